What follows belongs to an exercise in optimizing a design on an open flow for small area, a short achievable clock period and few clock cycles per item; a production flow would make more cautious choices.
In this exercise RTL edits were held to simulation tests only and were not proved equivalent to the original.
Runs are listed by start time; runs that overlapped did not see each other's results, and the first one shown may already differ from the original design.
Some runs may be left out. An edit can pass the tests and still lose a function that they never use.
No activity file was given, so power comes from the tool's default toggle rates.

<file path="config.mk">
export PLATFORM = sky130hd
export DESIGN_NAME = lms_two_input_neuron_trainer
export DESIGN_NICKNAME = lms_two_input_neuron_trainer
export VERILOG_FILES = /design/flow/design.v
export SDC_FILE = /design/flow/constraint.sdc
export NUM_CORES = 4
export LEC_CHECK = 0
export CAP_MARGIN = 20
export CORE_MARGIN = 2
export CORE_UTILIZATION = 40
export SLEW_MARGIN = 20
</file>
<file path="constraint.sdc">
create_clock -name core_clock -period 7.5 [get_ports {clk}]
set_input_delay 1.5000 -clock core_clock [delete_from_list [all_inputs] [get_ports {clk}]]
set_output_delay 1.5000 -clock core_clock [all_outputs]
set_load 0.01 [all_outputs]
</file>
<file path="design.v">
package lmsnt_pkg;
  localparam int DATA_WIDTH   = 16;   
  localparam int WEIGHT_WIDTH = 24;   
  localparam int RATE_WIDTH   = 16;   
  localparam int DATA_FRAC    = 8;
  localparam int WEIGHT_FRAC  = 16;
  localparam int RATE_FRAC    = 16;
  localparam int G_WIDTH     = RATE_WIDTH + DATA_WIDTH + 2;
  localparam int MCAND_WIDTH = (G_WIDTH > WEIGHT_WIDTH) ? G_WIDTH : WEIGHT_WIDTH;
  localparam int PROD_WIDTH  = MCAND_WIDTH + DATA_WIDTH;
  localparam int ACC_WIDTH   = PROD_WIDTH + 2;
  localparam int UPD_WIDTH   = PROD_WIDTH + 1;
  localparam int WSH = RATE_FRAC + DATA_FRAC + DATA_FRAC - WEIGHT_FRAC;
  localparam int BSH = RATE_FRAC + DATA_FRAC - WEIGHT_FRAC;
  localparam int CFG_INDEX_WIDTH = 2;
  localparam int CFG_DATA_WIDTH  = WEIGHT_WIDTH;
  localparam logic [CFG_INDEX_WIDTH-1:0] REG_LEARN_RATE = 2'd0;
  localparam logic [CFG_INDEX_WIDTH-1:0] REG_INIT_W1    = 2'd1;
  localparam logic [CFG_INDEX_WIDTH-1:0] REG_INIT_W2    = 2'd2;
  localparam logic [CFG_INDEX_WIDTH-1:0] REG_INIT_BIAS  = 2'd3;
  localparam logic [RATE_WIDTH-1:0] RATE_RESET = 16'd16384;   
  localparam logic [1:0] OP_PREDICT = 2'd0;
  localparam logic [1:0] OP_TRAIN   = 2'd1;
  localparam logic [1:0] OP_RELOAD  = 2'd2;
  localparam logic signed [ACC_WIDTH-1:0] DATA_HI =
    {{(ACC_WIDTH-DATA_WIDTH+1){1'b0}}, {(DATA_WIDTH-1){1'b1}}};
  localparam logic signed [ACC_WIDTH-1:0] DATA_LO =
    {{(ACC_WIDTH-DATA_WIDTH+1){1'b1}}, {(DATA_WIDTH-1){1'b0}}};
  localparam logic signed [UPD_WIDTH-1:0] WGT_HI =
    {{(UPD_WIDTH-WEIGHT_WIDTH+1){1'b0}}, {(WEIGHT_WIDTH-1){1'b1}}};
  localparam logic signed [UPD_WIDTH-1:0] WGT_LO =
    {{(UPD_WIDTH-WEIGHT_WIDTH+1){1'b1}}, {(WEIGHT_WIDTH-1){1'b0}}};
  typedef struct packed {
    logic [1:0]                   op;
    logic signed [DATA_WIDTH-1:0] first_input;
    logic signed [DATA_WIDTH-1:0] second_input;
    logic signed [DATA_WIDTH-1:0] target_value;
  } sample_t;
  typedef struct packed {
    logic signed [DATA_WIDTH-1:0]   prediction;
    logic signed [DATA_WIDTH-1:0]   error_value;
    logic signed [WEIGHT_WIDTH-1:0] weight_one_now;
    logic signed [WEIGHT_WIDTH-1:0] weight_two_now;
    logic signed [WEIGHT_WIDTH-1:0] bias_now;
    logic                           saturated_flag;
  } result_t;
  typedef struct packed {
    logic busy;
    logic done;
  } mul_stat_t;
  typedef enum logic [3:0] {
    ST_IDLE,
    ST_MUL_W1,
    ST_MUL_W2,
    ST_ROUND,
    ST_ERROR,
    ST_MUL_G,
    ST_MUL_D1,
    ST_UPD_W1,
    ST_MUL_D2,
    ST_UPD_W2,
    ST_RND_B,
    ST_UPD_B,
    ST_EMIT
  } state_t;
  typedef struct packed {
    logic signed [DATA_WIDTH-1:0] value;
    logic                         clipped;
  } data_clip_t;
  typedef struct packed {
    logic signed [WEIGHT_WIDTH-1:0] value;
    logic                           clipped;
  } weight_clip_t;
endpackage
import lmsnt_pkg::*;
module lmsnt_serial_mul
(
  input  logic                           clk,
  input  logic                           rst,
  input  logic                           start,
  input  logic signed [MCAND_WIDTH-1:0]  mcand,
  input  logic signed [DATA_WIDTH-1:0]   mplr,
  output logic signed [PROD_WIDTH-1:0]   product,
  output lmsnt_pkg::mul_stat_t           stat
);
  localparam int CNT_WIDTH = $clog2(DATA_WIDTH);
  localparam logic [CNT_WIDTH-1:0] CNT_LAST = CNT_WIDTH'(DATA_WIDTH - 1);
  logic                         busy;
  logic                         done;
  logic [CNT_WIDTH-1:0]         cnt;
  logic signed [PROD_WIDTH-1:0] mcand_sh;
  logic [DATA_WIDTH-1:0]        mplr_sh;
  logic signed [PROD_WIDTH-1:0] prod;
  logic signed [PROD_WIDTH-1:0] addend;
  logic signed [PROD_WIDTH-1:0] prod_next;
  logic                         last;
  assign last = (cnt == CNT_LAST);
  always_comb begin
    addend    = mplr_sh[0] ? mcand_sh : '0;
    prod_next = last ? (prod - addend) : (prod + addend);
  end
  always_ff @(posedge clk) begin
    if (rst) begin
      busy <= 1'b0;
      done <= 1'b0;
      cnt  <= '0;
    end else begin
      done <= 1'b0;
      if (start && !busy) begin
        busy <= 1'b1;
        cnt  <= '0;
      end else if (busy) begin
        cnt <= cnt + 1'b1;
        if (last) begin
          busy <= 1'b0;
          done <= 1'b1;
        end
      end
    end
  end
  always_ff @(posedge clk) begin
    if (start && !busy) begin
      mcand_sh <= $signed({{(PROD_WIDTH-MCAND_WIDTH){mcand[MCAND_WIDTH-1]}}, mcand});
      mplr_sh  <= mplr;
      prod     <= '0;
    end else if (busy) begin
      mcand_sh <= mcand_sh <<< 1;
      mplr_sh  <= mplr_sh >> 1;
      prod     <= prod_next;
    end
  end
  assign product   = prod;
  assign stat.busy = busy;
  assign stat.done = done;
endmodule
import lmsnt_pkg::*;
module lms_two_input_neuron_trainer
(
  input  logic                       clk,
  input  logic                       rst,
  input  logic                       sample_valid,
  output logic                       sample_ready,
  input  lmsnt_pkg::sample_t         sample,
  output logic                       result_valid,
  input  logic                       result_ready,
  output lmsnt_pkg::result_t         result,
  input  logic                       cfg_write,
  input  logic [CFG_INDEX_WIDTH-1:0] cfg_index,
  input  logic [CFG_DATA_WIDTH-1:0]  cfg_data
);
  localparam logic signed [ACC_WIDTH-1:0] PRED_HALF =
    {{(ACC_WIDTH-WEIGHT_FRAC){1'b0}}, 1'b1, {(WEIGHT_FRAC-1){1'b0}}};
  localparam logic signed [PROD_WIDTH-1:0] DELTA_HALF =
    {{(PROD_WIDTH-WSH){1'b0}}, 1'b1, {(WSH-1){1'b0}}};
  localparam logic signed [PROD_WIDTH-1:0] BIAS_HALF =
    {{(PROD_WIDTH-BSH){1'b0}}, 1'b1, {(BSH-1){1'b0}}};
  lmsnt_pkg::state_t state;
  lmsnt_pkg::state_t state_next;
  logic [RATE_WIDTH-1:0]          learn_rate;
  logic signed [WEIGHT_WIDTH-1:0] init_weight_one;
  logic signed [WEIGHT_WIDTH-1:0] init_weight_two;
  logic signed [WEIGHT_WIDTH-1:0] init_bias;
  logic signed [WEIGHT_WIDTH-1:0] weight_one;
  logic signed [WEIGHT_WIDTH-1:0] weight_two;
  logic signed [WEIGHT_WIDTH-1:0] bias_value;
  logic [1:0]                   op_q;
  logic signed [DATA_WIDTH-1:0] x1_q;
  logic signed [DATA_WIDTH-1:0] x2_q;
  logic signed [DATA_WIDTH-1:0] tgt_q;
  logic signed [ACC_WIDTH-1:0]  acc;
  logic signed [DATA_WIDTH-1:0] pred_q;
  logic signed [DATA_WIDTH-1:0] err_q;
  logic signed [G_WIDTH-1:0]    g_q;
  logic signed [PROD_WIDTH-1:0] d_q;
  logic                         flag_q;
  logic                          mul_start;
  logic signed [MCAND_WIDTH-1:0] mul_mcand;
  logic signed [DATA_WIDTH-1:0]  mul_mplr;
  logic signed [PROD_WIDTH-1:0]  mul_product;
  lmsnt_pkg::mul_stat_t                     mul_stat;
  logic                          mul_state;
  logic sample_accept;
  logic load_result;
  logic signed [ACC_WIDTH-1:0]    bias_shifted;
  logic signed [ACC_WIDTH-1:0]    prod_ext;
  logic signed [ACC_WIDTH-1:0]    acc_round;
  logic signed [ACC_WIDTH-1:0]    pred_wide;
  lmsnt_pkg::data_clip_t                     pred_clip;
  logic [DATA_WIDTH:0]            err_diff;
  logic signed [ACC_WIDTH-1:0]    err_wide;
  lmsnt_pkg::data_clip_t                     err_clip;
  logic signed [PROD_WIDTH-1:0]   prod_round;
  logic signed [PROD_WIDTH-1:0]   delta_prod;
  logic signed [PROD_WIDTH-1:0]   g_ext;
  logic signed [PROD_WIDTH-1:0]   g_round;
  logic signed [PROD_WIDTH-1:0]   delta_bias;
  logic signed [WEIGHT_WIDTH-1:0] w_sel;
  logic signed [UPD_WIDTH-1:0]    w_sel_ext;
  logic signed [UPD_WIDTH-1:0]    d_ext;
  logic signed [UPD_WIDTH-1:0]    upd_diff;
  lmsnt_pkg::weight_clip_t                   upd_clip;
  function automatic [DATA_WIDTH:0] clip_data(input logic signed [ACC_WIDTH-1:0] v);
    if (v > DATA_HI) begin
      clip_data = {DATA_HI[DATA_WIDTH-1:0], 1'b1};
    end else if (v < DATA_LO) begin
      clip_data = {DATA_LO[DATA_WIDTH-1:0], 1'b1};
    end else begin
      clip_data = {v[DATA_WIDTH-1:0], 1'b0};
    end
  endfunction
  function automatic [WEIGHT_WIDTH:0] clip_weight(input logic signed [UPD_WIDTH-1:0] v);
    if (v > WGT_HI) begin
      clip_weight = {WGT_HI[WEIGHT_WIDTH-1:0], 1'b1};
    end else if (v < WGT_LO) begin
      clip_weight = {WGT_LO[WEIGHT_WIDTH-1:0], 1'b1};
    end else begin
      clip_weight = {v[WEIGHT_WIDTH-1:0], 1'b0};
    end
  endfunction
  assign sample_accept = sample_valid && sample_ready;
  lmsnt_serial_mul u_mul (
    .clk     (clk),
    .rst     (rst),
    .start   (mul_start),
    .mcand   (mul_mcand),
    .mplr    (mul_mplr),
    .product (mul_product),
    .stat    (mul_stat)
  );
  always_comb begin
    state_next = state;
    case (state)
      ST_IDLE: begin
        if (sample_valid) begin
          state_next = (sample.op == OP_RELOAD) ? ST_EMIT : ST_MUL_W1;
        end
      end
      ST_MUL_W1: if (mul_stat.done) state_next = ST_MUL_W2;
      ST_MUL_W2: if (mul_stat.done) state_next = ST_ROUND;
      ST_ROUND:  state_next = ST_ERROR;
      ST_ERROR:  state_next = (op_q == OP_TRAIN) ? ST_MUL_G : ST_EMIT;
      ST_MUL_G:  if (mul_stat.done) state_next = ST_MUL_D1;
      ST_MUL_D1: if (mul_stat.done) state_next = ST_UPD_W1;
      ST_UPD_W1: state_next = ST_MUL_D2;
      ST_MUL_D2: if (mul_stat.done) state_next = ST_UPD_W2;
      ST_UPD_W2: state_next = ST_RND_B;
      ST_RND_B:  state_next = ST_UPD_B;
      ST_UPD_B:  state_next = ST_EMIT;
      ST_EMIT: begin
        if (!result_valid || result_ready) begin
          state_next = ST_IDLE;
        end
      end
      default:   state_next = ST_IDLE;
    endcase
  end
  always_comb begin
    sample_ready = 1'b0;
    load_result  = 1'b0;
    mul_state    = 1'b0;
    mul_mcand    = '0;
    mul_mplr     = '0;
    case (state)
      ST_IDLE: sample_ready = 1'b1;
      ST_MUL_W1: begin
        mul_state = 1'b1;
        mul_mcand = $signed({{(MCAND_WIDTH-WEIGHT_WIDTH){weight_one[WEIGHT_WIDTH-1]}},
                             weight_one});
        mul_mplr  = x1_q;
      end
      ST_MUL_W2: begin
        mul_state = 1'b1;
        mul_mcand = $signed({{(MCAND_WIDTH-WEIGHT_WIDTH){weight_two[WEIGHT_WIDTH-1]}},
                             weight_two});
        mul_mplr  = x2_q;
      end
      ST_MUL_G: begin
        mul_state = 1'b1;
        mul_mcand = $signed({{(MCAND_WIDTH-RATE_WIDTH){1'b0}}, learn_rate});
        mul_mplr  = err_q;
      end
      ST_MUL_D1: begin
        mul_state = 1'b1;
        mul_mcand = MCAND_WIDTH'(g_q);
        mul_mplr  = x1_q;
      end
      ST_MUL_D2: begin
        mul_state = 1'b1;
        mul_mcand = MCAND_WIDTH'(g_q);
        mul_mplr  = x2_q;
      end
      ST_EMIT: load_result = !result_valid || result_ready;
      default: ;
    endcase
    mul_start = mul_state && !mul_stat.busy && !mul_stat.done;
  end
  always_comb begin
    bias_shifted = $signed({{(ACC_WIDTH-WEIGHT_WIDTH-DATA_FRAC){bias_value[WEIGHT_WIDTH-1]}},
                            bias_value, {DATA_FRAC{1'b0}}});
    prod_ext     = $signed({{(ACC_WIDTH-PROD_WIDTH){mul_product[PROD_WIDTH-1]}},
                            mul_product});
    acc_round    = acc + PRED_HALF;
    pred_wide    = acc_round >>> WEIGHT_FRAC;
    pred_clip    = clip_data(pred_wide);
    err_diff     = {pred_q[DATA_WIDTH-1], pred_q} - {tgt_q[DATA_WIDTH-1], tgt_q};
    err_wide     = $signed({{(ACC_WIDTH-DATA_WIDTH-1){err_diff[DATA_WIDTH]}}, err_diff});
    err_clip     = clip_data(err_wide);
    prod_round   = mul_product + DELTA_HALF;
    delta_prod   = prod_round >>> WSH;
    g_ext        = $signed({{(PROD_WIDTH-G_WIDTH){g_q[G_WIDTH-1]}}, g_q});
    g_round      = g_ext + BIAS_HALF;
    delta_bias   = g_round >>> BSH;
    case (state)
      ST_UPD_W1: w_sel = weight_one;
      ST_UPD_W2: w_sel = weight_two;
      default:   w_sel = bias_value;
    endcase
    w_sel_ext = $signed({{(UPD_WIDTH-WEIGHT_WIDTH){w_sel[WEIGHT_WIDTH-1]}}, w_sel});
    d_ext     = $signed({d_q[PROD_WIDTH-1], d_q});
    upd_diff  = w_sel_ext - d_ext;
    upd_clip  = clip_weight(upd_diff);
  end
  always_ff @(posedge clk) begin
    if (rst) begin
      state           <= ST_IDLE;
      result_valid    <= 1'b0;
      learn_rate      <= RATE_RESET;
      init_weight_one <= '0;
      init_weight_two <= '0;
      init_bias       <= '0;
      weight_one      <= '0;
      weight_two      <= '0;
      bias_value      <= '0;
    end else begin
      state <= state_next;
      if (load_result) begin
        result_valid <= 1'b1;
      end else if (result_ready) begin
        result_valid <= 1'b0;
      end
      if (cfg_write) begin
        case (cfg_index)
          REG_LEARN_RATE: learn_rate      <= cfg_data[RATE_WIDTH-1:0];
          REG_INIT_W1:    init_weight_one <= cfg_data[WEIGHT_WIDTH-1:0];
          REG_INIT_W2:    init_weight_two <= cfg_data[WEIGHT_WIDTH-1:0];
          REG_INIT_BIAS:  init_bias       <= cfg_data[WEIGHT_WIDTH-1:0];
          default: ;
        endcase
      end
      if (sample_accept && sample.op == OP_RELOAD) begin
        weight_one <= init_weight_one;
        weight_two <= init_weight_two;
        bias_value <= init_bias;
      end
      if (state == ST_UPD_W1) weight_one <= upd_clip.value;
      if (state == ST_UPD_W2) weight_two <= upd_clip.value;
      if (state == ST_UPD_B)  bias_value <= upd_clip.value;
    end
  end
  always_ff @(posedge clk) begin
    if (sample_accept) begin
      op_q   <= sample.op;
      x1_q   <= sample.first_input;
      x2_q   <= sample.second_input;
      tgt_q  <= sample.target_value;
      acc    <= bias_shifted;
      pred_q <= '0;
      err_q  <= '0;
      flag_q <= 1'b0;
    end
    case (state)
      ST_MUL_W1, ST_MUL_W2: begin
        if (mul_stat.done) acc <= acc + prod_ext;
      end
      ST_ROUND: begin
        pred_q <= pred_clip.value;
        flag_q <= flag_q | pred_clip.clipped;
      end
      ST_ERROR: begin
        err_q  <= err_clip.value;
        flag_q <= flag_q | err_clip.clipped;
      end
      ST_MUL_G: begin
        if (mul_stat.done) g_q <= {mul_product[G_WIDTH-2:0], 1'b0};
      end
      ST_MUL_D1, ST_MUL_D2: begin
        if (mul_stat.done) d_q <= delta_prod;
      end
      ST_RND_B: d_q <= delta_bias;
      ST_UPD_W1, ST_UPD_W2, ST_UPD_B: flag_q <= flag_q | upd_clip.clipped;
      default: ;
    endcase
  end
  always_ff @(posedge clk) begin
    if (load_result) begin
      result.prediction     <= pred_q;
      result.error_value    <= err_q;
      result.weight_one_now <= weight_one;
      result.weight_two_now <= weight_two;
      result.bias_now       <= bias_value;
      result.saturated_flag <= flag_q;
    end
  end
endmodule
</file>
<file path="run.sh">
#!/bin/bash
# synth_recipe.tcl (not shown) runs the flow's synth.tcl, then flattens the netlist and writes it again
# the make line also repeats each setting of config.mk as NAME=value (left out here)
make -C /OpenROAD-flow-scripts/flow DESIGN_CONFIG=/design/flow/config.mk WORK_HOME=/design/flow/orfs CLKGATE_MAP_FILE= SYNTH_SCRIPT=/design/flow/synth_recipe.tcl finish
</file>
==> results of run 1 <==
-- Yosys cell counts, drive strengths merged, types with 22 or more instances --
cell / count / area share (%)
a31oi: 55 / 1.0
a21o: 95 / 2.2
and3: 37 / 0.70
nor2b: 27 / 0.51
xor2: 95 / 2.5
nor3: 44 / 0.67
o21bai: 22 / 0.50
o211ai: 23 / 0.52
o22ai: 72 / 1.4
o21a: 27 / 0.61
nor2: 190 / 2.2
clkbuf: 167 / 1.9
ha: 155 / 5.9
o31ai: 22 / 0.50
edfxtp: 321 / 29
o21ai: 242 / 3.7
inv: 116 / 1.3
a222oi: 39 / 1.2
nand2b: 34 / 0.64
nand3: 103 / 1.6
nand4: 36 / 0.68
xnor2: 135 / 3.6
a21oi: 311 / 4.8
nand2: 569 / 6.5
a211oi: 37 / 0.87
a22oi: 96 / 2.2
dfxtp: 273 / 17
-- worst max-delay path by stage --
| stage | start | endpoint | slack, ns | depth (start not counted) |
|---|---|---|---|---|
| after global routing | state[2] | weight_two[19] | 1.07 | 19 |
| final | state[2] | weight_one[14] | 1.56 | 19 |
| after global placement | state[2] | flag_q | 1.39 | 19 |
| after floorplan | u_mul.mplr_sh[0] | u_mul.prod[49] | 2.18 | 24 |
| after CTS | state[2] | flag_q | 1.66 | 19 |
| after detailed placement | state[2] | flag_q | 1.69 | 19 |
-- metal layers --
| layer | track usage (%) | wire, µm |
|---|---|---|
| met1 | 35.8 | 49500 |
| met4 | 8.26 | 3500 |
| met2 | 37.6 | 47300 |
| met3 | 3.14 | 7060 |
| met5 | 0 | 0 |
-- through the flow --
stage          power (µW)  cell area (µm²)  hold WS [ns]  cells
4_1_cts             13100            38300         0.449   4848
2_1_floorplan        8210            33100         0.426   3602
3_5_place_dp         9700            36000         0.435   4722
5_1_grt             13900            38300         0.463   4848
6_report            13100            38300         0.449   4848
3_3_place_gp         9660            36000         0.435   4721
-- state kept, by name, summed over array words and instances (netlist names), 16 cells and up --
name             flops
init_bias           24
weight_two          24
x1_q                16
x2_q                16
tgt_q               16
u_mul.mcand_sh      50
g_q                 33
learn_rate          16
bias_value          24
pred_q              16
init_weight_two     24
weight_one          24
err_q               16
u_mul.mplr_sh       16
acc                 52
u_mul.prod          50
d_q                 34
init_weight_one     24
result             105
-- area by class of cell --
cell class,count,area share (%)
clock buffers,89,4.95
multi-input cells,2706,44.1
flip-flops and latches,594,39.4
well taps,1070,3.49
inverters,117,1.15
clock inverters,37,1.04
repair buffers,235,5.82
-- worst register-to-register path, delay by kind of cell, from the launching register on --
family,cells,cell delay (ns)
buffers and inverters,2,0.55
AND/OR/NAND/NOR,7,2.12
XOR/XNOR,1,0.10
AO/OA/AOI/OAI,8,1.80
adder cells (fa/ha/maj),1,0.41
flip-flops,1,0.81
-- logic make-up after synthesis --
group	after synthesis
adders and majority gates	159
muxes	8
xor gates and xnor gates	230
DFF	594
and+or+nand+nor	1159
AOI/OAI and AO/OA	1150
buffers and inverters	302
-- cells in the final DEF, fill, tap and decap left out, drive strengths merged, types with 96 or more instances in the layout --
cell type      synthesis  final
nand2                569    569
edfxtp               321    321
a21oi                311    311
clkdlybuf4s50          0    186
nand3                103    103
dfxtp                273    273
o21ai                242    242
xnor2                135    135
ha                   155    155
a22oi                 96     96
inv                  116    121
nor2                 190    190
-- where the power goes --
group | internal, µW | switching (µW)
Clock | 1980 | 1450
Sequential | 4270 | 667
Combinational | 1750 | 3010
Total | 8000 | 5120
==> flow_metrics.tcl, run 1 <==
set metrics [dict create \
    cp_cell_sequence "nor2_1 -> and3_1 -> nor2_1 -> buf_4 -> nand2_1 -> nand2_1 -> ha_1 -> a21oi_1 -> o21ai_0 -> a221oi_1 -> o21ai_0 -> a21oi_1 -> xnor2_1 -> or4_1 -> nor4_1 -> a41oi_2 -> buf_4 -> a21oi_1 -> o22ai_1" \
    insertedDiodeCount 0 \
    path_clk_slew_ns 0.06 \
    utilization_pct 46.7 \
    r2r-end "weight_one[14]" \
    die_area_um2 85000 \
    syn_to_final_growth_pct 15.9 \
    seq_area_frac_synth_pct 45.7 \
    numPortBuffers 187 \
    cp_top_family "simple AND/OR/NAND/NOR gates" \
    yosysWarnings 2 \
    numCtsBuffers 68 \
    worstMarginPinSlew_ns 1.18 \
    yosysUniqueCellTypes 84 \
    reg2reg_slack_ns 1.56 \
    gp_congestion 0.946 \
    initial_core_util_pct 40.3 \
    via_per_inst 5.83 \
    syn_area_um2 33100 \
    seq_area_um2 15100 \
    fillers 7871 \
    layout-drive-gt1-share_pct 5.93 \
    synth_fp_nets 3842 \
    clock-sinks 594 \
    gr-total-overflow 0 \
    wl_per_cell_um 22.1 \
    rows 105 \
    hold_class "reg2reg" \
    num_vias 28200 \
    hpwl_mm 78.5 \
    worst-path-buf-inv 2 \
    cts_tree "built" \
    wirelength_mm 107 \
    hold_viol 0 \
    status "no timing/DRC/antenna violations" \
    nNetsFinal 3962 \
    cp.required_ns 7.97 \
    grt_start_max_net_pins 84 \
    synth-main-ff-cell "edfxtp_1" \
    synth.avg_cell_area_um2 9.18 \
    synth_comb_area_leader "compound AO/OA/AOI/OAI gates" \
    dpl_worst_slack_ns 1.69 \
    skew_ns 0.0264 \
    cts_htree_levels 3 \
    grt_setup_unrepaired "no" \
    ys_ff_latch 594 \
    cts-hold-fix-buffers 0 \
    period_needed_ns 5.94 \
    critPathKind "reg2reg" \
    finalSetupTns_ns 0 \
    timing.critical_path.mode_cell "a21oi_1" \
    core_region_area_um2 82000 \
    grt_pass1_vias 25800 \
    holdPathEnd "result[81]" \
    die_x_um 292 \
    synth-xor-area-share_pct 6.09 \
    clockBufferDepth 3 \
    relSlewSlack_pct 21.5 \
    die_h_um 292 \
    synth_fa_ha_area_share_pct 6.11 \
    cts-root-buf "clkbuf_16" \
    ctsResizeCount 0 \
    setup_viol 0 \
    p_per_area_nw_per_um2 342 \
    crit_fanout 24 \
    reg2reg_from "state[2]" \
    yosys-mux-area-fraction_pct 0.253 \
    arrival_ns 6.41 \
    maxSlewViolCount 0 \
    critical_path.endpoint_type "register" \
    critPathMaxStageDelay_ns 0.81 \
    drc 0 \
    synth_cells 3602 \
    period_share_pct 79.2 \
    synth-simple-area-share_pct 16.0 \
    drv_cap 0 \
    synth_compound_area_share_pct 22.5 \
    finalWorstSetupSlack_ns 1.56 \
    antenna_found_initial 1 \
    firstDrtPassIters 9 \
    ios 188 \
    post-cts-setup-buffers 0 \
    fmax_mhz 168 \
    multi_input_area_um2 16900 \
    drt_iter0_markers 2957 \
    grt_pass1_wl_mm 162 \
    slowest_stage "dfxtp_1" \
    antenna_left 0 \
    vdd_ir_drop_max_mv 0.285 \
    worstSetupStartpointType "register" \
    leakagePower_uw 0.0145 \
    insertion_delay_ns 0.62 \
    reg2reg_depth 19 \
    hp-start "err_q[8]" \
    grtUsageTotal_pct 24.6 \
    synthArstFlopShare_pct 0 \
    synth-edff-count 321 \
    min_path_cells 0 \
]
Testbench counts, summed over its fixed seeds: cycles 267,252, items 3,200.
==> inputs of run 2 (changes only) <==
==> design.v (replaced) <==
package lmsnt_pkg;
  localparam int DATA_WIDTH   = 16;   
  localparam int WEIGHT_WIDTH = 24;   
  localparam int RATE_WIDTH   = 16;   
  localparam int DATA_FRAC    = 8;
  localparam int WEIGHT_FRAC  = 16;
  localparam int RATE_FRAC    = 16;
  localparam int G_WIDTH     = RATE_WIDTH + DATA_WIDTH + 2;
  localparam int MCAND_WIDTH = (G_WIDTH > WEIGHT_WIDTH) ? G_WIDTH : WEIGHT_WIDTH;
  localparam int PROD_WIDTH  = MCAND_WIDTH + DATA_WIDTH;
  localparam int ACC_WIDTH   = PROD_WIDTH + 2;
  localparam int UPD_WIDTH   = PROD_WIDTH + 1;
  localparam int WSH = RATE_FRAC + DATA_FRAC + DATA_FRAC - WEIGHT_FRAC;
  localparam int BSH = RATE_FRAC + DATA_FRAC - WEIGHT_FRAC;
  localparam int CFG_INDEX_WIDTH = 2;
  localparam int CFG_DATA_WIDTH  = WEIGHT_WIDTH;
  localparam logic [CFG_INDEX_WIDTH-1:0] REG_LEARN_RATE = 2'd0;
  localparam logic [CFG_INDEX_WIDTH-1:0] REG_INIT_W1    = 2'd1;
  localparam logic [CFG_INDEX_WIDTH-1:0] REG_INIT_W2    = 2'd2;
  localparam logic [CFG_INDEX_WIDTH-1:0] REG_INIT_BIAS  = 2'd3;
  localparam logic [RATE_WIDTH-1:0] RATE_RESET = 16'd16384;   
  localparam logic [1:0] OP_PREDICT = 2'd0;
  localparam logic [1:0] OP_TRAIN   = 2'd1;
  localparam logic [1:0] OP_RELOAD  = 2'd2;
  localparam logic signed [ACC_WIDTH-1:0] DATA_HI =
    {{(ACC_WIDTH-DATA_WIDTH+1){1'b0}}, {(DATA_WIDTH-1){1'b1}}};
  localparam logic signed [ACC_WIDTH-1:0] DATA_LO =
    {{(ACC_WIDTH-DATA_WIDTH+1){1'b1}}, {(DATA_WIDTH-1){1'b0}}};
  localparam logic signed [UPD_WIDTH-1:0] WGT_HI =
    {{(UPD_WIDTH-WEIGHT_WIDTH+1){1'b0}}, {(WEIGHT_WIDTH-1){1'b1}}};
  localparam logic signed [UPD_WIDTH-1:0] WGT_LO =
    {{(UPD_WIDTH-WEIGHT_WIDTH+1){1'b1}}, {(WEIGHT_WIDTH-1){1'b0}}};
  typedef struct packed {
    logic [1:0]                   op;
    logic signed [DATA_WIDTH-1:0] first_input;
    logic signed [DATA_WIDTH-1:0] second_input;
    logic signed [DATA_WIDTH-1:0] target_value;
  } sample_t;
  typedef struct packed {
    logic signed [DATA_WIDTH-1:0]   prediction;
    logic signed [DATA_WIDTH-1:0]   error_value;
    logic signed [WEIGHT_WIDTH-1:0] weight_one_now;
    logic signed [WEIGHT_WIDTH-1:0] weight_two_now;
    logic signed [WEIGHT_WIDTH-1:0] bias_now;
    logic                           saturated_flag;
  } result_t;
  typedef struct packed {
    logic busy;
    logic done;
  } mul_stat_t;
  typedef enum logic [3:0] {
    ST_IDLE,
    ST_MUL_W1,
    ST_MUL_W2,
    ST_ROUND,
    ST_ERROR,
    ST_MUL_G,
    ST_MUL_D1,
    ST_UPD_W1,
    ST_MUL_D2,
    ST_UPD_W2,
    ST_RND_B,
    ST_UPD_B,
    ST_EMIT
  } state_t;
  typedef struct packed {
    logic signed [DATA_WIDTH-1:0] value;
    logic                         clipped;
  } data_clip_t;
  typedef struct packed {
    logic signed [WEIGHT_WIDTH-1:0] value;
    logic                           clipped;
  } weight_clip_t;
endpackage
module lmsnt_serial_mul (
  input  logic [7:0] one,
  input  logic [7:0] two,
  input  logic [7:0] ng,
  input  logic [31:0] m,
  input  logic [40:0] a,
  input  logic        kr,
  output logic [47:0] s,
  output logic [47:0] c
);
  logic [32:0] pp0;
  logic [32:0] pp1;
  logic [32:0] pp2;
  logic [32:0] pp3;
  logic [32:0] pp4;
  logic [32:0] pp5;
  logic [32:0] pp6;
  logic [32:0] pp7;
  logic [33:0] mx;
  assign mx = {m[31], m, 1'b0};
  assign pp0 = ({33{one[0]}} & mx[33:1] | {33{two[0]}} & mx[32:0]) ^ {33{ng[0]}};
  assign pp1 = ({33{one[1]}} & mx[33:1] | {33{two[1]}} & mx[32:0]) ^ {33{ng[1]}};
  assign pp2 = ({33{one[2]}} & mx[33:1] | {33{two[2]}} & mx[32:0]) ^ {33{ng[2]}};
  assign pp3 = ({33{one[3]}} & mx[33:1] | {33{two[3]}} & mx[32:0]) ^ {33{ng[3]}};
  assign pp4 = ({33{one[4]}} & mx[33:1] | {33{two[4]}} & mx[32:0]) ^ {33{ng[4]}};
  assign pp5 = ({33{one[5]}} & mx[33:1] | {33{two[5]}} & mx[32:0]) ^ {33{ng[5]}};
  assign pp6 = ({33{one[6]}} & mx[33:1] | {33{two[6]}} & mx[32:0]) ^ {33{ng[6]}};
  assign pp7 = ({33{one[7]}} & mx[33:1] | {33{two[7]}} & mx[32:0]) ^ {33{ng[7]}};
  logic t1, t2, t3, t4, t5, t6, t7, t8, t9, t10, t11, t12, t13, t14, t15, t16, t17, t18, t19, t20, t21, t22, t23, t24, t25, t26, t27, t28, t29, t30, t31, t32, t33, t34, t35, t36, t37, t38, t39, t40, t41, t42, t43, t44, t45, t46, t47, t48, t49, t50, t51, t52, t53, t54, t55, t56, t57, t58, t59, t60, t61, t62, t63, t64, t65, t66, t67, t68, t69, t70, t71, t72, t73, t74, t75, t76, t77, t78, t79, t80, t81, t82, t83, t84, t85, t86, t87, t88, t89, t90, t91, t92, t93, t94, t95, t96, t97, t98, t99, t100, t101, t102, t103, t104, t105, t106, t107, t108, t109, t110, t111, t112, t113, t114, t115, t116, t117, t118, t119, t120, t121, t122, t123, t124, t125, t126, t127, t128, t129, t130, t131, t132, t133, t134, t135, t136, t137, t138, t139, t140, t141, t142, t143, t144, t145, t146, t147, t148, t149, t150, t151, t152, t153, t154, t155, t156, t157, t158, t159, t160, t161, t162, t163, t164, t165, t166, t167, t168, t169, t170, t171, t172, t173, t174, t175, t176, t177, t178, t179, t180, t181, t182, t183, t184, t185, t186, t187, t188, t189, t190, t191, t192, t193, t194, t195, t196, t197, t198, t199, t200, t201, t202, t203, t204, t205, t206, t207, t208, t209, t210, t211, t212, t213, t214, t215, t216, t217, t218, t219, t220, t221, t222, t223, t224, t225, t226, t227, t228, t229, t230, t231, t232, t233, t234, t235, t236, t237, t238, t239, t240, t241, t242, t243, t244, t245, t246, t247, t248, t249, t250, t251, t252, t253, t254, t255, t256, t257, t258, t259, t260, t261, t262, t263, t264, t265, t266, t267, t268, t269, t270, t271, t272, t273, t274, t275, t276, t277, t278, t279, t280, t281, t282, t283, t284, t285, t286, t287, t288, t289, t290, t291, t292, t293, t294, t295, t296, t297, t298, t299, t300, t301, t302, t303, t304, t305, t306, t307, t308, t309, t310, t311, t312, t313, t314, t315, t316, t317, t318, t319, t320, t321, t322, t323, t324, t325, t326, t327, t328, t329, t330, t331, t332, t333, t334, t335, t336, t337, t338, t339, t340, t341, t342, t343, t344, t345, t346, t347, t348, t349, t350, t351, t352, t353, t354, t355, t356, t357, t358, t359, t360, t361, t362, t363, t364, t365, t366, t367, t368, t369, t370, t371, t372, t373, t374, t375, t376, t377, t378, t379, t380, t381, t382, t383, t384, t385, t386, t387, t388, t389, t390, t391, t392, t393, t394, t395, t396, t397, t398, t399, t400, t401, t402, t403, t404, t405, t406, t407, t408, t409, t410, t411, t412, t413, t414, t415, t416, t417, t418, t419, t420, t421, t422, t423, t424, t425, t426, t427, t428, t429, t430, t431, t432, t433, t434, t435, t436, t437, t438, t439, t440, t441, t442, t443, t444, t445, t446, t447, t448, t449, t450, t451, t452, t453, t454, t455, t456, t457, t458, t459, t460, t461, t462, t463, t464, t465, t466, t467, t468, t469, t470, t471, t472, t473, t474, t475, t476, t477, t478, t479, t480, t481, t482, t483, t484, t485, t486, t487, t488, t489, t490, t491, t492, t493, t494, t495, t496, t497, t498, t499, t500, t501, t502, t503, t504, t505, t506, t507, t508, t509, t510, t511, t512, t513, t514, t515, t516, t517, t518, t519, t520, t521, t522, t523, t524, t525, t526, t527, t528, t529, t530, t531, t532;
  assign t1 = pp0[14] ^ pp1[12];
  assign t2 = pp0[14] & pp1[12];
  assign t3 = pp0[15] ^ pp1[13] ^ pp2[11];
  assign t4 = (pp0[15] & pp1[13]) | (pp0[15] & pp2[11]) | (pp1[13] & pp2[11]);
  assign t5 = pp0[16] ^ pp1[14];
  assign t6 = pp0[16] & pp1[14];
  assign t7 = pp0[17] ^ pp1[15];
  assign t8 = pp0[17] & pp1[15];
  assign t9 = pp0[18] ^ pp1[16];
  assign t10 = pp0[18] & pp1[16];
  assign t11 = pp0[19] ^ pp1[17];
  assign t12 = pp0[19] & pp1[17];
  assign t13 = pp0[20] ^ pp1[18];
  assign t14 = pp0[20] & pp1[18];
  assign t15 = pp0[21] ^ pp1[19];
  assign t16 = pp0[21] & pp1[19];
  assign t17 = pp0[22] ^ pp1[20];
  assign t18 = pp0[22] & pp1[20];
  assign t19 = pp0[23] ^ pp1[21];
  assign t20 = pp0[23] & pp1[21];
  assign t21 = pp0[24] ^ pp1[22];
  assign t22 = pp0[24] & pp1[22];
  assign t23 = pp0[25] ^ pp1[23];
  assign t24 = pp0[25] & pp1[23];
  assign t25 = pp0[26] ^ pp1[24];
  assign t26 = pp0[26] & pp1[24];
  assign t27 = pp0[27] ^ pp1[25];
  assign t28 = pp0[27] & pp1[25];
  assign t29 = pp0[28] ^ pp1[26];
  assign t30 = pp0[28] & pp1[26];
  assign t31 = pp0[29] ^ pp1[27];
  assign t32 = pp0[29] & pp1[27];
  assign t33 = pp0[30] ^ pp1[28];
  assign t34 = pp0[30] & pp1[28];
  assign t35 = pp0[31] ^ pp1[29];
  assign t36 = pp0[31] & pp1[29];
  assign t37 = ~pp0[32] ^ pp1[30] ^ pp2[28];
  assign t38 = (~pp0[32] & pp1[30]) | (~pp0[32] & pp2[28]) | (pp1[30] & pp2[28]);
  assign t39 = pp1[31] ^ pp2[29];
  assign t40 = pp1[31] & pp2[29];
  assign t41 = pp0[8] ^ pp1[6];
  assign t42 = pp0[8] & pp1[6];
  assign t43 = pp0[9] ^ pp1[7];
  assign t44 = pp0[9] & pp1[7];
  assign t45 = pp0[10] ^ pp1[8] ^ pp2[6];
  assign t46 = (pp0[10] & pp1[8]) | (pp0[10] & pp2[6]) | (pp1[8] & pp2[6]);
  assign t47 = pp3[4] ^ pp4[2];
  assign t48 = pp3[4] & pp4[2];
  assign t49 = pp0[11] ^ pp1[9] ^ pp2[7];
  assign t50 = (pp0[11] & pp1[9]) | (pp0[11] & pp2[7]) | (pp1[9] & pp2[7]);
  assign t51 = pp3[5] ^ pp4[3];
  assign t52 = pp3[5] & pp4[3];
  assign t53 = pp0[12] ^ pp1[10] ^ pp2[8];
  assign t54 = (pp0[12] & pp1[10]) | (pp0[12] & pp2[8]) | (pp1[10] & pp2[8]);
  assign t55 = pp3[6] ^ pp4[4] ^ pp5[2];
  assign t56 = (pp3[6] & pp4[4]) | (pp3[6] & pp5[2]) | (pp4[4] & pp5[2]);
  assign t57 = pp6[0] ^ ng[6];
  assign t58 = pp6[0] & ng[6];
  assign t59 = pp0[13] ^ pp1[11] ^ pp2[9];
  assign t60 = (pp0[13] & pp1[11]) | (pp0[13] & pp2[9]) | (pp1[11] & pp2[9]);
  assign t61 = pp3[7] ^ pp4[5] ^ pp5[3];
  assign t62 = (pp3[7] & pp4[5]) | (pp3[7] & pp5[3]) | (pp4[5] & pp5[3]);
  assign t63 = pp6[1] ^ a[13];
  assign t64 = pp6[1] & a[13];
  assign t65 = pp2[10] ^ pp3[8] ^ pp4[6];
  assign t66 = (pp2[10] & pp3[8]) | (pp2[10] & pp4[6]) | (pp3[8] & pp4[6]);
  assign t67 = pp5[4] ^ pp6[2] ^ pp7[0];
  assign t68 = (pp5[4] & pp6[2]) | (pp5[4] & pp7[0]) | (pp6[2] & pp7[0]);
  assign t69 = ng[7] ^ a[14] ^ t1;
  assign t70 = (ng[7] & a[14]) | (ng[7] & t1) | (a[14] & t1);
  assign t71 = pp3[9] ^ pp4[7] ^ pp5[5];
  assign t72 = (pp3[9] & pp4[7]) | (pp3[9] & pp5[5]) | (pp4[7] & pp5[5]);
  assign t73 = pp6[3] ^ pp7[1] ^ a[15];
  assign t74 = (pp6[3] & pp7[1]) | (pp6[3] & a[15]) | (pp7[1] & a[15]);
  assign t75 = kr ^ t2 ^ t3;
  assign t76 = (kr & t2) | (kr & t3) | (t2 & t3);
  assign t77 = pp2[12] ^ pp3[10] ^ pp4[8];
  assign t78 = (pp2[12] & pp3[10]) | (pp2[12] & pp4[8]) | (pp3[10] & pp4[8]);
  assign t79 = pp5[6] ^ pp6[4] ^ pp7[2];
  assign t80 = (pp5[6] & pp6[4]) | (pp5[6] & pp7[2]) | (pp6[4] & pp7[2]);
  assign t81 = a[16] ^ t4 ^ t5;
  assign t82 = (a[16] & t4) | (a[16] & t5) | (t4 & t5);
  assign t83 = pp2[13] ^ pp3[11] ^ pp4[9];
  assign t84 = (pp2[13] & pp3[11]) | (pp2[13] & pp4[9]) | (pp3[11] & pp4[9]);
  assign t85 = pp5[7] ^ pp6[5] ^ pp7[3];
  assign t86 = (pp5[7] & pp6[5]) | (pp5[7] & pp7[3]) | (pp6[5] & pp7[3]);
  assign t87 = a[17] ^ t6 ^ t7;
  assign t88 = (a[17] & t6) | (a[17] & t7) | (t6 & t7);
  assign t89 = pp2[14] ^ pp3[12] ^ pp4[10];
  assign t90 = (pp2[14] & pp3[12]) | (pp2[14] & pp4[10]) | (pp3[12] & pp4[10]);
  assign t91 = pp5[8] ^ pp6[6] ^ pp7[4];
  assign t92 = (pp5[8] & pp6[6]) | (pp5[8] & pp7[4]) | (pp6[6] & pp7[4]);
  assign t93 = a[18] ^ t8 ^ t9;
  assign t94 = (a[18] & t8) | (a[18] & t9) | (t8 & t9);
  assign t95 = pp2[15] ^ pp3[13] ^ pp4[11];
  assign t96 = (pp2[15] & pp3[13]) | (pp2[15] & pp4[11]) | (pp3[13] & pp4[11]);
  assign t97 = pp5[9] ^ pp6[7] ^ pp7[5];
  assign t98 = (pp5[9] & pp6[7]) | (pp5[9] & pp7[5]) | (pp6[7] & pp7[5]);
  assign t99 = a[19] ^ t10 ^ t11;
  assign t100 = (a[19] & t10) | (a[19] & t11) | (t10 & t11);
  assign t101 = pp2[16] ^ pp3[14] ^ pp4[12];
  assign t102 = (pp2[16] & pp3[14]) | (pp2[16] & pp4[12]) | (pp3[14] & pp4[12]);
  assign t103 = pp5[10] ^ pp6[8] ^ pp7[6];
  assign t104 = (pp5[10] & pp6[8]) | (pp5[10] & pp7[6]) | (pp6[8] & pp7[6]);
  assign t105 = a[20] ^ t12 ^ t13;
  assign t106 = (a[20] & t12) | (a[20] & t13) | (t12 & t13);
  assign t107 = pp2[17] ^ pp3[15] ^ pp4[13];
  assign t108 = (pp2[17] & pp3[15]) | (pp2[17] & pp4[13]) | (pp3[15] & pp4[13]);
  assign t109 = pp5[11] ^ pp6[9] ^ pp7[7];
  assign t110 = (pp5[11] & pp6[9]) | (pp5[11] & pp7[7]) | (pp6[9] & pp7[7]);
  assign t111 = a[21] ^ t14 ^ t15;
  assign t112 = (a[21] & t14) | (a[21] & t15) | (t14 & t15);
  assign t113 = pp2[18] ^ pp3[16] ^ pp4[14];
  assign t114 = (pp2[18] & pp3[16]) | (pp2[18] & pp4[14]) | (pp3[16] & pp4[14]);
  assign t115 = pp5[12] ^ pp6[10] ^ pp7[8];
  assign t116 = (pp5[12] & pp6[10]) | (pp5[12] & pp7[8]) | (pp6[10] & pp7[8]);
  assign t117 = a[22] ^ t16 ^ t17;
  assign t118 = (a[22] & t16) | (a[22] & t17) | (t16 & t17);
  assign t119 = pp2[19] ^ pp3[17] ^ pp4[15];
  assign t120 = (pp2[19] & pp3[17]) | (pp2[19] & pp4[15]) | (pp3[17] & pp4[15]);
  assign t121 = pp5[13] ^ pp6[11] ^ pp7[9];
  assign t122 = (pp5[13] & pp6[11]) | (pp5[13] & pp7[9]) | (pp6[11] & pp7[9]);
  assign t123 = a[23] ^ t18 ^ t19;
  assign t124 = (a[23] & t18) | (a[23] & t19) | (t18 & t19);
  assign t125 = pp2[20] ^ pp3[18] ^ pp4[16];
  assign t126 = (pp2[20] & pp3[18]) | (pp2[20] & pp4[16]) | (pp3[18] & pp4[16]);
  assign t127 = pp5[14] ^ pp6[12] ^ pp7[10];
  assign t128 = (pp5[14] & pp6[12]) | (pp5[14] & pp7[10]) | (pp6[12] & pp7[10]);
  assign t129 = a[24] ^ t20 ^ t21;
  assign t130 = (a[24] & t20) | (a[24] & t21) | (t20 & t21);
  assign t131 = pp2[21] ^ pp3[19] ^ pp4[17];
  assign t132 = (pp2[21] & pp3[19]) | (pp2[21] & pp4[17]) | (pp3[19] & pp4[17]);
  assign t133 = pp5[15] ^ pp6[13] ^ pp7[11];
  assign t134 = (pp5[15] & pp6[13]) | (pp5[15] & pp7[11]) | (pp6[13] & pp7[11]);
  assign t135 = a[25] ^ t22 ^ t23;
  assign t136 = (a[25] & t22) | (a[25] & t23) | (t22 & t23);
  assign t137 = pp2[22] ^ pp3[20] ^ pp4[18];
  assign t138 = (pp2[22] & pp3[20]) | (pp2[22] & pp4[18]) | (pp3[20] & pp4[18]);
  assign t139 = pp5[16] ^ pp6[14] ^ pp7[12];
  assign t140 = (pp5[16] & pp6[14]) | (pp5[16] & pp7[12]) | (pp6[14] & pp7[12]);
  assign t141 = a[26] ^ t24 ^ t25;
  assign t142 = (a[26] & t24) | (a[26] & t25) | (t24 & t25);
  assign t143 = pp2[23] ^ pp3[21] ^ pp4[19];
  assign t144 = (pp2[23] & pp3[21]) | (pp2[23] & pp4[19]) | (pp3[21] & pp4[19]);
  assign t145 = pp5[17] ^ pp6[15] ^ pp7[13];
  assign t146 = (pp5[17] & pp6[15]) | (pp5[17] & pp7[13]) | (pp6[15] & pp7[13]);
  assign t147 = a[27] ^ t26 ^ t27;
  assign t148 = (a[27] & t26) | (a[27] & t27) | (t26 & t27);
  assign t149 = pp2[24] ^ pp3[22] ^ pp4[20];
  assign t150 = (pp2[24] & pp3[22]) | (pp2[24] & pp4[20]) | (pp3[22] & pp4[20]);
  assign t151 = pp5[18] ^ pp6[16] ^ pp7[14];
  assign t152 = (pp5[18] & pp6[16]) | (pp5[18] & pp7[14]) | (pp6[16] & pp7[14]);
  assign t153 = a[28] ^ t28 ^ t29;
  assign t154 = (a[28] & t28) | (a[28] & t29) | (t28 & t29);
  assign t155 = pp2[25] ^ pp3[23] ^ pp4[21];
  assign t156 = (pp2[25] & pp3[23]) | (pp2[25] & pp4[21]) | (pp3[23] & pp4[21]);
  assign t157 = pp5[19] ^ pp6[17] ^ pp7[15];
  assign t158 = (pp5[19] & pp6[17]) | (pp5[19] & pp7[15]) | (pp6[17] & pp7[15]);
  assign t159 = a[29] ^ t30 ^ t31;
  assign t160 = (a[29] & t30) | (a[29] & t31) | (t30 & t31);
  assign t161 = pp2[26] ^ pp3[24] ^ pp4[22];
  assign t162 = (pp2[26] & pp3[24]) | (pp2[26] & pp4[22]) | (pp3[24] & pp4[22]);
  assign t163 = pp5[20] ^ pp6[18] ^ pp7[16];
  assign t164 = (pp5[20] & pp6[18]) | (pp5[20] & pp7[16]) | (pp6[18] & pp7[16]);
  assign t165 = a[30] ^ t32 ^ t33;
  assign t166 = (a[30] & t32) | (a[30] & t33) | (t32 & t33);
  assign t167 = pp2[27] ^ pp3[25] ^ pp4[23];
  assign t168 = (pp2[27] & pp3[25]) | (pp2[27] & pp4[23]) | (pp3[25] & pp4[23]);
  assign t169 = pp5[21] ^ pp6[19] ^ pp7[17];
  assign t170 = (pp5[21] & pp6[19]) | (pp5[21] & pp7[17]) | (pp6[19] & pp7[17]);
  assign t171 = a[31] ^ t34 ^ t35;
  assign t172 = (a[31] & t34) | (a[31] & t35) | (t34 & t35);
  assign t173 = pp3[26] ^ pp4[24] ^ pp5[22];
  assign t174 = (pp3[26] & pp4[24]) | (pp3[26] & pp5[22]) | (pp4[24] & pp5[22]);
  assign t175 = pp6[20] ^ pp7[18] ^ a[32];
  assign t176 = (pp6[20] & pp7[18]) | (pp6[20] & a[32]) | (pp7[18] & a[32]);
  assign t177 = 1'b1 ^ t36 ^ t37;
  assign t178 = (1'b1 & t36) | (1'b1 & t37) | (t36 & t37);
  assign t179 = pp3[27] ^ pp4[25] ^ pp5[23];
  assign t180 = (pp3[27] & pp4[25]) | (pp3[27] & pp5[23]) | (pp4[25] & pp5[23]);
  assign t181 = pp6[21] ^ pp7[19] ^ a[33];
  assign t182 = (pp6[21] & pp7[19]) | (pp6[21] & a[33]) | (pp7[19] & a[33]);
  assign t183 = 1'b1 ^ t38 ^ t39;
  assign t184 = (1'b1 & t38) | (1'b1 & t39) | (t38 & t39);
  assign t185 = ~pp1[32] ^ pp2[30] ^ pp3[28];
  assign t186 = (~pp1[32] & pp2[30]) | (~pp1[32] & pp3[28]) | (pp2[30] & pp3[28]);
  assign t187 = pp4[26] ^ pp5[24] ^ pp6[22];
  assign t188 = (pp4[26] & pp5[24]) | (pp4[26] & pp6[22]) | (pp5[24] & pp6[22]);
  assign t189 = pp7[20] ^ a[34] ^ t40;
  assign t190 = (pp7[20] & a[34]) | (pp7[20] & t40) | (a[34] & t40);
  assign t191 = pp2[31] ^ pp3[29] ^ pp4[27];
  assign t192 = (pp2[31] & pp3[29]) | (pp2[31] & pp4[27]) | (pp3[29] & pp4[27]);
  assign t193 = pp5[25] ^ pp6[23] ^ pp7[21];
  assign t194 = (pp5[25] & pp6[23]) | (pp5[25] & pp7[21]) | (pp6[23] & pp7[21]);
  assign t195 = a[35] ^ 1'b1;
  assign t196 = a[35] & 1'b1;
  assign t197 = ~pp2[32] ^ pp3[30] ^ pp4[28];
  assign t198 = (~pp2[32] & pp3[30]) | (~pp2[32] & pp4[28]) | (pp3[30] & pp4[28]);
  assign t199 = pp5[26] ^ pp6[24] ^ pp7[22];
  assign t200 = (pp5[26] & pp6[24]) | (pp5[26] & pp7[22]) | (pp6[24] & pp7[22]);
  assign t201 = pp3[31] ^ pp4[29] ^ pp5[27];
  assign t202 = (pp3[31] & pp4[29]) | (pp3[31] & pp5[27]) | (pp4[29] & pp5[27]);
  assign t203 = pp6[25] ^ pp7[23];
  assign t204 = pp6[25] & pp7[23];
  assign t205 = ~pp3[32] ^ pp4[30] ^ pp5[28];
  assign t206 = (~pp3[32] & pp4[30]) | (~pp3[32] & pp5[28]) | (pp4[30] & pp5[28]);
  assign t207 = pp4[31] ^ pp5[29];
  assign t208 = pp4[31] & pp5[29];
  assign t209 = ~pp4[32] ^ pp5[30];
  assign t210 = ~pp4[32] & pp5[30];
  assign t211 = pp0[4] ^ pp1[2];
  assign t212 = pp0[4] & pp1[2];
  assign t213 = pp0[5] ^ pp1[3];
  assign t214 = pp0[5] & pp1[3];
  assign t215 = pp0[6] ^ pp1[4] ^ pp2[2];
  assign t216 = (pp0[6] & pp1[4]) | (pp0[6] & pp2[2]) | (pp1[4] & pp2[2]);
  assign t217 = pp3[0] ^ ng[3];
  assign t218 = pp3[0] & ng[3];
  assign t219 = pp0[7] ^ pp1[5] ^ pp2[3];
  assign t220 = (pp0[7] & pp1[5]) | (pp0[7] & pp2[3]) | (pp1[5] & pp2[3]);
  assign t221 = pp3[1] ^ a[7];
  assign t222 = pp3[1] & a[7];
  assign t223 = pp2[4] ^ pp3[2] ^ pp4[0];
  assign t224 = (pp2[4] & pp3[2]) | (pp2[4] & pp4[0]) | (pp3[2] & pp4[0]);
  assign t225 = ng[4] ^ a[8] ^ t41;
  assign t226 = (ng[4] & a[8]) | (ng[4] & t41) | (a[8] & t41);
  assign t227 = pp2[5] ^ pp3[3] ^ pp4[1];
  assign t228 = (pp2[5] & pp3[3]) | (pp2[5] & pp4[1]) | (pp3[3] & pp4[1]);
  assign t229 = a[9] ^ t42 ^ t43;
  assign t230 = (a[9] & t42) | (a[9] & t43) | (t42 & t43);
  assign t231 = pp5[0] ^ ng[5] ^ a[10];
  assign t232 = (pp5[0] & ng[5]) | (pp5[0] & a[10]) | (ng[5] & a[10]);
  assign t233 = t44 ^ t45 ^ t47;
  assign t234 = (t44 & t45) | (t44 & t47) | (t45 & t47);
  assign t235 = pp5[1] ^ a[11] ^ t46;
  assign t236 = (pp5[1] & a[11]) | (pp5[1] & t46) | (a[11] & t46);
  assign t237 = t48 ^ t49 ^ t51;
  assign t238 = (t48 & t49) | (t48 & t51) | (t49 & t51);
  assign t239 = a[12] ^ t50 ^ t52;
  assign t240 = (a[12] & t50) | (a[12] & t52) | (t50 & t52);
  assign t241 = t53 ^ t55 ^ t57;
  assign t242 = (t53 & t55) | (t53 & t57) | (t55 & t57);
  assign t243 = t54 ^ t56 ^ t58;
  assign t244 = (t54 & t56) | (t54 & t58) | (t56 & t58);
  assign t245 = t59 ^ t61 ^ t63;
  assign t246 = (t59 & t61) | (t59 & t63) | (t61 & t63);
  assign t247 = t60 ^ t62 ^ t64;
  assign t248 = (t60 & t62) | (t60 & t64) | (t62 & t64);
  assign t249 = t65 ^ t67 ^ t69;
  assign t250 = (t65 & t67) | (t65 & t69) | (t67 & t69);
  assign t251 = t66 ^ t68 ^ t70;
  assign t252 = (t66 & t68) | (t66 & t70) | (t68 & t70);
  assign t253 = t71 ^ t73 ^ t75;
  assign t254 = (t71 & t73) | (t71 & t75) | (t73 & t75);
  assign t255 = t72 ^ t74 ^ t76;
  assign t256 = (t72 & t74) | (t72 & t76) | (t74 & t76);
  assign t257 = t77 ^ t79 ^ t81;
  assign t258 = (t77 & t79) | (t77 & t81) | (t79 & t81);
  assign t259 = t78 ^ t80 ^ t82;
  assign t260 = (t78 & t80) | (t78 & t82) | (t80 & t82);
  assign t261 = t83 ^ t85 ^ t87;
  assign t262 = (t83 & t85) | (t83 & t87) | (t85 & t87);
  assign t263 = t84 ^ t86 ^ t88;
  assign t264 = (t84 & t86) | (t84 & t88) | (t86 & t88);
  assign t265 = t89 ^ t91 ^ t93;
  assign t266 = (t89 & t91) | (t89 & t93) | (t91 & t93);
  assign t267 = t90 ^ t92 ^ t94;
  assign t268 = (t90 & t92) | (t90 & t94) | (t92 & t94);
  assign t269 = t95 ^ t97 ^ t99;
  assign t270 = (t95 & t97) | (t95 & t99) | (t97 & t99);
  assign t271 = t96 ^ t98 ^ t100;
  assign t272 = (t96 & t98) | (t96 & t100) | (t98 & t100);
  assign t273 = t101 ^ t103 ^ t105;
  assign t274 = (t101 & t103) | (t101 & t105) | (t103 & t105);
  assign t275 = t102 ^ t104 ^ t106;
  assign t276 = (t102 & t104) | (t102 & t106) | (t104 & t106);
  assign t277 = t107 ^ t109 ^ t111;
  assign t278 = (t107 & t109) | (t107 & t111) | (t109 & t111);
  assign t279 = t108 ^ t110 ^ t112;
  assign t280 = (t108 & t110) | (t108 & t112) | (t110 & t112);
  assign t281 = t113 ^ t115 ^ t117;
  assign t282 = (t113 & t115) | (t113 & t117) | (t115 & t117);
  assign t283 = t114 ^ t116 ^ t118;
  assign t284 = (t114 & t116) | (t114 & t118) | (t116 & t118);
  assign t285 = t119 ^ t121 ^ t123;
  assign t286 = (t119 & t121) | (t119 & t123) | (t121 & t123);
  assign t287 = t120 ^ t122 ^ t124;
  assign t288 = (t120 & t122) | (t120 & t124) | (t122 & t124);
  assign t289 = t125 ^ t127 ^ t129;
  assign t290 = (t125 & t127) | (t125 & t129) | (t127 & t129);
  assign t291 = t126 ^ t128 ^ t130;
  assign t292 = (t126 & t128) | (t126 & t130) | (t128 & t130);
  assign t293 = t131 ^ t133 ^ t135;
  assign t294 = (t131 & t133) | (t131 & t135) | (t133 & t135);
  assign t295 = t132 ^ t134 ^ t136;
  assign t296 = (t132 & t134) | (t132 & t136) | (t134 & t136);
  assign t297 = t137 ^ t139 ^ t141;
  assign t298 = (t137 & t139) | (t137 & t141) | (t139 & t141);
  assign t299 = t138 ^ t140 ^ t142;
  assign t300 = (t138 & t140) | (t138 & t142) | (t140 & t142);
  assign t301 = t143 ^ t145 ^ t147;
  assign t302 = (t143 & t145) | (t143 & t147) | (t145 & t147);
  assign t303 = t144 ^ t146 ^ t148;
  assign t304 = (t144 & t146) | (t144 & t148) | (t146 & t148);
  assign t305 = t149 ^ t151 ^ t153;
  assign t306 = (t149 & t151) | (t149 & t153) | (t151 & t153);
  assign t307 = t150 ^ t152 ^ t154;
  assign t308 = (t150 & t152) | (t150 & t154) | (t152 & t154);
  assign t309 = t155 ^ t157 ^ t159;
  assign t310 = (t155 & t157) | (t155 & t159) | (t157 & t159);
  assign t311 = t156 ^ t158 ^ t160;
  assign t312 = (t156 & t158) | (t156 & t160) | (t158 & t160);
  assign t313 = t161 ^ t163 ^ t165;
  assign t314 = (t161 & t163) | (t161 & t165) | (t163 & t165);
  assign t315 = t162 ^ t164 ^ t166;
  assign t316 = (t162 & t164) | (t162 & t166) | (t164 & t166);
  assign t317 = t167 ^ t169 ^ t171;
  assign t318 = (t167 & t169) | (t167 & t171) | (t169 & t171);
  assign t319 = t168 ^ t170 ^ t172;
  assign t320 = (t168 & t170) | (t168 & t172) | (t170 & t172);
  assign t321 = t173 ^ t175 ^ t177;
  assign t322 = (t173 & t175) | (t173 & t177) | (t175 & t177);
  assign t323 = t174 ^ t176 ^ t178;
  assign t324 = (t174 & t176) | (t174 & t178) | (t176 & t178);
  assign t325 = t179 ^ t181 ^ t183;
  assign t326 = (t179 & t181) | (t179 & t183) | (t181 & t183);
  assign t327 = t180 ^ t182 ^ t184;
  assign t328 = (t180 & t182) | (t180 & t184) | (t182 & t184);
  assign t329 = t185 ^ t187 ^ t189;
  assign t330 = (t185 & t187) | (t185 & t189) | (t187 & t189);
  assign t331 = t186 ^ t188 ^ t190;
  assign t332 = (t186 & t188) | (t186 & t190) | (t188 & t190);
  assign t333 = t191 ^ t193 ^ t195;
  assign t334 = (t191 & t193) | (t191 & t195) | (t193 & t195);
  assign t335 = a[36] ^ t192 ^ t194;
  assign t336 = (a[36] & t192) | (a[36] & t194) | (t192 & t194);
  assign t337 = t196 ^ t197 ^ t199;
  assign t338 = (t196 & t197) | (t196 & t199) | (t197 & t199);
  assign t339 = a[37] ^ 1'b1 ^ t198;
  assign t340 = (a[37] & 1'b1) | (a[37] & t198) | (1'b1 & t198);
  assign t341 = t200 ^ t201 ^ t203;
  assign t342 = (t200 & t201) | (t200 & t203) | (t201 & t203);
  assign t343 = pp6[26] ^ pp7[24] ^ a[38];
  assign t344 = (pp6[26] & pp7[24]) | (pp6[26] & a[38]) | (pp7[24] & a[38]);
  assign t345 = t202 ^ t204 ^ t205;
  assign t346 = (t202 & t204) | (t202 & t205) | (t204 & t205);
  assign t347 = pp6[27] ^ pp7[25] ^ a[39];
  assign t348 = (pp6[27] & pp7[25]) | (pp6[27] & a[39]) | (pp7[25] & a[39]);
  assign t349 = 1'b1 ^ t206 ^ t207;
  assign t350 = (1'b1 & t206) | (1'b1 & t207) | (t206 & t207);
  assign t351 = pp6[28] ^ pp7[26] ^ ~a[40];
  assign t352 = (pp6[28] & pp7[26]) | (pp6[28] & ~a[40]) | (pp7[26] & ~a[40]);
  assign t353 = 1'b1 ^ t208 ^ t209;
  assign t354 = (1'b1 & t208) | (1'b1 & t209) | (t208 & t209);
  assign t355 = pp5[31] ^ pp6[29] ^ pp7[27];
  assign t356 = (pp5[31] & pp6[29]) | (pp5[31] & pp7[27]) | (pp6[29] & pp7[27]);
  assign t357 = pp0[2] ^ pp1[0];
  assign t358 = pp0[2] & pp1[0];
  assign t359 = pp0[3] ^ pp1[1];
  assign t360 = pp0[3] & pp1[1];
  assign t361 = pp2[0] ^ ng[2] ^ a[4];
  assign t362 = (pp2[0] & ng[2]) | (pp2[0] & a[4]) | (ng[2] & a[4]);
  assign t363 = pp2[1] ^ a[5] ^ t212;
  assign t364 = (pp2[1] & a[5]) | (pp2[1] & t212) | (a[5] & t212);
  assign t365 = a[6] ^ t214 ^ t215;
  assign t366 = (a[6] & t214) | (a[6] & t215) | (t214 & t215);
  assign t367 = t216 ^ t218 ^ t219;
  assign t368 = (t216 & t218) | (t216 & t219) | (t218 & t219);
  assign t369 = t220 ^ t222 ^ t223;
  assign t370 = (t220 & t222) | (t220 & t223) | (t222 & t223);
  assign t371 = t224 ^ t226 ^ t227;
  assign t372 = (t224 & t226) | (t224 & t227) | (t226 & t227);
  assign t373 = t228 ^ t230 ^ t231;
  assign t374 = (t228 & t230) | (t228 & t231) | (t230 & t231);
  assign t375 = t232 ^ t234 ^ t235;
  assign t376 = (t232 & t234) | (t232 & t235) | (t234 & t235);
  assign t377 = t236 ^ t238 ^ t239;
  assign t378 = (t236 & t238) | (t236 & t239) | (t238 & t239);
  assign t379 = t240 ^ t242 ^ t243;
  assign t380 = (t240 & t242) | (t240 & t243) | (t242 & t243);
  assign t381 = t244 ^ t246 ^ t247;
  assign t382 = (t244 & t246) | (t244 & t247) | (t246 & t247);
  assign t383 = t248 ^ t250 ^ t251;
  assign t384 = (t248 & t250) | (t248 & t251) | (t250 & t251);
  assign t385 = t252 ^ t254 ^ t255;
  assign t386 = (t252 & t254) | (t252 & t255) | (t254 & t255);
  assign t387 = t256 ^ t258 ^ t259;
  assign t388 = (t256 & t258) | (t256 & t259) | (t258 & t259);
  assign t389 = t260 ^ t262 ^ t263;
  assign t390 = (t260 & t262) | (t260 & t263) | (t262 & t263);
  assign t391 = t264 ^ t266 ^ t267;
  assign t392 = (t264 & t266) | (t264 & t267) | (t266 & t267);
  assign t393 = t268 ^ t270 ^ t271;
  assign t394 = (t268 & t270) | (t268 & t271) | (t270 & t271);
  assign t395 = t272 ^ t274 ^ t275;
  assign t396 = (t272 & t274) | (t272 & t275) | (t274 & t275);
  assign t397 = t276 ^ t278 ^ t279;
  assign t398 = (t276 & t278) | (t276 & t279) | (t278 & t279);
  assign t399 = t280 ^ t282 ^ t283;
  assign t400 = (t280 & t282) | (t280 & t283) | (t282 & t283);
  assign t401 = t284 ^ t286 ^ t287;
  assign t402 = (t284 & t286) | (t284 & t287) | (t286 & t287);
  assign t403 = t288 ^ t290 ^ t291;
  assign t404 = (t288 & t290) | (t288 & t291) | (t290 & t291);
  assign t405 = t292 ^ t294 ^ t295;
  assign t406 = (t292 & t294) | (t292 & t295) | (t294 & t295);
  assign t407 = t296 ^ t298 ^ t299;
  assign t408 = (t296 & t298) | (t296 & t299) | (t298 & t299);
  assign t409 = t300 ^ t302 ^ t303;
  assign t410 = (t300 & t302) | (t300 & t303) | (t302 & t303);
  assign t411 = t304 ^ t306 ^ t307;
  assign t412 = (t304 & t306) | (t304 & t307) | (t306 & t307);
  assign t413 = t308 ^ t310 ^ t311;
  assign t414 = (t308 & t310) | (t308 & t311) | (t310 & t311);
  assign t415 = t312 ^ t314 ^ t315;
  assign t416 = (t312 & t314) | (t312 & t315) | (t314 & t315);
  assign t417 = t316 ^ t318 ^ t319;
  assign t418 = (t316 & t318) | (t316 & t319) | (t318 & t319);
  assign t419 = t320 ^ t322 ^ t323;
  assign t420 = (t320 & t322) | (t320 & t323) | (t322 & t323);
  assign t421 = t324 ^ t326 ^ t327;
  assign t422 = (t324 & t326) | (t324 & t327) | (t326 & t327);
  assign t423 = t328 ^ t330 ^ t331;
  assign t424 = (t328 & t330) | (t328 & t331) | (t330 & t331);
  assign t425 = t332 ^ t334 ^ t335;
  assign t426 = (t332 & t334) | (t332 & t335) | (t334 & t335);
  assign t427 = t336 ^ t338 ^ t339;
  assign t428 = (t336 & t338) | (t336 & t339) | (t338 & t339);
  assign t429 = t340 ^ t342 ^ t343;
  assign t430 = (t340 & t342) | (t340 & t343) | (t342 & t343);
  assign t431 = t344 ^ t346 ^ t347;
  assign t432 = (t344 & t346) | (t344 & t347) | (t346 & t347);
  assign t433 = t348 ^ t350 ^ t351;
  assign t434 = (t348 & t350) | (t348 & t351) | (t350 & t351);
  assign t435 = t210 ^ t352 ^ t354;
  assign t436 = (t210 & t352) | (t210 & t354) | (t352 & t354);
  assign t437 = ~pp5[32] ^ pp6[30] ^ pp7[28];
  assign t438 = (~pp5[32] & pp6[30]) | (~pp5[32] & pp7[28]) | (pp6[30] & pp7[28]);
  assign t439 = pp6[31] ^ pp7[29];
  assign t440 = pp6[31] & pp7[29];
  assign t441 = pp0[0] ^ ng[0];
  assign t442 = pp0[0] & ng[0];
  assign t443 = pp0[1] ^ a[1];
  assign t444 = pp0[1] & a[1];
  assign t445 = ng[1] ^ a[2] ^ t357;
  assign t446 = (ng[1] & a[2]) | (ng[1] & t357) | (a[2] & t357);
  assign t447 = a[3] ^ t358 ^ t359;
  assign t448 = (a[3] & t358) | (a[3] & t359) | (t358 & t359);
  assign t449 = t211 ^ t360 ^ t361;
  assign t450 = (t211 & t360) | (t211 & t361) | (t360 & t361);
  assign t451 = t213 ^ t362 ^ t363;
  assign t452 = (t213 & t362) | (t213 & t363) | (t362 & t363);
  assign t453 = t217 ^ t364 ^ t365;
  assign t454 = (t217 & t364) | (t217 & t365) | (t364 & t365);
  assign t455 = t221 ^ t366 ^ t367;
  assign t456 = (t221 & t366) | (t221 & t367) | (t366 & t367);
  assign t457 = t225 ^ t368 ^ t369;
  assign t458 = (t225 & t368) | (t225 & t369) | (t368 & t369);
  assign t459 = t229 ^ t370 ^ t371;
  assign t460 = (t229 & t370) | (t229 & t371) | (t370 & t371);
  assign t461 = t233 ^ t372 ^ t373;
  assign t462 = (t233 & t372) | (t233 & t373) | (t372 & t373);
  assign t463 = t237 ^ t374 ^ t375;
  assign t464 = (t237 & t374) | (t237 & t375) | (t374 & t375);
  assign t465 = t241 ^ t376 ^ t377;
  assign t466 = (t241 & t376) | (t241 & t377) | (t376 & t377);
  assign t467 = t245 ^ t378 ^ t379;
  assign t468 = (t245 & t378) | (t245 & t379) | (t378 & t379);
  assign t469 = t249 ^ t380 ^ t381;
  assign t470 = (t249 & t380) | (t249 & t381) | (t380 & t381);
  assign t471 = t253 ^ t382 ^ t383;
  assign t472 = (t253 & t382) | (t253 & t383) | (t382 & t383);
  assign t473 = t257 ^ t384 ^ t385;
  assign t474 = (t257 & t384) | (t257 & t385) | (t384 & t385);
  assign t475 = t261 ^ t386 ^ t387;
  assign t476 = (t261 & t386) | (t261 & t387) | (t386 & t387);
  assign t477 = t265 ^ t388 ^ t389;
  assign t478 = (t265 & t388) | (t265 & t389) | (t388 & t389);
  assign t479 = t269 ^ t390 ^ t391;
  assign t480 = (t269 & t390) | (t269 & t391) | (t390 & t391);
  assign t481 = t273 ^ t392 ^ t393;
  assign t482 = (t273 & t392) | (t273 & t393) | (t392 & t393);
  assign t483 = t277 ^ t394 ^ t395;
  assign t484 = (t277 & t394) | (t277 & t395) | (t394 & t395);
  assign t485 = t281 ^ t396 ^ t397;
  assign t486 = (t281 & t396) | (t281 & t397) | (t396 & t397);
  assign t487 = t285 ^ t398 ^ t399;
  assign t488 = (t285 & t398) | (t285 & t399) | (t398 & t399);
  assign t489 = t289 ^ t400 ^ t401;
  assign t490 = (t289 & t400) | (t289 & t401) | (t400 & t401);
  assign t491 = t293 ^ t402 ^ t403;
  assign t492 = (t293 & t402) | (t293 & t403) | (t402 & t403);
  assign t493 = t297 ^ t404 ^ t405;
  assign t494 = (t297 & t404) | (t297 & t405) | (t404 & t405);
  assign t495 = t301 ^ t406 ^ t407;
  assign t496 = (t301 & t406) | (t301 & t407) | (t406 & t407);
  assign t497 = t305 ^ t408 ^ t409;
  assign t498 = (t305 & t408) | (t305 & t409) | (t408 & t409);
  assign t499 = t309 ^ t410 ^ t411;
  assign t500 = (t309 & t410) | (t309 & t411) | (t410 & t411);
  assign t501 = t313 ^ t412 ^ t413;
  assign t502 = (t313 & t412) | (t313 & t413) | (t412 & t413);
  assign t503 = t317 ^ t414 ^ t415;
  assign t504 = (t317 & t414) | (t317 & t415) | (t414 & t415);
  assign t505 = t321 ^ t416 ^ t417;
  assign t506 = (t321 & t416) | (t321 & t417) | (t416 & t417);
  assign t507 = t325 ^ t418 ^ t419;
  assign t508 = (t325 & t418) | (t325 & t419) | (t418 & t419);
  assign t509 = t329 ^ t420 ^ t421;
  assign t510 = (t329 & t420) | (t329 & t421) | (t420 & t421);
  assign t511 = t333 ^ t422 ^ t423;
  assign t512 = (t333 & t422) | (t333 & t423) | (t422 & t423);
  assign t513 = t337 ^ t424 ^ t425;
  assign t514 = (t337 & t424) | (t337 & t425) | (t424 & t425);
  assign t515 = t341 ^ t426 ^ t427;
  assign t516 = (t341 & t426) | (t341 & t427) | (t426 & t427);
  assign t517 = t345 ^ t428 ^ t429;
  assign t518 = (t345 & t428) | (t345 & t429) | (t428 & t429);
  assign t519 = t349 ^ t430 ^ t431;
  assign t520 = (t349 & t430) | (t349 & t431) | (t430 & t431);
  assign t521 = t353 ^ t432 ^ t433;
  assign t522 = (t353 & t432) | (t353 & t433) | (t432 & t433);
  assign t523 = t355 ^ t434 ^ t435;
  assign t524 = (t355 & t434) | (t355 & t435) | (t434 & t435);
  assign t525 = t356 ^ t436 ^ t437;
  assign t526 = (t356 & t436) | (t356 & t437) | (t436 & t437);
  assign t527 = 1'b1 ^ t438 ^ t439;
  assign t528 = (1'b1 & t438) | (1'b1 & t439) | (t438 & t439);
  assign t529 = ~pp6[32] ^ pp7[30] ^ t440;
  assign t530 = (~pp6[32] & pp7[30]) | (~pp6[32] & t440) | (pp7[30] & t440);
  assign t531 = pp7[31] ^ 1'b1;
  assign t532 = pp7[31] & 1'b1;
  assign s = {1'b1, ~pp7[32], t530, t528, t526, t524, t522, t520, t518, t516, t514, t512, t510, t508, t506, t504, t502, t500, t498, t496, t494, t492, t490, t488, t486, t484, t482, t480, t478, t476, t474, t472, t470, t468, t466, t464, t462, t460, t458, t456, t454, t452, t450, t448, t446, t444, t442, a[0]};
  assign c = {1'b0, t532, t531, t529, t527, t525, t523, t521, t519, t517, t515, t513, t511, t509, t507, t505, t503, t501, t499, t497, t495, t493, t491, t489, t487, t485, t483, t481, t479, t477, t475, t473, t471, t469, t467, t465, t463, t461, t459, t457, t455, t453, t451, t449, t447, t445, t443, t441};
endmodule
module lms_two_input_neuron_trainer
(
  input  logic         clk,
  input  logic         rst,
  input  logic         sample_valid,
  output logic         sample_ready,
  input  logic [49:0]  sample,
  output logic         result_valid,
  input  logic         result_ready,
  output logic [104:0] result,
  input  logic         cfg_write,
  input  logic [1:0]   cfg_index,
  input  logic [23:0]  cfg_data
);
  function automatic [23:0] benc(input logic [15:0] y);
    logic [16:0] yy;
    logic [7:0]  one, two, ng;
    yy = {y, 1'b0};
    for (int i = 0; i < 8; i++) begin
      one[i] = yy[2*i+1] ^ yy[2*i];
      two[i] = (yy[2*i+2] & ~yy[2*i+1] & ~yy[2*i]) | (~yy[2*i+2] & yy[2*i+1] & yy[2*i]);
      ng[i]  = yy[2*i+2];
    end
    benc = {ng, two, one};
  endfunction
  function automatic [16:0] clip16(input logic [31:0] v);
    if (!v[31] && (v[30:15] != 16'h0000))      clip16 = {16'h7fff, 1'b1};
    else if (v[31] && (v[30:15] != 16'hffff))  clip16 = {16'h8000, 1'b1};
    else                                       clip16 = {v[15:0], 1'b0};
  endfunction
  function automatic [24:0] clip24(input logic [32:0] v);
    if (!v[32] && (v[31:23] != 9'h000))       clip24 = {24'h7fffff, 1'b1};
    else if (v[32] && (v[31:23] != 9'h1ff))   clip24 = {24'h800000, 1'b1};
    else                                      clip24 = {v[23:0], 1'b0};
  endfunction
  logic [1:0]  op;
  logic [15:0] x1, x2, tgt;
  assign op  = sample[49:48];
  assign x1  = sample[47:32];
  assign x2  = sample[31:16];
  assign tgt = sample[15:0];
  logic st1, st2, st3, st4, st5;
  logic [15:0] rate;
  logic [23:0] init_w1, init_w2, init_b;
  logic [23:0] w1, w2, b;
  logic [40:0] t;
  logic [23:0] x1c, x2c;
  logic [15:0] pred_q, err_q;
  logic        sat_q;
  logic slot_free;
  assign slot_free = !result_valid || result_ready;
  logic is_reload, is_train;
  assign is_reload = (op == 2'd2);
  assign is_train  = (op == 2'd1);
  logic acc_reload, go2, acc_pred;
  assign acc_reload = st1 && sample_valid && is_reload && slot_free;
  assign go2        = st1 && sample_valid && !is_reload && slot_free;
  assign acc_pred   = st2 && !is_train;
  assign sample_ready = (st1 && is_reload && slot_free) || (st2 && !is_train) || st5;
  logic [23:0] enc_x1, enc_err, code;
  logic [7:0]  ng_eff;
  logic [31:0] mc;
  logic [40:0] ad;
  logic [47:0] ps, pc, p;
  assign enc_x1  = benc(x1);
  assign enc_err = benc(err_q);
  always_comb begin
    code = enc_x1;
    mc   = {{8{w1[23]}}, w1};
    ad   = {{9{b[23]}}, b, 8'h00};
    if (st2) begin
      code = x2c;
      mc   = {{8{w2[23]}}, w2};
      ad   = t;
    end
    if (st3) begin
      code = enc_err;
      mc   = {16'h0000, rate};
      ad   = '0;
    end
    if (st4) begin
      code = x1c;
      mc   = t[31:0];
      ad   = {{2{w1[23]}}, w1, 15'h3fff};
    end
    if (st5) begin
      code = x2c;
      mc   = t[31:0];
      ad   = {{2{w2[23]}}, w2, 15'h3fff};
    end
  end
  assign ng_eff = code[23:16] ^ {8{st4 | st5}};
  lmsnt_serial_mul u_mul (
    .one (code[7:0]),
    .two (code[15:8]),
    .ng  (ng_eff),
    .m   (mc),
    .a   (ad),
    .kr  (st1),
    .s   (ps),
    .c   (pc)
  );
  assign p = ps + pc;
  logic [31:0] tn, fs, fc;
  logic [47:0] dsum;
  assign tn = ~{{16{tgt[15]}}, tgt};
  assign fs = ps[47:16] ^ pc[47:16] ^ tn;
  assign fc = (ps[47:16] & pc[47:16]) | (ps[47:16] & tn) | (pc[47:16] & tn);
  assign dsum = {fs, ps[15:0]} + {fc[30:0], 1'b1, pc[15:0]};
  logic [16:0] pclip, dclip, epos, eneg, eclip;
  logic [17:0] ehi, elo;
  assign pclip = clip16(p[47:16]);
  assign dclip = clip16(dsum[47:16]);
  assign ehi   = 18'sd32767 - {{2{tgt[15]}}, tgt};
  assign elo   = -18'sd32768 - {{2{tgt[15]}}, tgt};
  assign epos  = clip16({{14{ehi[17]}}, ehi});
  assign eneg  = clip16({{14{elo[17]}}, elo});
  always_comb begin
    if (pclip[0] && !p[47]) eclip = epos;
    else if (pclip[0])      eclip = eneg;
    else                    eclip = dclip;
  end
  logic [24:0] wclip, bclip;
  logic [33:0] bsum;
  assign wclip = clip24(p[47:15]);
  assign bsum  = {{3{b[23]}}, b, 7'h3f} - {{2{t[31]}}, t[31:0]};
  assign bclip = clip24({{6{bsum[33]}}, bsum[33:7]});
  always_ff @(posedge clk) begin
    if (rst) begin
      st1          <= 1'b1;
      st2          <= 1'b0;
      st3          <= 1'b0;
      st4          <= 1'b0;
      st5          <= 1'b0;
      result_valid <= 1'b0;
      rate         <= 16'd16384;
      init_w1      <= '0;
      init_w2      <= '0;
      init_b       <= '0;
      w1           <= '0;
      w2           <= '0;
      b            <= '0;
    end else begin
      st1 <= (st1 && !go2) || (st2 && !is_train) || st5;
      st2 <= go2;
      st3 <= st2 && is_train;
      st4 <= st3;
      st5 <= st4;
      if (acc_reload || acc_pred || st5) result_valid <= 1'b1;
      else if (result_ready)             result_valid <= 1'b0;
      if (cfg_write) begin
        case (cfg_index)
          2'd0: rate    <= cfg_data[15:0];
          2'd1: init_w1 <= cfg_data;
          2'd2: init_w2 <= cfg_data;
          default: init_b <= cfg_data;
        endcase
      end
      if (acc_reload) begin
        w1 <= init_w1;
        w2 <= init_w2;
        b  <= init_b;
      end
      if (st4) begin
        w1 <= wclip[24:1];
        b  <= bclip[24:1];
      end
      if (st5) w2 <= wclip[24:1];
    end
  end
  always_ff @(posedge clk) begin
    if (st1) begin
      x1c <= enc_x1;
      x2c <= benc(x2);
    end
    if (st1 || st3) t <= p[40:0];
    if (acc_reload) begin
      pred_q <= '0;
      err_q  <= '0;
      sat_q  <= 1'b0;
    end
    if (st2) begin
      pred_q <= pclip[16:1];
      err_q  <= eclip[16:1];
      sat_q  <= pclip[0] | eclip[0];
    end
    if (st4) sat_q <= sat_q | wclip[0] | bclip[0];
    if (st5) sat_q <= sat_q | wclip[0];
  end
  assign result = {pred_q, err_q, w1, w2, b, sat_q};
endmodule
==> run 2 against run 1 <==
Critical path depth increased by 17. Largest cell class unchanged. Die area fell by 1.9%. Global-route usage increased by 9.1 points. Core utilization is 11 points higher. Synthesized cell count up 7.9%. The layout now fails its checks (setup timing).
==> flow_metrics.tcl, run 2 <==
set metrics [dict create \
    status "failed layout checks" \
    so.violations "setup timing" \
    cts_htree_levels 2 \
    stdcell_count 5869 \
    cp.required_ns 7.78 \
    die_x_um 289 \
    holdPathEnd "init_b[16]" \
    setup_viol 82 \
    rows 104 \
    arrival_ns 8.97 \
    hpwl_mm 110 \
    die_area_um2 83400 \
    gp_congestion 0.996 \
    seq_area_frac_synth_pct 21.5 \
    yosysUniqueCellTypes 93 \
    timing.critical_path.mode_cell "buf_6" \
    wl_per_cell_um 24.4 \
    seq_area_um2 7000 \
    dpl_worst_slack_ns -2.39 \
    insertion_delay_ns 0.56 \
    period_share_pct 116 \
    synth_fp_nets 4365 \
    cts-root-buf "clkbuf_16" \
    skew_ns 0.0278 \
    largest_reg_flops 41 \
    critPathMaxStageDelay_ns 0.59 \
    synth_cells 3886 \
    fmax_mhz 115 \
    r2r-end "err_q[3]" \
    final_cell_mix "buf_4, nand2_1, inv_1" \
    die_h_um 289 \
    path_clk_slew_ns 0.06 \
    syn_to_final_growth_pct 44.1 \
    layout-drive-gt1-share_pct 31.9 \
    reg2reg_from "err_q[1]" \
    top_register "t" \
    worstSetupStartpointType "primary input" \
    critical_path.endpoint_type "register" \
    synth_most_common_cell "nand2_1" \
    placed_area_um2 42100 \
    finalInstanceArea_um2 46800 \
    grt_setup_unrepaired "yes" \
    hold_viol 0 \
    cts_tree "built" \
    synth_top_area_share_pct 15.6 \
    insertedDiodeCount 0 \
    reg2reg_depth 33 \
    via_per_inst 5.79 \
    period_needed_ns 8.69 \
    synth.avg_cell_area_um2 8.35 \
    num_vias 34000 \
    ys_ff_latch 288 \
    drt_iter0_markers 3685 \
    firstDrtPassIters 6 \
    synth-edff-count 122 \
    multi_input_area_um2 25600 \
    synthArstFlopShare_pct 0 \
    relSlewSlack_pct 12.1 \
    nNetsFinal 5264 \
    worst-path-buf-inv 10 \
    critical_path_cell_count 36 \
    antenna_found_initial 3 \
    gr-total-overflow 0 \
    fillers 7149 \
    drv_cap 0 \
    final_common_cell "buf_4" \
    synth-main-ff-cell "dfxtp_1" \
    numPortBuffers 187 \
    finalWorstSetupSlack_ns -1.19 \
    slowest_stage "fa_2" \
    grt_start_max_net_pins 92 \
    worstMarginPinSlew_ns 1.32 \
    initial_core_util_pct 40.4 \
    ys_top_cells_by_count "nand2_1, inv_1, a21oi_1" \
    numCtsBuffers 35 \
    hp-start "init_b[16]" \
    cp_top_family "adder cells" \
    maxSlewViolCount 0 \
    syn_area_um2 32500 \
    clockBufferDepth 3 \
    grtUsageTotal_pct 33.7 \
    grt_pass1_vias 33300 \
    grt_pass1_wl_mm 211 \
    crit_fanout 6 \
    hold-worst-slack_ns 0.454 \
    critPathKind "in2reg" \
    hold_class "reg2reg" \
    post-synth-top-area-cell "fa_1" \
    ios 188 \
    min_path_cells 2 \
    dp_cells 5715 \
    antenna_left 0 \
    clock-sinks 288 \
    yosys-top-cells-area "fa_1, edfxtp_1, dfxtp_1" \
    wirelength_mm 143 \
    reg2reg_slack_ns -0.90 \
    drc 0 \
    yosysWarnings 1 \
    core_region_area_um2 80400 \
]
==> run 2: cell families (layout without fill, tap and decap cells) <==
logic type / count (synthesis) / in the layout / synth area share [%]
compound gates: 1173 / 1173 / 23.7
simple gates: 874 / 875 / 12.6
buf+inv: 689 / 1611 / 8.15
fa+ha+maj: 398 / 398 / 21.2
xor+xnor: 376 / 376 / 10.1
flops: 288 / 288 / 21.5
mux: 88 / 88 / 2.72
==> run 2: what timing repair did <==
action | 4_1_cts | 5_1_grt
gates resized for setup | 350 | 260
cloned | 14 | 6
setup buffers | 48 | 44
setup endpoints to repair | 106 | 102
hold buffers | 0 | 0
pin swaps | 174 | 184
==> run 2: tightest hold or removal path: stages (launching register included) <==
cell and delay [ns]:
dfxtp_1 0.31, nand2_1 0.05, a21oi_1 0.05
==> run 2: routing by layer <==
| metal | vias to the layer above | global-route usage [%] | wire length [µm] | part of all wire, % |
|---|---|---|---|---|
| met2 | 1687 | 51.2 | 61900 | 43 |
| li1 | 15400 | - | - | - |
| met3 | 350 | 5.19 | 12900 | 9.0 |
| met4 | 4 | 16.4 | 8540 | 6.0 |
| met5 | - | 0 | 27 | 0.019 |
| met1 | 16600 | 46.6 | 59900 | 42 |
==> run 2: area by class of cell <==
| class | count | share of cell area [%] |
|---|---|---|
| Timing Repair Buffer | 1135 | 21.7 |
| Sequential cell | 288 | 15.0 |
| Multi-Input combinational cell | 2910 | 54.8 |
| Clock inverter | 9 | 0.142 |
| Inverter | 415 | 3.33 |
| Tap cell | 1060 | 2.84 |
| Clock buffer | 52 | 2.23 |
==> run 2: per-stage QoR <==
step	utilization (%)	setup TNS [ns]
final	58.2	-82.55
after global routing	58.2	-109.14
after CTS	56.5	-78.24
after detailed placement	52.4	-195.18
after global placement	52.4	-192.46
after floorplan	-	-49.15
==> run 2: how the worst max path moves through the flow <==
| stage | from | endpoint | slack (ns) |
|---|---|---|---|
| CTS | sample[34] | sat_q | -1.13 |
| floorplan | sample[34] | err_q[9] | -0.91 |
| detailed placement | sample[33] | err_q[5] | -2.39 |
| global placement | sample[33] | err_q[5] | -2.31 |
| global route | sample[37] | err_q[3] | -1.47 |
| finish | sample[34] | err_q[3] | -1.19 |
Testbench counts for the RTL of run 2, summed over its fixed seeds: cycles 13,618, items 3,200.
Power of run 2 is not shown: default switching activity piles up to over one toggle a cycle in this logic, so the estimate is an artifact.
==> inputs of run 3 (changes only) <==
--- a/design.v
+++ b/design.v
@@ -661,10 +661,10 @@
     end
     benc = {ng, two, one};
   endfunction
-  function automatic [16:0] clip16(input logic [31:0] v);
-    if (!v[31] && (v[30:15] != 16'h0000))      clip16 = {16'h7fff, 1'b1};
-    else if (v[31] && (v[30:15] != 16'hffff))  clip16 = {16'h8000, 1'b1};
-    else                                       clip16 = {v[15:0], 1'b0};
+  function automatic [16:0] clip16(input logic [25:0] v);
+    if (!v[25] && (v[24:15] != 10'h000))      clip16 = {16'h7fff, 1'b1};
+    else if (v[25] && (v[24:15] != 10'h3ff))  clip16 = {16'h8000, 1'b1};
+    else                                      clip16 = {v[15:0], 1'b0};
   endfunction
   function automatic [24:0] clip24(input logic [32:0] v);
     if (!v[32] && (v[31:23] != 9'h000))       clip24 = {24'h7fffff, 1'b1};
@@ -672,106 +672,79 @@
     else                                      clip24 = {v[23:0], 1'b0};
   endfunction
   logic [1:0]  op;
-  logic [15:0] x1, x2, tgt;
-  assign op  = sample[49:48];
-  assign x1  = sample[47:32];
-  assign x2  = sample[31:16];
-  assign tgt = sample[15:0];
-  logic st1, st2, st3, st4, st5;
-  logic [15:0] rate;
+  assign op = sample[49:48];
+  logic e, p1, p2, p3, p4, p5, r1;
+  logic [23:0] rc;
+  logic        r0;
   logic [23:0] init_w1, init_w2, init_b;
   logic [23:0] w1, w2, b;
-  logic [40:0] t;
-  logic [23:0] x1c, x2c;
+  logic [23:0] x1n, x2c;
+  logic [15:0] tgt;
+  logic        trn_q;
+  logic [23:0] code_r;
+  logic [31:0] m_r;
+  logic [40:0] a_r;
+  logic        kr_r;
   logic [15:0] pred_q, err_q;
   logic        sat_q;
   logic slot_free;
   assign slot_free = !result_valid || result_ready;
-  logic is_reload, is_train;
-  assign is_reload = (op == 2'd2);
-  assign is_train  = (op == 2'd1);
-  logic acc_reload, go2, acc_pred;
-  assign acc_reload = st1 && sample_valid && is_reload && slot_free;
-  assign go2        = st1 && sample_valid && !is_reload && slot_free;
-  assign acc_pred   = st2 && !is_train;
-  assign sample_ready = (st1 && is_reload && slot_free) || (st2 && !is_train) || st5;
-  logic [23:0] enc_x1, enc_err, code;
-  logic [7:0]  ng_eff;
-  logic [31:0] mc;
-  logic [40:0] ad;
+  logic rfin, fin, take;
+  assign rfin = r1 && slot_free;
+  assign fin  = (p2 && !trn_q) || p5 || rfin;
+  assign sample_ready = e || fin;
+  assign take = sample_valid && sample_ready;
   logic [47:0] ps, pc, p;
-  assign enc_x1  = benc(x1);
-  assign enc_err = benc(err_q);
-  always_comb begin
-    code = enc_x1;
-    mc   = {{8{w1[23]}}, w1};
-    ad   = {{9{b[23]}}, b, 8'h00};
-    if (st2) begin
-      code = x2c;
-      mc   = {{8{w2[23]}}, w2};
-      ad   = t;
-    end
-    if (st3) begin
-      code = enc_err;
-      mc   = {16'h0000, rate};
-      ad   = '0;
-    end
-    if (st4) begin
-      code = x1c;
-      mc   = t[31:0];
-      ad   = {{2{w1[23]}}, w1, 15'h3fff};
-    end
-    if (st5) begin
-      code = x2c;
-      mc   = t[31:0];
-      ad   = {{2{w2[23]}}, w2, 15'h3fff};
-    end
-  end
-  assign ng_eff = code[23:16] ^ {8{st4 | st5}};
   lmsnt_serial_mul u_mul (
-    .one (code[7:0]),
-    .two (code[15:8]),
-    .ng  (ng_eff),
-    .m   (mc),
-    .a   (ad),
-    .kr  (st1),
+    .one (code_r[7:0]),
+    .two (code_r[15:8]),
+    .ng  (code_r[23:16]),
+    .m   (m_r),
+    .a   (a_r),
+    .kr  (kr_r),
     .s   (ps),
     .c   (pc)
   );
   assign p = ps + pc;
-  logic [31:0] tn, fs, fc;
-  logic [47:0] dsum;
-  assign tn = ~{{16{tgt[15]}}, tgt};
-  assign fs = ps[47:16] ^ pc[47:16] ^ tn;
-  assign fc = (ps[47:16] & pc[47:16]) | (ps[47:16] & tn) | (pc[47:16] & tn);
-  assign dsum = {fs, ps[15:0]} + {fc[30:0], 1'b1, pc[15:0]};
+  logic [25:0] tn, fs, fc;
+  logic [41:0] dsum;
+  assign tn   = ~{{10{tgt[15]}}, tgt};
+  assign fs   = ps[41:16] ^ pc[41:16] ^ tn;
+  assign fc   = (ps[41:16] & pc[41:16]) | (ps[41:16] & tn) | (pc[41:16] & tn);
+  assign dsum = {fs, ps[15:0]} + {fc[24:0], 1'b1, pc[15:0]};
   logic [16:0] pclip, dclip, epos, eneg, eclip;
   logic [17:0] ehi, elo;
-  assign pclip = clip16(p[47:16]);
-  assign dclip = clip16(dsum[47:16]);
+  assign pclip = clip16(p[41:16]);
+  assign dclip = clip16(dsum[41:16]);
   assign ehi   = 18'sd32767 - {{2{tgt[15]}}, tgt};
   assign elo   = -18'sd32768 - {{2{tgt[15]}}, tgt};
-  assign epos  = clip16({{14{ehi[17]}}, ehi});
-  assign eneg  = clip16({{14{elo[17]}}, elo});
+  assign epos  = clip16({{8{ehi[17]}}, ehi});
+  assign eneg  = clip16({{8{elo[17]}}, elo});
   always_comb begin
-    if (pclip[0] && !p[47]) eclip = epos;
+    if (pclip[0] && !p[41]) eclip = epos;
     else if (pclip[0])      eclip = eneg;
     else                    eclip = dclip;
   end
   logic [24:0] wclip, bclip;
   logic [33:0] bsum;
   assign wclip = clip24(p[47:15]);
-  assign bsum  = {{3{b[23]}}, b, 7'h3f} - {{2{t[31]}}, t[31:0]};
+  assign bsum  = {{3{b[23]}}, b, 7'h3f} - {{2{m_r[31]}}, m_r};
   assign bclip = clip24({{6{bsum[33]}}, bsum[33:7]});
+  logic [23:0] w1_nx, b_nx;
+  assign w1_nx = r1 ? init_w1 : w1;
+  assign b_nx  = r1 ? init_b  : b;
   always_ff @(posedge clk) begin
     if (rst) begin
-      st1          <= 1'b1;
-      st2          <= 1'b0;
-      st3          <= 1'b0;
-      st4          <= 1'b0;
-      st5          <= 1'b0;
+      e            <= 1'b1;
+      p1           <= 1'b0;
+      p2           <= 1'b0;
+      p3           <= 1'b0;
+      p4           <= 1'b0;
+      p5           <= 1'b0;
+      r1           <= 1'b0;
       result_valid <= 1'b0;
-      rate         <= 16'd16384;
+      rc           <= benc(16'd8192);
+      r0           <= 1'b0;
       init_w1      <= '0;
       init_w2      <= '0;
       init_b       <= '0;
@@ -779,51 +752,77 @@
       w2           <= '0;
       b            <= '0;
     end else begin
-      st1 <= (st1 && !go2) || (st2 && !is_train) || st5;
-      st2 <= go2;
-      st3 <= st2 && is_train;
-      st4 <= st3;
-      st5 <= st4;
-      if (acc_reload || acc_pred || st5) result_valid <= 1'b1;
-      else if (result_ready)             result_valid <= 1'b0;
+      e  <= (e || fin) && !sample_valid;
+      p1 <= (p1 && !slot_free) || (take && op != 2'd2);
+      r1 <= (r1 && !slot_free) || (take && op == 2'd2);
+      p2 <= p1 && slot_free;
+      p3 <= p2 && trn_q;
+      p4 <= p3;
+      p5 <= p4;
+      if (fin)               result_valid <= 1'b1;
+      else if (result_ready) result_valid <= 1'b0;
       if (cfg_write) begin
         case (cfg_index)
-          2'd0: rate    <= cfg_data[15:0];
+          2'd0: begin
+            rc <= benc({1'b0, cfg_data[15:1]});
+            r0 <= cfg_data[0];
+          end
           2'd1: init_w1 <= cfg_data;
           2'd2: init_w2 <= cfg_data;
           default: init_b <= cfg_data;
         endcase
       end
-      if (acc_reload) begin
+      if (rfin) begin
         w1 <= init_w1;
         w2 <= init_w2;
         b  <= init_b;
       end
-      if (st4) begin
+      if (p4) begin
         w1 <= wclip[24:1];
         b  <= bclip[24:1];
       end
-      if (st5) w2 <= wclip[24:1];
+      if (p5) w2 <= wclip[24:1];
     end
   end
   always_ff @(posedge clk) begin
-    if (st1) begin
-      x1c <= enc_x1;
-      x2c <= benc(x2);
+    if (take) begin
+      x1n    <= benc(sample[47:32]) ^ {8'hff, 16'h0000};
+      x2c    <= benc(sample[31:16]);
+      tgt    <= sample[15:0];
+      trn_q  <= (op == 2'd1);
+      code_r <= benc(sample[47:32]);
+      m_r    <= {{8{w1_nx[23]}}, w1_nx};
+      a_r    <= {{9{b_nx[23]}}, b_nx, 8'h00};
+      kr_r   <= 1'b1;
+    end else if (p1 && slot_free) begin
+      code_r <= x2c;
+      m_r    <= {{8{w2[23]}}, w2};
+      a_r    <= p[40:0];
+      kr_r   <= 1'b0;
+    end else if (p2) begin
+      code_r <= rc;
+      m_r    <= {{15{eclip[16]}}, eclip[16:1], 1'b0};
+      a_r    <= r0 ? {{25{eclip[16]}}, eclip[16:1]} : '0;
+    end else if (p3) begin
+      code_r <= x1n;
+      m_r    <= p[31:0];
+      a_r    <= {{2{w1[23]}}, w1, 15'h3fff};
+    end else if (p4) begin
+      code_r <= x2c ^ {8'hff, 16'h0000};
+      a_r    <= {{2{w2[23]}}, w2, 15'h3fff};
     end
-    if (st1 || st3) t <= p[40:0];
-    if (acc_reload) begin
+    if (rfin) begin
       pred_q <= '0;
       err_q  <= '0;
       sat_q  <= 1'b0;
     end
-    if (st2) begin
+    if (p2) begin
       pred_q <= pclip[16:1];
       err_q  <= eclip[16:1];
       sat_q  <= pclip[0] | eclip[0];
     end
-    if (st4) sat_q <= sat_q | wclip[0] | bclip[0];
-    if (st5) sat_q <= sat_q | wclip[0];
+    if (p4) sat_q <= sat_q | wclip[0] | bclip[0];
+    if (p5) sat_q <= sat_q | wclip[0];
   end
   assign result = {pred_q, err_q, w1, w2, b, sat_q};
 endmodule
==> run 3 against run 2 <==
The layout still fails its checks (setup timing). Non-clock buffer count shrank 349. Clock-buffer cell count grew 6. Clock skew grew 0.0055 ns. Final area shrank 2.3%. Critical path depth shrank 8. Synthesized cell count grew 8.2%. Critical path type is now reg2reg.
==> flow_metrics.tcl, run 3 <==
set metrics [dict create \
    status "failed layout checks" \
    so.violations "setup timing" \
    drc 0 \
    period_share_pct 102 \
    synth-edff-count 187 \
    cts_tree "built" \
    die_x_um 302 \
    die_h_um 302 \
    clockBufferDepth 3 \
    drt_iter0_markers 4359 \
    critical_path.endpoint_type "register" \
    antenna_found_initial 16 \
    initial_core_util_pct 40.2 \
    hold_viol 0 \
    skew_ns 0.0333 \
    final_cell_mix "buf_4, inv_1, nand2_1" \
    post-synth-top-area-cell "edfxtp_1" \
    fillers 8468 \
    met3_usage_pct 5.66 \
    cp.required_ns 7.85 \
    synth_comb_area_leader "compound AO/OA/AOI/OAI gates" \
    critPathMaxStageDelay_ns 0.66 \
    synth_most_common_cell "inv_1" \
    relSlewSlack_pct 17.7 \
    core_region_area_um2 88100 \
    crit_fanout 6 \
    wirelength_mm 159 \
    grt_setup_unrepaired "yes" \
    critPathKind "reg2reg" \
    synth-xor-area-share_pct 9.36 \
    synth.avg_cell_area_um2 8.44 \
    cts-hold-fix-buffers 0 \
    drv_cap 0 \
    grtUsageTotal_pct 34.2 \
    insertion_delay_ns 0.61 \
    largest_reg_flops 41 \
    synthArstFlopShare_pct 0 \
    worstMarginPinSlew_ns 1.23 \
    die_area_um2 91000 \
    synth_fa_ha_area_share_pct 19.0 \
    ys_ff_latch 372 \
    dpl_worst_slack_ns -0.817 \
    yosysWarnings 1 \
    reg.largest.list "a_r x41, m_r x32" \
    gr-total-overflow 0 \
    cts_htree_levels 2 \
    path_clk_slew_ns 0.06 \
    cp_top_family "adder cells" \
    firstDrtPassIters 7 \
    clock-sinks 372 \
    layout-drive-gt1-share_pct 21.2 \
    globalRouteMet2Util_pct 50.4 \
    worst-path-buf-inv 8 \
    via_per_inst 5.89 \
    yosys-mux-area-fraction_pct 2.28 \
    finalWorstSetupSlack_ns -0.147 \
    yosys-top-cells-area "edfxtp_1, fa_1, dfxtp_1" \
    gp_congestion 1.04 \
    numPortBuffers 187 \
    grt.met1_usage_pct 48.6 \
    synth_top_area_share_pct 15.8 \
    top_register "a_r" \
    timing.critical_path.mode_cell "inv_2" \
    syn_to_final_growth_pct 28.9 \
    period_needed_ns 7.65 \
    hpwl_mm 124 \
    utilization_pct 51.9 \
    numCtsBuffers 41 \
    worstSetupStartpointType "register" \
    fmax_mhz 131 \
    syn_area_um2 35500 \
    grt_start_max_net_pins 115 \
    grt_pass1_wl_mm 228 \
    grt_pass1_vias 32800 \
    finalSetupTns_ns -2.08 \
    wl_per_cell_um 27.0 \
    synth_fp_nets 4673 \
    synth_compound_area_share_pct 21.8 \
    final_common_cell "buf_4" \
    rows 109 \
    seq_area_frac_synth_pct 26.3 \
    hold_class "reg2reg" \
    yosysUniqueCellTypes 81 \
    maxSlewViolCount 0 \
    antenna_left 0 \
    synth_cells 4203 \
    num_vias 34600 \
    ios 188 \
    synth-simple-area-share_pct 12.3 \
    ys_top_cells_by_count "inv_1, nand2_1, a21oi_1" \
    grt-busiest-layer "met2" \
    slowest_stage "fa_2" \
    arrival_ns 8.00 \
    setup_viol 30 \
    nNetsFinal 5144 \
    cts-root-buf "clkbuf_16" \
    synth-main-ff-cell "edfxtp_1" \
]
run 3: final cells by class:
class / instances / area, µm² / area share, %
antenna: 4 / 10.0 / 0.0219
clock buffer: 58 / 1210 / 2.65
clock inverter: 17 / 201 / 0.441
inverter: 482 / 1810 / 3.97
multi-input combinational: 2991 / 24700 / 54.0
sequential: 372 / 9330 / 20.4
tap: 1165 / 1460 / 3.19
timing repair buffer: 786 / 7000 / 15.3
run 3: cell families (layout without fill, tap and decap cells):
family                     after synthesis  after routing
AOI/OAI and AO/OA                     1191           1191
xor gates and xnor gates               379            379
adders and majority gates              390            390
buffers and inverters                  840           1343
DFF                                    372            372
muxes                                   80             80
other                                    0              4
and+or+nand+nor                        951            951
run 3: timing repair:
item,4_1_cts,5_1_grt
gates resized for setup,224,183
pin swaps,132,99
endpoints found under the setup margin,88,134
setup buffers,28,23
gates cloned,2,0
run 3: worst paths after layout:
| path | startpoint | end | slack (ns) | depth (start not counted) |
|---|---|---|---|---|
| setup reg to reg | code_r[0] | sat_q | -0.15 | 28 |
| hold reg to reg | init_w2[7] | init_w2[7] | 0.45 | 2 |
| setup / recovery | code_r[0] | sat_q | -0.15 | 28 |
| hold / removal | init_w2[7] | init_w2[7] | 0.45 | 2 |
run 3: metrics by stage:
| stage | instances | area (µm²) | hold slack (ns) |
|---|---|---|---|
| after floorplan | 4203 | 35500 | 0.432 |
| after global placement | 5752 | 42100 | 0.438 |
| after detailed placement | 5752 | 42100 | 0.443 |
| after CTS | 5856 | 44800 | 0.452 |
| after global routing | 5871 | 45700 | 0.473 |
| final | 5875 | 45700 | 0.454 |
run 3: layer usage:
layer / share of wire [%] / wire length (µm) / up-vias
li1: - / - / 15400
met1: 42 / 67200 / 17000
met2: 43 / 67800 / 1879
met3: 9.2 / 14500 / 337
met4: 5.8 / 9130 / 6
met5: 0.025 / 39 / -
run 3: worst register-to-register path: cells and delay by family (launching register included):
kind / cells / cell delay (ns)
buffers and inverters: 8 / 0.79
flip-flops: 1 / 0.47
XOR/XNOR: 1 / 0.10
adder cells (fa/ha/maj): 7 / 3.15
AO/OA/AOI/OAI: 6 / 1.22
AND/OR/NAND/NOR: 6 / 1.68
Testbench counts for the RTL of run 3, summed over its fixed seeds: cycles 13,626, items 3,200.
Power of run 3 is left out for the same reason.
==> inputs of run 4 (changes only) <==
==> design.v (replaced) <==
package lmsnt_pkg;
  localparam int DATA_WIDTH   = 16;   
  localparam int WEIGHT_WIDTH = 24;   
  localparam int RATE_WIDTH   = 16;   
  localparam int DATA_FRAC    = 8;
  localparam int WEIGHT_FRAC  = 16;
  localparam int RATE_FRAC    = 16;
  localparam int G_WIDTH     = RATE_WIDTH + DATA_WIDTH + 2;
  localparam int MCAND_WIDTH = (G_WIDTH > WEIGHT_WIDTH) ? G_WIDTH : WEIGHT_WIDTH;
  localparam int PROD_WIDTH  = MCAND_WIDTH + DATA_WIDTH;
  localparam int ACC_WIDTH   = PROD_WIDTH + 2;
  localparam int UPD_WIDTH   = PROD_WIDTH + 1;
  localparam int WSH = RATE_FRAC + DATA_FRAC + DATA_FRAC - WEIGHT_FRAC;
  localparam int BSH = RATE_FRAC + DATA_FRAC - WEIGHT_FRAC;
  localparam int CFG_INDEX_WIDTH = 2;
  localparam int CFG_DATA_WIDTH  = WEIGHT_WIDTH;
  localparam logic [CFG_INDEX_WIDTH-1:0] REG_LEARN_RATE = 2'd0;
  localparam logic [CFG_INDEX_WIDTH-1:0] REG_INIT_W1    = 2'd1;
  localparam logic [CFG_INDEX_WIDTH-1:0] REG_INIT_W2    = 2'd2;
  localparam logic [CFG_INDEX_WIDTH-1:0] REG_INIT_BIAS  = 2'd3;
  localparam logic [RATE_WIDTH-1:0] RATE_RESET = 16'd16384;   
  localparam logic [1:0] OP_PREDICT = 2'd0;
  localparam logic [1:0] OP_TRAIN   = 2'd1;
  localparam logic [1:0] OP_RELOAD  = 2'd2;
  localparam logic signed [ACC_WIDTH-1:0] DATA_HI =
    {{(ACC_WIDTH-DATA_WIDTH+1){1'b0}}, {(DATA_WIDTH-1){1'b1}}};
  localparam logic signed [ACC_WIDTH-1:0] DATA_LO =
    {{(ACC_WIDTH-DATA_WIDTH+1){1'b1}}, {(DATA_WIDTH-1){1'b0}}};
  localparam logic signed [UPD_WIDTH-1:0] WGT_HI =
    {{(UPD_WIDTH-WEIGHT_WIDTH+1){1'b0}}, {(WEIGHT_WIDTH-1){1'b1}}};
  localparam logic signed [UPD_WIDTH-1:0] WGT_LO =
    {{(UPD_WIDTH-WEIGHT_WIDTH+1){1'b1}}, {(WEIGHT_WIDTH-1){1'b0}}};
  typedef struct packed {
    logic [1:0]                   op;
    logic signed [DATA_WIDTH-1:0] first_input;
    logic signed [DATA_WIDTH-1:0] second_input;
    logic signed [DATA_WIDTH-1:0] target_value;
  } sample_t;
  typedef struct packed {
    logic signed [DATA_WIDTH-1:0]   prediction;
    logic signed [DATA_WIDTH-1:0]   error_value;
    logic signed [WEIGHT_WIDTH-1:0] weight_one_now;
    logic signed [WEIGHT_WIDTH-1:0] weight_two_now;
    logic signed [WEIGHT_WIDTH-1:0] bias_now;
    logic                           saturated_flag;
  } result_t;
  typedef struct packed {
    logic busy;
    logic done;
  } mul_stat_t;
  typedef enum logic [3:0] {
    ST_IDLE,
    ST_MUL_W1,
    ST_MUL_W2,
    ST_ROUND,
    ST_ERROR,
    ST_MUL_G,
    ST_MUL_D1,
    ST_UPD_W1,
    ST_MUL_D2,
    ST_UPD_W2,
    ST_RND_B,
    ST_UPD_B,
    ST_EMIT
  } state_t;
  typedef struct packed {
    logic signed [DATA_WIDTH-1:0] value;
    logic                         clipped;
  } data_clip_t;
  typedef struct packed {
    logic signed [WEIGHT_WIDTH-1:0] value;
    logic                           clipped;
  } weight_clip_t;
endpackage
module lmsnt_serial_mul (
  input  logic [7:0] one,
  input  logic [7:0] two,
  input  logic [7:0] ng,
  input  logic [31:0] m,
  input  logic [40:0] a,
  output logic [47:0] s,
  output logic [47:0] c
);
  logic [32:0] pp0;
  logic [32:0] pp1;
  logic [32:0] pp2;
  logic [32:0] pp3;
  logic [32:0] pp4;
  logic [32:0] pp5;
  logic [32:0] pp6;
  logic [32:0] pp7;
  logic [33:0] mx;
  assign mx = {m[31], m, 1'b0};
  assign pp0 = ({33{one[0]}} & mx[33:1] | {33{two[0]}} & mx[32:0]) ^ {33{ng[0]}};
  assign pp1 = ({33{one[1]}} & mx[33:1] | {33{two[1]}} & mx[32:0]) ^ {33{ng[1]}};
  assign pp2 = ({33{one[2]}} & mx[33:1] | {33{two[2]}} & mx[32:0]) ^ {33{ng[2]}};
  assign pp3 = ({33{one[3]}} & mx[33:1] | {33{two[3]}} & mx[32:0]) ^ {33{ng[3]}};
  assign pp4 = ({33{one[4]}} & mx[33:1] | {33{two[4]}} & mx[32:0]) ^ {33{ng[4]}};
  assign pp5 = ({33{one[5]}} & mx[33:1] | {33{two[5]}} & mx[32:0]) ^ {33{ng[5]}};
  assign pp6 = ({33{one[6]}} & mx[33:1] | {33{two[6]}} & mx[32:0]) ^ {33{ng[6]}};
  assign pp7 = ({33{one[7]}} & mx[33:1] | {33{two[7]}} & mx[32:0]) ^ {33{ng[7]}};
  logic t1, t2, t3, t4, t5, t6, t7, t8, t9, t10, t11, t12, t13, t14, t15, t16, t17, t18, t19, t20, t21, t22, t23, t24, t25, t26, t27, t28, t29, t30, t31, t32, t33, t34, t35, t36, t37, t38, t39, t40, t41, t42, t43, t44, t45, t46, t47, t48, t49, t50, t51, t52, t53, t54, t55, t56, t57, t58, t59, t60, t61, t62, t63, t64, t65, t66, t67, t68, t69, t70, t71, t72, t73, t74, t75, t76, t77, t78, t79, t80, t81, t82, t83, t84, t85, t86, t87, t88, t89, t90, t91, t92, t93, t94, t95, t96, t97, t98, t99, t100, t101, t102, t103, t104, t105, t106, t107, t108, t109, t110, t111, t112, t113, t114, t115, t116, t117, t118, t119, t120, t121, t122, t123, t124, t125, t126, t127, t128, t129, t130, t131, t132, t133, t134, t135, t136, t137, t138, t139, t140, t141, t142, t143, t144, t145, t146, t147, t148, t149, t150, t151, t152, t153, t154, t155, t156, t157, t158, t159, t160, t161, t162, t163, t164, t165, t166, t167, t168, t169, t170, t171, t172, t173, t174, t175, t176, t177, t178, t179, t180, t181, t182, t183, t184, t185, t186, t187, t188, t189, t190, t191, t192, t193, t194, t195, t196, t197, t198, t199, t200, t201, t202, t203, t204, t205, t206, t207, t208, t209, t210, t211, t212, t213, t214, t215, t216, t217, t218, t219, t220, t221, t222, t223, t224, t225, t226, t227, t228, t229, t230, t231, t232, t233, t234, t235, t236, t237, t238, t239, t240, t241, t242, t243, t244, t245, t246, t247, t248, t249, t250, t251, t252, t253, t254, t255, t256, t257, t258, t259, t260, t261, t262, t263, t264, t265, t266, t267, t268, t269, t270, t271, t272, t273, t274, t275, t276, t277, t278, t279, t280, t281, t282, t283, t284, t285, t286, t287, t288, t289, t290, t291, t292, t293, t294, t295, t296, t297, t298, t299, t300, t301, t302, t303, t304, t305, t306, t307, t308, t309, t310, t311, t312, t313, t314, t315, t316, t317, t318, t319, t320, t321, t322, t323, t324, t325, t326, t327, t328, t329, t330, t331, t332, t333, t334, t335, t336, t337, t338, t339, t340, t341, t342, t343, t344, t345, t346, t347, t348, t349, t350, t351, t352, t353, t354, t355, t356, t357, t358, t359, t360, t361, t362, t363, t364, t365, t366, t367, t368, t369, t370, t371, t372, t373, t374, t375, t376, t377, t378, t379, t380, t381, t382, t383, t384, t385, t386, t387, t388, t389, t390, t391, t392, t393, t394, t395, t396, t397, t398, t399, t400, t401, t402, t403, t404, t405, t406, t407, t408, t409, t410, t411, t412, t413, t414, t415, t416, t417, t418, t419, t420, t421, t422, t423, t424, t425, t426, t427, t428, t429, t430, t431, t432, t433, t434, t435, t436, t437, t438, t439, t440, t441, t442, t443, t444, t445, t446, t447, t448, t449, t450, t451, t452, t453, t454, t455, t456, t457, t458, t459, t460, t461, t462, t463, t464, t465, t466, t467, t468, t469, t470, t471, t472, t473, t474, t475, t476, t477, t478, t479, t480, t481, t482, t483, t484, t485, t486, t487, t488, t489, t490, t491, t492;
  assign t1 = a[8] ^ ng[4];
  assign t2 = a[8] & ng[4];
  assign t3 = a[9] ^ pp0[9];
  assign t4 = a[9] & pp0[9];
  assign t5 = a[10] ^ ng[5] ^ pp0[10];
  assign t6 = (a[10] & ng[5]) | (a[10] & pp0[10]) | (ng[5] & pp0[10]);
  assign t7 = pp1[8] ^ pp2[6];
  assign t8 = pp1[8] & pp2[6];
  assign t9 = a[11] ^ pp0[11] ^ pp1[9];
  assign t10 = (a[11] & pp0[11]) | (a[11] & pp1[9]) | (pp0[11] & pp1[9]);
  assign t11 = pp2[7] ^ pp3[5];
  assign t12 = pp2[7] & pp3[5];
  assign t13 = a[12] ^ ng[6] ^ pp0[12];
  assign t14 = (a[12] & ng[6]) | (a[12] & pp0[12]) | (ng[6] & pp0[12]);
  assign t15 = pp1[10] ^ pp2[8] ^ pp3[6];
  assign t16 = (pp1[10] & pp2[8]) | (pp1[10] & pp3[6]) | (pp2[8] & pp3[6]);
  assign t17 = pp4[4] ^ pp5[2];
  assign t18 = pp4[4] & pp5[2];
  assign t19 = a[13] ^ pp0[13] ^ pp1[11];
  assign t20 = (a[13] & pp0[13]) | (a[13] & pp1[11]) | (pp0[13] & pp1[11]);
  assign t21 = pp2[9] ^ pp3[7] ^ pp4[5];
  assign t22 = (pp2[9] & pp3[7]) | (pp2[9] & pp4[5]) | (pp3[7] & pp4[5]);
  assign t23 = pp5[3] ^ pp6[1];
  assign t24 = pp5[3] & pp6[1];
  assign t25 = a[14] ^ pp0[14] ^ pp1[12];
  assign t26 = (a[14] & pp0[14]) | (a[14] & pp1[12]) | (pp0[14] & pp1[12]);
  assign t27 = pp2[10] ^ pp3[8] ^ pp4[6];
  assign t28 = (pp2[10] & pp3[8]) | (pp2[10] & pp4[6]) | (pp3[8] & pp4[6]);
  assign t29 = pp5[4] ^ pp6[2] ^ pp7[0];
  assign t30 = (pp5[4] & pp6[2]) | (pp5[4] & pp7[0]) | (pp6[2] & pp7[0]);
  assign t31 = a[15] ^ pp0[15] ^ pp1[13];
  assign t32 = (a[15] & pp0[15]) | (a[15] & pp1[13]) | (pp0[15] & pp1[13]);
  assign t33 = pp2[11] ^ pp3[9] ^ pp4[7];
  assign t34 = (pp2[11] & pp3[9]) | (pp2[11] & pp4[7]) | (pp3[9] & pp4[7]);
  assign t35 = pp5[5] ^ pp6[3] ^ pp7[1];
  assign t36 = (pp5[5] & pp6[3]) | (pp5[5] & pp7[1]) | (pp6[3] & pp7[1]);
  assign t37 = a[16] ^ pp0[16] ^ pp1[14];
  assign t38 = (a[16] & pp0[16]) | (a[16] & pp1[14]) | (pp0[16] & pp1[14]);
  assign t39 = pp2[12] ^ pp3[10] ^ pp4[8];
  assign t40 = (pp2[12] & pp3[10]) | (pp2[12] & pp4[8]) | (pp3[10] & pp4[8]);
  assign t41 = pp5[6] ^ pp6[4] ^ pp7[2];
  assign t42 = (pp5[6] & pp6[4]) | (pp5[6] & pp7[2]) | (pp6[4] & pp7[2]);
  assign t43 = a[17] ^ pp0[17] ^ pp1[15];
  assign t44 = (a[17] & pp0[17]) | (a[17] & pp1[15]) | (pp0[17] & pp1[15]);
  assign t45 = pp2[13] ^ pp3[11] ^ pp4[9];
  assign t46 = (pp2[13] & pp3[11]) | (pp2[13] & pp4[9]) | (pp3[11] & pp4[9]);
  assign t47 = pp5[7] ^ pp6[5] ^ pp7[3];
  assign t48 = (pp5[7] & pp6[5]) | (pp5[7] & pp7[3]) | (pp6[5] & pp7[3]);
  assign t49 = a[18] ^ pp0[18] ^ pp1[16];
  assign t50 = (a[18] & pp0[18]) | (a[18] & pp1[16]) | (pp0[18] & pp1[16]);
  assign t51 = pp2[14] ^ pp3[12] ^ pp4[10];
  assign t52 = (pp2[14] & pp3[12]) | (pp2[14] & pp4[10]) | (pp3[12] & pp4[10]);
  assign t53 = pp5[8] ^ pp6[6] ^ pp7[4];
  assign t54 = (pp5[8] & pp6[6]) | (pp5[8] & pp7[4]) | (pp6[6] & pp7[4]);
  assign t55 = a[19] ^ pp0[19] ^ pp1[17];
  assign t56 = (a[19] & pp0[19]) | (a[19] & pp1[17]) | (pp0[19] & pp1[17]);
  assign t57 = pp2[15] ^ pp3[13] ^ pp4[11];
  assign t58 = (pp2[15] & pp3[13]) | (pp2[15] & pp4[11]) | (pp3[13] & pp4[11]);
  assign t59 = pp5[9] ^ pp6[7] ^ pp7[5];
  assign t60 = (pp5[9] & pp6[7]) | (pp5[9] & pp7[5]) | (pp6[7] & pp7[5]);
  assign t61 = a[20] ^ pp0[20] ^ pp1[18];
  assign t62 = (a[20] & pp0[20]) | (a[20] & pp1[18]) | (pp0[20] & pp1[18]);
  assign t63 = pp2[16] ^ pp3[14] ^ pp4[12];
  assign t64 = (pp2[16] & pp3[14]) | (pp2[16] & pp4[12]) | (pp3[14] & pp4[12]);
  assign t65 = pp5[10] ^ pp6[8] ^ pp7[6];
  assign t66 = (pp5[10] & pp6[8]) | (pp5[10] & pp7[6]) | (pp6[8] & pp7[6]);
  assign t67 = a[21] ^ pp0[21] ^ pp1[19];
  assign t68 = (a[21] & pp0[21]) | (a[21] & pp1[19]) | (pp0[21] & pp1[19]);
  assign t69 = pp2[17] ^ pp3[15] ^ pp4[13];
  assign t70 = (pp2[17] & pp3[15]) | (pp2[17] & pp4[13]) | (pp3[15] & pp4[13]);
  assign t71 = pp5[11] ^ pp6[9] ^ pp7[7];
  assign t72 = (pp5[11] & pp6[9]) | (pp5[11] & pp7[7]) | (pp6[9] & pp7[7]);
  assign t73 = a[22] ^ pp0[22] ^ pp1[20];
  assign t74 = (a[22] & pp0[22]) | (a[22] & pp1[20]) | (pp0[22] & pp1[20]);
  assign t75 = pp2[18] ^ pp3[16] ^ pp4[14];
  assign t76 = (pp2[18] & pp3[16]) | (pp2[18] & pp4[14]) | (pp3[16] & pp4[14]);
  assign t77 = pp5[12] ^ pp6[10] ^ pp7[8];
  assign t78 = (pp5[12] & pp6[10]) | (pp5[12] & pp7[8]) | (pp6[10] & pp7[8]);
  assign t79 = a[23] ^ pp0[23] ^ pp1[21];
  assign t80 = (a[23] & pp0[23]) | (a[23] & pp1[21]) | (pp0[23] & pp1[21]);
  assign t81 = pp2[19] ^ pp3[17] ^ pp4[15];
  assign t82 = (pp2[19] & pp3[17]) | (pp2[19] & pp4[15]) | (pp3[17] & pp4[15]);
  assign t83 = pp5[13] ^ pp6[11] ^ pp7[9];
  assign t84 = (pp5[13] & pp6[11]) | (pp5[13] & pp7[9]) | (pp6[11] & pp7[9]);
  assign t85 = a[24] ^ pp0[24] ^ pp1[22];
  assign t86 = (a[24] & pp0[24]) | (a[24] & pp1[22]) | (pp0[24] & pp1[22]);
  assign t87 = pp2[20] ^ pp3[18] ^ pp4[16];
  assign t88 = (pp2[20] & pp3[18]) | (pp2[20] & pp4[16]) | (pp3[18] & pp4[16]);
  assign t89 = pp5[14] ^ pp6[12] ^ pp7[10];
  assign t90 = (pp5[14] & pp6[12]) | (pp5[14] & pp7[10]) | (pp6[12] & pp7[10]);
  assign t91 = a[25] ^ pp0[25] ^ pp1[23];
  assign t92 = (a[25] & pp0[25]) | (a[25] & pp1[23]) | (pp0[25] & pp1[23]);
  assign t93 = pp2[21] ^ pp3[19] ^ pp4[17];
  assign t94 = (pp2[21] & pp3[19]) | (pp2[21] & pp4[17]) | (pp3[19] & pp4[17]);
  assign t95 = pp5[15] ^ pp6[13] ^ pp7[11];
  assign t96 = (pp5[15] & pp6[13]) | (pp5[15] & pp7[11]) | (pp6[13] & pp7[11]);
  assign t97 = a[26] ^ pp0[26] ^ pp1[24];
  assign t98 = (a[26] & pp0[26]) | (a[26] & pp1[24]) | (pp0[26] & pp1[24]);
  assign t99 = pp2[22] ^ pp3[20] ^ pp4[18];
  assign t100 = (pp2[22] & pp3[20]) | (pp2[22] & pp4[18]) | (pp3[20] & pp4[18]);
  assign t101 = pp5[16] ^ pp6[14] ^ pp7[12];
  assign t102 = (pp5[16] & pp6[14]) | (pp5[16] & pp7[12]) | (pp6[14] & pp7[12]);
  assign t103 = a[27] ^ pp0[27] ^ pp1[25];
  assign t104 = (a[27] & pp0[27]) | (a[27] & pp1[25]) | (pp0[27] & pp1[25]);
  assign t105 = pp2[23] ^ pp3[21] ^ pp4[19];
  assign t106 = (pp2[23] & pp3[21]) | (pp2[23] & pp4[19]) | (pp3[21] & pp4[19]);
  assign t107 = pp5[17] ^ pp6[15] ^ pp7[13];
  assign t108 = (pp5[17] & pp6[15]) | (pp5[17] & pp7[13]) | (pp6[15] & pp7[13]);
  assign t109 = a[28] ^ pp0[28] ^ pp1[26];
  assign t110 = (a[28] & pp0[28]) | (a[28] & pp1[26]) | (pp0[28] & pp1[26]);
  assign t111 = pp2[24] ^ pp3[22] ^ pp4[20];
  assign t112 = (pp2[24] & pp3[22]) | (pp2[24] & pp4[20]) | (pp3[22] & pp4[20]);
  assign t113 = pp5[18] ^ pp6[16] ^ pp7[14];
  assign t114 = (pp5[18] & pp6[16]) | (pp5[18] & pp7[14]) | (pp6[16] & pp7[14]);
  assign t115 = a[29] ^ pp0[29] ^ pp1[27];
  assign t116 = (a[29] & pp0[29]) | (a[29] & pp1[27]) | (pp0[29] & pp1[27]);
  assign t117 = pp2[25] ^ pp3[23] ^ pp4[21];
  assign t118 = (pp2[25] & pp3[23]) | (pp2[25] & pp4[21]) | (pp3[23] & pp4[21]);
  assign t119 = pp5[19] ^ pp6[17] ^ pp7[15];
  assign t120 = (pp5[19] & pp6[17]) | (pp5[19] & pp7[15]) | (pp6[17] & pp7[15]);
  assign t121 = a[30] ^ pp0[30] ^ pp1[28];
  assign t122 = (a[30] & pp0[30]) | (a[30] & pp1[28]) | (pp0[30] & pp1[28]);
  assign t123 = pp2[26] ^ pp3[24] ^ pp4[22];
  assign t124 = (pp2[26] & pp3[24]) | (pp2[26] & pp4[22]) | (pp3[24] & pp4[22]);
  assign t125 = pp5[20] ^ pp6[18] ^ pp7[16];
  assign t126 = (pp5[20] & pp6[18]) | (pp5[20] & pp7[16]) | (pp6[18] & pp7[16]);
  assign t127 = a[31] ^ pp0[31] ^ pp1[29];
  assign t128 = (a[31] & pp0[31]) | (a[31] & pp1[29]) | (pp0[31] & pp1[29]);
  assign t129 = pp2[27] ^ pp3[25] ^ pp4[23];
  assign t130 = (pp2[27] & pp3[25]) | (pp2[27] & pp4[23]) | (pp3[25] & pp4[23]);
  assign t131 = pp5[21] ^ pp6[19] ^ pp7[17];
  assign t132 = (pp5[21] & pp6[19]) | (pp5[21] & pp7[17]) | (pp6[19] & pp7[17]);
  assign t133 = a[32] ^ pp0[32] ^ pp1[30];
  assign t134 = (a[32] & pp0[32]) | (a[32] & pp1[30]) | (pp0[32] & pp1[30]);
  assign t135 = pp2[28] ^ pp3[26] ^ pp4[24];
  assign t136 = (pp2[28] & pp3[26]) | (pp2[28] & pp4[24]) | (pp3[26] & pp4[24]);
  assign t137 = pp5[22] ^ pp6[20] ^ pp7[18];
  assign t138 = (pp5[22] & pp6[20]) | (pp5[22] & pp7[18]) | (pp6[20] & pp7[18]);
  assign t139 = a[33] ^ pp0[32] ^ pp1[31];
  assign t140 = (a[33] & pp0[32]) | (a[33] & pp1[31]) | (pp0[32] & pp1[31]);
  assign t141 = pp2[29] ^ pp3[27] ^ pp4[25];
  assign t142 = (pp2[29] & pp3[27]) | (pp2[29] & pp4[25]) | (pp3[27] & pp4[25]);
  assign t143 = pp5[23] ^ pp6[21] ^ pp7[19];
  assign t144 = (pp5[23] & pp6[21]) | (pp5[23] & pp7[19]) | (pp6[21] & pp7[19]);
  assign t145 = a[34] ^ pp2[30] ^ pp3[28];
  assign t146 = (a[34] & pp2[30]) | (a[34] & pp3[28]) | (pp2[30] & pp3[28]);
  assign t147 = pp4[26] ^ pp5[24] ^ pp6[22];
  assign t148 = (pp4[26] & pp5[24]) | (pp4[26] & pp6[22]) | (pp5[24] & pp6[22]);
  assign t149 = pp7[20] ^ ~pp0[32] ^ ~pp1[32];
  assign t150 = (pp7[20] & ~pp0[32]) | (pp7[20] & ~pp1[32]) | (~pp0[32] & ~pp1[32]);
  assign t151 = 1'b1 ^ a[35] ^ pp2[31];
  assign t152 = (1'b1 & a[35]) | (1'b1 & pp2[31]) | (a[35] & pp2[31]);
  assign t153 = pp3[29] ^ pp4[27] ^ pp5[25];
  assign t154 = (pp3[29] & pp4[27]) | (pp3[29] & pp5[25]) | (pp4[27] & pp5[25]);
  assign t155 = pp6[23] ^ pp7[21];
  assign t156 = pp6[23] & pp7[21];
  assign t157 = a[36] ^ pp3[30] ^ pp4[28];
  assign t158 = (a[36] & pp3[30]) | (a[36] & pp4[28]) | (pp3[30] & pp4[28]);
  assign t159 = pp5[26] ^ pp6[24] ^ pp7[22];
  assign t160 = (pp5[26] & pp6[24]) | (pp5[26] & pp7[22]) | (pp6[24] & pp7[22]);
  assign t161 = 1'b1 ^ a[37] ^ pp3[31];
  assign t162 = (1'b1 & a[37]) | (1'b1 & pp3[31]) | (a[37] & pp3[31]);
  assign t163 = pp4[29] ^ pp5[27];
  assign t164 = pp4[29] & pp5[27];
  assign t165 = a[38] ^ pp4[30] ^ pp5[28];
  assign t166 = (a[38] & pp4[30]) | (a[38] & pp5[28]) | (pp4[30] & pp5[28]);
  assign t167 = 1'b1 ^ a[39];
  assign t168 = 1'b1 & a[39];
  assign t169 = 1'b1 ^ ~a[40];
  assign t170 = 1'b1 & ~a[40];
  assign t171 = a[4] ^ ng[2];
  assign t172 = a[4] & ng[2];
  assign t173 = a[5] ^ pp0[5];
  assign t174 = a[5] & pp0[5];
  assign t175 = a[6] ^ ng[3] ^ pp0[6];
  assign t176 = (a[6] & ng[3]) | (a[6] & pp0[6]) | (ng[3] & pp0[6]);
  assign t177 = pp1[4] ^ pp2[2];
  assign t178 = pp1[4] & pp2[2];
  assign t179 = a[7] ^ pp0[7] ^ pp1[5];
  assign t180 = (a[7] & pp0[7]) | (a[7] & pp1[5]) | (pp0[7] & pp1[5]);
  assign t181 = pp2[3] ^ pp3[1];
  assign t182 = pp2[3] & pp3[1];
  assign t183 = t1 ^ pp0[8] ^ pp1[6];
  assign t184 = (t1 & pp0[8]) | (t1 & pp1[6]) | (pp0[8] & pp1[6]);
  assign t185 = pp2[4] ^ pp3[2] ^ pp4[0];
  assign t186 = (pp2[4] & pp3[2]) | (pp2[4] & pp4[0]) | (pp3[2] & pp4[0]);
  assign t187 = t2 ^ pp1[7] ^ pp2[5];
  assign t188 = (t2 & pp1[7]) | (t2 & pp2[5]) | (pp1[7] & pp2[5]);
  assign t189 = pp3[3] ^ pp4[1] ^ t3;
  assign t190 = (pp3[3] & pp4[1]) | (pp3[3] & t3) | (pp4[1] & t3);
  assign t191 = pp3[4] ^ pp4[2] ^ pp5[0];
  assign t192 = (pp3[4] & pp4[2]) | (pp3[4] & pp5[0]) | (pp4[2] & pp5[0]);
  assign t193 = t4 ^ t7 ^ t5;
  assign t194 = (t4 & t7) | (t4 & t5) | (t7 & t5);
  assign t195 = pp4[3] ^ pp5[1] ^ t8;
  assign t196 = (pp4[3] & pp5[1]) | (pp4[3] & t8) | (pp5[1] & t8);
  assign t197 = t11 ^ t6 ^ t9;
  assign t198 = (t11 & t6) | (t11 & t9) | (t6 & t9);
  assign t199 = pp6[0] ^ t12 ^ t17;
  assign t200 = (pp6[0] & t12) | (pp6[0] & t17) | (t12 & t17);
  assign t201 = t10 ^ t13 ^ t15;
  assign t202 = (t10 & t13) | (t10 & t15) | (t13 & t15);
  assign t203 = t18 ^ t23 ^ t14;
  assign t204 = (t18 & t23) | (t18 & t14) | (t23 & t14);
  assign t205 = t16 ^ t19 ^ t21;
  assign t206 = (t16 & t19) | (t16 & t21) | (t19 & t21);
  assign t207 = t24 ^ t20 ^ t22;
  assign t208 = (t24 & t20) | (t24 & t22) | (t20 & t22);
  assign t209 = t25 ^ t27 ^ t29;
  assign t210 = (t25 & t27) | (t25 & t29) | (t27 & t29);
  assign t211 = t26 ^ t28 ^ t30;
  assign t212 = (t26 & t28) | (t26 & t30) | (t28 & t30);
  assign t213 = t31 ^ t33 ^ t35;
  assign t214 = (t31 & t33) | (t31 & t35) | (t33 & t35);
  assign t215 = t32 ^ t34 ^ t36;
  assign t216 = (t32 & t34) | (t32 & t36) | (t34 & t36);
  assign t217 = t37 ^ t39 ^ t41;
  assign t218 = (t37 & t39) | (t37 & t41) | (t39 & t41);
  assign t219 = t38 ^ t40 ^ t42;
  assign t220 = (t38 & t40) | (t38 & t42) | (t40 & t42);
  assign t221 = t43 ^ t45 ^ t47;
  assign t222 = (t43 & t45) | (t43 & t47) | (t45 & t47);
  assign t223 = t44 ^ t46 ^ t48;
  assign t224 = (t44 & t46) | (t44 & t48) | (t46 & t48);
  assign t225 = t49 ^ t51 ^ t53;
  assign t226 = (t49 & t51) | (t49 & t53) | (t51 & t53);
  assign t227 = t50 ^ t52 ^ t54;
  assign t228 = (t50 & t52) | (t50 & t54) | (t52 & t54);
  assign t229 = t55 ^ t57 ^ t59;
  assign t230 = (t55 & t57) | (t55 & t59) | (t57 & t59);
  assign t231 = t56 ^ t58 ^ t60;
  assign t232 = (t56 & t58) | (t56 & t60) | (t58 & t60);
  assign t233 = t61 ^ t63 ^ t65;
  assign t234 = (t61 & t63) | (t61 & t65) | (t63 & t65);
  assign t235 = t62 ^ t64 ^ t66;
  assign t236 = (t62 & t64) | (t62 & t66) | (t64 & t66);
  assign t237 = t67 ^ t69 ^ t71;
  assign t238 = (t67 & t69) | (t67 & t71) | (t69 & t71);
  assign t239 = t68 ^ t70 ^ t72;
  assign t240 = (t68 & t70) | (t68 & t72) | (t70 & t72);
  assign t241 = t73 ^ t75 ^ t77;
  assign t242 = (t73 & t75) | (t73 & t77) | (t75 & t77);
  assign t243 = t74 ^ t76 ^ t78;
  assign t244 = (t74 & t76) | (t74 & t78) | (t76 & t78);
  assign t245 = t79 ^ t81 ^ t83;
  assign t246 = (t79 & t81) | (t79 & t83) | (t81 & t83);
  assign t247 = t80 ^ t82 ^ t84;
  assign t248 = (t80 & t82) | (t80 & t84) | (t82 & t84);
  assign t249 = t85 ^ t87 ^ t89;
  assign t250 = (t85 & t87) | (t85 & t89) | (t87 & t89);
  assign t251 = t86 ^ t88 ^ t90;
  assign t252 = (t86 & t88) | (t86 & t90) | (t88 & t90);
  assign t253 = t91 ^ t93 ^ t95;
  assign t254 = (t91 & t93) | (t91 & t95) | (t93 & t95);
  assign t255 = t92 ^ t94 ^ t96;
  assign t256 = (t92 & t94) | (t92 & t96) | (t94 & t96);
  assign t257 = t101 ^ t97 ^ t99;
  assign t258 = (t101 & t97) | (t101 & t99) | (t97 & t99);
  assign t259 = t100 ^ t102 ^ t98;
  assign t260 = (t100 & t102) | (t100 & t98) | (t102 & t98);
  assign t261 = t103 ^ t105 ^ t107;
  assign t262 = (t103 & t105) | (t103 & t107) | (t105 & t107);
  assign t263 = t104 ^ t106 ^ t108;
  assign t264 = (t104 & t106) | (t104 & t108) | (t106 & t108);
  assign t265 = t109 ^ t111 ^ t113;
  assign t266 = (t109 & t111) | (t109 & t113) | (t111 & t113);
  assign t267 = t110 ^ t112 ^ t114;
  assign t268 = (t110 & t112) | (t110 & t114) | (t112 & t114);
  assign t269 = t115 ^ t117 ^ t119;
  assign t270 = (t115 & t117) | (t115 & t119) | (t117 & t119);
  assign t271 = t116 ^ t118 ^ t120;
  assign t272 = (t116 & t118) | (t116 & t120) | (t118 & t120);
  assign t273 = t121 ^ t123 ^ t125;
  assign t274 = (t121 & t123) | (t121 & t125) | (t123 & t125);
  assign t275 = t122 ^ t124 ^ t126;
  assign t276 = (t122 & t124) | (t122 & t126) | (t124 & t126);
  assign t277 = t127 ^ t129 ^ t131;
  assign t278 = (t127 & t129) | (t127 & t131) | (t129 & t131);
  assign t279 = t128 ^ t130 ^ t132;
  assign t280 = (t128 & t130) | (t128 & t132) | (t130 & t132);
  assign t281 = t133 ^ t135 ^ t137;
  assign t282 = (t133 & t135) | (t133 & t137) | (t135 & t137);
  assign t283 = t134 ^ t136 ^ t138;
  assign t284 = (t134 & t136) | (t134 & t138) | (t136 & t138);
  assign t285 = t139 ^ t141 ^ t143;
  assign t286 = (t139 & t141) | (t139 & t143) | (t141 & t143);
  assign t287 = t140 ^ t142 ^ t144;
  assign t288 = (t140 & t142) | (t140 & t144) | (t142 & t144);
  assign t289 = t145 ^ t147 ^ t149;
  assign t290 = (t145 & t147) | (t145 & t149) | (t147 & t149);
  assign t291 = t155 ^ t146 ^ t148;
  assign t292 = (t155 & t146) | (t155 & t148) | (t146 & t148);
  assign t293 = t150 ^ t151 ^ t153;
  assign t294 = (t150 & t151) | (t150 & t153) | (t151 & t153);
  assign t295 = ~pp2[32] ^ t156 ^ t152;
  assign t296 = (~pp2[32] & t156) | (~pp2[32] & t152) | (t156 & t152);
  assign t297 = t154 ^ t157 ^ t159;
  assign t298 = (t154 & t157) | (t154 & t159) | (t157 & t159);
  assign t299 = pp6[25] ^ pp7[23] ^ t163;
  assign t300 = (pp6[25] & pp7[23]) | (pp6[25] & t163) | (pp7[23] & t163);
  assign t301 = t158 ^ t160 ^ t161;
  assign t302 = (t158 & t160) | (t158 & t161) | (t160 & t161);
  assign t303 = pp6[26] ^ pp7[24] ^ ~pp3[32];
  assign t304 = (pp6[26] & pp7[24]) | (pp6[26] & ~pp3[32]) | (pp7[24] & ~pp3[32]);
  assign t305 = t164 ^ t162 ^ t165;
  assign t306 = (t164 & t162) | (t164 & t165) | (t162 & t165);
  assign t307 = t167 ^ pp4[31] ^ pp5[29];
  assign t308 = (t167 & pp4[31]) | (t167 & pp5[29]) | (pp4[31] & pp5[29]);
  assign t309 = pp6[27] ^ pp7[25] ^ t166;
  assign t310 = (pp6[27] & pp7[25]) | (pp6[27] & t166) | (pp7[25] & t166);
  assign t311 = t168 ^ t169 ^ pp5[30];
  assign t312 = (t168 & t169) | (t168 & pp5[30]) | (t169 & pp5[30]);
  assign t313 = pp6[28] ^ pp7[26] ^ ~pp4[32];
  assign t314 = (pp6[28] & pp7[26]) | (pp6[28] & ~pp4[32]) | (pp7[26] & ~pp4[32]);
  assign t315 = t170 ^ pp5[31] ^ pp6[29];
  assign t316 = (t170 & pp5[31]) | (t170 & pp6[29]) | (pp5[31] & pp6[29]);
  assign t317 = a[2] ^ ng[1];
  assign t318 = a[2] & ng[1];
  assign t319 = a[3] ^ pp0[3];
  assign t320 = a[3] & pp0[3];
  assign t321 = t171 ^ pp0[4] ^ pp1[2];
  assign t322 = (t171 & pp0[4]) | (t171 & pp1[2]) | (pp0[4] & pp1[2]);
  assign t323 = t172 ^ pp1[3] ^ pp2[1];
  assign t324 = (t172 & pp1[3]) | (t172 & pp2[1]) | (pp1[3] & pp2[1]);
  assign t325 = pp3[0] ^ t174 ^ t177;
  assign t326 = (pp3[0] & t174) | (pp3[0] & t177) | (t174 & t177);
  assign t327 = t178 ^ t181 ^ t176;
  assign t328 = (t178 & t181) | (t178 & t176) | (t181 & t176);
  assign t329 = t182 ^ t180 ^ t183;
  assign t330 = (t182 & t180) | (t182 & t183) | (t180 & t183);
  assign t331 = t184 ^ t186 ^ t187;
  assign t332 = (t184 & t186) | (t184 & t187) | (t186 & t187);
  assign t333 = t188 ^ t191 ^ t190;
  assign t334 = (t188 & t191) | (t188 & t190) | (t191 & t190);
  assign t335 = t192 ^ t195 ^ t194;
  assign t336 = (t192 & t195) | (t192 & t194) | (t195 & t194);
  assign t337 = t196 ^ t199 ^ t198;
  assign t338 = (t196 & t199) | (t196 & t198) | (t199 & t198);
  assign t339 = t200 ^ t202 ^ t203;
  assign t340 = (t200 & t202) | (t200 & t203) | (t202 & t203);
  assign t341 = t204 ^ t206 ^ t207;
  assign t342 = (t204 & t206) | (t204 & t207) | (t206 & t207);
  assign t343 = t208 ^ t210 ^ t211;
  assign t344 = (t208 & t210) | (t208 & t211) | (t210 & t211);
  assign t345 = t212 ^ t214 ^ t215;
  assign t346 = (t212 & t214) | (t212 & t215) | (t214 & t215);
  assign t347 = t216 ^ t218 ^ t219;
  assign t348 = (t216 & t218) | (t216 & t219) | (t218 & t219);
  assign t349 = t220 ^ t222 ^ t223;
  assign t350 = (t220 & t222) | (t220 & t223) | (t222 & t223);
  assign t351 = t224 ^ t226 ^ t227;
  assign t352 = (t224 & t226) | (t224 & t227) | (t226 & t227);
  assign t353 = t228 ^ t230 ^ t231;
  assign t354 = (t228 & t230) | (t228 & t231) | (t230 & t231);
  assign t355 = t232 ^ t234 ^ t235;
  assign t356 = (t232 & t234) | (t232 & t235) | (t234 & t235);
  assign t357 = t236 ^ t238 ^ t239;
  assign t358 = (t236 & t238) | (t236 & t239) | (t238 & t239);
  assign t359 = t240 ^ t242 ^ t243;
  assign t360 = (t240 & t242) | (t240 & t243) | (t242 & t243);
  assign t361 = t244 ^ t246 ^ t247;
  assign t362 = (t244 & t246) | (t244 & t247) | (t246 & t247);
  assign t363 = t248 ^ t250 ^ t251;
  assign t364 = (t248 & t250) | (t248 & t251) | (t250 & t251);
  assign t365 = t252 ^ t254 ^ t255;
  assign t366 = (t252 & t254) | (t252 & t255) | (t254 & t255);
  assign t367 = t256 ^ t258 ^ t259;
  assign t368 = (t256 & t258) | (t256 & t259) | (t258 & t259);
  assign t369 = t260 ^ t262 ^ t263;
  assign t370 = (t260 & t262) | (t260 & t263) | (t262 & t263);
  assign t371 = t264 ^ t266 ^ t267;
  assign t372 = (t264 & t266) | (t264 & t267) | (t266 & t267);
  assign t373 = t268 ^ t270 ^ t271;
  assign t374 = (t268 & t270) | (t268 & t271) | (t270 & t271);
  assign t375 = t272 ^ t274 ^ t275;
  assign t376 = (t272 & t274) | (t272 & t275) | (t274 & t275);
  assign t377 = t276 ^ t278 ^ t279;
  assign t378 = (t276 & t278) | (t276 & t279) | (t278 & t279);
  assign t379 = t280 ^ t282 ^ t283;
  assign t380 = (t280 & t282) | (t280 & t283) | (t282 & t283);
  assign t381 = t284 ^ t286 ^ t287;
  assign t382 = (t284 & t286) | (t284 & t287) | (t286 & t287);
  assign t383 = t288 ^ t290 ^ t291;
  assign t384 = (t288 & t290) | (t288 & t291) | (t290 & t291);
  assign t385 = t292 ^ t294 ^ t295;
  assign t386 = (t292 & t294) | (t292 & t295) | (t294 & t295);
  assign t387 = t299 ^ t296 ^ t298;
  assign t388 = (t299 & t296) | (t299 & t298) | (t296 & t298);
  assign t389 = t303 ^ t300 ^ t302;
  assign t390 = (t303 & t300) | (t303 & t302) | (t300 & t302);
  assign t391 = t304 ^ t307 ^ t306;
  assign t392 = (t304 & t307) | (t304 & t306) | (t307 & t306);
  assign t393 = t308 ^ t311 ^ t313;
  assign t394 = (t308 & t311) | (t308 & t313) | (t311 & t313);
  assign t395 = pp7[27] ^ t312 ^ t314;
  assign t396 = (pp7[27] & t312) | (pp7[27] & t314) | (t312 & t314);
  assign t397 = pp6[30] ^ pp7[28] ^ ~pp5[32];
  assign t398 = (pp6[30] & pp7[28]) | (pp6[30] & ~pp5[32]) | (pp7[28] & ~pp5[32]);
  assign t399 = 1'b1 ^ pp6[31];
  assign t400 = 1'b1 & pp6[31];
  assign t401 = a[0] ^ ng[0];
  assign t402 = a[0] & ng[0];
  assign t403 = a[1] ^ pp0[1];
  assign t404 = a[1] & pp0[1];
  assign t405 = t317 ^ pp0[2] ^ pp1[0];
  assign t406 = (t317 & pp0[2]) | (t317 & pp1[0]) | (pp0[2] & pp1[0]);
  assign t407 = t318 ^ pp1[1] ^ t319;
  assign t408 = (t318 & pp1[1]) | (t318 & t319) | (pp1[1] & t319);
  assign t409 = pp2[0] ^ t320 ^ t321;
  assign t410 = (pp2[0] & t320) | (pp2[0] & t321) | (t320 & t321);
  assign t411 = t173 ^ t322 ^ t323;
  assign t412 = (t173 & t322) | (t173 & t323) | (t322 & t323);
  assign t413 = t324 ^ t175 ^ t325;
  assign t414 = (t324 & t175) | (t324 & t325) | (t175 & t325);
  assign t415 = t179 ^ t326 ^ t327;
  assign t416 = (t179 & t326) | (t179 & t327) | (t326 & t327);
  assign t417 = t185 ^ t328 ^ t329;
  assign t418 = (t185 & t328) | (t185 & t329) | (t328 & t329);
  assign t419 = t189 ^ t330 ^ t331;
  assign t420 = (t189 & t330) | (t189 & t331) | (t330 & t331);
  assign t421 = t332 ^ t193 ^ t333;
  assign t422 = (t332 & t193) | (t332 & t333) | (t193 & t333);
  assign t423 = t197 ^ t334 ^ t335;
  assign t424 = (t197 & t334) | (t197 & t335) | (t334 & t335);
  assign t425 = t201 ^ t336 ^ t337;
  assign t426 = (t201 & t336) | (t201 & t337) | (t336 & t337);
  assign t427 = t205 ^ t338 ^ t339;
  assign t428 = (t205 & t338) | (t205 & t339) | (t338 & t339);
  assign t429 = t209 ^ t340 ^ t341;
  assign t430 = (t209 & t340) | (t209 & t341) | (t340 & t341);
  assign t431 = t213 ^ t342 ^ t343;
  assign t432 = (t213 & t342) | (t213 & t343) | (t342 & t343);
  assign t433 = t217 ^ t344 ^ t345;
  assign t434 = (t217 & t344) | (t217 & t345) | (t344 & t345);
  assign t435 = t221 ^ t346 ^ t347;
  assign t436 = (t221 & t346) | (t221 & t347) | (t346 & t347);
  assign t437 = t225 ^ t348 ^ t349;
  assign t438 = (t225 & t348) | (t225 & t349) | (t348 & t349);
  assign t439 = t229 ^ t350 ^ t351;
  assign t440 = (t229 & t350) | (t229 & t351) | (t350 & t351);
  assign t441 = t233 ^ t352 ^ t353;
  assign t442 = (t233 & t352) | (t233 & t353) | (t352 & t353);
  assign t443 = t237 ^ t354 ^ t355;
  assign t444 = (t237 & t354) | (t237 & t355) | (t354 & t355);
  assign t445 = t241 ^ t356 ^ t357;
  assign t446 = (t241 & t356) | (t241 & t357) | (t356 & t357);
  assign t447 = t245 ^ t358 ^ t359;
  assign t448 = (t245 & t358) | (t245 & t359) | (t358 & t359);
  assign t449 = t249 ^ t360 ^ t361;
  assign t450 = (t249 & t360) | (t249 & t361) | (t360 & t361);
  assign t451 = t253 ^ t362 ^ t363;
  assign t452 = (t253 & t362) | (t253 & t363) | (t362 & t363);
  assign t453 = t257 ^ t364 ^ t365;
  assign t454 = (t257 & t364) | (t257 & t365) | (t364 & t365);
  assign t455 = t261 ^ t366 ^ t367;
  assign t456 = (t261 & t366) | (t261 & t367) | (t366 & t367);
  assign t457 = t265 ^ t368 ^ t369;
  assign t458 = (t265 & t368) | (t265 & t369) | (t368 & t369);
  assign t459 = t269 ^ t370 ^ t371;
  assign t460 = (t269 & t370) | (t269 & t371) | (t370 & t371);
  assign t461 = t273 ^ t372 ^ t373;
  assign t462 = (t273 & t372) | (t273 & t373) | (t372 & t373);
  assign t463 = t277 ^ t374 ^ t375;
  assign t464 = (t277 & t374) | (t277 & t375) | (t374 & t375);
  assign t465 = t281 ^ t376 ^ t377;
  assign t466 = (t281 & t376) | (t281 & t377) | (t376 & t377);
  assign t467 = t285 ^ t378 ^ t379;
  assign t468 = (t285 & t378) | (t285 & t379) | (t378 & t379);
  assign t469 = t289 ^ t380 ^ t381;
  assign t470 = (t289 & t380) | (t289 & t381) | (t380 & t381);
  assign t471 = t293 ^ t382 ^ t383;
  assign t472 = (t293 & t382) | (t293 & t383) | (t382 & t383);
  assign t473 = t297 ^ t384 ^ t385;
  assign t474 = (t297 & t384) | (t297 & t385) | (t384 & t385);
  assign t475 = t301 ^ t386 ^ t387;
  assign t476 = (t301 & t386) | (t301 & t387) | (t386 & t387);
  assign t477 = t305 ^ t388 ^ t389;
  assign t478 = (t305 & t388) | (t305 & t389) | (t388 & t389);
  assign t479 = t309 ^ t390 ^ t391;
  assign t480 = (t309 & t390) | (t309 & t391) | (t390 & t391);
  assign t481 = t310 ^ t393 ^ t392;
  assign t482 = (t310 & t393) | (t310 & t392) | (t393 & t392);
  assign t483 = t315 ^ t394 ^ t395;
  assign t484 = (t315 & t394) | (t315 & t395) | (t394 & t395);
  assign t485 = t316 ^ t397 ^ t396;
  assign t486 = (t316 & t397) | (t316 & t396) | (t397 & t396);
  assign t487 = pp7[29] ^ t399 ^ t398;
  assign t488 = (pp7[29] & t399) | (pp7[29] & t398) | (t399 & t398);
  assign t489 = pp7[30] ^ ~pp6[32] ^ t400;
  assign t490 = (pp7[30] & ~pp6[32]) | (pp7[30] & t400) | (~pp6[32] & t400);
  assign t491 = 1'b1 ^ pp7[31];
  assign t492 = 1'b1 & pp7[31];
  assign s = {1'b1, ~pp7[32], t491, t489, t487, t484, t483, t481, t478, t476, t474, t472, t470, t468, t466, t464, t462, t460, t458, t456, t454, t452, t450, t448, t446, t444, t442, t440, t438, t436, t434, t432, t430, t428, t426, t424, t422, t420, t418, t416, t414, t412, t410, t408, t406, t404, t402, t401};
  assign c = {1'b0, t492, t490, t488, t486, t485, t482, t480, t479, t477, t475, t473, t471, t469, t467, t465, t463, t461, t459, t457, t455, t453, t451, t449, t447, t445, t443, t441, t439, t437, t435, t433, t431, t429, t427, t425, t423, t421, t419, t417, t415, t413, t411, t409, t407, t405, t403, pp0[0]};
endmodule
module lms_two_input_neuron_trainer
(
  input  logic         clk,
  input  logic         rst,
  input  logic         sample_valid,
  output logic         sample_ready,
  input  logic [49:0]  sample,
  output logic         result_valid,
  input  logic         result_ready,
  output logic [104:0] result,
  input  logic         cfg_write,
  input  logic [1:0]   cfg_index,
  input  logic [23:0]  cfg_data
);
  function automatic [23:0] benc(input logic [15:0] y);
    logic [16:0] yy;
    logic [7:0]  one, two, ng;
    yy = {y, 1'b0};
    for (int i = 0; i < 8; i++) begin
      one[i] = yy[2*i+1] ^ yy[2*i];
      two[i] = (yy[2*i+2] & ~yy[2*i+1] & ~yy[2*i]) | (~yy[2*i+2] & yy[2*i+1] & yy[2*i]);
      ng[i]  = yy[2*i+2];
    end
    benc = {ng, two, one};
  endfunction
  function automatic [16:0] clip16(input logic [25:0] v);
    if (!v[25] && (v[24:15] != 10'h000))      clip16 = {16'h7fff, 1'b1};
    else if (v[25] && (v[24:15] != 10'h3ff))  clip16 = {16'h8000, 1'b1};
    else                                      clip16 = {v[15:0], 1'b0};
  endfunction
  function automatic [24:0] clip24(input logic [32:0] v);
    if (!v[32] && (v[31:23] != 9'h000))       clip24 = {24'h7fffff, 1'b1};
    else if (v[32] && (v[31:23] != 9'h1ff))   clip24 = {24'h800000, 1'b1};
    else                                      clip24 = {v[23:0], 1'b0};
  endfunction
  logic [1:0]  op;
  assign op = sample[49:48];
  logic e, p1, p2, p3, p4, p5, r1;
  logic [15:0] rate;
  logic [23:0] init_w1, init_w2, init_b;
  logic [23:0] w1, w2, b;
  logic [15:0] x1, x2;
  logic [15:0] tgt;
  logic        trn_q;
  logic [23:0] code_r;
  logic [31:0] m_r;
  logic [40:0] a_r;
  logic [15:0] pred_q, err_q;
  logic        sat_q;
  logic slot_free;
  assign slot_free = !result_valid || result_ready;
  logic rfin, fin, take;
  assign rfin = r1 && slot_free;
  assign fin  = (p2 && !trn_q) || p5 || rfin;
  assign sample_ready = e || fin;
  assign take = sample_valid && sample_ready;
  logic [47:0] ps, pc, p;
  lmsnt_serial_mul u_mul (
    .one (code_r[7:0]),
    .two (code_r[15:8]),
    .ng  (code_r[23:16]),
    .m   (m_r),
    .a   (a_r),
    .s   (ps),
    .c   (pc)
  );
  logic        cl;
  logic [31:0] pl;
  logic [15:0] u0, u1, ph;
  assign {cl, pl} = {1'b0, ps[31:0]} + {1'b0, pc[31:0]};
  assign u0 = ps[47:32] + pc[47:32];
  assign u1 = ps[47:32] + pc[47:32] + 16'd1;
  assign ph = cl ? u1 : u0;
  assign p  = {ph, pl};
  logic inr_p, inr_w;
  assign inr_p = cl ? (pl[31] ? (&u1) : ~(|u1)) : (pl[31] ? (&u0) : ~(|u0));
  assign inr_w = cl ? ((&u1[15:6]) | ~(|u1[15:6])) : ((&u0[15:6]) | ~(|u0[15:6]));
  logic [25:0] tn, fs, fc;
  logic        dcl;
  logic [31:0] dl;
  logic [9:0]  dh0, dh1, dh;
  assign tn = ~{{10{tgt[15]}}, tgt};
  assign fs = ps[41:16] ^ pc[41:16] ^ tn;
  assign fc = (ps[41:16] & pc[41:16]) | (ps[41:16] & tn) | (pc[41:16] & tn);
  assign {dcl, dl} = {1'b0, fs[15:0], ps[15:0]} + {1'b0, fc[14:0], 1'b1, pc[15:0]};
  assign dh0 = fs[25:16] + fc[24:15];
  assign dh1 = fs[25:16] + fc[24:15] + 10'd1;
  assign dh  = dcl ? dh1 : dh0;
  logic inr_d;
  assign inr_d = dcl ? (dl[31] ? (&dh1) : ~(|dh1)) : (dl[31] ? (&dh0) : ~(|dh0));
  logic [16:0] pclip, dclip, epos, eneg, eclip;
  logic [17:0] ehi, elo;
  assign pclip = inr_p ? {pl[31:16], 1'b0} : (ph[15] ? {16'h8000, 1'b1} : {16'h7fff, 1'b1});
  assign dclip = inr_d ? {dl[31:16], 1'b0} : (dh[9]  ? {16'h8000, 1'b1} : {16'h7fff, 1'b1});
  assign ehi   = 18'sd32767 - {{2{tgt[15]}}, tgt};
  assign elo   = -18'sd32768 - {{2{tgt[15]}}, tgt};
  assign epos  = clip16({{8{ehi[17]}}, ehi});
  assign eneg  = clip16({{8{elo[17]}}, elo});
  always_comb begin
    if (!inr_p && !ph[15]) eclip = epos;
    else if (!inr_p)       eclip = eneg;
    else                   eclip = dclip;
  end
  logic [24:0] wclip, bclip;
  logic [33:0] bsum;
  assign wclip = inr_w ? {p[38:15], 1'b0} : (ph[15] ? {24'h800000, 1'b1} : {24'h7fffff, 1'b1});
  assign bsum  = {{3{b[23]}}, b, 7'h3f} - {{2{m_r[31]}}, m_r};
  assign bclip = clip24({{6{bsum[33]}}, bsum[33:7]});
  logic [23:0] w1_nx, b_nx;
  assign w1_nx = r1 ? init_w1 : w1;
  assign b_nx  = r1 ? init_b  : b;
  logic [24:0] b1;
  assign b1 = {b_nx[23], b_nx} + 25'd128 + {23'd0, sample[47]} * 25'd64 + {23'd0, sample[31]} * 25'd64;
  always_ff @(posedge clk) begin
    if (rst) begin
      e            <= 1'b1;
      p1           <= 1'b0;
      p2           <= 1'b0;
      p3           <= 1'b0;
      p4           <= 1'b0;
      p5           <= 1'b0;
      r1           <= 1'b0;
      result_valid <= 1'b0;
      rate         <= 16'd16384;
      init_w1      <= '0;
      init_w2      <= '0;
      init_b       <= '0;
      w1           <= '0;
      w2           <= '0;
      b            <= '0;
    end else begin
      e  <= (e || fin) && !sample_valid;
      p1 <= (p1 && !slot_free) || (take && op != 2'd2);
      r1 <= (r1 && !slot_free) || (take && op == 2'd2);
      p2 <= p1 && slot_free;
      p3 <= p2 && trn_q;
      p4 <= p3;
      p5 <= p4;
      if (fin)               result_valid <= 1'b1;
      else if (result_ready) result_valid <= 1'b0;
      if (cfg_write) begin
        case (cfg_index)
          2'd0: rate <= cfg_data[15:0];
          2'd1: init_w1 <= cfg_data;
          2'd2: init_w2 <= cfg_data;
          default: init_b <= cfg_data;
        endcase
      end
      if (rfin) begin
        w1 <= init_w1;
        w2 <= init_w2;
        b  <= init_b;
      end
      if (p4) begin
        w1 <= wclip[24:1];
        b  <= bclip[24:1];
      end
      if (p5) w2 <= wclip[24:1];
    end
  end
  logic [15:0] y_nx;
  logic        neg_nx;
  always_comb begin
    y_nx   = x2;
    neg_nx = 1'b0;
    if (take) begin
      y_nx = sample[47:32];
    end else if (p2) begin
      y_nx = {1'b0, rate[15:1]};
    end else if (p3) begin
      y_nx   = x1;
      neg_nx = 1'b1;
    end else if (p4) begin
      neg_nx = 1'b1;
    end
  end
  always_ff @(posedge clk) begin
    if (take || (p1 && slot_free) || p2 || p3 || p4) begin
      code_r <= benc(y_nx) ^ {{8{neg_nx}}, 16'h0000};
    end
    if (take) begin
      x1     <= sample[47:32];
      x2     <= sample[31:16];
      tgt    <= sample[15:0];
      trn_q  <= (op == 2'd1);
      m_r    <= {{8{w1_nx[23]}}, w1_nx};
      a_r    <= {{8{b1[24]}}, b1, 8'h00};
    end else if (p1 && slot_free) begin
      m_r    <= {{8{w2[23]}}, w2};
      a_r    <= p[40:0];
    end else if (p2) begin
      m_r    <= {{15{eclip[16]}}, eclip[16:1], 1'b0};
      a_r    <= rate[0] ? {{25{eclip[16]}}, eclip[16:1]} : '0;
    end else if (p3) begin
      m_r    <= p[31:0];
      a_r    <= {{2{w1[23]}}, w1, ~x1[15], 14'h3fff};
    end else if (p4) begin
      a_r    <= {{2{w2[23]}}, w2, ~x2[15], 14'h3fff};
    end
    if (rfin) begin
      pred_q <= '0;
      err_q  <= '0;
      sat_q  <= 1'b0;
    end
    if (p2) begin
      pred_q <= pclip[16:1];
      err_q  <= eclip[16:1];
      sat_q  <= pclip[0] | eclip[0];
    end
    if (p4) sat_q <= sat_q | wclip[0] | bclip[0];
    if (p5) sat_q <= sat_q | wclip[0];
  end
  assign result = {pred_q, err_q, w1, w2, b, sat_q};
endmodule
==> run 4 against run 3 <==
The run now finishes clean. Clock skew shrank 0.0085 ns. Sequential share of layout area grew 0.21 points. Synthesized area shrank 5.2%. Core utilization shrank 1.5 points. Highest routed layer unchanged. Worst hold slack is essentially flat. Clock-buffer cell count shrank 8. Non-clock buffer count shrank 119.
==> flow_metrics.tcl, run 4 <==
set metrics [dict create \
    crit_start "m_r[20]" \
    ios 188 \
    critPathMaxStageDelay_ns 0.56 \
    gp_congestion 1.03 \
    syn_to_final_growth_pct 25.0 \
    rows 106 \
    grtUsageTotal_pct 31.3 \
    antenna_left 0 \
    timing.critical_path.mode_cell "buf_4" \
    die_x_um 294 \
    cts_htree_levels 2 \
    critical_path.endpoint_type "register" \
    met3_usage_pct 5.08 \
    final_common_cell "buf_4" \
    drv_cap 0 \
    period_needed_ns 7.37 \
    hp-start "init_w2[14]" \
    fmax_mhz 136 \
    synth-edff-count 171 \
    numCtsBuffers 39 \
    synthArstFlopShare_pct 0 \
    yosys-top-cells-area "edfxtp_1, fa_1, dfxtp_1" \
    path_clk_slew_ns 0.06 \
    gr-total-overflow 0 \
    relSlewSlack_pct 21.0 \
    final_cell_mix "buf_4, nand2_1, inv_1" \
    reg.largest.list "a_r x41, m_r x32" \
    placed_area_um2 39000 \
    crit_fanout 18 \
    setup_viol 0 \
    grt-busiest-layer "met2" \
    post-synth-top-area-cell "edfxtp_1" \
    firstDrtPassIters 6 \
    grt_pass1_vias 29800 \
    seq_area_frac_synth_pct 25.8 \
    reg2reg_from "m_r[20]" \
    grt.met1_usage_pct 42.4 \
    die_h_um 294 \
    clock-sinks 347 \
    die_area_um2 86300 \
    fillers 7805 \
    wirelength_mm 139 \
    antenna_found_initial 2 \
    syn_area_um2 33600 \
    via_per_inst 5.91 \
    period_share_pct 98.2 \
    hold_viol 0 \
    worstSetupStartpointType "register" \
    largest_reg_flops 41 \
    arrival_ns 7.77 \
    critPathKind "reg2reg" \
    yosysWarnings 1 \
    initial_core_util_pct 40.3 \
    cp.required_ns 7.91 \
    clockBufferDepth 3 \
    core_region_area_um2 83400 \
    globalRouteMet2Util_pct 48.7 \
    num_vias 31300 \
    drc 0 \
    grt_setup_unrepaired "yes" \
    slowest_stage "fa_1" \
    synth-main-ff-cell "dfxtp_1" \
    status "no timing/DRC/antenna violations" \
    yosysUniqueCellTypes 92 \
    hpwl_mm 110 \
    cts-root-buf "clkbuf_16" \
    grt_pass1_wl_mm 201 \
    wl_per_cell_um 26.3 \
    top_register "a_r" \
    hold_class "reg2reg" \
    insertion_delay_ns 0.59 \
    drt_iter0_markers 3476 \
    nNetsFinal 4644 \
    numPortBuffers 187 \
    synth_cells 3767 \
    ys_ff_latch 347 \
    synth_most_common_cell "nand2_1" \
    ys_top_cells_by_count "nand2_1, inv_1, a21oi_1" \
    layout-drive-gt1-share_pct 19.6 \
    synth_fp_nets 4226 \
    synth.avg_cell_area_um2 8.92 \
    maxSlewViolCount 0 \
    grt_start_max_net_pins 81 \
    cts_tree "built" \
    worstMarginPinSlew_ns 1.17 \
    synth_top_area_share_pct 15.3 \
    utilization_pct 50.4 \
    finalInstanceArea_um2 42000 \
    skew_ns 0.0248 \
]
## run 4: critical path: cells and delay by family (launching register included)
kind	cells	cell delay, ns
AO/OA/AOI/OAI	7	1.66
XOR/XNOR	1	0.13
adder cells (fa/ha/maj)	5	2.43
buffers and inverters	10	1.53
flip-flops	1	0.51
AND/OR/NAND/NOR	4	0.93
## run 4: logic make-up after synthesis
| group | after synthesis | share of synthesized area, % |
|---|---|---|
| adder cells (fa/ha/maj) | 378 | 19.8 |
| buffers and inverters | 641 | 7.28 |
| XOR/XNOR | 394 | 10.3 |
| multiplexers | 167 | 5.09 |
| AND/OR/NAND/NOR | 824 | 11.1 |
| flip-flops | 347 | 25.8 |
| AO/OA/AOI/OAI | 1016 | 20.6 |
## run 4: final timing paths
| kind | end | slack [ns] | cells past startpoint |
|---|---|---|---|
| worst min register to register | init_w2[14] | 0.45 | 2 |
| worst max-delay path | a_r[17] | 0.13 | 27 |
| worst max register to register | a_r[17] | 0.13 | 27 |
| worst min-delay path | init_w2[14] | 0.45 | 2 |
## run 4: layer usage
metal	vias up	routed length [µm]
met5	-	11
met2	1611	62300
met3	305	12100
li1	14000	-
met4	2	7730
met1	15400	57300
## run 4: layout make-up
type / count / area [µm²] / area share (%)
clock buffers: 50 / 1080 / 2.56
inverters: 351 / 1330 / 3.16
flip-flops and latches: 347 / 8660 / 20.6
clock inverters: 20 / 221 / 0.527
well taps: 1080 / 1350 / 3.22
repair buffers: 667 / 5880 / 14.0
diodes: 1 / 2.50 / 0.00596
multi-input cells: 2779 / 23500 / 55.9
## run 4: timing repair
action / CTS / global route
endpoints found under the setup margin: 85 / 150
pin swaps: 8 / 87
hold buffers: 0 / 0
setup buffers: 13 / 65
gates resized for setup: 20 / 224
## run 4: metrics by stage
stage	worst slack (ns)	setup TNS, ns	hold slack (ns)	cells
6_report	0.132	0	0.454	5295
5_1_grt	-0.136	-2.47	0.471	5294
4_1_cts	-0.00532	-0.00532	0.454	5229
3_5_place_dp	-0.731	-6.89	0.446	5146
2_1_floorplan	0.0657	0	0.436	3767
3_3_place_gp	-0.694	-1.30	0.441	5146
Testbench counts for the RTL of run 4, summed over its fixed seeds: cycles 13,626, items 3,200.
Power of run 4 is left out for the same reason.
==> inputs of run 5 (changes only) <==
--- a/config.mk
+++ b/config.mk
@@ -5,7 +5,7 @@
 export SDC_FILE = /design/flow/constraint.sdc
 export NUM_CORES = 4
 export LEC_CHECK = 0
-export CAP_MARGIN = 20
+export CAP_MARGIN = 5
 export CORE_MARGIN = 2
-export CORE_UTILIZATION = 40
-export SLEW_MARGIN = 20
+export CORE_UTILIZATION = 60
+export SLEW_MARGIN = 5
==> run 5 against run 4 <==
The layout now fails its checks (setup timing). First-iteration DRC count up 49%. Final area fell by 2.7%. Clock-buffer cell count grew 7. Critical path depth rose by 3. Wire length up 1.8%. Maximum frequency down 2.3%. Final cell count is 7.7% lower. Sequential share of layout area rose by 0.57 points. Worst hold slack improved by 0.0026 ns. Via count grew 6.3%. Highest routed layer unchanged.
==> flow_metrics.tcl, run 5 <==
set metrics [dict create \
    status "failed layout checks" \
    so.violations "setup timing" \
    grt.met1_usage_pct 58.3 \
    globalRouteMet2Util_pct 72.4 \
    period_share_pct 101 \
    synth_most_common_cell "nand2_1" \
    rows 86 \
    fmax_mhz 133 \
    hpwl_mm 109 \
    final_cell_mix "nand2_1, buf_4, inv_1" \
    finalWorstSetupSlack_ns -0.0402 \
    reg.largest.list "a_r x41, m_r x32" \
    top_register "a_r" \
    hold-worst-slack_ns 0.457 \
    wl_per_cell_um 29.0 \
    critPathKind "reg2reg" \
    arrival_ns 8.00 \
    synthArstFlopShare_pct 0 \
    hold_class "reg2reg" \
    cp.required_ns 7.96 \
    critPathMaxStageDelay_ns 0.60 \
    relSlewSlack_pct 6.69 \
    numCtsBuffers 39 \
    seq_area_frac_synth_pct 25.8 \
    antenna_left 0 \
    ys_ff_latch 347 \
    period_needed_ns 7.54 \
    yosysWarnings 1 \
    critPathCapture "m_r[7]" \
    grt_setup_unrepaired "yes" \
    worstMarginPinSlew_ns 1.39 \
    antenna_found_initial 4 \
    post-synth-top-area-cell "edfxtp_1" \
    clock-sinks 347 \
    yosys-top-cells-area "edfxtp_1, fa_1, dfxtp_1" \
    synth_top_area_share_pct 15.3 \
    final_common_cell "nand2_1" \
    crit_start "code_r[12]" \
    synth_cells 3767 \
    gp_congestion 1.08 \
    met3_usage_pct 13.2 \
    synth-edff-count 171 \
    yosysUniqueCellTypes 92 \
    gr-total-overflow 0 \
    drc 0 \
    grt_start_max_net_pins 85 \
    synth_fp_nets 4226 \
    reg2reg_depth 30 \
    hold_viol 0 \
    ios 188 \
    maxSlewViolCount 0 \
    die_h_um 241 \
    largest_reg_flops 41 \
    core_region_area_um2 55200 \
    slowest_stage "fa_1" \
    cts_htree_levels 2 \
    clockBufferDepth 3 \
    r2r-end "m_r[7]" \
    grt_pass1_wl_mm 204 \
    grt-busiest-layer "met2" \
    syn_area_um2 33600 \
    syn_to_final_growth_pct 21.7 \
    via_per_inst 6.81 \
    insertion_delay_ns 0.61 \
    cts_tree "built" \
    cts-root-buf "clkbuf_16" \
    die_area_um2 57900 \
    reg2reg_from "code_r[12]" \
    ys_top_cells_by_count "nand2_1, inv_1, a21oi_1" \
    layout-drive-gt1-share_pct 17.3 \
    critical_path.endpoint_type "register" \
    setup_viol 5 \
    firstDrtPassIters 9 \
    reg2reg_slack_ns -0.04 \
    worstSetupStartpointType "register" \
    utilization_pct 74.1 \
    skew_ns 0.0450 \
    timing.critical_path.mode_cell "fa_1" \
    crit_fanout 7 \
    synth-main-ff-cell "dfxtp_1" \
    initial_core_util_pct 60.9 \
    grt_pass1_vias 32100 \
    numPortBuffers 187 \
    num_vias 33300 \
    nNetsFinal 4567 \
    drt_iter0_markers 5170 \
    wirelength_mm 142 \
    path_clk_slew_ns 0.06 \
    die_x_um 241 \
    grtUsageTotal_pct 47.7 \
    synth.avg_cell_area_um2 8.92 \
    drv_cap 0 \
]
run 5: cell families after synthesis:
kind of cell / Yosys count / synth area share, %
mux: 167 / 5.09
fa+ha+maj: 378 / 19.8
flops: 347 / 25.8
buf+inv: 641 / 7.28
compound gates: 1016 / 20.6
simple gates: 824 / 11.1
xor+xnor: 394 / 10.3
run 5: per-stage QoR:
| stage | cell area (µm²) | std cells | worst slack [ns] | setup TNS, ns |
|---|---|---|---|---|
| 2_1_floorplan | 33600 | 3767 | 0.0657 | 0 |
| 5_1_grt | 40900 | 4887 | -0.213 | -8.19 |
| 3_3_place_gp | 38300 | 4766 | -0.362 | -5.88 |
| 6_report | 40900 | 4889 | -0.0402 | -0.103 |
| 3_5_place_dp | 38300 | 4766 | -0.411 | -9.40 |
| 4_1_cts | 39700 | 4846 | 0.000704 | 0 |
run 5: layout make-up:
cell class	instances	area [µm²]
Antenna cell	2	5.00
Clock buffer	57	1140
Clock inverter	15	146
Fill cell	3910	14300
Inverter	351	1320
Multi-Input combinational cell	2779	23300
Sequential cell	347	8660
Tap cell	748	936
Timing Repair Buffer	590	5340
run 5: worst max-delay path: cells and delay by family (launching register included):
family | cells | cell delay [ns]
adders and majority gates | 7 | 2.99
AOI/OAI and AO/OA | 9 | 1.62
xor gates and xnor gates | 1 | 0.13
and+or+nand+nor | 3 | 1.02
DFF | 1 | 0.47
buffers and inverters | 10 | 1.17
run 5: how the worst min path moves through the flow:
stage	startpoint	to	slack (ns)	cells after the start
finish	init_w2[22]	init_w2[22]	0.46	2
global placement	init_w2[14]	init_w2[14]	0.44	2
CTS	init_w2[9]	init_w2[9]	0.45	2
detailed placement	init_w2[9]	init_w2[9]	0.45	2
floorplan	init_w2[0]	init_w2[0]	0.44	2
global route	init_w2[9]	init_w2[9]	0.47	2
run 5: metal layers:
metal	up-vias	share of wire, %
met2	2752	43
met5	-	0.032
li1	13900	-
met4	6	9.5
met3	714	13
met1	15900	34
run 5: repair_timing:
action                     4_1_cts  5_1_grt
setup endpoints to repair       73      150
setup buffers                    8       44
gates resized for setup         33      188
cloned                           0        1
pin swaps                        8       69
hold endpoints to repair         0        0
hold buffers                     0        0
Power of run 5 is left out for the same reason.
==> inputs of run 6 (changes only) <==
--- a/config.mk
+++ b/config.mk
@@ -5,6 +5,7 @@
 export SDC_FILE = /design/flow/constraint.sdc
 export NUM_CORES = 4
 export LEC_CHECK = 0
+export ABC_AREA = 1
 export CAP_MARGIN = 5
 export CORE_MARGIN = 2
 export CORE_UTILIZATION = 60
==> run 6 against run 5 <==
The run now finishes clean. Synthesized area rose by 0.39%. Clock-buffer cell count fell by 2. First-iteration DRC count is 15% lower. Critical path depth up 1.
==> flow_metrics.tcl, run 6 <==
set metrics [dict create \
    status "no timing/DRC/antenna violations" \
    cp.required_ns 7.93 \
    relSlewSlack_pct 2.40 \
    firstDrtPassIters 7 \
    die_x_um 241 \
    top_register "a_r" \
    synth.avg_cell_area_um2 7.63 \
    grt_start_max_net_pins 86 \
    die_area_um2 58100 \
    cts-hold-fix-buffers 0 \
    cp_top_family "adder cells" \
    via_per_inst 6.17 \
    yosysUniqueCellTypes 57 \
    antenna_left 0 \
    critPathKind "reg2reg" \
    cts_tree "built" \
    critical_path.endpoint_type "register" \
    grt_pass1_wl_mm 188 \
    post-synth-top-area-cell "edfxtp_1" \
    numPortBuffers 187 \
    num_vias 33000 \
    reg2reg_depth 31 \
    ios 188 \
    syn_to_final_growth_pct 14.1 \
    initial_core_util_pct 61.0 \
    hold_viol 0 \
    clockBufferDepth 3 \
    worstSetupStartpointType "register" \
    holdPathEnd "init_w2[0]" \
    reg2reg_from "m_r[25]" \
    wl_per_cell_um 24.1 \
    nNetsFinal 5021 \
    utilization_pct 69.6 \
    drt_iter0_markers 4391 \
    yosysWarnings 1 \
    synthArstFlopShare_pct 0 \
    min_path_cells 2 \
    fmax_mhz 138 \
    synth-edff-count 171 \
    reg2reg_slack_ns 0.23 \
    setup_viol 0 \
    r2r-end "m_r[6]" \
    core_region_area_um2 55300 \
    rows 86 \
    reg.largest.list "a_r x41, m_r x32" \
    synth_cells 4423 \
    die_h_um 241 \
    critPathMaxStageDelay_ns 0.63 \
    grt_pass1_vias 30800 \
    grtUsageTotal_pct 43.7 \
    arrival_ns 7.70 \
    numCtsBuffers 40 \
    layout-drive-gt1-share_pct 8.32 \
    synth_most_common_cell "nand2_1" \
    insertion_delay_ns 0.60 \
    wirelength_mm 129 \
    fillers 4793 \
    synth_fp_nets 4882 \
    maxSlewViolCount 0 \
    hp-start "init_w2[0]" \
    ys_top_cells_by_count "nand2_1, inv_1, o21ai_0" \
    period_share_pct 97.0 \
    drc 0 \
    hpwl_mm 98.9 \
    synth_top_area_share_pct 15.2 \
    timing.critical_path.mode_cell "nand2_1" \
    path_clk_slew_ns 0.06 \
    yosys-top-cells-area "edfxtp_1, fa_1, dfxtp_1" \
    seq_area_frac_synth_pct 25.7 \
    drv_cap 0 \
    ys_ff_latch 347 \
    hold_class "reg2reg" \
    period_needed_ns 7.27 \
    clock-sinks 347 \
    cts-root-buf "clkbuf_16" \
    largest_reg_flops 41 \
    finalSetupTns_ns 0 \
    gp_congestion 1.04 \
    synth-main-ff-cell "dfxtp_1" \
    final_common_cell "nand2_1" \
    cts_htree_levels 2 \
    final_cell_mix "nand2_1, inv_1, o21ai_0" \
    syn_area_um2 33700 \
    slowest_stage "fa_2" \
    worstMarginPinSlew_ns 1.45 \
    skew_ns 0.0352 \
    antenna_found_initial 5 \
    gr-total-overflow 0 \
    crit_fanout 5 \
    worst-path-buf-inv 8 \
]
==> run 6: cells by family after synthesis <==
group,share of synthesized area (%)
simple gates,16.7
compound gates,17.9
buf+inv,10.8
fa+ha+maj,19.7
xor+xnor,9.14
flops,25.7
mux,0.0890
==> run 6: worst max-delay path by stage <==
stage / start / endpoint / slack, ns / cells after the start
5_1_grt: m_r[28] / m_r[7] / -0.04 / 37
2_1_floorplan: code_r[20] / a_r[32] / 0.75 / 36
3_3_place_gp: m_r[26] / m_r[15] / 0.12 / 33
3_5_place_dp: m_r[26] / m_r[15] / -0.03 / 33
6_report: m_r[25] / m_r[6] / 0.23 / 31
4_1_cts: code_r[7] / m_r[15] / 0.06 / 34
==> run 6: through the flow <==
stage | worst slack (ns) | hold slack [ns] | area [µm²] | instances
2_1_floorplan | 0.752 | 0.429 | 33700 | 4423
3_3_place_gp | 0.124 | 0.439 | 36800 | 5260
3_5_place_dp | -0.0252 | 0.446 | 36800 | 5260
4_1_cts | 0.0586 | 0.455 | 38100 | 5334
5_1_grt | -0.0412 | 0.466 | 38500 | 5343
6_report | 0.228 | 0.454 | 38500 | 5345
==> run 6: metal layers <==
layer	vias up	track usage [%]	wire [µm]
met5	-	0	0
met4	0	28.4	9900
met2	2219	65.1	55200
met1	15400	55.4	47200
met3	505	12.9	16600
li1	14800	-	-
==> run 6: timing repair <==
item                                    CTS  global route
setup buffers                             0             8
endpoints found under the setup margin    2            86
pin swaps                                 0             3
gates resized for setup                   1            67
==> run 6: layout make-up <==
cell class / count / area, µm² / share of cell area [%]
multi-input combinational: 3123 / 21600 / 56.2
timing repair buffer: 345 / 3240 / 8.41
sequential: 347 / 8660 / 22.5
clock inverter: 19 / 181 / 0.471
tap: 748 / 936 / 2.43
clock buffer: 55 / 1120 / 2.92
antenna: 3 / 7.51 / 0.0195
inverter: 705 / 2700 / 7.01
==> run 6: worst min-delay path: cells and delay by family, from the launching register on <==
family,cells,cell delay [ns]
AO/OA/AOI/OAI,1,0.05
buffers and inverters,1,0.06
flip-flops,1,0.30
Power of run 6 is left out for the same reason.
==> inputs of run 7 (changes only) <==
--- a/design.v
+++ b/design.v
@@ -762,8 +762,6 @@
     neg_nx = 1'b0;
     if (take) begin
       y_nx = sample[47:32];
-    end else if (p2) begin
-      y_nx = {1'b0, rate[15:1]};
     end else if (p3) begin
       y_nx   = x1;
       neg_nx = 1'b1;
@@ -773,7 +771,7 @@
   end
   always_ff @(posedge clk) begin
     if (take || (p1 && slot_free) || p2 || p3 || p4) begin
-      code_r <= benc(y_nx) ^ {{8{neg_nx}}, 16'h0000};
+      code_r <= (p2 && trn_q) ? benc(eclip[16:1]) : (benc(y_nx) ^ {{8{neg_nx}}, 16'h0000});
     end
     if (take) begin
       x1     <= sample[47:32];
@@ -786,8 +784,8 @@
       m_r    <= {{8{w2[23]}}, w2};
       a_r    <= p[40:0];
     end else if (p2) begin
-      m_r    <= {{15{eclip[16]}}, eclip[16:1], 1'b0};
-      a_r    <= rate[0] ? {{25{eclip[16]}}, eclip[16:1]} : '0;
+      m_r    <= {16'h0000, rate};
+      a_r    <= {26'd0, eclip[16], 14'd0};
     end else if (p3) begin
       m_r    <= p[31:0];
       a_r    <= {{2{w1[23]}}, w1, ~x1[15], 14'h3fff};
--- a/config.mk
+++ b/config.mk
@@ -6,7 +6,7 @@
 export NUM_CORES = 4
 export LEC_CHECK = 0
 export ABC_AREA = 1
-export CAP_MARGIN = 5
+export CAP_MARGIN = 20
 export CORE_MARGIN = 2
-export CORE_UTILIZATION = 60
-export SLEW_MARGIN = 5
+export CORE_UTILIZATION = 40
+export SLEW_MARGIN = 20
==> run 7 against run 6 <==
Non-clock buffer count is 96 higher. Setup slack is essentially flat. Via count barely moved. Global-route usage is 13 points lower. Critical endpoint is now code_r[2]. Synthesized area grew 0.37%. Largest cell class unchanged.
==> flow_metrics.tcl, run 7 <==
set metrics [dict create \
    antenna_left 0 \
    insertion_delay_ns 0.60 \
    synth-main-ff-cell "dfxtp_1" \
    die_x_um 295 \
    largest_reg_flops 41 \
    synth_top_area_share_pct 15.2 \
    grt_start_max_net_pins 71 \
    relSlewSlack_pct 26.3 \
    hold-worst-slack_ns 0.469 \
    final_common_cell "nand2_1" \
    setup_viol 0 \
    period_share_pct 97.0 \
    yosysUniqueCellTypes 58 \
    finalSetupTns_ns 0 \
    slowest_stage "fa_2" \
    via_per_inst 5.61 \
    worstSetupStartpointType "register" \
    yosysWarnings 1 \
    arrival_ns 7.55 \
    drt_iter0_markers 3927 \
    top_register "a_r" \
    grt_pass1_vias 31800 \
    ys_top_cells_by_count "nand2_1, inv_1, nor2_1" \
    hpwl_mm 109 \
    drv_cap 0 \
    rows 106 \
    die_h_um 295 \
    antenna_found_initial 2 \
    post-synth-top-area-cell "edfxtp_1" \
    firstDrtPassIters 6 \
    critPathMaxStageDelay_ns 0.64 \
    ios 188 \
    critical_path.endpoint_type "register" \
    clockBufferDepth 3 \
    critPathKind "reg2reg" \
    synth.avg_cell_area_um2 7.56 \
    hold_class "reg2reg" \
    skew_ns 0.0526 \
    syn_to_final_growth_pct 18.6 \
    initial_core_util_pct 40.5 \
    cts_htree_levels 2 \
    period_needed_ns 7.27 \
    fillers 8331 \
    worst-path-buf-inv 7 \
    timing.critical_path.mode_cell "nand2_1" \
    cts-hold-fix-buffers 0 \
    crit_fanout 12 \
    dp_cells 5773 \
    cts-root-buf "clkbuf_16" \
    seq_area_frac_synth_pct 25.6 \
    path_clk_slew_ns 0.07 \
    maxSlewViolCount 0 \
    drc 0 \
    syn_area_um2 33900 \
    hold_viol 0 \
    ys_ff_latch 347 \
    status "no timing/DRC/antenna violations" \
    clock-sinks 347 \
    insertedDiodeCount 0 \
    synth_fp_nets 4934 \
    synth_most_common_cell "nand2_1" \
    cp.required_ns 7.78 \
    dpl_worst_slack_ns -0.127 \
    finalWorstSetupSlack_ns 0.228 \
    reg.largest.list "a_r x41, m_r x32" \
    synthArstFlopShare_pct 0 \
    numCtsBuffers 40 \
    worstMarginPinSlew_ns 1.10 \
    gr-total-overflow 0 \
    stdcell_count 5877 \
    nNetsFinal 5170 \
    grtUsageTotal_pct 31.0 \
    cp_top_family "adder cells" \
    fmax_mhz 138 \
    layout-drive-gt1-share_pct 11.2 \
    wirelength_mm 138 \
    gp_congestion 1.02 \
    wl_per_cell_um 23.4 \
    synth-edff-count 171 \
    yosys-top-cells-area "edfxtp_1, fa_1, dfxtp_1" \
    grt_pass1_wl_mm 203 \
    cts_tree "built" \
    die_area_um2 87000 \
    core_region_area_um2 83700 \
    synth_cells 4478 \
    final_cell_mix "nand2_1, inv_1, nor2_1" \
    num_vias 33000 \
    numPortBuffers 187 \
]
run 7: cell count changes in the layout (fill, tap and decap cells not counted), sizes merged, moves of 10 or more:
cell | before | now
a221oi | 18 | 5
clkinv | 32 | 43
inv | 679 | 621
o311ai | 13 | 1
o22ai | 273 | 262
o2111ai | 0 | 22
buf | 159 | 255
o21ai | 386 | 413
nand3 | 163 | 191
nand2 | 812 | 711
nand4 | 38 | 24
nor2 | 250 | 432
xor2 | 308 | 318
run 7: logic make-up after synthesis:
kind of cell,after synthesis,share of synthesized area (%)
buffers and inverters,901,10.1
AO/OA/AOI/OAI,1092,18.4
flip-flops,347,25.6
multiplexers,1,0.0333
AND/OR/NAND/NOR,1407,17.2
adder cells (fa/ha/maj),375,19.4
XOR/XNOR,355,9.21
run 7: worst paths after layout:
check             slack, ns  startpoint  cells past startpoint        end
setup / recovery       0.23   code_r[3]                     32  code_r[2]
setup reg to reg       0.23   code_r[3]                     32  code_r[2]
hold / removal         0.47   init_b[9]                      2  init_b[9]
hold reg to reg        0.47   init_b[9]                      2  init_b[9]
run 7: final cells by class:
class	count	area, µm²	share of cell area [%]
multi-input combinational	3230	22400	55.8
sequential	347	8660	21.6
inverter	654	2490	6.20
timing repair buffer	441	3890	9.68
clock inverter	19	186	0.464
clock buffer	52	1100	2.73
tap	1134	1420	3.53
run 7: metrics by stage:
step                      utilization (%)  cell area [µm²]
after global placement               45.3            37900
after floorplan                         -            33900
after CTS                            46.9            39300
final                                48.0            40100
after global routing                 48.0            40100
after detailed placement             45.3            37900
run 7: worst register-to-register path: cells and delay by family, from the launching register on:
| kind | cells | cell delay [ns] |
|---|---|---|
| compound gates | 2 | 0.36 |
| xor+xnor | 2 | 0.29 |
| fa+ha+maj | 6 | 2.93 |
| buf+inv | 7 | 1.10 |
| flops | 1 | 0.54 |
| simple gates | 15 | 1.77 |
run 7: per-layer routing:
layer	wire (µm)	GRT usage [%]	part of all wire, %	vias up
li1	-	-	-	15300
met1	58000	42.6	42	15800
met2	59600	47.2	43	1621
met3	12200	5.16	8.9	279
met4	7840	15.6	5.7	0
met5	0	0	0	-
run 7: what timing repair did:
item	in CTS	in global routing
setup endpoints to repair	3	75
setup buffers	3	30
pin swaps	1	58
gates resized for setup	9	164
Testbench counts for the RTL of run 7, summed over its fixed seeds: cycles 13,626, items 3,200.
Power of run 7 is left out for the same reason.
==> inputs of run 8 (changes only) <==
--- a/config.mk
+++ b/config.mk
@@ -6,7 +6,7 @@
 export NUM_CORES = 4
 export LEC_CHECK = 0
 export ABC_AREA = 1
-export CAP_MARGIN = 20
+export CAP_MARGIN = 5
 export CORE_MARGIN = 2
-export CORE_UTILIZATION = 40
-export SLEW_MARGIN = 20
+export CORE_UTILIZATION = 60
+export SLEW_MARGIN = 5
==> run 8 against run 7 <==
Worst hold slack gained 0.0053 ns. Critical path depth shrank 5. Critical path type unchanged. Final cell count shrank 7.2%. Via count grew 2.2%.
==> flow_metrics.tcl, run 8 <==
set metrics [dict create \
    status "no timing/DRC/antenna violations" \
    top_register "a_r" \
    insertion_delay_ns 0.61 \
    core_region_area_um2 56100 \
    ios 188 \
    final_cell_mix "nand2_1, inv_1, nor2_1" \
    yosysWarnings 1 \
    cts_htree_levels 2 \
    synth-edff-count 171 \
    rows 87 \
    critPathKind "reg2reg" \
    syn_area_um2 33900 \
    grt_pass1_vias 32200 \
    fmax_mhz 136 \
    largest_reg_flops 41 \
    via_per_inst 6.18 \
    numCtsBuffers 41 \
    crit_fanout 7 \
    arrival_ns 7.71 \
    seq_area_um2 8660 \
    cp.required_ns 7.83 \
    multi_input_area_um2 22000 \
    die_x_um 242 \
    grtUsageTotal_pct 43.7 \
    seq_area_frac_synth_pct 25.6 \
    fillers 4772 \
    hpwl_mm 102 \
    skew_ns 0.0716 \
    die_h_um 242 \
    synth_fp_nets 4934 \
    clockBufferDepth 3 \
    antenna_found_initial 3 \
    numPortBuffers 187 \
    synthArstFlopShare_pct 0 \
    maxSlewViolCount 0 \
    ys_ff_latch 347 \
    wirelength_mm 130 \
    synth_cells 4478 \
    path_clk_slew_ns 0.06 \
    firstDrtPassIters 6 \
    period_needed_ns 7.38 \
    drc 0 \
    antenna_left 0 \
    synth-main-ff-cell "dfxtp_1" \
    grt_start_max_net_pins 67 \
    synth_top_area_share_pct 15.2 \
    hold_class "reg2reg" \
    reg.largest.list "a_r x41, m_r x32" \
    synth.avg_cell_area_um2 7.56 \
    cts-root-buf "clkbuf_16" \
    hold_viol 0 \
    period_share_pct 98.4 \
    syn_to_final_growth_pct 15.1 \
    worstMarginPinSlew_ns 1.35 \
    num_vias 33700 \
    finalSetupTns_ns 0 \
    relSlewSlack_pct 10.0 \
    gp_congestion 1.05 \
    cts_tree "built" \
    initial_core_util_pct 60.4 \
    layout-drive-gt1-share_pct 8.82 \
    drt_iter0_markers 4735 \
    critical_path.endpoint_type "register" \
    setup_viol 0 \
    yosys-top-cells-area "edfxtp_1, fa_1, dfxtp_1" \
    wl_per_cell_um 23.9 \
    post-synth-top-area-cell "edfxtp_1" \
    nNetsFinal 5119 \
    ys_top_cells_by_count "nand2_1, inv_1, nor2_1" \
    final_common_cell "nand2_1" \
    grt_pass1_wl_mm 195 \
    clock-sinks 347 \
    worstSetupStartpointType "register" \
    yosysUniqueCellTypes 58 \
    gr-total-overflow 0 \
    cts-hold-fix-buffers 0 \
    die_area_um2 58300 \
    synth_most_common_cell "nand2_1" \
    drv_cap 0 \
]
run 8: cell counts after synthesis:
Identical to the previous run, type by type.
run 8: what timing repair did:
action | CTS | global route
pin swaps | 0 | 8
gates resized for setup | 5 | 81
endpoints found under the setup margin | 4 | 83
setup buffers | 0 | 24
cloned | 0 | 2
run 8: critical path: stages, from the launching register on:
cell and delay [ns]:
edfxtp_1 0.53, inv_1 0.51, buf_4 0.27, xor2_1 0.09, fa_1 0.42, fa_1 0.54, inv_1 0.06, fa_1 0.50
fa_1 0.63, fa_1 0.45, ha_1 0.39, a21oi_1 0.24, o21ai_0 0.17, a221oi_1 0.41, o211ai_1 0.25, nand2_1 0.18
xor2_2 0.23, inv_2 0.11, nand2_4 0.11, o21ai_0 0.13, nand3_1 0.09, nand2_1 0.08, nand2_2 0.09, nand2_2 0.12
nand2_1 0.09, nand2_1 0.10, nand2_1 0.16, nand2_4 0.12
run 8: cell families (layout without fill, tap and decap cells):
| family | after synthesis | in the layout | synth area share [%] |
|---|---|---|---|
| simple gates | 1407 | 1409 | 17.2 |
| compound gates | 1092 | 1092 | 18.4 |
| buf+inv | 901 | 1117 | 10.1 |
| fa+ha+maj | 375 | 375 | 19.4 |
| xor+xnor | 355 | 355 | 9.21 |
| flops | 347 | 347 | 25.6 |
| mux | 1 | 1 | 0.0333 |
| other cells | 0 | 1 | 0 |
run 8: path summary, 6_finish.rpt:
check                   from   endpoint  slack [ns]  depth (start not counted)
hold / removal     init_b[6]  init_b[6]        0.47                          2
hold reg to reg    init_b[6]  init_b[6]        0.47                          2
setup / recovery  code_r[18]  code_r[1]        0.12                         27
setup reg to reg  code_r[18]  code_r[1]        0.12                         27
run 8: cell type report:
class                      instances  share of cell area, %
tap                              756                   2.43
clock buffer                      52                   2.79
clock inverter                    24                  0.870
sequential                       347                   22.2
inverter                         654                   6.39
multi-input combinational       3232                   56.5
antenna                            1                0.00642
timing repair buffer             387                   8.84
run 8: metal layers:
metal  routed length, µm  track usage (%)  part of all wire [%]  vias up
li1                    -                -                     -    15200
met1               49100             57.9                    38    15700
met2               55000             64.7                    42     2355
met3               16800             11.1                    13      447
met4                9300             26.2                   7.1        6
met5                  44                0                 0.034        -
run 8: per-stage QoR:
step	std cells	util, %	cell area, µm²	hold slack, ns	setup WS (ns)
floorplan	4478	-	33900	0.436	0.801
global placement	5350	66.2	37100	0.450	-0.0715
detailed placement	5350	66.2	37100	0.464	-0.114
CTS	5426	68.7	38500	0.473	0.0388
global route	5452	69.5	39000	0.484	-0.0591
finish	5453	69.5	39000	0.474	0.121
Power of run 8 is left out for the same reason.
==> inputs of run 9 (changes only) <==
--- a/design.v
+++ b/design.v
@@ -762,6 +762,8 @@
     neg_nx = 1'b0;
     if (take) begin
       y_nx = sample[47:32];
+    end else if (p2) begin
+      y_nx = {1'b0, rate[15:1]};
     end else if (p3) begin
       y_nx   = x1;
       neg_nx = 1'b1;
@@ -771,7 +773,7 @@
   end
   always_ff @(posedge clk) begin
     if (take || (p1 && slot_free) || p2 || p3 || p4) begin
-      code_r <= (p2 && trn_q) ? benc(eclip[16:1]) : (benc(y_nx) ^ {{8{neg_nx}}, 16'h0000});
+      code_r <= benc(y_nx) ^ {{8{neg_nx}}, 16'h0000};
     end
     if (take) begin
       x1     <= sample[47:32];
@@ -784,8 +786,8 @@
       m_r    <= {{8{w2[23]}}, w2};
       a_r    <= p[40:0];
     end else if (p2) begin
-      m_r    <= {16'h0000, rate};
-      a_r    <= {26'd0, eclip[16], 14'd0};
+      m_r    <= {{15{eclip[16]}}, eclip[16:1], 1'b0};
+      a_r    <= rate[0] ? {{25{eclip[16]}}, eclip[16:1]} : '0;
     end else if (p3) begin
       m_r    <= p[31:0];
       a_r    <= {{2{w1[23]}}, w1, ~x1[15], 14'h3fff};
--- a/config.mk
+++ b/config.mk
@@ -9,4 +9,5 @@
 export CAP_MARGIN = 5
 export CORE_MARGIN = 2
 export CORE_UTILIZATION = 60
+export SETUP_SLACK_MARGIN = 0.4
 export SLEW_MARGIN = 5
==> run 9 against run 8 <==
Still clean. Die area fell by 0.36%. Critical path depth shrank 6. Sequential cell count did not move. Setup slack improved by 0.36 ns. Via count is 1.2% lower. Synthesized area decreased by 0.37%. Maximum frequency increased by 5.2%. Final area rose by 0.60%. Critical path type unchanged. Largest cell class unchanged.
==> flow_metrics.tcl, run 9 <==
set metrics [dict create \
    ys_top_cells_by_count "nand2_1, inv_1, o21ai_0" \
    grtUsageTotal_pct 43.7 \
    worstSetupStartpointType "register" \
    num_vias 33300 \
    relSlewSlack_pct 7.25 \
    grt_start_max_net_pins 86 \
    clock-sinks 347 \
    layout-drive-gt1-share_pct 11.1 \
    antenna_found_initial 5 \
    cts_htree_levels 2 \
    gp_congestion 1.04 \
    yosysWarnings 1 \
    maxSlewViolCount 0 \
    synth_compound_area_share_pct 17.9 \
    period_share_pct 93.5 \
    synth_fp_nets 4882 \
    fmax_mhz 143 \
    hpwl_mm 98.9 \
    wl_per_cell_um 24.2 \
    synth-main-ff-cell "dfxtp_1" \
    syn_area_um2 33700 \
    reg.largest.list "a_r x41, m_r x32" \
    crit_fanout 16 \
    setup_viol 0 \
    finalWorstSetupSlack_ns 0.485 \
    hold_class "reg2reg" \
    cts-root-buf "clkbuf_16" \
    finalInstanceArea_um2 39200 \
    insertion_delay_ns 0.61 \
    yosysUniqueCellTypes 57 \
    drt_iter0_markers 4259 \
    drc 0 \
    numCtsBuffers 40 \
    period_needed_ns 7.02 \
    ys_ff_latch 347 \
    antenna_left 0 \
    initial_core_util_pct 61.0 \
    final_cell_mix "nand2_1, inv_1, o21ai_0" \
    firstDrtPassIters 9 \
    dpl_worst_slack_ns -0.0252 \
    cts_tree "built" \
    seq_area_frac_synth_pct 25.7 \
    gr-total-overflow 0 \
    critical_path.endpoint_type "register" \
    placed_area_um2 36800 \
    synth-edff-count 171 \
    yosys-top-cells-area "edfxtp_1, fa_1, dfxtp_1" \
    nNetsFinal 5052 \
    wirelength_mm 130 \
    die_x_um 241 \
    drv_cap 0 \
    post-synth-top-area-cell "edfxtp_1" \
    status "no timing/DRC/antenna violations" \
    via_per_inst 6.19 \
    clockBufferDepth 3 \
    synth.avg_cell_area_um2 7.63 \
    synthArstFlopShare_pct 0 \
    worstMarginPinSlew_ns 1.39 \
    largest_reg_flops 41 \
    critPathKind "reg2reg" \
    grt_pass1_vias 30900 \
    arrival_ns 7.48 \
    path_clk_slew_ns 0.06 \
    numPortBuffers 187 \
    die_area_um2 58100 \
    synth_comb_area_leader "adder cells" \
    final_common_cell "nand2_1" \
    rows 86 \
    skew_ns 0.0379 \
    ios 188 \
    core_region_area_um2 55300 \
    synth_fa_ha_area_share_pct 19.7 \
    die_h_um 241 \
    synth-xor-area-share_pct 9.14 \
    grt_pass1_wl_mm 188 \
    synth_top_area_share_pct 15.2 \
    hold_viol 0 \
    syn_to_final_growth_pct 16.2 \
    grt_setup_unrepaired "yes" \
    synth_cells 4423 \
    synth_most_common_cell "nand2_1" \
    synth-simple-area-share_pct 16.7 \
    cp.required_ns 7.97 \
    yosys-mux-area-fraction_pct 0.0890 \
    top_register "a_r" \
]
==> run 9: critical path: stages (launching register included) <==
cell      delay, ns
edfxtp_1       0.34
clkinv_2       0.32
buf_4          0.29
o22ai_1        0.17
xor2_1         0.11
fa_1           0.61
inv_1          0.08
fa_1           0.39
fa_1           0.51
fa_1           0.57
ha_1           0.40
a21oi_1        0.32
o21ai_0        0.16
a21oi_1        0.33
nand2_1        0.16
nand4_1        0.11
nand2_2        0.14
buf_4          0.24
o21ai_0        0.97
o21ai_0        0.31
a21oi_1        0.23
nor2_1         0.06
==> run 9: metal layers <==
metal	global-route usage, %	routed length (µm)	vias up
li1	-	-	14900
met1	55.2	47100	15700
met2	65.1	55600	2244
met3	13.3	17200	502
met4	28.4	9990	4
met5	0	25	-
==> run 9: per-stage QoR <==
stage | setup TNS (ns) | utilization [%] | hold WS (ns) | instances
floorplan | 0 | - | 0.429 | 4423
global placement | 0 | 66.6 | 0.439 | 5260
detailed placement | -0.0252 | 66.6 | 0.446 | 5260
CTS | 0 | 69.2 | 0.455 | 5334
global route | 0 | 70.9 | 0.466 | 5373
finish | 0 | 70.9 | 0.455 | 5376
==> run 9: cells by family (layout without fill, tap and decap cells) <==
logic type | after synthesis | after routing
buf+inv | 953 | 1153
flops | 347 | 347
other cells | 0 | 3
mux | 3 | 3
fa+ha+maj | 378 | 378
xor+xnor | 351 | 351
compound gates | 1062 | 1062
simple gates | 1329 | 1331
==> run 9: final timing paths <==
| check | from | endpoint | slack, ns | depth (start not counted) |
|---|---|---|---|---|
| max | m_r[11] | w2[22] | 0.48 | 21 |
| min | init_w2[4] | init_w2[4] | 0.46 | 2 |
| max reg2reg | m_r[11] | w2[22] | 0.48 | 21 |
| min reg2reg | init_w2[4] | init_w2[4] | 0.46 | 2 |
==> run 9: final cells by class <==
cell class / count / area [µm²]
clock inverter: 19 / 181
antenna: 3 / 7.51
timing repair inverter: 1 / 5.00
fill: 4683 / 16100
sequential: 347 / 8660
tap: 748 / 936
inverter: 705 / 2730
timing repair buffer: 373 / 3530
multi-input combinational: 3125 / 22000
clock buffer: 55 / 1120
==> run 9: timing repair <==
action                                  in CTS  in global routing
gates cloned                                 0                  3
resized for setup                           37                182
endpoints found under the setup margin      86                136
setup buffers                                0                 36
hold buffers                                 0                  0
pin swaps                                    1                 34
Testbench counts for the RTL of run 9, summed over its fixed seeds: cycles 13,626, items 3,200.
Power of run 9 is left out for the same reason.
==> inputs of run 10 (changes only) <==
--- a/config.mk
+++ b/config.mk
@@ -9,5 +9,5 @@
 export CAP_MARGIN = 5
 export CORE_MARGIN = 2
 export CORE_UTILIZATION = 60
-export SETUP_SLACK_MARGIN = 0.4
+export SETUP_SLACK_MARGIN = 1.0
 export SLEW_MARGIN = 5
==> run 10 against run 9 <==
Still clean. Die area stayed put. Core utilization increased by 5.5 points. Setup slack worse by 0.11 ns. Wire length grew 7.9%. Clock-buffer cell count fell by 1. Register-to-register slack worse by 0.11 ns. Maximum frequency is 1.5% lower. Final cell count grew 2.0%. Non-clock buffer count rose by 101. Synthesized area did not move. Worst hold slack better by 0.0030 ns. Clock skew up 0.014 ns.
==> flow_metrics.tcl, run 10 <==
set metrics [dict create \
    status "no timing/DRC/antenna violations" \
    setup_viol 0 \
    syn_to_final_growth_pct 25.2 \
    seq_area_frac_synth_pct 25.7 \
    num_vias 34800 \
    die_area_um2 58100 \
    synth.avg_cell_area_um2 7.63 \
    ios 188 \
    rows 86 \
    yosysUniqueCellTypes 57 \
    clock-sinks 347 \
    grt_start_max_net_pins 76 \
    cts_tree "built" \
    numCtsBuffers 40 \
    critical_path.endpoint_type "register" \
    top_register "a_r" \
    fmax_mhz 140 \
    gr-total-overflow 0 \
    post-synth-top-area-cell "edfxtp_1" \
    yosys-top-cells-area "edfxtp_1, fa_1, dfxtp_1" \
    relSlewSlack_pct 6.38 \
    synthArstFlopShare_pct 0 \
    die_x_um 241 \
    largest_reg_flops 41 \
    antenna_left 0 \
    hpwl_mm 99.3 \
    critPathKind "reg2reg" \
    ys_ff_latch 347 \
    grt_pass1_vias 31400 \
    ys_top_cells_by_count "nand2_1, inv_1, o21ai_0" \
    worst-path-buf-inv 7 \
    placed_area_um2 36700 \
    fillers 4163 \
    synth_fp_nets 4882 \
    utilization_pct 76.4 \
    finalSetupTns_ns 0 \
    hp-start "init_w2[7]" \
    syn_area_um2 33700 \
    drt_iter0_markers 4550 \
    core_region_area_um2 55300 \
    final_cell_mix "nand2_1, inv_1, o21ai_0" \
    cts-root-buf "clkbuf_16" \
    nNetsFinal 5159 \
    path_clk_slew_ns 0.07 \
    worstMarginPinSlew_ns 1.40 \
    slowest_stage "fa_2" \
    maxSlewViolCount 0 \
    drc 0 \
    synth-edff-count 171 \
    antenna_found_initial 7 \
    cp_top_family "adder cells" \
    initial_core_util_pct 61.0 \
    arrival_ns 7.47 \
    final_common_cell "nand2_1" \
    insertion_delay_ns 0.60 \
    reg2reg_from "code_r[11]" \
    skew_ns 0.0517 \
    hold_class "reg2reg" \
    period_needed_ns 7.12 \
    synth_most_common_cell "nand2_1" \
    stdcell_count 5481 \
    dp_cells 5254 \
    reg.largest.list "a_r x41, m_r x32" \
    drv_cap 0 \
    grtUsageTotal_pct 44.9 \
    critPathMaxStageDelay_ns 0.63 \
    synth_top_area_share_pct 15.2 \
    gp_congestion 1.09 \
    grt_setup_unrepaired "yes" \
    period_share_pct 95.0 \
    finalInstanceArea_um2 42200 \
    wirelength_mm 140 \
    firstDrtPassIters 8 \
    cp.required_ns 7.85 \
    via_per_inst 6.35 \
    clockBufferDepth 3 \
    crit_start "code_r[11]" \
    layout-drive-gt1-share_pct 19.3 \
    wl_per_cell_um 25.6 \
    crit_fanout 7 \
    synth-main-ff-cell "dfxtp_1" \
    hold_viol 0 \
    numPortBuffers 187 \
    cts_htree_levels 2 \
    timing.critical_path.mode_cell "fa_2" \
    die_h_um 241 \
    synth_cells 4423 \
    worstSetupStartpointType "register" \
    yosysWarnings 1 \
    grt_pass1_wl_mm 192 \
]
==> run 10: cell counts after synthesis <==
No cell type changed its count.
==> run 10: worst reg2reg max path: cells and delay by family, from the launching register on <==
kind                     cells  cell delay, ns
adder cells (fa/ha/maj)      7            2.98
AND/OR/NAND/NOR             16            1.78
buffers and inverters        7            0.80
XOR/XNOR                     2            0.52
flip-flops                   1            0.45
AO/OA/AOI/OAI                2            0.36
==> run 10: area by class of cell <==
cell class / instances / area [µm²] / share of cell area, %
clock inverters: 17 / 191 / 0.453
repair inverters: 3 / 22.5 / 0.0533
well taps: 748 / 936 / 2.22
flip-flops and latches: 347 / 8660 / 20.5
diodes: 4 / 10.0 / 0.0237
inverters: 705 / 2840 / 6.72
clock buffers: 54 / 1080 / 2.57
multi-input cells: 3129 / 23700 / 56.2
repair buffers: 474 / 4750 / 11.2
==> run 10: logic make-up after synthesis <==
group | Yosys count | synth area share, %
AOI/OAI and AO/OA | 1062 | 17.9
buffers and inverters | 953 | 10.8
DFF | 347 | 25.7
xor gates and xnor gates | 351 | 9.14
adders and majority gates | 378 | 19.7
muxes | 3 | 0.0890
and+or+nand+nor | 1329 | 16.7
==> run 10: final timing paths <==
kind                      to  slack (ns)  depth (start not counted)
setup / recovery      m_r[7]        0.38                         34
hold / removal    init_w2[7]        0.46                          2
setup reg to reg      m_r[7]        0.38                         34
hold reg to reg   init_w2[7]        0.46                          2
==> run 10: timing repair <==
action                     in CTS  in global routing
pin swaps                      58                114
hold buffers                    0                  0
setup buffers                  43                 88
gates resized for setup       277                447
setup endpoints to repair     151                153
cloned                          9                 12
==> run 10: through the flow <==
stage	hold WS (ns)	setup WS [ns]
floorplan	0.429	1.00
global placement	0.440	0.226
detailed placement	0.448	0.132
CTS	0.458	0.853
global route	0.473	0.158
finish	0.458	0.378
==> run 10: layer usage <==
layer | vias to the layer above | global-route usage (%) | wire length [µm]
li1 | 15100 | - | -
met1 | 16300 | 56.8 | 49600
met2 | 2602 | 65.1 | 58000
met3 | 743 | 14.1 | 19500
met4 | 8 | 31.9 | 13000
met5 | - | 0 | 120
Power of run 10 is left out for the same reason.
==> inputs of run 11 (changes only) <==
--- a/config.mk
+++ b/config.mk
@@ -8,6 +8,6 @@
 export ABC_AREA = 1
 export CAP_MARGIN = 5
 export CORE_MARGIN = 2
-export CORE_UTILIZATION = 60
-export SETUP_SLACK_MARGIN = 1.0
+export CORE_UTILIZATION = 55
+export SETUP_SLACK_MARGIN = 0.7
 export SLEW_MARGIN = 5
==> run 11 against run 10 <==
Non-clock buffer count decreased by 37. Setup slack improved by 0.21 ns. Final area decreased by 4.0%. Synthesized cell count unchanged. Critical path depth increased by 2. Maximum frequency increased by 3.0%. Clock skew decreased by 0.016 ns.
==> flow_metrics.tcl, run 11 <==
set metrics [dict create \
    cp.required_ns 7.96 \
    maxSlewViolCount 0 \
    dp_cells 5333 \
    stdcell_count 5472 \
    synth_top_area_share_pct 15.2 \
    cts_tree "built" \
    antenna_left 0 \
    numPortBuffers 187 \
    antenna_found_initial 1 \
    reg.largest.list "a_r x41, m_r x32" \
    insertion_delay_ns 0.59 \
    ys_ff_latch 347 \
    fillers 5316 \
    finalInstanceArea_um2 40500 \
    layout-drive-gt1-share_pct 14.5 \
    min_path_cells 2 \
    largest_reg_flops 41 \
    drv_cap 0 \
    critical_path.endpoint_type "register" \
    cts_htree_levels 2 \
    via_per_inst 6.09 \
    gr-total-overflow 0 \
    finalWorstSetupSlack_ns 0.584 \
    wirelength_mm 136 \
    syn_area_um2 33700 \
    nNetsFinal 5115 \
    reg2reg_depth 36 \
    die_area_um2 63300 \
    synth_most_common_cell "nand2_1" \
    critPathKind "reg2reg" \
    path_clk_slew_ns 0.06 \
    rows 90 \
    seq_area_um2 8660 \
    seq_area_frac_synth_pct 25.7 \
    period_share_pct 92.2 \
    firstDrtPassIters 8 \
    finalSetupTns_ns 0 \
    relSlewSlack_pct 21.9 \
    worstMarginPinSlew_ns 1.16 \
    synth_fp_nets 4882 \
    yosysUniqueCellTypes 57 \
    multi_input_area_um2 22600 \
    post-synth-top-area-cell "edfxtp_1" \
    final_cell_mix "nand2_1, inv_1, o21ai_0" \
    die_x_um 252 \
    cts-root-buf "clkbuf_16" \
    worstSetupStartpointType "register" \
    grtUsageTotal_pct 41.1 \
    synth.avg_cell_area_um2 7.63 \
    period_needed_ns 6.92 \
    drc 0 \
    slowest_stage "fa_1" \
    hold_viol 0 \
    timing.critical_path.mode_cell "fa_1" \
    grt_pass1_wl_mm 194 \
    r2r-end "a_r[27]" \
    yosys-top-cells-area "edfxtp_1, fa_1, dfxtp_1" \
    ys_top_cells_by_count "nand2_1, inv_1, o21ai_0" \
    reg2reg_slack_ns 0.58 \
    synth-main-ff-cell "dfxtp_1" \
    wl_per_cell_um 24.8 \
    clock-sinks 347 \
    reg2reg_from "m_r[30]" \
    cp_top_family "adder cells" \
    skew_ns 0.0352 \
    synth_cells 4423 \
    holdPathEnd "init_w2[2]" \
    hpwl_mm 102 \
    placed_area_um2 37100 \
    crit_fanout 14 \
    grt_start_max_net_pins 66 \
    status "no timing/DRC/antenna violations" \
    dpl_worst_slack_ns 0.174 \
    yosysWarnings 1 \
    hp-start "init_w2[2]" \
    top_register "a_r" \
    worst-path-buf-inv 9 \
    synth-edff-count 171 \
    grt_setup_unrepaired "yes" \
    drt_iter0_markers 4363 \
    synthArstFlopShare_pct 0 \
    grt_pass1_vias 30900 \
    gp_congestion 1.04 \
    die_h_um 252 \
    num_vias 33400 \
    initial_core_util_pct 55.8 \
    hold_class "reg2reg" \
    setup_viol 0 \
    critPathMaxStageDelay_ns 0.58 \
    numCtsBuffers 40 \
    ios 188 \
    cts-hold-fix-buffers 0 \
    fmax_mhz 145 \
    final_common_cell "nand2_1" \
    core_region_area_um2 60500 \
    clockBufferDepth 3 \
    arrival_ns 7.37 \
    syn_to_final_growth_pct 20.2 \
]
run 11: cell types whose count changed in the layout (fill, tap and decap cells not counted), sizes merged:
cell      before  now
buf          277  246
bufbuf         3    0
bufinv         1    2
clkinv        41   28
clkinvlp       9    5
diode          4    2
inv          674  688
nand2        816  813
nand3        164  163
o21ai        387  386
run 11: timing repair:
item	in CTS	in global routing
gates resized for setup	108	299
setup buffers	9	47
pin swaps	13	104
gates cloned	0	7
endpoints found under the setup margin	135	150
run 11: worst register-to-register path: cells and delay by family (launching register included):
kind                       cells  cell delay (ns)
xor gates and xnor gates       1             0.14
DFF                            1             0.33
adders and majority gates      6             2.88
buffers and inverters          9             1.20
AOI/OAI and AO/OA              1             0.23
and+or+nand+nor               19             2.01
run 11: logic make-up (layout without fill, tap and decap cells):
family                   after synthesis  count (layout)  synth area share [%]
AND/OR/NAND/NOR                     1329            1330                  16.7
AO/OA/AOI/OAI                       1062            1062                  17.9
buffers and inverters                953            1217                  10.8
adder cells (fa/ha/maj)              378             378                  19.7
XOR/XNOR                             351             351                  9.14
flip-flops                           347             347                  25.7
multiplexers                           3               3                0.0890
other                                  0               2                     0
run 11: per-layer routing:
metal  up-vias  part of all wire (%)  wire (µm)  global-route usage [%]
li1      15000                     -          -                       -
met1     15800                    37      50800                    54.0
met2      2119                    43      58900                    62.7
met5         -                     0          0                       0
met3       467                    12      16600                    9.85
met4         0                   6.9       9300                    22.1
run 11: metrics by stage:
| stage | hold WS, ns | utilization (%) |
|---|---|---|
| 2_1_floorplan | 0.429 | - |
| 3_3_place_gp | 0.442 | 61.4 |
| 3_5_place_dp | 0.445 | 61.4 |
| 4_1_cts | 0.453 | 64.3 |
| 5_1_grt | 0.479 | 67.0 |
| 6_report | 0.458 | 67.0 |
run 11: final cells by class:
cell class / count / share of cell area (%)
multi-input cells: 3124 / 55.9
flip-flops and latches: 347 / 21.4
repair buffers: 437 / 10.3
inverters: 705 / 6.72
clock buffers: 57 / 2.83
well taps: 782 / 2.41
clock inverters: 17 / 0.441
repair inverters: 1 / 0.0185
diodes: 2 / 0.0123
run 11: worst max-delay path by stage:
| stage | start | end | slack [ns] | cells past startpoint |
|---|---|---|---|---|
| after floorplan | code_r[20] | a_r[32] | 0.75 | 36 |
| after global placement | m_r[31] | m_r[17] | 0.23 | 30 |
| after detailed placement | m_r[31] | m_r[17] | 0.17 | 30 |
| after CTS | code_r[7] | m_r[17] | 0.69 | 28 |
| after global routing | code_r[12] | a_r[28] | 0.38 | 39 |
| final | m_r[30] | a_r[27] | 0.58 | 36 |
Power of run 11 is left out for the same reason.
==> inputs of run 12 (changes only) <==
--- a/design.v
+++ b/design.v
@@ -762,8 +762,6 @@
     neg_nx = 1'b0;
     if (take) begin
       y_nx = sample[47:32];
-    end else if (p2) begin
-      y_nx = {1'b0, rate[15:1]};
     end else if (p3) begin
       y_nx   = x1;
       neg_nx = 1'b1;
@@ -773,7 +771,7 @@
   end
   always_ff @(posedge clk) begin
     if (take || (p1 && slot_free) || p2 || p3 || p4) begin
-      code_r <= benc(y_nx) ^ {{8{neg_nx}}, 16'h0000};
+      code_r <= (p2 && trn_q) ? benc(eclip[16:1]) : (benc(y_nx) ^ {{8{neg_nx}}, 16'h0000});
     end
     if (take) begin
       x1     <= sample[47:32];
@@ -786,8 +784,8 @@
       m_r    <= {{8{w2[23]}}, w2};
       a_r    <= p[40:0];
     end else if (p2) begin
-      m_r    <= {{15{eclip[16]}}, eclip[16:1], 1'b0};
-      a_r    <= rate[0] ? {{25{eclip[16]}}, eclip[16:1]} : '0;
+      m_r    <= {16'h0000, rate};
+      a_r    <= {26'd0, eclip[16], 14'd0};
     end else if (p3) begin
       m_r    <= p[31:0];
       a_r    <= {{2{w1[23]}}, w1, ~x1[15], 14'h3fff};
--- a/config.mk
+++ b/config.mk
@@ -8,6 +8,6 @@
 export ABC_AREA = 1
 export CAP_MARGIN = 5
 export CORE_MARGIN = 2
-export CORE_UTILIZATION = 55
-export SETUP_SLACK_MARGIN = 0.7
+export CORE_UTILIZATION = 60
+export SETUP_SLACK_MARGIN = 0.4
 export SLEW_MARGIN = 5
==> run 12 against run 11 <==
Wire length shrank 2.0%. Final cell count grew 0.51%. Via count grew 2.9%. Sequential share of layout area grew 0.13 points. Synthesized area grew 0.37%. Critical path type unchanged. Setup slack lost 0.16 ns. Critical endpoint is now code_r[1]. Largest cell class unchanged. Synthesized cell count grew 1.2%.
==> flow_metrics.tcl, run 12 <==
set metrics [dict create \
    synth_top_area_share_pct 15.2 \
    top_register "a_r" \
    path_clk_slew_ns 0.06 \
    core_region_area_um2 56100 \
    die_area_um2 58300 \
    cts-hold-fix-buffers 0 \
    grt_start_max_net_pins 67 \
    drt_iter0_markers 4920 \
    critPathMaxStageDelay_ns 0.62 \
    yosysUniqueCellTypes 58 \
    grt_pass1_vias 32300 \
    initial_core_util_pct 60.4 \
    numCtsBuffers 41 \
    cts_tree "built" \
    yosysWarnings 1 \
    relSlewSlack_pct 13.9 \
    arrival_ns 7.42 \
    maxSlewViolCount 0 \
    synth_cells 4478 \
    final_common_cell "nand2_1" \
    hold_viol 0 \
    syn_area_um2 33900 \
    period_needed_ns 7.08 \
    seq_area_frac_synth_pct 25.6 \
    insertion_delay_ns 0.61 \
    clock-sinks 347 \
    rows 87 \
    synth-main-ff-cell "dfxtp_1" \
    fillers 4585 \
    nNetsFinal 5165 \
    wirelength_mm 133 \
    firstDrtPassIters 9 \
    syn_to_final_growth_pct 19.0 \
    cp_top_family "adder cells" \
    cts_htree_levels 2 \
    fmax_mhz 141 \
    ys_ff_latch 347 \
    hpwl_mm 102 \
    hold-worst-slack_ns 0.473 \
    grt-busiest-layer "met2" \
    yosys-top-cells-area "edfxtp_1, fa_1, dfxtp_1" \
    worstMarginPinSlew_ns 1.28 \
    crit_fanout 10 \
    setup_viol 0 \
    grt.met1_usage_pct 58.0 \
    met3_usage_pct 11.0 \
    grtUsageTotal_pct 43.9 \
    via_per_inst 6.24 \
    worstSetupStartpointType "register" \
    ys_top_cells_by_count "nand2_1, inv_1, nor2_1" \
    critical_path.endpoint_type "register" \
    synth_most_common_cell "nand2_1" \
    dpl_worst_slack_ns -0.114 \
    grt_pass1_wl_mm 196 \
    grt_setup_unrepaired "yes" \
    final_cell_mix "nand2_1, inv_1, nor2_1" \
    numPortBuffers 187 \
    critPathKind "reg2reg" \
    cts-root-buf "clkbuf_16" \
    synth_fp_nets 4934 \
    num_vias 34300 \
    finalInstanceArea_um2 40300 \
    gp_congestion 1.05 \
    worst-path-buf-inv 8 \
    slowest_stage "fa_1" \
    seq_area_um2 8660 \
    synth-edff-count 171 \
    utilization_pct 71.9 \
    globalRouteMet2Util_pct 65.1 \
    skew_ns 0.0676 \
    wl_per_cell_um 24.2 \
    drc 0 \
    multi_input_area_um2 22800 \
    status "no timing/DRC/antenna violations" \
    reg.largest.list "a_r x41, m_r x32" \
    die_x_um 242 \
    post-synth-top-area-cell "edfxtp_1" \
    placed_area_um2 37100 \
    cp.required_ns 7.84 \
    layout-drive-gt1-share_pct 12.7 \
    finalWorstSetupSlack_ns 0.421 \
    antenna_left 0 \
    synthArstFlopShare_pct 0 \
    hold_class "reg2reg" \
    period_share_pct 94.4 \
    clockBufferDepth 3 \
    die_h_um 242 \
    ios 188 \
    drv_cap 0 \
    synth.avg_cell_area_um2 7.56 \
    largest_reg_flops 41 \
    gr-total-overflow 0 \
    antenna_found_initial 3 \
]
-- run 12: cell types whose count changed after synthesis, sizes merged, moves of 10 or more --
cell | previous run | this run
a221oi | 18 | 5
nand2 | 812 | 711
o311ai | 13 | 1
o2111ai | 0 | 22
nand4 | 38 | 24
inv | 675 | 619
nor2 | 250 | 432
nand3 | 163 | 191
xor2 | 308 | 318
o21ai | 386 | 413
o22ai | 273 | 262
-- run 12: area by class of cell --
cell class | instances | area share [%]
multi-input cells | 3233 | 56.5
flip-flops and latches | 347 | 21.5
repair buffers | 432 | 9.85
inverters | 654 | 6.23
clock buffers | 52 | 2.70
well taps | 756 | 2.35
clock inverters | 24 | 0.841
diodes | 2 | 0.0124
-- run 12: routing by layer --
metal	vias up	wire, µm
met5	-	28
met1	16000	49900
met2	2571	56400
li1	15300	-
met4	4	9480
met3	487	17000
-- run 12: logic make-up (layout without fill, tap and decap cells) --
kind of cell               Yosys count  in the layout  share of synthesized area [%]
muxes                                1              1                         0.0333
xor gates and xnor gates           355            355                           9.21
buffers and inverters              901           1162                           10.1
AOI/OAI and AO/OA                 1092           1092                           18.4
adders and majority gates          375            375                           19.4
and+or+nand+nor                   1407           1410                           17.2
other                                0              2                              0
DFF                                347            347                           25.6
-- run 12: worst paths after layout --
kind	from	endpoint	slack, ns	cells after the start
max	code_r[18]	code_r[1]	0.42	32
min	init_b[6]	init_b[6]	0.47	2
max reg2reg	code_r[18]	code_r[1]	0.42	32
min reg2reg	init_b[6]	init_b[6]	0.47	2
-- run 12: repair_timing --
action / CTS / global route
setup endpoints to repair: 79 / 105
resized for setup: 53 / 268
cloned: 1 / 4
setup buffers: 11 / 55
pin swaps: 6 / 90
-- run 12: tightest hold or removal path: cells and delay by family, from the launching register on --
family / cells / cell delay [ns]
buffers and inverters: 1 / 0.06
AO/OA/AOI/OAI: 1 / 0.05
flip-flops: 1 / 0.31
-- run 12: stage by stage --
| step | cells | setup TNS, ns |
|---|---|---|
| floorplan | 4478 | 0 |
| detailed placement | 5350 | -0.178 |
| CTS | 5438 | 0 |
| global route | 5498 | 0 |
| global placement | 5350 | -0.0985 |
| finish | 5500 | 0 |
Testbench counts for the RTL of run 12, summed over its fixed seeds: cycles 13,626, items 3,200.
Power of run 12 is left out for the same reason.
==> inputs of run 13 (changes only) <==
--- a/design.v
+++ b/design.v
@@ -762,6 +762,8 @@
     neg_nx = 1'b0;
     if (take) begin
       y_nx = sample[47:32];
+    end else if (p2) begin
+      y_nx = {1'b0, rate[15:1]};
     end else if (p3) begin
       y_nx   = x1;
       neg_nx = 1'b1;
@@ -771,7 +773,7 @@
   end
   always_ff @(posedge clk) begin
     if (take || (p1 && slot_free) || p2 || p3 || p4) begin
-      code_r <= (p2 && trn_q) ? benc(eclip[16:1]) : (benc(y_nx) ^ {{8{neg_nx}}, 16'h0000});
+      code_r <= benc(y_nx) ^ {{8{neg_nx}}, 16'h0000};
     end
     if (take) begin
       x1     <= sample[47:32];
@@ -784,8 +786,8 @@
       m_r    <= {{8{w2[23]}}, w2};
       a_r    <= p[40:0];
     end else if (p2) begin
-      m_r    <= {16'h0000, rate};
-      a_r    <= {26'd0, eclip[16], 14'd0};
+      m_r    <= {{15{eclip[16]}}, eclip[16:1], 1'b0};
+      a_r    <= rate[0] ? {{25{eclip[16]}}, eclip[16:1]} : '0;
     end else if (p3) begin
       m_r    <= p[31:0];
       a_r    <= {{2{w1[23]}}, w1, ~x1[15], 14'h3fff};
--- a/config.mk
+++ b/config.mk
@@ -9,5 +9,5 @@
 export CAP_MARGIN = 5
 export CORE_MARGIN = 2
 export CORE_UTILIZATION = 60
-export SETUP_SLACK_MARGIN = 0.4
+export SETUP_SLACK_MARGIN = 0.5
 export SLEW_MARGIN = 5
==> run 13 against run 12 <==
Wire length shrank 1.8%. Sequential share of layout area rose by 0.41 points. Sequential cell count unchanged. Critical endpoint is now m_r[3]. First-iteration DRC count shrank 17%. Via count fell by 2.6%. Synthesized cell count is 1.2% lower. Core utilization down 0.39 points. Worst hold slack got worse by 0.018 ns. Register-to-register slack better by 0.18 ns. Clock skew is 0.034 ns lower.
==> flow_metrics.tcl, run 13 <==
set metrics [dict create \
    finalSetupTns_ns 0 \
    synth.avg_cell_area_um2 7.63 \
    die_area_um2 58100 \
    period_needed_ns 6.90 \
    final_common_cell "nand2_1" \
    cts-root-buf "clkbuf_16" \
    hpwl_mm 98.9 \
    reg2reg_depth 34 \
    critPathCapture "m_r[3]" \
    synth-main-ff-cell "dfxtp_1" \
    via_per_inst 6.21 \
    core_region_area_um2 55300 \
    drc 0 \
    firstDrtPassIters 9 \
    num_vias 33400 \
    path_clk_slew_ns 0.06 \
    synth-simple-area-share_pct 16.7 \
    reg2reg_from "code_r[6]" \
    rows 86 \
    worstMarginPinSlew_ns 1.37 \
    die_x_um 241 \
    cp_top_family "adder cells" \
    timing.critical_path.mode_cell "inv_2" \
    critical_path.endpoint_type "register" \
    cp.required_ns 7.83 \
    numPortBuffers 187 \
    largest_reg_flops 41 \
    seq_area_um2 8660 \
    wirelength_mm 130 \
    ys_ff_latch 347 \
    grt_setup_unrepaired "no" \
    insertion_delay_ns 0.61 \
    synth_comb_area_leader "adder cells" \
    antenna_found_initial 4 \
    critical_path_cell_count 34 \
    syn_to_final_growth_pct 17.2 \
    grt_pass1_wl_mm 188 \
    yosysWarnings 1 \
    gr-total-overflow 0 \
    crit_fanout 8 \
    skew_ns 0.0334 \
    status "no timing/DRC/antenna violations" \
    synth_fp_nets 4882 \
    critPathKind "reg2reg" \
    grtUsageTotal_pct 43.7 \
    yosys-mux-area-fraction_pct 0.0890 \
    period_share_pct 91.9 \
    grt_pass1_vias 30900 \
    hold_class "reg2reg" \
    synth_cells 4423 \
    arrival_ns 7.23 \
    seq_area_frac_synth_pct 25.7 \
    synth_compound_area_share_pct 17.9 \
    hold_viol 0 \
    synth_top_area_share_pct 15.2 \
    drv_cap 0 \
    syn_area_um2 33700 \
    yosys-top-cells-area "edfxtp_1, fa_1, dfxtp_1" \
    nNetsFinal 5062 \
    cts_tree "built" \
    fmax_mhz 145 \
    synthArstFlopShare_pct 0 \
    crit_start "code_r[6]" \
    wl_per_cell_um 24.2 \
    clock-sinks 347 \
    post-synth-top-area-cell "edfxtp_1" \
    die_h_um 241 \
    drt_iter0_markers 4103 \
    fillers 4647 \
    setup_viol 0 \
    cts_htree_levels 2 \
    clockBufferDepth 3 \
    reg2reg_slack_ns 0.60 \
    synth-xor-area-share_pct 9.14 \
    multi_input_area_um2 22200 \
    yosysUniqueCellTypes 57 \
    slowest_stage "fa_2" \
    synth-edff-count 171 \
    critPathMaxStageDelay_ns 0.62 \
    worst-path-buf-inv 7 \
    synth_fa_ha_area_share_pct 19.7 \
    hold-worst-slack_ns 0.455 \
    ys_top_cells_by_count "nand2_1, inv_1, o21ai_0" \
    maxSlewViolCount 0 \
    reg.largest.list "a_r x41, m_r x32" \
    antenna_left 0 \
    insertedDiodeCount 0 \
    ios 188 \
    layout-drive-gt1-share_pct 12.4 \
    top_register "a_r" \
    final_cell_mix "nand2_1, inv_1, o21ai_0" \
    r2r-end "m_r[3]" \
    grt_start_max_net_pins 86 \
    relSlewSlack_pct 7.71 \
    worstSetupStartpointType "register" \
    gp_congestion 1.04 \
    numCtsBuffers 40 \
    initial_core_util_pct 61.0 \
    synth_most_common_cell "nand2_1" \
]
run 13: worst register-to-register path, delay by kind of cell (launching register included):
kind	cells	cell delay [ns]
DFF	1	0.45
and+or+nand+nor	16	1.78
xor gates and xnor gates	2	0.39
AOI/OAI and AO/OA	2	0.31
buffers and inverters	7	0.66
adders and majority gates	7	3.03
run 13: logic make-up after synthesis:
group           count (synthesis)
mux                             3
simple gates                 1329
xor+xnor                      351
buf+inv                       953
flops                         347
fa+ha+maj                     378
compound gates               1062
run 13: stage by stage:
stage                     setup slack (ns)  cell area, µm²  cells  util, %
final                                0.605           39500   5383     71.5
after global routing                 0.382           39500   5383     71.5
after CTS                            0.502           38300   5335     69.3
after detailed placement           -0.0252           36800   5260     66.6
after global placement               0.124           36800   5260     66.6
after floorplan                      0.752           33700   4423        -
run 13: worst min path at each step:
stage | start | end | slack, ns | cells after the start
floorplan | rate[14] | rate[14] | 0.43 | 2
global placement | init_w2[5] | init_w2[5] | 0.44 | 2
detailed placement | init_w2[0] | init_w2[0] | 0.45 | 2
CTS | init_w2[0] | init_w2[0] | 0.45 | 2
global route | init_w2[15] | init_w2[15] | 0.47 | 2
finish | init_w2[0] | init_w2[0] | 0.46 | 2
run 13: layer usage:
metal  track usage, %  vias to the layer above  routed length [µm]
li1                 -                    14900                   -
met1             55.1                    15600               47000
met2             65.7                     2332               55600
met3             13.1                      581               17500
met4             27.8                        4               10300
met5                0                        -                  69
run 13: repair_timing:
action,CTS,global route
gates resized for setup,55,239
cloned,0,3
endpoints found under the setup margin,111,140
pin swaps,2,59
setup buffers,1,45
hold buffers,0,0
run 13: final cells by class:
cell class,instances,share of cell area (%)
timing repair buffer,384,9.23
timing repair inverter,1,0.0127
inverter,705,6.95
multi-input combinational,3124,56.2
tap,748,2.37
clock inverter,19,0.459
clock buffer,55,2.84
sequential,347,21.9
Testbench counts for the RTL of run 13, summed over its fixed seeds: cycles 13,626, items 3,200.
Power of run 13 is left out for the same reason.
==> inputs of run 14 (changes only) <==
--- a/config.mk
+++ b/config.mk
@@ -8,6 +8,6 @@
 export ABC_AREA = 1
 export CAP_MARGIN = 5
 export CORE_MARGIN = 2
-export CORE_UTILIZATION = 60
-export SETUP_SLACK_MARGIN = 0.5
+export CORE_UTILIZATION = 50
+export SETUP_SLACK_MARGIN = 0.4
 export SLEW_MARGIN = 5
==> run 14 against run 13 <==
Clock skew decreased by 0.0050 ns. Synthesized area is the same. Synthesized cell count unchanged. Setup slack better by 0.0060 ns. Via count decreased by 0.89%. Clock-buffer cell count increased by 2. Sequential share of layout area down 0.53 points. Critical endpoint is now a_r[36]. Largest cell class unchanged. Highest routed layer unchanged.
==> flow_metrics.tcl, run 14 <==
set metrics [dict create \
    cp.required_ns 7.93 \
    placed_area_um2 37800 \
    status "no timing/DRC/antenna violations" \
    syn_area_um2 33700 \
    syn_to_final_growth_pct 20.1 \
    path_clk_slew_ns 0.06 \
    maxSlewViolCount 0 \
    skew_ns 0.0283 \
    gp_congestion 0.987 \
    die_area_um2 69600 \
    core_region_area_um2 67000 \
    reg.largest.list "a_r x41, m_r x32" \
    grt_pass1_wl_mm 201 \
    synth-main-ff-cell "dfxtp_1" \
    via_per_inst 5.90 \
    firstDrtPassIters 9 \
    finalInstanceArea_um2 40500 \
    grt_pass1_vias 31300 \
    synthArstFlopShare_pct 0 \
    cts-hold-fix-buffers 0 \
    final_cell_mix "nand2_1, inv_1, o21ai_0" \
    synth_fa_ha_area_share_pct 19.7 \
    drc 0 \
    insertedDiodeCount 0 \
    grt_setup_unrepaired "yes" \
    fillers 6212 \
    ys_top_cells_by_count "nand2_1, inv_1, o21ai_0" \
    drt_iter0_markers 3905 \
    hpwl_mm 108 \
    synth-simple-area-share_pct 16.7 \
    layout-drive-gt1-share_pct 13.6 \
    top_register "a_r" \
    yosysWarnings 1 \
    utilization_pct 60.4 \
    synth_most_common_cell "nand2_1" \
    crit_fanout 6 \
    yosys-mux-area-fraction_pct 0.0890 \
    stdcell_count 5613 \
    worst-path-buf-inv 9 \
    hold_class "reg2reg" \
    final_common_cell "nand2_1" \
    gr-total-overflow 0 \
    wirelength_mm 138 \
    ys_ff_latch 347 \
    insertion_delay_ns 0.60 \
    cts_htree_levels 2 \
    slowest_stage "fa_1" \
    cts-root-buf "clkbuf_16" \
    synth_fp_nets 4882 \
    clock-sinks 347 \
    clockBufferDepth 3 \
    synth_compound_area_share_pct 17.9 \
    seq_area_frac_synth_pct 25.7 \
    rows 95 \
    antenna_found_initial 3 \
    ios 188 \
    multi_input_area_um2 22100 \
    arrival_ns 7.32 \
    finalSetupTns_ns 0 \
    numCtsBuffers 41 \
    initial_core_util_pct 50.3 \
    period_share_pct 91.9 \
    worstSetupStartpointType "register" \
    fmax_mhz 145 \
    cts_tree "built" \
    synth_cells 4423 \
    die_x_um 264 \
    nNetsFinal 5166 \
    dp_cells 5483 \
    num_vias 33100 \
    synth_top_area_share_pct 15.2 \
    largest_reg_flops 41 \
    wl_per_cell_um 24.5 \
    yosysUniqueCellTypes 57 \
    critPathKind "reg2reg" \
    synth-edff-count 171 \
    die_h_um 264 \
    setup_viol 0 \
    synth.avg_cell_area_um2 7.63 \
    grt_start_max_net_pins 86 \
    seq_area_um2 8660 \
    critical_path.endpoint_type "register" \
    relSlewSlack_pct 30.4 \
    post-synth-top-area-cell "edfxtp_1" \
    hold_viol 0 \
    yosys-top-cells-area "edfxtp_1, fa_1, dfxtp_1" \
    antenna_left 0 \
    drv_cap 0 \
    synth-xor-area-share_pct 9.14 \
    cp_top_family "adder cells" \
    grtUsageTotal_pct 38.5 \
    numPortBuffers 187 \
    period_needed_ns 6.89 \
    critPathMaxStageDelay_ns 0.61 \
    synth_comb_area_leader "adder cells" \
    worstMarginPinSlew_ns 1.04 \
]
==> run 14: cell counts after synthesis <==
No cell type changed its count.
==> run 14: per-stage QoR <==
step / setup slack [ns] / hold WS [ns]
floorplan: 0.752 / 0.429
global placement: 0.0257 / 0.441
detailed placement: -0.0181 / 0.445
CTS: 0.402 / 0.454
global route: 0.271 / 0.466
finish: 0.610 / 0.455
==> run 14: kinds of logic (layout without fill, tap and decap cells) <==
| family | after synthesis | after routing |
|---|---|---|
| compound gates | 1062 | 1062 |
| fa+ha+maj | 378 | 378 |
| xor+xnor | 351 | 351 |
| flops | 347 | 347 |
| mux | 3 | 3 |
| buf+inv | 953 | 1270 |
| simple gates | 1329 | 1329 |
==> run 14: layer usage <==
| metal | track usage [%] | routed length, µm | part of all wire [%] | vias to the layer above |
|---|---|---|---|---|
| li1 | - | - | - | 15100 |
| met1 | 50.9 | 54800 | 40 | 16000 |
| met2 | 60.8 | 61800 | 45 | 1738 |
| met3 | 8.01 | 13700 | 9.9 | 318 |
| met4 | 18.0 | 7460 | 5.4 | 2 |
| met5 | 0 | 10 | 0.0073 | - |
==> run 14: repair_timing <==
action | CTS | global route
endpoints found under the hold margin | 0 | 0
pin swaps | 4 | 61
gates cloned | 0 | 3
setup endpoints to repair | 92 | 150
setup buffers | 3 | 48
gates resized for setup | 42 | 207
==> run 14: layout make-up <==
| class | instances | area share, % |
|---|---|---|
| multi-input cells | 3123 | 54.5 |
| flip-flops and latches | 347 | 21.4 |
| repair buffers | 489 | 11.1 |
| inverters | 705 | 6.76 |
| clock buffers | 57 | 2.88 |
| well taps | 873 | 2.70 |
| clock inverters | 19 | 0.642 |
==> run 14: worst paths after layout <==
kind                from           to  slack [ns]  depth (start not counted)
max            code_r[5]      a_r[36]        0.61                         32
min          init_w2[20]  init_w2[20]        0.46                          2
max reg2reg    code_r[5]      a_r[36]        0.61                         32
min reg2reg  init_w2[20]  init_w2[20]        0.46                          2
==> run 14: worst min-delay path, cell delays in order, from the launching register on <==
cell and delay [ns]:
dfxtp_1 0.30, inv_1 0.06, a21oi_1 0.05
Power of run 14 is left out for the same reason.
==> inputs of run 15 (changes only) <==
--- a/config.mk
+++ b/config.mk
@@ -8,6 +8,6 @@
 export ABC_AREA = 1
 export CAP_MARGIN = 5
 export CORE_MARGIN = 2
-export CORE_UTILIZATION = 50
-export SETUP_SLACK_MARGIN = 0.4
+export CORE_UTILIZATION = 60
+export SETUP_SLACK_MARGIN = 0.6
 export SLEW_MARGIN = 5
==> run 15 against run 14 <==
Still clean on timing, DRC and antenna. Final cell count shrank 4.0%. Non-clock buffer count down 106. Setup slack got worse by 0.014 ns. Via count is 1.4% higher. Core utilization increased by 12 points. Clock-buffer cell count fell by 2. Worst hold slack got worse by 0.00057 ns. Highest routed layer unchanged.
==> flow_metrics.tcl, run 15 <==
set metrics [dict create \
    hold_class "reg2reg" \
    synth_comb_area_leader "adder cells" \
    hold_viol 0 \
    initial_core_util_pct 61.0 \
    seq_area_frac_synth_pct 25.7 \
    firstDrtPassIters 7 \
    relSlewSlack_pct 3.75 \
    nNetsFinal 5064 \
    top_register "a_r" \
    hpwl_mm 98.9 \
    final_cell_mix "nand2_1, inv_1, o21ai_0" \
    grtUsageTotal_pct 43.9 \
    synth_compound_area_share_pct 17.9 \
    r2r-end "m_r[5]" \
    die_h_um 241 \
    clock-sinks 347 \
    worstMarginPinSlew_ns 1.43 \
    slowest_stage "fa_2" \
    die_area_um2 58100 \
    cp.required_ns 7.84 \
    gp_congestion 1.04 \
    holdPathEnd "init_w2[0]" \
    synth_top_area_share_pct 15.2 \
    numPortBuffers 187 \
    synth-main-ff-cell "dfxtp_1" \
    via_per_inst 6.23 \
    crit_fanout 7 \
    antenna_left 0 \
    period_share_pct 92.1 \
    core_region_area_um2 55300 \
    syn_to_final_growth_pct 18.5 \
    synth-edff-count 171 \
    yosys-mux-area-fraction_pct 0.0890 \
    die_x_um 241 \
    ys_ff_latch 347 \
    drv_cap 0 \
    critical_path.endpoint_type "register" \
    fmax_mhz 145 \
    critPathKind "reg2reg" \
    ys_top_cells_by_count "nand2_1, inv_1, o21ai_0" \
    reg2reg_slack_ns 0.60 \
    final_common_cell "nand2_1" \
    grt_setup_unrepaired "yes" \
    post-synth-top-area-cell "edfxtp_1" \
    reg2reg_depth 33 \
    critPathMaxStageDelay_ns 0.61 \
    layout-drive-gt1-share_pct 13.6 \
    hp-start "init_w2[0]" \
    syn_area_um2 33700 \
    skew_ns 0.0371 \
    finalWorstSetupSlack_ns 0.596 \
    synth-xor-area-share_pct 9.14 \
    insertion_delay_ns 0.61 \
    fillers 4576 \
    clockBufferDepth 3 \
    synth_cells 4423 \
    status "no timing/DRC/antenna violations" \
    reg.largest.list "a_r x41, m_r x32" \
    grt_pass1_vias 30900 \
    grt_pass1_wl_mm 189 \
    synth.avg_cell_area_um2 7.63 \
    min_path_cells 2 \
    dpl_worst_slack_ns -0.0252 \
    multi_input_area_um2 22600 \
    ios 188 \
    drt_iter0_markers 4301 \
    arrival_ns 7.24 \
    cts_tree "built" \
    wirelength_mm 131 \
    cts_htree_levels 2 \
    synth-simple-area-share_pct 16.7 \
    synth_most_common_cell "nand2_1" \
    reg2reg_from "m_r[16]" \
    cts-root-buf "clkbuf_16" \
    maxSlewViolCount 0 \
    grt_start_max_net_pins 86 \
    utilization_pct 72.3 \
    largest_reg_flops 41 \
    yosysUniqueCellTypes 57 \
    synthArstFlopShare_pct 0 \
    synth_fp_nets 4882 \
    seq_area_um2 8660 \
    rows 86 \
    period_needed_ns 6.90 \
    yosysWarnings 1 \
    gr-total-overflow 0 \
    synth_fa_ha_area_share_pct 19.7 \
    path_clk_slew_ns 0.07 \
    yosys-top-cells-area "edfxtp_1, fa_1, dfxtp_1" \
    finalSetupTns_ns 0 \
    drc 0 \
    antenna_found_initial 6 \
    worstSetupStartpointType "register" \
    num_vias 33600 \
    numCtsBuffers 40 \
    setup_viol 0 \
    wl_per_cell_um 24.4 \
    hold-worst-slack_ns 0.455 \
]
## run 15: cell counts after synthesis
No cell type changed its count.
## run 15: how the worst max path moves through the flow
stage	start	endpoint	slack, ns
6_report	m_r[16]	m_r[5]	0.60
5_1_grt	m_r[16]	a_r[36]	0.37
4_1_cts	code_r[7]	m_r[15]	0.56
3_5_place_dp	m_r[26]	m_r[15]	-0.03
3_3_place_gp	m_r[26]	m_r[15]	0.12
2_1_floorplan	code_r[20]	a_r[32]	0.75
## run 15: cells by family after synthesis
kind of cell / Yosys count
and+or+nand+nor: 1329
AOI/OAI and AO/OA: 1062
buffers and inverters: 953
adders and majority gates: 378
xor gates and xnor gates: 351
DFF: 347
muxes: 3
## run 15: layout make-up
type / count / area share, %
inverters: 705 / 6.90
clock inverters: 19 / 0.454
repair inverters: 1 / 0.0125
multi-input cells: 3127 / 56.5
repair buffers: 383 / 9.33
diodes: 4 / 0.0250
well taps: 748 / 2.34
flip-flops and latches: 347 / 21.7
clock buffers: 55 / 2.81
## run 15: timing repair
| action | CTS | global route |
|---|---|---|
| hold buffers | 0 | 0 |
| cloned | 2 | 5 |
| gates resized for setup | 93 | 298 |
| pin swaps | 10 | 73 |
| setup buffers | 3 | 41 |
| setup endpoints to repair | 147 | 149 |
## run 15: routing by layer
| layer | part of all wire, % | track usage (%) | up-vias |
|---|---|---|---|
| met3 | 13 | 13.2 | 553 |
| li1 | - | - | 14900 |
| met2 | 43 | 65.4 | 2368 |
| met1 | 36 | 55.3 | 15700 |
| met5 | 0.019 | 0 | - |
| met4 | 7.9 | 29.1 | 4 |
## run 15: per-stage QoR
stage          instance area (µm²)  std cells
6_report                     40000       5389
3_5_place_dp                 36800       5260
2_1_floorplan                33700       4423
3_3_place_gp                 36800       5260
5_1_grt                      40000       5387
4_1_cts                      38500       5339
## run 15: critical path, delay by kind of cell, from the launching register on
family                   cells  cell delay [ns]
buffers and inverters        8             0.84
AO/OA/AOI/OAI                2             0.52
flip-flops                   1             0.33
adder cells (fa/ha/maj)      7             3.01
XOR/XNOR                     2             0.35
AND/OR/NAND/NOR             14             1.61
Power of run 15 is left out for the same reason.
==> inputs of run 16 (changes only) <==
--- a/config.mk
+++ b/config.mk
@@ -9,5 +9,6 @@
 export CAP_MARGIN = 5
 export CORE_MARGIN = 2
 export CORE_UTILIZATION = 60
-export SETUP_SLACK_MARGIN = 0.6
+export PLACE_DENSITY = 0.66
+export SETUP_SLACK_MARGIN = 0.5
 export SLEW_MARGIN = 5
==> run 16 against run 15 <==
Still clean on timing, DRC and antenna. First-iteration DRC count shrank 4.6%. Sequential cell count is the same. Sequential share of layout area grew 0.24 points. Register-to-register slack is essentially flat. Global-route usage shrank 0.18 points. Non-clock buffer count grew 1. Final cell count shrank 0.11%. Worst hold slack is essentially flat. Critical path type unchanged. Critical endpoint is now m_r[3]. Highest routed layer unchanged.
==> flow_metrics.tcl, run 16 <==
set metrics [dict create \
    layout-drive-gt1-share_pct 12.4 \
    crit_fanout 8 \
    drt_iter0_markers 4103 \
    drv_cap 0 \
    yosysUniqueCellTypes 57 \
    timing.critical_path.mode_cell "inv_2" \
    ys_ff_latch 347 \
    holdPathEnd "init_w2[0]" \
    clockBufferDepth 3 \
    synth_top_area_share_pct 15.2 \
    die_h_um 241 \
    seq_area_frac_synth_pct 25.7 \
    antenna_left 0 \
    gp_congestion 1.04 \
    drc 0 \
    ios 188 \
    top_register "a_r" \
    gr-total-overflow 0 \
    die_x_um 241 \
    hpwl_mm 98.9 \
    final_cell_mix "nand2_1, inv_1, o21ai_0" \
    finalWorstSetupSlack_ns 0.605 \
    die_area_um2 58100 \
    firstDrtPassIters 9 \
    grt_pass1_vias 30900 \
    synth_most_common_cell "nand2_1" \
    arrival_ns 7.23 \
    grtUsageTotal_pct 43.7 \
    reg2reg_slack_ns 0.60 \
    reg.largest.list "a_r x41, m_r x32" \
    cts_tree "built" \
    relSlewSlack_pct 7.71 \
    critical_path.endpoint_type "register" \
    period_needed_ns 6.90 \
    wl_per_cell_um 24.2 \
    synth-edff-count 171 \
    hold_viol 0 \
    insertion_delay_ns 0.61 \
    numPortBuffers 187 \
    hp-start "init_w2[0]" \
    via_per_inst 6.21 \
    skew_ns 0.0334 \
    r2r-end "m_r[3]" \
    numCtsBuffers 40 \
    syn_area_um2 33700 \
    critPathMaxStageDelay_ns 0.62 \
    final_common_cell "nand2_1" \
    period_share_pct 91.9 \
    status "no timing/DRC/antenna violations" \
    synth_cells 4423 \
    critPathKind "reg2reg" \
    yosys-top-cells-area "edfxtp_1, fa_1, dfxtp_1" \
    grt_setup_unrepaired "no" \
    synth_fp_nets 4882 \
    cts-hold-fix-buffers 0 \
    core_region_area_um2 55300 \
    path_clk_slew_ns 0.06 \
    cp.required_ns 7.83 \
    yosysWarnings 1 \
    ys_top_cells_by_count "nand2_1, inv_1, o21ai_0" \
    grt_start_max_net_pins 86 \
    worstMarginPinSlew_ns 1.37 \
    cts-root-buf "clkbuf_16" \
    fmax_mhz 145 \
    largest_reg_flops 41 \
    synth-main-ff-cell "dfxtp_1" \
    insertedDiodeCount 0 \
    reg2reg_from "code_r[6]" \
    syn_to_final_growth_pct 17.2 \
    finalSetupTns_ns 0 \
    min_path_cells 2 \
    slowest_stage "fa_2" \
    cts_htree_levels 2 \
    grt_pass1_wl_mm 188 \
    clock-sinks 347 \
    synth.avg_cell_area_um2 7.63 \
    initial_core_util_pct 61.0 \
    num_vias 33400 \
    hold_class "reg2reg" \
    nNetsFinal 5062 \
    synthArstFlopShare_pct 0 \
    rows 86 \
    dpl_worst_slack_ns -0.0252 \
    post-synth-top-area-cell "edfxtp_1" \
    reg2reg_depth 34 \
    maxSlewViolCount 0 \
    antenna_found_initial 4 \
    worstSetupStartpointType "register" \
    utilization_pct 71.5 \
    wirelength_mm 130 \
    setup_viol 0 \
]
run 16: worst max path at each step:
stage          startpoint  endpoint  slack (ns)  cells after the start
2_1_floorplan  code_r[20]   a_r[32]        0.75                     36
3_3_place_gp      m_r[26]   m_r[15]        0.12                     33
3_5_place_dp      m_r[26]   m_r[15]       -0.03                     33
4_1_cts         code_r[9]   a_r[37]        0.50                     37
5_1_grt           m_r[18]    m_r[4]        0.38                     34
6_report        code_r[6]    m_r[3]        0.60                     34
run 16: cell families (layout without fill, tap and decap cells):
| kind of cell | after synthesis | count (layout) | share of synthesized area [%] |
|---|---|---|---|
| mux | 3 | 3 | 0.0890 |
| flops | 347 | 347 | 25.7 |
| xor+xnor | 351 | 351 | 9.14 |
| buf+inv | 953 | 1164 | 10.8 |
| simple gates | 1329 | 1330 | 16.7 |
| fa+ha+maj | 378 | 378 | 19.7 |
| compound gates | 1062 | 1062 | 17.9 |
run 16: layout make-up:
class,instances,area (µm²)
tap,748,936
inverter,705,2750
timing repair inverter,1,5.00
clock inverter,19,181
timing repair buffer,384,3650
clock buffer,55,1120
sequential,347,8660
fill,4647,15800
multi-input combinational,3124,22200
run 16: critical path: cells and delay by family, from the launching register on:
kind                     cells  cell delay, ns
AO/OA/AOI/OAI                2            0.30
XOR/XNOR                     2            0.39
adder cells (fa/ha/maj)      7            3.03
buffers and inverters        7            0.66
flip-flops                   1            0.45
AND/OR/NAND/NOR             16            1.78
run 16: through the flow:
stage               area, µm²  cells  hold WS (ns)
floorplan               33700   4423         0.429
global placement        36800   5260         0.439
detailed placement      36800   5260         0.446
CTS                     38300   5335         0.455
global route            39500   5383         0.466
finish                  39500   5383         0.455
run 16: what timing repair did:
| item | in CTS | in global routing |
|---|---|---|
| endpoints found under the setup margin | 111 | 140 |
| cloned | 0 | 3 |
| setup buffers | 1 | 45 |
| endpoints found under the hold margin | 0 | 0 |
| pin swaps | 2 | 59 |
| gates resized for setup | 55 | 239 |
run 16: layer usage:
layer	part of all wire, %	track usage (%)	routed length [µm]	up-vias
met5	0.053	0	69	-
met4	7.9	27.8	10300	4
met3	13	13.1	17500	581
met2	43	65.7	55600	2332
met1	36	55.1	47000	15600
li1	-	-	-	14900
Power of run 16 is left out for the same reason.

-- static timing again, ports no longer ideal --
How much do the figures lean on ideal ports? The routed layouts below were timed once more, with nothing changed but the port constraints. Step 1, drivers: a clkbuf_16 drives clk and a buf_2 each remaining input, both assumed. Step 2 times the ports against the registers' clock, not the clock port: input delays grow and output delays shrink by t, the midpoint of the rising clock arrivals with the driver on. Slacks: ideal ports / drivers / drivers and shift; pairs: ideal ports / drivers.
run | t (ns) | setup WS [ns] | latest minus earliest clock arrival (ns)
run 1 | 0.673 | 1.560 / 1.560 / 1.560 | 0.029 / 0.029
run 2 | 0.609 | -1.187 / -1.174 / -1.783 | 0.027 / 0.028
run 3 | 0.661 | -0.147 / -0.147 / -0.147 | 0.034 / 0.033
run 4 | 0.647 | 0.132 / 0.132 / 0.132 | 0.024 / 0.025
run 5 | 0.653 | -0.040 / -0.040 / -0.040 | 0.045 / 0.045
run 6 | 0.651 | 0.228 / 0.228 / 0.228 | 0.036 / 0.036
run 7 | 0.641 | 0.228 / 0.228 / 0.228 | 0.052 / 0.053
run 8 | 0.641 | 0.121 / 0.121 / 0.121 | 0.073 / 0.073
run 9 | 0.656 | 0.485 / 0.485 / 0.485 | 0.037 / 0.038
run 10 | 0.639 | 0.378 / 0.378 / 0.378 | 0.052 / 0.051
run 11 | 0.637 | 0.584 / 0.584 / 0.584 | 0.035 / 0.035
run 12 | 0.645 | 0.421 / 0.421 / 0.421 | 0.070 / 0.071
run 13 | 0.655 | 0.604 / 0.604 / 0.604 | 0.034 / 0.033
run 14 | 0.649 | 0.610 / 0.610 / 0.610 | 0.029 / 0.028
run 15 | 0.651 | 0.596 / 0.596 / 0.596 | 0.037 / 0.037
run 16 | 0.655 | 0.604 / 0.604 / 0.604 | 0.034 / 0.033
For run 2, which loses most, drivers alone change the setup slack by +0.013 ns; drivers and shift together by -0.596 ns.
